This design comes from an exercise in tuning for small area, a short achievable clock period and few clock cycles on the open sky130 flow, not from production work.
RTL that was checked went through simulation tests only; none was proved equivalent to the original.
Order is by start time. A run may have started before the one above it ended, and the first run may already hold edits.
Not every run is shown, and edits may drop behaviour that the tests do not exercise.
Only the layout flow was run in runs 2 to 5; the RTL was not checked for function there.
Power is estimated from default activity; no workload was simulated.

### design/flow/config.mk
export PLATFORM = sky130hd
export DESIGN_NAME = core
export DESIGN_NICKNAME = core
export VERILOG_FILES = /design/flow/design.v
export SDC_FILE = /design/flow/constraint.sdc
export NUM_CORES = 4
export LEC_CHECK = 0
export CAP_MARGIN = 20
export CORE_MARGIN = 2
export CORE_UTILIZATION = 40
export SLEW_MARGIN = 20
### design/flow/constraint.sdc
create_clock -name core_clock -period 10.0 [get_ports {clk}]
set_input_delay 2.0000 -clock core_clock [delete_from_list [all_inputs] [get_ports {clk}]]
set_output_delay 2.0000 -clock core_clock [all_outputs]
set_load 0.01 [all_outputs]
### design/flow/design.v
module core_alu #(
  parameter int W = 8
) (
  input  logic [3:0]   op,
  input  logic [W-1:0] a,
  input  logic [W-1:0] b,
  output logic [W-1:0] res,
  output logic         we
);
  localparam logic [3:0] OP_ADD = 4'h1;
  localparam logic [3:0] OP_SUB = 4'h2;
  localparam logic [3:0] OP_MUL = 4'h3;
  localparam logic [3:0] OP_AND = 4'h4;
  localparam logic [3:0] OP_OR  = 4'h5;
  localparam logic [3:0] OP_XOR = 4'h6;
  always_comb begin
    res = '0;
    we  = 1'b1;
    case (op)
      OP_ADD: res = a + b;
      OP_SUB: res = a - b;
      OP_MUL: res = a * b;
      OP_AND: res = a & b;
      OP_OR:  res = a | b;
      OP_XOR: res = a ^ b;
      default: we = 1'b0;
    endcase
  end
endmodule
module core #(
  parameter int REG_SIZE   = 8,
  parameter int ADDR_SIZE  = 8,
  parameter int INSN_SIZE  = 16,
  parameter int INSN_COUNT = 16
) (
  input  logic                            clk,
  input  logic                            reset,
  input  logic                            init_R0_flag,
  input  logic [REG_SIZE-1:0]             init_R0_data,
  input  logic [INSN_SIZE*INSN_COUNT-1:0] insn_data,
  input  logic                            Start,
  output logic                            Ready,
  output logic [1:0]                      enable_M,
  output logic [ADDR_SIZE-1:0]            addr_M,
  output logic [REG_SIZE-1:0]             wr_data_M,
  input  logic [REG_SIZE-1:0]             rd_data_M,
  input  logic                            ready_M
);
  localparam int PCW = $clog2(INSN_COUNT);
  localparam logic [3:0] OP_SET  = 4'h7;
  localparam logic [3:0] OP_LD   = 4'h8;
  localparam logic [3:0] OP_ST   = 4'h9;
  localparam logic [3:0] OP_BNZ  = 4'hA;
  localparam logic [3:0] OP_STOP = 4'hF;
  localparam logic [1:0] MEM_IDLE = 2'b00;
  localparam logic [1:0] MEM_RD   = 2'b01;
  localparam logic [1:0] MEM_WR   = 2'b10;
  localparam logic S_IDLE = 1'b0;
  localparam logic S_RUN  = 1'b1;
  logic                                  state_q, state_d;
  logic [PCW-1:0]                        pc_q, pc_d;
  logic [INSN_COUNT-1:0][INSN_SIZE-1:0]  buf_q, buf_d;
  logic [15:0][REG_SIZE-1:0]             regs_q, regs_d;
  logic [INSN_SIZE-1:0] insn;
  logic [3:0]           op, rd, rs0, rs1;
  logic [7:0]           imm;
  logic [REG_SIZE-1:0]  a_val, b_val, alu_res;
  logic                 alu_we, is_ld, is_st, advance, take_br;
  assign insn  = buf_q[pc_q];
  assign op    = insn[15:12];
  assign rd    = insn[11:8];
  assign rs0   = insn[7:4];
  assign rs1   = insn[3:0];
  assign imm   = insn[7:0];
  assign a_val = regs_q[rs0];
  assign b_val = regs_q[rs1];
  assign is_ld = (state_q == S_RUN) && (op == OP_LD);
  assign is_st = (state_q == S_RUN) && (op == OP_ST);
  assign Ready = (state_q == S_IDLE);
  core_alu #(.W(REG_SIZE)) u_alu (
    .op (op),
    .a  (a_val),
    .b  (b_val),
    .res(alu_res),
    .we (alu_we)
  );
  assign enable_M  = is_ld ? MEM_RD : (is_st ? MEM_WR : MEM_IDLE);
  assign addr_M    = is_ld ? ADDR_SIZE'(a_val)
                   : (is_st ? ADDR_SIZE'(regs_q[rd]) : '0);
  assign wr_data_M = is_st ? a_val : '0;
  always_comb begin
    state_d = state_q;
    pc_d    = pc_q;
    buf_d   = buf_q;
    regs_d  = regs_q;
    advance = 1'b0;
    take_br = 1'b0;
    case (state_q)
      S_IDLE: begin
        if (init_R0_flag) regs_d[0] = init_R0_data;
        if (Start) begin
          buf_d   = insn_data;
          pc_d    = '0;
          state_d = S_RUN;
        end
      end
      default: begin
        advance = !((is_ld || is_st) && !ready_M);
        take_br = (op == OP_BNZ) && (regs_q[rd] != '0);
        if (alu_we) regs_d[rd] = alu_res;
        if (op == OP_SET) regs_d[rd] = REG_SIZE'(imm);
        if (is_ld && ready_M) regs_d[rd] = rd_data_M;
        if (advance) begin
          pc_d = take_br ? imm[PCW-1:0] : pc_q + 1'b1;
          if ((op == OP_STOP) || (!take_br && pc_q == PCW'(INSN_COUNT-1))) begin
            state_d = S_IDLE;
            pc_d    = '0;
          end
        end
      end
    endcase
  end
  always_ff @(posedge clk) begin
    if (reset) begin
      state_q <= S_IDLE;
      pc_q    <= '0;
      buf_q   <= '0;
      regs_q  <= '0;
    end else begin
      state_q <= state_d;
      pc_q    <= pc_d;
      buf_q   <= buf_d;
      regs_q  <= regs_d;
    end
  end
endmodule
### design/flow/run.sh
#!/bin/bash
# synth_recipe.tcl (not shown) runs the flow's synth.tcl, then flattens the netlist and writes it again
# the make line also repeats each setting of config.mk as NAME=value (left out here)
make -C /OpenROAD-flow-scripts/flow DESIGN_CONFIG=/design/flow/config.mk WORK_HOME=/design/flow/orfs CLKGATE_MAP_FILE= SYNTH_SCRIPT=/design/flow/synth_recipe.tcl finish
==> flow_summary_export.csv, run 1 <==
group,metric,value,unit
setup_path,crit_arrival,9.07,ns
setup_path,crit_family,"adder cells",
clock_tree,postCtsHoldBufs,0,
floorplanning,fp.dieW,240,um
placed_design,dp_hpwl,71.3,mm
setup_path,cpMaxStageDelayCell,"nand3_1",
yosys,postSynthCellCount,2729,
final_layout,multi_input_area,13400,sq um
final_layout,areaGrowthSynthToFinish,21.6,%
clock_tree,clockBufferDepth,3,
drt,vias,22200,
setup_path,critPathCaptureType,"register",
clock_tree,clock_latency,0.60,ns
drt,avgRoutedWirePerCell,26.0,um
setup_path,crit_buf_inv,5,
global_routing,grt_max_degree,256,
setup_path,rr_worst_depth,25,
global_routing,track_usage,0.329,
setup_path,cp_data_required_time,10.50,ns
floorplanning,dieArea,57800,sq um
setup_path,start_kind,"register",
yosys,ys_seq_elements,389,
drt,drc,0,
yosys,syn_area_per_cell,8.19,sq um
setup_path,timing.rr.start,"pc_q[1]$_SDFFE_PP0P_",
sta,hold_violations,0,
clock_tree,cts_buffers,44,
floorplanning,rows,86,
yosys,async_reset_ff_frac,0,
sta,post-route-period-util,0.857,
yosys,ys_warn_count,2,
sta,setup_viol,0,
sta,max_freq,117,MHz
clock_tree,cts-root-buf,"clkbuf_16",
final_layout,final_nets,3243,
yosys,yosysTopAreaCell,"dfxtp_1",
sta,maxSlewHeadroom,0.227,
drt,via_per_inst,6.02,
setup_path,cp_num_cells,25,
yosys,yosysSeqAreaShare,0.349,
floorplanning,io_pins,296,
yosys,syn_nets,3062,
final_layout,fin_cells,3691,
setup_path,r2r_slack,1.43,ns
yosys,synth_edf_count,0,
setup_path,r2r_end,"regs_q[127]$_SDFFE_PP0P_",
power_and_ir_drop,p_leak,9.60,nW
yosys,yosysUniqueCellTypes,87,
final_layout,seq_area,7790,sq um
final_layout,antenna_cells,0,
global_routing,antenna_found_initial,1,
sta,maxSlewViolCount,0,
global_routing,grt_pass1_vias,21700,
placed_design,gp_congestion,0.986,
status,outcome,"no timing/DRC/antenna violations",
yosys,synth_area,22300,sq um
flow_run,maxCapViolations,0,
min_path,holdPathEnd,"buf_q[106]$_SDFFE_PP0P_",
setup_path,critPathMaxStageDelay,0.67,ns
clock_tree,post-cts-setup-buffer-count,0,
clock_tree,cts_resized,0,
placed_design,numPortBuffers,295,
min_path,hp-start,"buf_q[106]$_SDFFE_PP0P_",
sta,period_needed,8.57,ns
sta,worst_pin_slew,1.16,ns
sta,setup_tns,0,ns
placed_design,placed_cells,3610,
drt,wirelength,96.1,mm
drt,firstDrtPassIters,6,
final_layout,drive_gt1_frac,0.0887,
sta,hold-worst-slack,0.451,ns
setup_path,cp_max_fo,16,
min_path,min_path_type,"reg2reg",
final_layout,fillers,5385,
yosys,synth_ff_type,"dfxtp_1",
global_routing,grt.overflow.total,0,
yosys,synth_area_leaders,"dfxtp_1 35%, nand2_1 11%, mux4_2 10%",
setup_path,crit_top_cell,"fa_1",
clock_tree,htree_levels,2,
floorplanning,chipHeight,240,um
clock_tree,cts.sinks,389,
power_and_ir_drop,power_density,164,nW/um^2
placed_design,placed_cell_area,25700,sq um
min_path,min_path_cells,2,
power_and_ir_drop,ir_drop,0.106,mV
drt,initialDrtViolationCount,2479,
sta,rsz0062_at_grt,"no",
floorplanning,core-area,55200,sq um
final_layout,fin_area,27200,sq um
global_routing,grt_pass1_wl,141,mm
drt,ant_nets,0,
clock_tree,clk_pin_slew,0.06,ns
floorplanning,initial_core_util,0.405,
clock_tree,cts_tree,"built",
setup_path,worst-setup-path-type,"reg2reg",
sta,finClkSkew,0.0248,ns
yosys,synth_top_area_share,0.349,
-- synthesized netlist by cell type (all sizes together) (8+ instances only) --
master	n
inv	66
mux2i	101
buf	64
a22oi	124
nor3	20
a32oi	10
mux2	14
a221oi	26
and2	25
o22ai	9
a21oi	302
ha	43
xnor2	21
o21ai	68
fa	13
nor2	250
o211ai	20
nor2b	17
clkbuf	142
a221o	8
dfxtp	389
and3	19
mux4	100
nand3	59
and4	8
nand2	659
o211a	8
a211oi	23
-- worst min-delay path: cells and delay by family, from the launching register on --
family,cells,cell delay (ns)
flip-flops,1,0.30
AND/OR/NAND/NOR,1,0.05
AO/OA/AOI/OAI,1,0.05
-- stage by stage --
stage | util | setup WS (ns) | power [mW]
global placement | 0.466 | 1.64 | 2.88
detailed placement | 0.466 | 1.45 | 2.89
finish | 0.492 | 1.43 | 4.46
global route | 0.492 | 1.05 | 4.62
floorplan | - | 3.38 | 2.41
CTS | 0.492 | 1.42 | 4.46
-- cell families after synthesis --
group / after synthesis / share of synthesized area
AO/OA/AOI/OAI: 673 / 0.193
XOR/XNOR: 27 / 0.0118
multiplexers: 215 / 0.153
buffers and inverters: 275 / 0.0530
AND/OR/NAND/NOR: 1094 / 0.204
adder cells (fa/ha/maj): 56 / 0.0357
flip-flops: 389 / 0.349
-- registers in the layout, indices dropped and copies added (netlist names) --
register	count
pc_q	4
buf_q	256
regs_q	128
state_q	1
-- placed cells by master (no fill, tap or decap), types with 8 or more instances in the layout --
cell type        count
nand2_1            657
clkdlybuf4s50_1    294
o22ai_1              9
and4_1               8
clkbuf_1            11
nor2b_1             16
nand3_1             59
mux2i_1             99
and3_1              19
fa_1                13
a221oi_1            24
and2_1              20
a221o_1              8
o211ai_1            20
clkbuf_16           44
ha_1                43
clkinv_2             8
inv_1               65
o21ai_1             13
buf_4               41
a21oi_1            302
dfxtp_1            386
o211a_1              8
nor3_1              17
clkbuf_8             9
a22oi_1            124
o21ai_0             54
a211oi_1            20
xnor2_1             21
nor2_1             242
a32oi_1             10
mux4_2             100
mux2_2              10
-- metal layers --
metal  share of wire  up-vias  track usage
met4           0.061        2        0.179
met1            0.40    10800        0.414
met2            0.46     1098        0.534
met3           0.076      264       0.0630
li1                -    10000            -
met5         0.00014        -            0
-- cell type report --
| class | instances | share of cell area |
|---|---|---|
| multi-input combinational | 2065 | 0.494 |
| sequential | 389 | 0.287 |
| timing repair buffer | 341 | 0.124 |
| clock buffer | 64 | 0.0466 |
| tap | 748 | 0.0344 |
| inverter | 69 | 0.00953 |
| clock inverter | 15 | 0.00484 |
-- worst max-delay path by stage --
stage,start,endpoint,slack (ns)
floorplan,pc_q[0]$_SDFFE_PP0P_,regs_q[23]$_SDFFE_PP0P_,3.38
global placement,pc_q[1]$_SDFFE_PP0P_,regs_q[110]$_SDFFE_PP0P_,1.64
detailed placement,pc_q[1]$_SDFFE_PP0P_,regs_q[46]$_SDFFE_PP0P_,1.45
CTS,pc_q[1]$_SDFFE_PP0P_,regs_q[46]$_SDFFE_PP0P_,1.42
global route,pc_q[2]$_SDFFE_PP0P_,regs_q[94]$_SDFFE_PP0P_,1.05
finish,pc_q[1]$_SDFFE_PP0P_,regs_q[127]$_SDFFE_PP0P_,1.43
-- report_power, final --
part           internal, mW  switching, mW  total, mW
sequential             1.62         0.0650       1.69
combinational         0.449          0.734       1.18
clock                 0.888          0.696       1.58
Testbench counts, summed over its fixed seeds: cycles 8,208.
==> run 2: changes to the inputs <==
==> design/flow/design.v (replaced) <==
module core_add8 (
  input  logic [7:0] x,
  input  logic [7:0] y,
  input  logic       ci,
  output logic [7:0] s
);
  logic [7:0] g, p, g1, p1, g2, p2, g3;
  always_comb begin
    g = x & y;
    p = x ^ y;
    g[0] = g[0] | (p[0] & ci);
    g1 = g; p1 = p;
    for (int i = 1; i < 8; i += 2) begin
      g1[i] = g[i] | (p[i] & g[i-1]);
      p1[i] = p[i] & p[i-1];
    end
    g2 = g1; p2 = p1;
    for (int i = 2; i < 8; i++) begin
      if (i[1]) begin
        g2[i] = g1[i] | (p1[i] & g1[(i & 4) | 1]);
        p2[i] = p1[i] & p1[(i & 4) | 1];
      end
    end
    g3 = g2;
    for (int i = 4; i < 8; i++) begin
      g3[i] = g2[i] | (p2[i] & g2[3]);
    end
    s = p ^ {g3[6:0], ci};
  end
endmodule
module core_mul8 (
  input  logic [7:0] a,
  input  logic [7:0] b,
  output logic [7:0] p
);
  logic pp0_0, pp0_1, pp0_2, pp0_3, pp0_4, pp0_5, pp0_6, pp0_7, pp1_0, pp1_1, pp1_2, pp1_3, pp1_4, pp1_5, pp1_6, pp2_0, pp2_1, pp2_2, pp2_3, pp2_4, pp2_5, pp3_0, pp3_1, pp3_2, pp3_3, pp3_4, pp4_0, pp4_1, pp4_2, pp4_3, pp5_0, pp5_1, pp5_2, pp6_0, pp6_1, pp7_0, s0, c0, s1, c1, s2, c2, s3, c3, s4, c4, s5, c5, s6, c6, s7, c7, s8, c8, s9, c9, s10, c10, s11, c11, s12, c12, s13, c13, s14, c14, s15, c15, s16, c16, s17, c17, s18, c18, s19, c19, s20, c20;
  logic [7:0] x, y;
  assign pp0_0 = a[0] & b[0];
  assign pp0_1 = a[1] & b[0];
  assign pp0_2 = a[2] & b[0];
  assign pp0_3 = a[3] & b[0];
  assign pp0_4 = a[4] & b[0];
  assign pp0_5 = a[5] & b[0];
  assign pp0_6 = a[6] & b[0];
  assign pp0_7 = a[7] & b[0];
  assign pp1_0 = a[0] & b[1];
  assign pp1_1 = a[1] & b[1];
  assign pp1_2 = a[2] & b[1];
  assign pp1_3 = a[3] & b[1];
  assign pp1_4 = a[4] & b[1];
  assign pp1_5 = a[5] & b[1];
  assign pp1_6 = a[6] & b[1];
  assign pp2_0 = a[0] & b[2];
  assign pp2_1 = a[1] & b[2];
  assign pp2_2 = a[2] & b[2];
  assign pp2_3 = a[3] & b[2];
  assign pp2_4 = a[4] & b[2];
  assign pp2_5 = a[5] & b[2];
  assign pp3_0 = a[0] & b[3];
  assign pp3_1 = a[1] & b[3];
  assign pp3_2 = a[2] & b[3];
  assign pp3_3 = a[3] & b[3];
  assign pp3_4 = a[4] & b[3];
  assign pp4_0 = a[0] & b[4];
  assign pp4_1 = a[1] & b[4];
  assign pp4_2 = a[2] & b[4];
  assign pp4_3 = a[3] & b[4];
  assign pp5_0 = a[0] & b[5];
  assign pp5_1 = a[1] & b[5];
  assign pp5_2 = a[2] & b[5];
  assign pp6_0 = a[0] & b[6];
  assign pp6_1 = a[1] & b[6];
  assign pp7_0 = a[0] & b[7];
  assign s0 = pp0_6 ^ pp1_5;
  assign c0 = pp0_6 & pp1_5;
  assign s1 = pp0_7 ^ pp1_6 ^ pp2_5;
  assign c1 = (pp0_7 & pp1_6) | (pp0_7 & pp2_5) | (pp1_6 & pp2_5);
  assign s2 = pp3_4 ^ pp4_3;
  assign c2 = pp3_4 & pp4_3;
  assign s3 = pp0_4 ^ pp1_3;
  assign c3 = pp0_4 & pp1_3;
  assign s4 = pp0_5 ^ pp1_4 ^ pp2_3;
  assign c4 = (pp0_5 & pp1_4) | (pp0_5 & pp2_3) | (pp1_4 & pp2_3);
  assign s5 = pp3_2 ^ pp4_1;
  assign c5 = pp3_2 & pp4_1;
  assign s6 = s0 ^ pp2_4 ^ pp3_3;
  assign c6 = (s0 & pp2_4) | (s0 & pp3_3) | (pp2_4 & pp3_3);
  assign s7 = pp4_2 ^ pp5_1 ^ pp6_0;
  assign c7 = (pp4_2 & pp5_1) | (pp4_2 & pp6_0) | (pp5_1 & pp6_0);
  assign s8 = s1 ^ s2 ^ pp5_2;
  assign c8 = (s1 & s2) | (s1 & pp5_2) | (s2 & pp5_2);
  assign s9 = pp6_1 ^ pp7_0 ^ c0;
  assign c9 = (pp6_1 & pp7_0) | (pp6_1 & c0) | (pp7_0 & c0);
  assign s10 = pp0_3 ^ pp1_2;
  assign c10 = pp0_3 & pp1_2;
  assign s11 = s3 ^ pp2_2 ^ pp3_1;
  assign c11 = (s3 & pp2_2) | (s3 & pp3_1) | (pp2_2 & pp3_1);
  assign s12 = s4 ^ s5 ^ pp5_0;
  assign c12 = (s4 & s5) | (s4 & pp5_0) | (s5 & pp5_0);
  assign s13 = s6 ^ s7 ^ c4;
  assign c13 = (s6 & s7) | (s6 & c4) | (s7 & c4);
  assign s14 = s8 ^ s9 ^ c6;
  assign c14 = (s8 & s9) | (s8 & c6) | (s9 & c6);
  assign s15 = pp0_2 ^ pp1_1;
  assign c15 = pp0_2 & pp1_1;
  assign s16 = s10 ^ pp2_1 ^ pp3_0;
  assign c16 = (s10 & pp2_1) | (s10 & pp3_0) | (pp2_1 & pp3_0);
  assign s17 = s11 ^ pp4_0 ^ c10;
  assign c17 = (s11 & pp4_0) | (s11 & c10) | (pp4_0 & c10);
  assign s18 = s12 ^ c3 ^ c11;
  assign c18 = (s12 & c3) | (s12 & c11) | (c3 & c11);
  assign s19 = s13 ^ c5 ^ c12;
  assign c19 = (s13 & c5) | (s13 & c12) | (c5 & c12);
  assign s20 = s14 ^ c7 ^ c13;
  assign c20 = (s14 & c7) | (s14 & c13) | (c7 & c13);
  assign x = {s20, s19, s18, s17, s16, s15, pp0_1, pp0_0};
  assign y = {c19, c18, c17, c16, c15, pp2_0, pp1_0, 1'b0};
  core_add8 u_add (.x(x), .y(y), .ci(1'b0), .s(p));
endmodule
module core_alu #(
  parameter int W = 8
) (
  input  logic [3:0]   op,
  input  logic [W-1:0] a,
  input  logic [W-1:0] b,
  output logic [W-1:0] fast,
  output logic [W-1:0] mul
);
  localparam logic [3:0] OP_ADD = 4'h1;
  localparam logic [3:0] OP_SUB = 4'h2;
  localparam logic [3:0] OP_AND = 4'h4;
  localparam logic [3:0] OP_OR  = 4'h5;
  localparam logic [3:0] OP_XOR = 4'h6;
  logic       sub;
  logic [7:0] sum;
  assign sub = (op == OP_SUB);
  core_add8 u_add (.x(a), .y(b ^ {8{sub}}), .ci(sub), .s(sum));
  core_mul8 u_mul (.a(a), .b(b), .p(mul));
  always_comb begin
    case (op)
      OP_ADD, OP_SUB: fast = sum;
      OP_AND:         fast = a & b;
      OP_OR:          fast = a | b;
      OP_XOR:         fast = a ^ b;
      default:        fast = b;       
    endcase
  end
endmodule
module core #(
  parameter int REG_SIZE   = 8,
  parameter int ADDR_SIZE  = 8,
  parameter int INSN_SIZE  = 16,
  parameter int INSN_COUNT = 16
) (
  input  logic                            clk,
  input  logic                            reset,
  input  logic                            init_R0_flag,
  input  logic [REG_SIZE-1:0]             init_R0_data,
  input  logic [INSN_SIZE*INSN_COUNT-1:0] insn_data,
  input  logic                            Start,
  output logic                            Ready,
  output logic [1:0]                      enable_M,
  output logic [ADDR_SIZE-1:0]            addr_M,
  output logic [REG_SIZE-1:0]             wr_data_M,
  input  logic [REG_SIZE-1:0]             rd_data_M,
  input  logic                            ready_M
);
  localparam logic [3:0] OP_NOP  = 4'h0;
  localparam logic [3:0] OP_MUL  = 4'h3;
  localparam logic [3:0] OP_SET  = 4'h7;
  localparam logic [3:0] OP_LD   = 4'h8;
  localparam logic [3:0] OP_ST   = 4'h9;
  localparam logic [3:0] OP_BNZ  = 4'hA;
  localparam logic [3:0] OP_STOP = 4'hF;
  logic                 run_q;
  logic [15:0][15:0]    buf_q;
  logic [15:0][7:0]     regs_q;
  logic [15:0]          ir1_q;
  logic [3:0]           pc1_q;
  logic                 idv_q;      
  logic [3:0]           op2_q, rd2_q;
  logic                 ld2_q, st2_q, wr2_q, mul2_q;
  logic [7:0]           opa_q, opb_q;
  logic [7:0] alu_fast, alu_mul, wdata, fwd;
  logic       we2, ex_stall;
  core_alu #(.W(REG_SIZE)) u_alu (
    .op  (op2_q),
    .a   (opa_q),
    .b   (opb_q),
    .fast(alu_fast),
    .mul (alu_mul)
  );
  assign we2      = wr2_q | ld2_q;
  assign wdata    = ld2_q ? rd_data_M : (mul2_q ? alu_mul : alu_fast);
  assign fwd      = ld2_q ? rd_data_M : alu_fast;
  assign ex_stall = (ld2_q | st2_q) & !ready_M;
  assign enable_M  = {st2_q, ld2_q};
  assign addr_M    = ld2_q ? opa_q : opb_q;
  assign wr_data_M = opa_q;
  assign Ready     = !run_q;
  logic [15:0] idi;                  
  logic [3:0]  op1, rd1, aidx, bidx;
  logic [7:0]  imm1, rda, rdb, vala, valb, fsrc;
  logic        fa, fb, use_a, use_b, is_bnz1, is_set1;
  logic        is_bnz0, is_stop0;
  logic [15:0] nzf;
  logic        taken, id_stall, endb;
  logic [3:0]  pc_next;
  logic [15:0] fetched;
  assign idi     = run_q ? ir1_q : insn_data[15:0];
  assign op1     = idi[15:12];
  assign rd1     = idi[11:8];
  assign imm1    = idi[7:0];
  assign aidx    = idi[7:4];
  assign bidx    = idi[15] ? idi[11:8] : idi[3:0];
  assign is_bnz1 = (op1 == OP_BNZ);
  assign is_set1 = (op1 == OP_SET);
  assign use_a   = (op1 != OP_NOP) && (op1 < OP_SET || op1 == OP_LD || op1 == OP_ST);
  assign use_b   = (op1 != OP_NOP) && (op1 < OP_SET || op1 == OP_ST);
  assign rda = regs_q[aidx];
  assign rdb = regs_q[bidx];
  assign fsrc = run_q ? fwd : init_R0_data;
  assign fa   = run_q ? (we2 && rd2_q == aidx) : (init_R0_flag && aidx == 4'd0);
  assign fb   = run_q ? (we2 && rd2_q == bidx) : (init_R0_flag && bidx == 4'd0);
  assign vala = fa ? fsrc : rda;
  assign valb = is_set1 ? imm1 : (fb ? fsrc : rdb);
  always_comb begin
    for (int k = 0; k < 16; k++) nzf[k] = (regs_q[k] != 8'd0);
  end
  assign is_bnz0  = (insn_data[15:12] == OP_BNZ);
  assign is_stop0 = (insn_data[15:12] == OP_STOP);
  assign id_stall = run_q ? ((ir1_q[15:12] == OP_BNZ && we2 && rd2_q == ir1_q[11:8]) ||
                             (mul2_q && ((use_a && fa) || (use_b && fb))))
                          : is_bnz0;
  assign taken    = (ir1_q[15:12] == OP_BNZ) && nzf[ir1_q[11:8]];
  assign pc_next  = run_q ? (taken ? ir1_q[3:0] : pc1_q + 4'd1) : {3'd0, !is_bnz0};
  assign fetched  = run_q ? buf_q[pc_next]
                          : (is_bnz0 ? insn_data[15:0] : insn_data[31:16]);
  assign endb     = run_q ? ((fetched[15:12] == OP_STOP) || (!taken && pc1_q == 4'd15))
                          : (!is_bnz0 && insn_data[31:28] == OP_STOP);
  logic ex_load, id_load;
  assign ex_load = run_q ? (idv_q && !id_stall) : (Start && !is_bnz0);
  assign id_load = run_q ? (idv_q && !id_stall && !ex_stall) : 1'b1;
  always_ff @(posedge clk) begin
    if (reset) begin
      run_q <= 1'b0;
      ld2_q <= 1'b0;
      st2_q <= 1'b0;
      wr2_q <= 1'b0;
    end else begin
      if (!run_q) run_q <= Start && !is_stop0;
      else if (!ex_stall && !idv_q) run_q <= 1'b0;
      if (!ex_stall) begin
        ld2_q <= ex_load && (op1 == OP_LD);
        st2_q <= ex_load && (op1 == OP_ST);
        wr2_q <= ex_load && (op1 != OP_NOP) && (op1 <= OP_SET);
      end
    end
  end
  always_ff @(posedge clk) begin
    if (!ex_stall) begin
      op2_q  <= op1;
      mul2_q <= (op1 == OP_MUL);
      rd2_q  <= rd1;
      opa_q  <= vala;
      opb_q  <= valb;
    end
    if (id_load) begin
      ir1_q <= fetched;
      pc1_q <= pc_next;
      idv_q <= !endb;
    end
  end
  always_ff @(posedge clk) begin
    if (!run_q) buf_q <= insn_data;
  end
  logic       wen;
  logic [7:0] wd;
  always_comb begin
    if (reset) begin
      wd  = '0;
      wen = 1'b1;
    end else if (run_q) begin
      wd  = wdata;
      wen = we2;
    end else begin
      wd  = init_R0_data;
      wen = init_R0_flag;
    end
  end
  always_ff @(posedge clk) begin
    for (int k = 0; k < 16; k++) begin
      if (wen && (reset || (run_q ? (rd2_q == 4'(k)) : (k == 0)))) regs_q[k] <= wd;
    end
  end
endmodule
--- a/design/flow/config.mk
+++ b/design/flow/config.mk
@@ -7,5 +7,7 @@
 export LEC_CHECK = 0
 export CAP_MARGIN = 20
 export CORE_MARGIN = 2
-export CORE_UTILIZATION = 40
+export CORE_UTILIZATION = 65
+export CTS_BUF_LIST = sky130_fd_sc_hd__clkbuf_4 sky130_fd_sc_hd__clkbuf_8
+export SETUP_SLACK_MARGIN = 5
 export SLEW_MARGIN = 20
==> flow_summary_export.csv, run 2 <==
group,metric,value,unit
yosys,synth_ff_type,"edfxtp_1",
setup_path,worst-setup-path-type,"in2reg",
placed_design,placed_cells,2237,
global_routing,grt.overflow.total,0,
sta,post-route-period-util,0.492,
setup_path,rr_worst_depth,12,
sta,setup_viol,0,
global_routing,grt_pass1_vias,15900,
yosys,syn_nets,1897,
yosys,yosysSeqAreaShare,0.598,
drt,firstDrtPassIters,6,
yosys,synth_area,21700,sq um
clock_tree,htree_levels,3,
clock_tree,cts_buffers,69,
drt,via_per_inst,6.55,
min_path,min_path_cells,2,
drt,vias,15500,
min_path,hp-start,"wr2_q$_SDFFE_PP0N_",
flow_run,maxCapViolations,0,
final_layout,areaGrowthSynthToFinish,21.8,%
floorplanning,fp.dieW,187,um
global_routing,grt_use_met1,0.447,
final_layout,regMostFlops,"buf_q",
setup_path,crit_arrival,5.36,ns
min_path,min_path_type,"reg2reg",
global_routing,grt_max_degree,88,
setup_path,cp-startpoint,"insn_data[15]",
yosys,synth-simple-area-share,0.0836,
setup_path,r2r_end,"idv_q$_DFFE_PP_",
yosys,ys_seq_elements,434,
placed_design,gp_congestion,0.915,
yosys,muxShareOfSynthArea,0.145,
clock_tree,clk_pin_slew,0.06,ns
yosys,synth_comb_area_leader,"multiplexers",
power_and_ir_drop,ir_drop,0.214,mV
final_layout,multi_input_area,8190,sq um
yosys,syn_area_per_cell,13.8,sq um
power_and_ir_drop,power_density,231,nW/um^2
setup_path,cp_data_required_time,10.44,ns
sta,fin_ws,5.08,ns
power_and_ir_drop,netSwitchingFraction,0.341,
final_layout,fin_area,26500,sq um
floorplanning,initial_core_util,0.664,
yosys,synth_compound_area_frac,0.0920,
drt,initialDrtViolationCount,1811,
global_routing,grt_pass1_wl,93.9,mm
sta,rsz0062_at_grt,"no",
setup_path,critPathCaptureType,"register",
placed_design,dp_hpwl,42.1,mm
drt,wirelength,62.6,mm
clock_tree,clockBufferDepth,3,
sta,max_freq,203,MHz
placed_design,placed_cell_area,25100,sq um
drt,drc,0,
setup_path,timing.rr.start,"ir1_q[11]$_DFFE_PP_",
setup_path,start_kind,"input pin",
final_layout,drive_gt1_frac,0.131,
global_routing,track_usage,0.359,
clock_tree,cts-root-buf,"clkbuf_8",
global_routing,met3_usage,0.0769,
sta,hold_violations,0,
setup_path,r2r_slack,5.13,ns
final_layout,final_nets,2195,
floorplanning,dieArea,34900,sq um
floorplanning,io_pins,296,
clock_tree,postCtsHoldBufs,0,
global_routing,grt_use_met2,0.608,
final_layout,mostFrequentLayoutCell,"edfxtp_1",
yosys,yosysUniqueCellTypes,74,
yosys,ys_warn_count,3,
final_layout,fin_cells,2366,
sta,finClkSkew,0.0351,ns
yosys,yosysTopAreaCell,"edfxtp_1",
final_layout,fillers,1844,
power_and_ir_drop,p_leak,9.53,nW
final_layout,final_cell_mix,"430 x edfxtp_1, 295 x clkdlybuf4s50_1, 147 x mux2i_1, 139 x nand2_1, 71 x clkbuf_8",
floorplanning,core-area,32700,sq um
floorplanning,rows,66,
clock_tree,clock_latency,0.61,ns
drt,ant_nets,0,
min_path,holdPathEnd,"wr2_q$_SDFFE_PP0N_",
power_and_ir_drop,pwr-share-seq,0.408,
global_routing,antenna_found_initial,11,
yosys,synth_edf_count,430,
floorplanning,chipHeight,187,um
yosys,async_reset_ff_frac,0,
power_and_ir_drop,clkPwrFrac,0.238,
status,outcome,"no timing/DRC/antenna violations",
setup_path,cp_max_fo,59,
yosys,synthXorXnorAreaFrac,0.0165,
sta,hold-worst-slack,0.567,ns
clock_tree,cts_tree,"built",
sta,setup_tns,0,ns
yosys,yosys.cell_count.top_type,"edfxtp_1",
power_and_ir_drop,pwr-share-comb,0.354,
final_layout,seq_area,13000,sq um
power_and_ir_drop,power.internal,4.04,mW
sta,period_needed,4.92,ns
yosys,synth_area_leaders,"edfxtp_1 59%, mux2i_1 7.1%, mux4_2 6.0%",
clock_tree,cts.sinks,434,
yosys,synth_commonest_cells,"430 x edfxtp_1, 154 x mux2i_1, 139 x nand2_1, 67 x a21oi_1, 59 x clkbuf_1",
sta,worst_pin_slew,1.17,ns
yosys,synth_top_area_share,0.595,
placed_design,preCtsSetupSlack,3.96,ns
drt,avgRoutedWirePerCell,26.5,um
yosys,synth_fa_ha_area_frac,0.0328,
final_layout,final_util,0.809,
global_routing,busiest_layer,"met2",
power_and_ir_drop,power_switching,2.09,mW
yosys,postSynthCellCount,1572,
placed_design,numPortBuffers,295,
final_layout,reg_top3,"buf_q: 256 flops, regs_q: 128 flops, ir1_q: 16 flops",
final_layout,largest_reg_flops,256,
sta,maxSlewHeadroom,0.218,
power_and_ir_drop,p_total,6.12,mW
sta,maxSlewViolCount,0,
-- run 2: cell count changes after synthesis, moves of 28 or more --
| cell | delta |
|---|---|
| nand2_1 | -519 |
| mux4_2 | -42 |
| a211oi_1 | +30 |
| dfxtp_1 | -385 |
| edfxtp_1 | +430 |
| nor4_1 | +28 |
| mux2i_1 | +54 |
| a22oi_1 | -120 |
| a21oi_1 | -235 |
| clkbuf_1 | -83 |
| nand3_1 | -36 |
| nor2_1 | -192 |
-- run 2: timing repair --
action,CTS,global route
pin swaps,1,0
gates cloned,2,0
setup buffers,2,0
resized for setup,4,8
endpoints found under the setup margin,34,48
-- run 2: cell families after synthesis --
| group | Yosys count |
|---|---|
| AOI/OAI and AO/OA | 291 |
| adders and majority gates | 48 |
| DFF | 434 |
| and+or+nand+nor | 365 |
| buffers and inverters | 156 |
| muxes | 237 |
| xor gates and xnor gates | 41 |
-- run 2: power by group through the flow --
stage / clock network (mW) / logic (mW) / registers, mW
floorplan: 0 / 1.48 / 2.42
finish: 1.46 / 2.17 / 2.50
CTS: 1.46 / 2.15 / 2.49
global route: 1.55 / 2.34 / 2.52
detailed placement: 0 / 2.12 / 2.53
global placement: 0 / 2.06 / 2.51
-- run 2: how the worst max path moves through the flow --
stage | slack (ns) | cells after the start | end
floorplan | 5.34 | 9 | idv_q$_DFFE_PP_
global placement | 4.14 | 9 | ir1_q[14]$_DFFE_PP_
detailed placement | 3.96 | 9 | ir1_q[14]$_DFFE_PP_
CTS | 5.02 | 10 | ir1_q[3]$_DFFE_PP_
global route | 5.01 | 10 | ir1_q[5]$_DFFE_PP_
finish | 5.08 | 10 | ir1_q[5]$_DFFE_PP_
-- run 2: final cells by class --
| cell class | count | share of cell area |
|---|---|---|
| clock buffers | 91 | 0.0426 |
| multi-input cells | 984 | 0.310 |
| flip-flops and latches | 434 | 0.491 |
| clock inverters | 25 | 0.00596 |
| inverters | 58 | 0.00870 |
| repair buffers | 323 | 0.120 |
| diodes | 9 | 0.000851 |
| well taps | 442 | 0.0209 |
-- run 2: worst max-delay path: stages --
cell,delay (ns)
clkdlybuf4s50_1,0.58
nand2_1,0.12
nor3_2,0.18
nand2_1,0.30
nand3_4,0.49
buf_8,0.52
mux2i_1,0.20
mux4_2,0.50
a22o_1,0.24
a21oi_1,0.14
-- run 2: per-layer routing --
layer  wire, um  share of wire
met2      31600           0.50
met5         26        0.00042
met1      22000           0.35
met3       6420           0.10
met4       2570          0.041
==> run 3: changes to the inputs <==
--- a/design/flow/config.mk
+++ b/design/flow/config.mk
@@ -7,7 +7,6 @@
 export LEC_CHECK = 0
 export CAP_MARGIN = 20
 export CORE_MARGIN = 2
-export CORE_UTILIZATION = 65
-export CTS_BUF_LIST = sky130_fd_sc_hd__clkbuf_4 sky130_fd_sc_hd__clkbuf_8
+export CORE_UTILIZATION = 40
 export SETUP_SLACK_MARGIN = 5
 export SLEW_MARGIN = 20
==> flow_summary_export.csv, run 3 <==
group,metric,value,unit
sta,finClkSkew,0.0620,ns
power_and_ir_drop,power.internal,4.27,mW
power_and_ir_drop,p_leak,9.63,nW
sta,setup_viol,0,
drt,initialDrtViolationCount,1432,
clock_tree,clockBufferDepth,3,
clock_tree,htree_levels,2,
yosys,syn_area_per_cell,13.8,sq um
yosys,yosys.cell_count.top_type,"edfxtp_1",
sta,post-route-period-util,0.485,
sta,maxSlewHeadroom,0.331,
yosys,synth_top_area_share,0.595,
sta,hold-worst-slack,0.579,ns
yosys,yosysTopAreaCell,"edfxtp_1",
placed_design,numPortBuffers,295,
final_layout,largest_reg_flops,256,
floorplanning,io_pins,296,
drt,avgRoutedWirePerCell,25.6,um
yosys,synth_commonest_cells,"430 x edfxtp_1, 154 x mux2i_1, 139 x nand2_1, 67 x a21oi_1, 59 x clkbuf_1",
yosys,synth_edf_count,430,
sta,worst_pin_slew,1.00,ns
floorplanning,core-area,53700,sq um
clock_tree,clk_pin_slew,0.06,ns
placed_design,gp_congestion,0.926,
sta,maxSlewViolCount,0,
clock_tree,cts.sinks,434,
sta,period_needed,4.85,ns
status,outcome,"no timing/DRC/antenna violations",
yosys,postSynthCellCount,1572,
yosys,ys_seq_elements,434,
floorplanning,dieArea,56200,sq um
global_routing,antenna_found_initial,4,
global_routing,grt_pass1_vias,15100,
drt,wirelength,66.3,mm
final_layout,regMostFlops,"buf_q",
floorplanning,initial_core_util,0.404,
floorplanning,chipHeight,237,um
sta,setup_tns,0,ns
clock_tree,cts-root-buf,"clkbuf_16",
power_and_ir_drop,ir_drop,0.165,mV
global_routing,grt.overflow.total,0,
drt,via_per_inst,5.72,
global_routing,grt_pass1_wl,99.3,mm
drt,drc,0,
power_and_ir_drop,power_switching,2.17,mW
clock_tree,cts_tree,"built",
power_and_ir_drop,clkPwrFrac,0.272,
global_routing,grt_max_degree,81,
setup_path,start_kind,"input pin",
setup_path,cp_max_fo,28,
setup_path,critPathCaptureType,"register",
yosys,synth_ff_type,"edfxtp_1",
setup_path,crit_arrival,5.22,ns
clock_tree,cts_buffers,47,
sta,hold_violations,0,
yosys,yosysSeqAreaShare,0.598,
final_layout,fin_area,27100,sq um
yosys,synth_area_leaders,"edfxtp_1 59%, mux2i_1 7.1%, mux4_2 6.0%",
yosys,synth_area,21700,sq um
placed_design,placed_cell_area,25400,sq um
yosys,ys_warn_count,3,
clock_tree,clock_latency,0.62,ns
final_layout,final_cell_mix,"430 x edfxtp_1, 295 x clkdlybuf4s50_1, 148 x mux2i_1, 139 x nand2_1, 62 x a21oi_1",
final_layout,final_nets,2178,
floorplanning,rows,85,
final_layout,mostFrequentLayoutCell,"edfxtp_1",
final_layout,fillers,4553,
drt,ant_nets,0,
global_routing,track_usage,0.238,
power_and_ir_drop,pwr-share-comb,0.340,
final_layout,final_util,0.505,
setup_path,worst-setup-path-type,"in2reg",
clock_tree,postCtsHoldBufs,0,
floorplanning,fp.dieW,237,um
power_and_ir_drop,netSwitchingFraction,0.337,
flow_run,maxCapViolations,0,
yosys,syn_nets,1897,
placed_design,dp_hpwl,47.4,mm
power_and_ir_drop,power_density,237,nW/um^2
sta,rsz0062_at_grt,"yes",
final_layout,drive_gt1_frac,0.121,
yosys,async_reset_ff_frac,0,
min_path,min_path_type,"reg2reg",
final_layout,areaGrowthSynthToFinish,24.9,%
power_and_ir_drop,pwr-share-seq,0.388,
drt,firstDrtPassIters,6,
sta,max_freq,206,MHz
power_and_ir_drop,p_total,6.44,mW
final_layout,reg_top3,"buf_q: 256 flops, regs_q: 128 flops, ir1_q: 16 flops",
setup_path,cp_data_required_time,10.36,ns
drt,vias,14800,
yosys,yosysUniqueCellTypes,74,
-- run 3: power groups by stage --
| stage | registers, mW | clock network [mW] | logic, mW |
|---|---|---|---|
| floorplan | 2.42 | 0 | 1.48 |
| global placement | 2.54 | 0 | 2.12 |
| detailed placement | 2.54 | 0 | 2.14 |
| CTS | 2.50 | 1.79 | 2.18 |
| global route | 2.52 | 1.87 | 2.39 |
| finish | 2.50 | 1.75 | 2.19 |
-- run 3: layer usage --
metal | routed length (um) | track usage
met1 | 28300 | 0.325
met2 | 31300 | 0.386
met3 | 4820 | 0.0419
met4 | 1860 | 0.0746
met5 | 12 | 0
-- run 3: cell families after synthesis --
family | after synthesis | synth area share
buffers and inverters | 156 | 0.0320
adder cells (fa/ha/maj) | 48 | 0.0328
AND/OR/NAND/NOR | 365 | 0.0836
AO/OA/AOI/OAI | 291 | 0.0920
multiplexers | 237 | 0.145
flip-flops | 434 | 0.598
XOR/XNOR | 41 | 0.0165
-- run 3: layout make-up --
cell class                 instances  area [sq um]  share of cell area
clock inverter                    30           348              0.0128
inverter                          58           230             0.00849
clock buffer                      56          1210              0.0446
multi-input combinational        984          8230               0.303
sequential                       434         13000               0.479
timing repair buffer             328          3230               0.119
tap                              696           871              0.0321
antenna                            3          7.51            0.000277
-- run 3: critical path: stages --
cell,delay [ns]
clkdlybuf4s50_1,0.63
nor3_2,0.10
nand2_1,0.23
nand3_4,0.51
inv_6,0.42
mux4_1,0.59
mux2_2,0.29
a22o_1,0.19
or2_1,0.23
-- run 3: per-stage QoR --
step	cells	worst slack, ns
after global placement	2494	3.66
after detailed placement	2494	3.96
after floorplan	1572	5.34
after global routing	2589	5.00
final	2589	5.15
after CTS	2584	5.00
-- run 3: what timing repair did --
item	4_1_cts	5_1_grt
pin swaps	2	2
hold endpoints to repair	0	0
resized for setup	5	11
setup buffers	2	2
setup endpoints to repair	61	67
gates cloned	2	0
-- run 3: path summary, 6_finish.rpt --
check	cells after the start	slack, ns	startpoint	endpoint
setup / recovery	9	5.15	insn_data[14]	ir1_q[14]$_DFFE_PP_
hold / removal	2	0.58	wr2_q$_SDFFE_PP0N_	wr2_q$_SDFFE_PP0N_
setup reg to reg	19	5.25	opb_q[1]$_DFFE_PN_	regs_q[87]$_DFFE_PP_
hold reg to reg	2	0.58	wr2_q$_SDFFE_PP0N_	wr2_q$_SDFFE_PP0N_
==> run 4: changes to the inputs <==
==> design/flow/flow/run.sh (new file) <==
#!/bin/bash
# Layout: the standard flow (standard.sh) with three changes:
#  - port buffers of the smallest drive (buffer_ports -buffer_cell buf_1);
#    repair resizes the ones that need more;
#  - no adder cells in synthesis (ADDER_MAP_FILE empty), so abc maps the
#    arithmetic together with the logic around it;
#  - timing repair aims at a larger setup slack margin.
# make's output goes to flow.log; each step's own log is under orfs/logs/.
set -uo pipefail
bash standard.sh "ADDER_MAP_FILE=" "SETUP_SLACK_MARGIN=6.5" \
  "BUFFER_PORTS_ARGS=-buffer_cell sky130_fd_sc_hd__buf_1" finish > flow.log 2>&1
==> design/flow/standard.sh (new file) <==
#!/bin/bash
# synth_recipe.tcl (not shown) runs the flow's synth.tcl, then flattens the netlist and writes it again
# the make line also repeats each setting of config.mk as NAME=value (left out here)
make -C /OpenROAD-flow-scripts/flow DESIGN_CONFIG=/design/flow/config.mk WORK_HOME=/design/flow/orfs CLKGATE_MAP_FILE= SYNTH_SCRIPT=/design/flow/synth_recipe.tcl "${@:-finish}"
--- a/design/flow/config.mk
+++ b/design/flow/config.mk
@@ -7,6 +7,6 @@
 export LEC_CHECK = 0
 export CAP_MARGIN = 20
 export CORE_MARGIN = 2
-export CORE_UTILIZATION = 40
-export SETUP_SLACK_MARGIN = 5
+export CORE_UTILIZATION = 65
+export CTS_CLUSTER_SIZE = 30
 export SLEW_MARGIN = 20
removed: design/flow/run.sh
==> flow_summary_export.csv, run 4 <==
group,metric,value,unit
min_path,min_path_type,"reg2reg",
yosys,synth_commonest_cells,"430 x edfxtp_1, 400 x nand2_1, 115 x a21oi_1, 88 x nand3_1, 79 x clkbuf_1",
clock_tree,htree_levels,2,
global_routing,track_usage,0.409,
final_layout,regMostFlops,"buf_q",
sta,period_needed,3.98,ns
setup_path,worst-setup-path-type,"in2reg",
setup_path,cp_max_fo,6,
power_and_ir_drop,netSwitchingFraction,0.415,
setup_path,cp_data_required_time,10.32,ns
final_layout,fin_area,29500,sq um
sta,hold_violations,0,
final_layout,areaGrowthSynthToFinish,33.3,%
power_and_ir_drop,power_switching,3.92,mW
flow_run,maxCapViolations,0,
yosys,synth_ff_type,"edfxtp_1",
drt,vias,19700,
final_layout,drive_gt1_frac,0.289,
floorplanning,fp.dieW,189,um
global_routing,grt.overflow.total,0,
power_and_ir_drop,pwr-share-seq,0.275,
power_and_ir_drop,power_density,320,nW/um^2
sta,max_freq,251,MHz
yosys,ys_warn_count,3,
floorplanning,io_pins,296,
final_layout,final_cell_mix,"430 x edfxtp_1, 342 x nand2_1, 287 x buf_1, 124 x buf_4, 73 x a21oi_1",
power_and_ir_drop,clkPwrFrac,0.182,
sta,maxSlewViolCount,0,
sta,setup_viol,0,
placed_design,preCtsSetupSlack,4.20,ns
power_and_ir_drop,ir_drop,0.385,mV
global_routing,antenna_found_initial,5,
clock_tree,postCtsHoldBufs,0,
drt,drc,0,
clock_tree,clockBufferDepth,3,
clock_tree,cts_buffers,44,
yosys,synth_area,22100,sq um
yosys,yosys.cell_count.top_type,"edfxtp_1",
power_and_ir_drop,p_leak,10.7,nW
yosys,syn_area_per_cell,11.6,sq um
status,outcome,"no timing/DRC/antenna violations",
setup_path,critPathCaptureType,"register",
yosys,synth_top_area_share,0.583,
clock_tree,cts.sinks,434,
global_routing,grt_max_degree,78,
clock_tree,cts-root-buf,"clkbuf_16",
final_layout,final_nets,2618,
yosys,syn_nets,2189,
placed_design,gp_congestion,0.906,
yosys,postSynthCellCount,1912,
setup_path,r2r_slack,6.12,ns
placed_design,placed_cells,2539,
sta,rsz0062_at_grt,"yes",
yosys,yosysTopAreaCell,"edfxtp_1",
drt,firstDrtPassIters,6,
clock_tree,cts_tree,"built",
floorplanning,rows,67,
sta,setup_tns,0,ns
sta,post-route-period-util,0.398,
power_and_ir_drop,power.internal,5.52,mW
final_layout,fin_cells,2829,
sta,maxSlewHeadroom,0.313,
sta,finClkSkew,0.0340,ns
global_routing,grt_pass1_wl,108,mm
drt,avgRoutedWirePerCell,28.7,um
placed_design,numPortBuffers,295,
drt,initialDrtViolationCount,3219,
final_layout,mostFrequentLayoutCell,"edfxtp_1",
placed_design,placed_cell_area,23700,sq um
final_layout,largest_reg_flops,256,
floorplanning,chipHeight,189,um
yosys,synth_area_leaders,"edfxtp_1 58%, nand2_1 6.8%, mux4_2 3.4%",
clock_tree,clk_pin_slew,0.06,ns
sta,fin_ws,6.02,ns
yosys,ys_seq_elements,434,
setup_path,start_kind,"input pin",
clock_tree,clock_latency,0.61,ns
floorplanning,initial_core_util,0.660,
global_routing,grt_pass1_vias,18400,
floorplanning,core-area,33500,sq um
yosys,yosysSeqAreaShare,0.587,
setup_path,crit_arrival,4.30,ns
drt,ant_nets,0,
drt,wirelength,81.2,mm
placed_design,dp_hpwl,42.0,mm
drt,via_per_inst,6.95,
power_and_ir_drop,pwr-share-comb,0.543,
yosys,synth_edf_count,430,
sta,worst_pin_slew,1.02,ns
yosys,async_reset_ff_frac,0,
yosys,yosysUniqueCellTypes,89,
final_layout,reg_top3,"buf_q: 256 flops, regs_q: 128 flops, ir1_q: 16 flops",
floorplanning,dieArea,35500,sq um
run 4: cell types whose count changed in the layout (fill, tap and decap cells not counted), sizes merged, moves of 17 or more:
cell           change
a21o              -17
a21oi             +49
buf              +464
clkdlybuf4s50    -295
ha                -33
inv               -37
mux2              +18
mux2i            -110
mux4              -26
nand2            +264
nand3             +63
xnor2             +26
run 4: cells by family after synthesis:
family          after synthesis  share of synthesized area
compound gates              409                      0.126
xor+xnor                     79                     0.0313
fa+ha+maj                     9                    0.00407
buf+inv                     158                     0.0309
flops                       434                      0.587
mux                         117                     0.0744
simple gates                706                      0.146
run 4: cell type report:
class	count	area, sq um
diodes	4	10.0
clock buffers	52	1150
clock inverters	30	335
fillers	1454	4030
inverters	17	101
multi-input cells	1325	10400
flip-flops and latches	434	13000
well taps	448	561
repair buffers	510	3750
repair inverters	9	176
run 4: timing repair:
action | in CTS | in global routing
gates cloned | 26 | 16
setup buffers | 122 | 40
resized for setup | 227 | 262
setup endpoints to repair | 179 | 243
pin swaps | 67 | 105
run 4: stage by stage:
step           power [mW]  hold WS [ns]  utilization
2_1_floorplan        4.93         0.438            -
3_3_place_gp         5.66         0.453        0.707
3_5_place_dp         5.72         0.474        0.707
4_1_cts              8.46         0.486        0.827
5_1_grt              9.69         0.538        0.880
6_report             9.44         0.529        0.880
run 4: layer usage:
metal | part of all wire | routed length, um | GRT usage | vias up
met1 | 0.31 | 25500 | 0.509 | 9212
met5 | 0.00033 | 27 | 0 | -
met2 | 0.46 | 37800 | 0.663 | 1898
li1 | - | - | - | 8091
met3 | 0.14 | 11400 | 0.0959 | 460
met4 | 0.080 | 6530 | 0.235 | 4
run 4: power by group through the flow:
stage	combinational, mW	sequential, mW	clock, mW
floorplan	2.45	2.49	0
global placement	2.94	2.71	0
detailed placement	2.99	2.72	0
CTS	4.21	2.55	1.70
global route	5.30	2.60	1.78
finish	5.13	2.59	1.72
run 4: critical path, cell delays in order:
cell     delay (ns)
buf_12         0.10
mux2i_4        0.28
nor2_4         0.06
a21oi_4        0.24
buf_12         0.15
buf_16         0.12
mux4_2         0.53
mux2_4         0.31
a211o_1        0.28
a21oi_2        0.16
a21oi_2        0.05
run 4: worst paths after layout:
kind | endpoint | start | cells after the start
worst max-delay path | opb_q[5]$_DFFE_PN_ | insn_data[15] | 11
worst min-delay path | wr2_q$_SDFFE_PP0N_ | wr2_q$_SDFFE_PP0N_ | 2
worst max register to register | idv_q$_DFFE_PP_ | regs_q[11]$_DFFE_PP_ | 14
worst min register to register | wr2_q$_SDFFE_PP0N_ | wr2_q$_SDFFE_PP0N_ | 2
==> run 5: changes to the inputs <==
--- a/design/flow/design.v
+++ b/design/flow/design.v
@@ -198,27 +198,41 @@
   assign addr_M    = ld2_q ? opa_q : opb_q;
   assign wr_data_M = opa_q;
   assign Ready     = !run_q;
-  logic [15:0] idi;                  
+  logic [3:0]  r_op, r_aidx, r_bidx, s_op, s_aidx, s_bidx;
+  logic        r_use_a, r_use_b, r_fa, r_fb, r_bnz, s_bnz;
   logic [3:0]  op1, rd1, aidx, bidx;
   logic [7:0]  imm1, rda, rdb, vala, valb, fsrc;
-  logic        fa, fb, use_a, use_b, is_bnz1, is_set1;
-  logic        is_bnz0, is_stop0;
+  logic        fa, fb, is_set1;
   logic [15:0] nzf;
   logic        taken, id_stall, endb;
   logic [3:0]  pc_next;
   logic [15:0] fetched;
-  assign idi     = run_q ? ir1_q : insn_data[15:0];
-  assign op1     = idi[15:12];
-  assign rd1     = idi[11:8];
-  assign imm1    = idi[7:0];
-  assign aidx    = idi[7:4];
-  assign bidx    = idi[15] ? idi[11:8] : idi[3:0];
-  assign is_bnz1 = (op1 == OP_BNZ);
+  assign r_op    = ir1_q[15:12];
+  assign r_aidx  = ir1_q[7:4];
+  assign r_bidx  = ir1_q[15] ? ir1_q[11:8] : ir1_q[3:0];
+  assign r_bnz   = (r_op == OP_BNZ);
+  assign r_use_a = (r_op != OP_NOP) && (r_op < OP_SET || r_op == OP_LD || r_op == OP_ST);
+  assign r_use_b = (r_op != OP_NOP) && (r_op < OP_SET || r_op == OP_ST);
+  assign r_fa    = (rd2_q == r_aidx);
+  assign r_fb    = (rd2_q == r_bidx);
+  assign s_op    = insn_data[15:12];
+  assign s_aidx  = insn_data[7:4];
+  assign s_bidx  = insn_data[15] ? insn_data[11:8] : insn_data[3:0];
+  assign s_bnz   = (s_op == OP_BNZ);
+  assign op1     = run_q ? r_op : s_op;
+  assign rd1     = run_q ? ir1_q[11:8] : insn_data[11:8];
+  assign imm1    = run_q ? ir1_q[7:0] : insn_data[7:0];
+  assign aidx    = run_q ? r_aidx : s_aidx;
+  assign bidx    = run_q ? r_bidx : s_bidx;
   assign is_set1 = (op1 == OP_SET);
-  assign use_a   = (op1 != OP_NOP) && (op1 < OP_SET || op1 == OP_LD || op1 == OP_ST);
-  assign use_b   = (op1 != OP_NOP) && (op1 < OP_SET || op1 == OP_ST);
-  assign rda = regs_q[aidx];
-  assign rdb = regs_q[bidx];
+  always_comb begin
+    rda = '0;
+    rdb = '0;
+    for (int k = 0; k < 16; k++) begin
+      rda = rda | (regs_q[k] & {8{aidx == 4'(k)}});
+      rdb = rdb | (regs_q[k] & {8{bidx == 4'(k)}});
+    end
+  end
   assign fsrc = run_q ? fwd : init_R0_data;
   assign fa   = run_q ? (we2 && rd2_q == aidx) : (init_R0_flag && aidx == 4'd0);
   assign fb   = run_q ? (we2 && rd2_q == bidx) : (init_R0_flag && bidx == 4'd0);
@@ -227,20 +241,27 @@
   always_comb begin
     for (int k = 0; k < 16; k++) nzf[k] = (regs_q[k] != 8'd0);
   end
-  assign is_bnz0  = (insn_data[15:12] == OP_BNZ);
-  assign is_stop0 = (insn_data[15:12] == OP_STOP);
-  assign id_stall = run_q ? ((ir1_q[15:12] == OP_BNZ && we2 && rd2_q == ir1_q[11:8]) ||
-                             (mul2_q && ((use_a && fa) || (use_b && fb))))
-                          : is_bnz0;
-  assign taken    = (ir1_q[15:12] == OP_BNZ) && nzf[ir1_q[11:8]];
-  assign pc_next  = run_q ? (taken ? ir1_q[3:0] : pc1_q + 4'd1) : {3'd0, !is_bnz0};
-  assign fetched  = run_q ? buf_q[pc_next]
-                          : (is_bnz0 ? insn_data[15:0] : insn_data[31:16]);
+  assign id_stall = run_q ? ((r_bnz && we2 && rd2_q == ir1_q[11:8]) ||
+                             (mul2_q && ((r_use_a && r_fa) || (r_use_b && r_fb))))
+                          : s_bnz;
+  assign taken    = r_bnz && nzf[ir1_q[11:8]];
+  assign pc_next  = run_q ? (taken ? ir1_q[3:0] : pc1_q + 4'd1) : {3'd0, !s_bnz};
+  logic [15:0] fsel;
+  logic [15:0] fbuf;
+  always_comb begin
+    fbuf = '0;
+    for (int k = 0; k < 16; k++) begin
+      fsel[k] = taken ? (ir1_q[3:0] == 4'(k)) : (pc1_q + 4'd1 == 4'(k));
+      fbuf = fbuf | (buf_q[k] & {16{fsel[k]}});
+    end
+  end
+  assign fetched  = run_q ? fbuf
+                          : (s_bnz ? insn_data[15:0] : insn_data[31:16]);
   assign endb     = run_q ? ((fetched[15:12] == OP_STOP) || (!taken && pc1_q == 4'd15))
-                          : (!is_bnz0 && insn_data[31:28] == OP_STOP);
+                          : (!s_bnz && insn_data[31:28] == OP_STOP);
   logic ex_load, id_load;
-  assign ex_load = run_q ? (idv_q && !id_stall) : (Start && !is_bnz0);
-  assign id_load = run_q ? (idv_q && !id_stall && !ex_stall) : 1'b1;
+  assign ex_load = run_q ? (idv_q && !id_stall) : (Start && !s_bnz);
+  assign id_load = !run_q || (idv_q && !id_stall && !ex_stall);
   always_ff @(posedge clk) begin
     if (reset) begin
       run_q <= 1'b0;
@@ -248,7 +269,7 @@
       st2_q <= 1'b0;
       wr2_q <= 1'b0;
     end else begin
-      if (!run_q) run_q <= Start && !is_stop0;
+      if (!run_q) run_q <= Start && (s_op != OP_STOP);
       else if (!ex_stall && !idv_q) run_q <= 1'b0;
       if (!ex_stall) begin
         ld2_q <= ex_load && (op1 == OP_LD);
--- a/design/flow/flow/run.sh
+++ b/design/flow/flow/run.sh
@@ -7,5 +7,5 @@
 #  - timing repair aims at a larger setup slack margin.
 # make's output goes to flow.log; each step's own log is under orfs/logs/.
 set -uo pipefail
-bash standard.sh "ADDER_MAP_FILE=" "SETUP_SLACK_MARGIN=6.5" \
+bash standard.sh "ADDER_MAP_FILE=" "SETUP_SLACK_MARGIN=6.2" \
   "BUFFER_PORTS_ARGS=-buffer_cell sky130_fd_sc_hd__buf_1" finish > flow.log 2>&1
--- a/design/flow/config.mk
+++ b/design/flow/config.mk
@@ -7,6 +7,9 @@
 export LEC_CHECK = 0
 export CAP_MARGIN = 20
 export CORE_MARGIN = 2
-export CORE_UTILIZATION = 65
-export CTS_CLUSTER_SIZE = 30
+export CORE_UTILIZATION = 55
+export CTS_BUF_LIST = sky130_fd_sc_hd__clkbuf_8
+export CTS_CLUSTER_DIAMETER = 60
+export CTS_CLUSTER_SIZE = 20
 export SLEW_MARGIN = 20
+export TNS_END_PERCENT = 10
==> flow_summary_export.csv, run 5 <==
group,metric,value,unit
status,outcome,"no timing/DRC/antenna violations",
floorplanning,rows,71,
power_and_ir_drop,pwr-share-seq,0.439,
yosys,async_reset_ff_frac,0,
sta,period_needed,4.08,ns
setup_path,crit_chain,"o211ai_1, o21ai_1, mux4_2, nand2_4, buf_12, buf_4, buf_16, nand2_1, o41ai_4, buf_6, a222oi_1, o2111ai_1, or4_1, o31a_1",
placed_design,numPortBuffers,295,
floorplanning,fp.dieW,200,um
sta,max_freq,245,MHz
clock_tree,clk_pin_slew,0.11,ns
sta,maxSlewViolCount,0,
sta,finClkSkew,0.0581,ns
yosys,postSynthCellCount,1674,
drt,drc,0,
power_and_ir_drop,power_density,236,nW/um^2
final_layout,fin_cells,2574,
power_and_ir_drop,power.internal,3.68,mW
power_and_ir_drop,power_switching,2.25,mW
drt,ant_nets,0,
final_layout,fillers,2839,
global_routing,antenna_found_initial,5,
global_routing,grt_pass1_wl,107,mm
floorplanning,core-area,37800,sq um
setup_path,crit_family,"compound AO/OA/AOI/OAI gates",
clock_tree,cts.sinks,434,
final_layout,final_util,0.665,
yosys,syn_area_per_cell,12.6,sq um
drt,via_per_inst,6.72,
final_layout,final_cell_mix,"430 x edfxtp_1, 290 x buf_1, 116 x nand2_1, 110 x a22oi_1, 97 x buf_4",
yosys,synth_area,21100,sq um
drt,firstDrtPassIters,8,
setup_path,cp_max_fo,30,
power_and_ir_drop,p_leak,8.57,nW
yosys,synth_ff_type,"edfxtp_1",
drt,wirelength,74.6,mm
final_layout,regMostFlops,"buf_q",
final_layout,mostFrequentLayoutCell,"edfxtp_1",
clock_tree,htree_levels,1,
min_path,min_path_type,"reg2reg",
setup_path,critPathMaxStageDelay,0.75,ns
clock_tree,clockBufferDepth,3,
setup_path,start_kind,"register",
sta,rsz0062_at_grt,"yes",
setup_path,crit_arrival,4.50,ns
floorplanning,dieArea,39900,sq um
sta,hold_violations,0,
placed_design,gp_congestion,1.05,
sta,setup_tns,0,ns
flow_run,maxCapViolations,0,
clock_tree,cts_buffers,30,
power_and_ir_drop,ir_drop,0.150,mV
clock_tree,cts_tree,"built",
power_and_ir_drop,pwr-share-comb,0.395,
setup_path,cpMaxStageDelayCell,"edfxtp_1",
sta,maxSlewHeadroom,0.267,
yosys,ys_warn_count,3,
clock_tree,cts-root-buf,"clkbuf_8",
final_layout,reg_top3,"buf_q: 256 flops, regs_q: 128 flops, ir1_q: 16 flops",
yosys,syn_nets,1951,
sta,setup_viol,0,
global_routing,grt_pass1_vias,16300,
final_layout,largest_reg_flops,256,
power_and_ir_drop,clkPwrFrac,0.165,
yosys,synth_top_area_share,0.612,
floorplanning,chipHeight,200,um
final_layout,areaGrowthSynthToFinish,19.0,%
placed_design,dp_hpwl,51.8,mm
final_layout,final_nets,2318,
yosys,ys_seq_elements,434,
global_routing,grt_max_degree,73,
drt,avgRoutedWirePerCell,29.0,um
clock_tree,clock_latency,0.71,ns
floorplanning,initial_core_util,0.559,
sta,hold-worst-slack,0.608,ns
yosys,yosysSeqAreaShare,0.616,
yosys,synth_edf_count,430,
setup_path,worst-setup-path-type,"reg2reg",
placed_design,placed_cells,2420,
setup_path,cp_data_required_time,10.42,ns
yosys,synth_commonest_cells,"430 x edfxtp_1, 118 x nand2_1, 113 x a22oi_1, 104 x nor2_1, 68 x o21ai_0",
setup_path,crit_buf_inv,4,
yosys,yosysTopAreaCell,"edfxtp_1",
final_layout,drive_gt1_frac,0.159,
yosys,synth_area_leaders,"edfxtp_1 61%, a22oi_1 4.0%, mux2i_1 2.8%",
setup_path,critPathCaptureType,"register",
drt,initialDrtViolationCount,2633,
power_and_ir_drop,netSwitchingFraction,0.379,
drt,vias,17300,
yosys,yosysUniqueCellTypes,81,
sta,worst_pin_slew,1.09,ns
global_routing,track_usage,0.370,
floorplanning,io_pins,296,
sta,post-route-period-util,0.408,
global_routing,grt.overflow.total,0,
yosys,yosys.cell_count.top_type,"edfxtp_1",
## run 5: changes by cell type in the layout (fill, tap and decap cells not counted), sizes merged, moves of 32 or more
cell and change:
a211oi -48, a22oi +110, a22o +50, nor2 +49
buf -69, mux4 -32, nand2 -284, and2 -32
a21oi -52, a221oi +50
## run 5: final cells by class
class                           count  area [sq um]  share of cell area
Antenna cell                        5          12.5            0.000498
Clock buffer                       30           413              0.0164
Clock inverter                     19           233             0.00927
Inverter                           20          82.6             0.00329
Multi-Input combinational cell   1123          8220               0.328
Sequential cell                   434         13000               0.518
Tap cell                          511           639              0.0255
Timing Repair Buffer              432          2500              0.0997
## run 5: routing by layer
metal  part of all wire  GRT usage  vias to the layer above
met5            0.00016          0                        -
met3               0.12     0.0659                      196
li1                   -          -                     7429
met4              0.038      0.133                        2
met1               0.39      0.529                     8377
met2               0.45      0.572                     1304
## run 5: cells by family (layout without fill, tap and decap cells)
family	after synthesis	in the layout	share of synthesized area
other	0	5	0
XOR/XNOR	80	80	0.0339
flip-flops	434	434	0.616
buffers and inverters	118	501	0.0241
AO/OA/AOI/OAI	492	492	0.171
AND/OR/NAND/NOR	453	453	0.107
multiplexers	86	87	0.0430
adder cells (fa/ha/maj)	11	11	0.00528
## run 5: path summary, 6_finish.rpt
kind / start / slack [ns] / cells after the start / endpoint
min: wr2_q$_SDFFE_PP0N_ / 0.61 / 2 / wr2_q$_SDFFE_PP0N_
max: ir1_q[10]$_DFFE_PP_ / 5.92 / 14 / ir1_q[15]$_DFFE_PP_
min reg2reg: wr2_q$_SDFFE_PP0N_ / 0.61 / 2 / wr2_q$_SDFFE_PP0N_
max reg2reg: ir1_q[10]$_DFFE_PP_ / 5.92 / 14 / ir1_q[15]$_DFFE_PP_
## run 5: per-stage QoR
step / setup slack [ns] / cell area, sq um / power (mW)
detailed placement: 4.86 / 22800 / 4.54
CTS: 6.03 / 24500 / 5.69
finish: 5.92 / 25100 / 5.93
global placement: 4.79 / 22800 / 4.51
floorplan: 5.92 / 21200 / 3.93
global route: 5.93 / 25100 / 6.17
## run 5: power groups by stage
stage | combinational [mW] | clock [mW] | sequential [mW]
6_report | 2.34 | 0.981 | 2.60
5_1_grt | 2.50 | 1.05 | 2.62
4_1_cts | 2.07 | 0.985 | 2.63
3_5_place_dp | 1.84 | 0 | 2.70
3_3_place_gp | 1.81 | 0 | 2.70
2_1_floorplan | 1.48 | 0 | 2.45
## run 5: what timing repair did
action	in CTS	in global routing
gates cloned	5	1
pin swaps	26	20
endpoints found under the setup margin	107	172
hold endpoints to repair	0	0
resized for setup	97	51
hold buffers	0	0
setup buffers	57	36
## run 5: tightest hold or removal path: cells and delay by family (launching register included)
family	cells	cell delay [ns]
DFF	1	0.40
and+or+nand+nor	1	0.08
AOI/OAI and AO/OA	1	0.10
==> run 6: changes to the inputs <==
--- a/design/flow/design.v
+++ b/design/flow/design.v
@@ -121,6 +121,7 @@
   parameter int W = 8
 ) (
   input  logic [3:0]   op,
+  input  logic         sub,    
   input  logic [W-1:0] a,
   input  logic [W-1:0] b,
   output logic [W-1:0] fast,
@@ -131,9 +132,7 @@
   localparam logic [3:0] OP_AND = 4'h4;
   localparam logic [3:0] OP_OR  = 4'h5;
   localparam logic [3:0] OP_XOR = 4'h6;
-  logic       sub;
   logic [7:0] sum;
-  assign sub = (op == OP_SUB);
   core_add8 u_add (.x(a), .y(b ^ {8{sub}}), .ci(sub), .s(sum));
   core_mul8 u_mul (.a(a), .b(b), .p(mul));
   always_comb begin
@@ -179,12 +178,13 @@
   logic [3:0]           pc1_q;
   logic                 idv_q;      
   logic [3:0]           op2_q, rd2_q;
-  logic                 ld2_q, st2_q, wr2_q, mul2_q;
+  logic                 ld2_q, st2_q, wr2_q, mul2_q, sub2_q;
   logic [7:0]           opa_q, opb_q;
   logic [7:0] alu_fast, alu_mul, wdata, fwd;
   logic       we2, ex_stall;
   core_alu #(.W(REG_SIZE)) u_alu (
     .op  (op2_q),
+    .sub (sub2_q),
     .a   (opa_q),
     .b   (opb_q),
     .fast(alu_fast),
@@ -281,7 +281,8 @@
   always_ff @(posedge clk) begin
     if (!ex_stall) begin
       op2_q  <= op1;
-      mul2_q <= (op1 == OP_MUL);
+      mul2_q <= ex_load && (op1 == OP_MUL);
+      sub2_q <= (op1 == 4'h2);
       rd2_q  <= rd1;
       opa_q  <= vala;
       opb_q  <= valb;
==> flow_summary_export.csv, run 6 <==
group,metric,value,unit
final_layout,reg_top3,"buf_q: 256 flops, regs_q: 128 flops, ir1_q: 16 flops",
placed_design,gp_congestion,1.04,
final_layout,largest_reg_flops,256,
sta,worst_pin_slew,1.18,ns
drt,ant_nets,0,
setup_path,critPathCaptureType,"register",
final_layout,regMostFlops,"buf_q",
power_and_ir_drop,power.internal,3.74,mW
drt,avgRoutedWirePerCell,30.6,um
final_layout,areaGrowthSynthToFinish,15.6,%
clock_tree,clockBufferDepth,3,
floorplanning,io_pins,296,
power_and_ir_drop,p_leak,8.47,nW
setup_path,crit_arrival,4.41,ns
drt,wirelength,80.2,mm
placed_design,dp_hpwl,56.2,mm
sta,post-route-period-util,0.388,
drt,firstDrtPassIters,7,
setup_path,cp_max_fo,8,
setup_path,crit_chain,"buf_1, mux2i_1, or2_2, nor2_1, a221oi_1, nand3_1, nor3_1, a21oi_1",
yosys,yosysSeqAreaShare,0.605,
final_layout,fin_area,24900,sq um
yosys,synth_ff_type,"edfxtp_1",
floorplanning,initial_core_util,0.557,
power_and_ir_drop,netSwitchingFraction,0.407,
yosys,async_reset_ff_frac,0,
drt,drc,0,
status,outcome,"no timing/DRC/antenna violations",
global_routing,grt.overflow.total,0,
sta,maxSlewHeadroom,0.213,
clock_tree,cts-root-buf,"clkbuf_8",
clock_tree,postCtsHoldBufs,0,
setup_path,cpMaxStageDelayCell,"nor2_1",
final_layout,mostFrequentLayoutCell,"edfxtp_1",
final_layout,final_cell_mix,"431 x edfxtp_1, 288 x buf_1, 149 x nand2_1, 97 x a22oi_1, 91 x buf_4",
yosys,synth_commonest_cells,"431 x edfxtp_1, 152 x nand2_1, 99 x nor2_1, 97 x a22oi_1, 77 x a21oi_1",
global_routing,antenna_found_initial,2,
drt,initialDrtViolationCount,2898,
clock_tree,cts.sinks,435,
global_routing,grt_pass1_vias,16800,
placed_design,numPortBuffers,295,
power_and_ir_drop,pwr-share-seq,0.427,
floorplanning,chipHeight,202,um
clock_tree,cts_buffers,31,
yosys,postSynthCellCount,1749,
yosys,ys_seq_elements,435,
sta,finClkSkew,0.0326,ns
floorplanning,dieArea,40700,sq um
sta,period_needed,3.88,ns
floorplanning,rows,72,
sta,hold-worst-slack,0.552,ns
yosys,syn_area_per_cell,12.3,sq um
sta,maxSlewViolCount,0,
setup_path,cp_data_required_time,10.53,ns
global_routing,grt_pass1_wl,114,mm
yosys,synth_area_leaders,"edfxtp_1 60%, a22oi_1 3.4%, nand2_1 2.6%",
clock_tree,cts_tree,"built",
sta,max_freq,258,MHz
sta,rsz0062_at_grt,"yes",
final_layout,final_nets,2360,
floorplanning,core-area,38600,sq um
min_path,min_path_type,"reg2reg",
drt,vias,18000,
final_layout,drive_gt1_frac,0.135,
yosys,yosysTopAreaCell,"edfxtp_1",
setup_path,start_kind,"input pin",
sta,setup_tns,0,ns
power_and_ir_drop,pwr-share-comb,0.423,
global_routing,track_usage,0.383,
clock_tree,clk_pin_slew,0.12,ns
yosys,ys_warn_count,3,
yosys,yosysUniqueCellTypes,77,
yosys,yosys.cell_count.top_type,"edfxtp_1",
yosys,synth_area,21500,sq um
power_and_ir_drop,power_switching,2.57,mW
floorplanning,fp.dieW,202,um
power_and_ir_drop,ir_drop,0.153,mV
yosys,synth_top_area_share,0.601,
yosys,synth_edf_count,431,
flow_run,maxCapViolations,0,
yosys,syn_nets,2026,
setup_path,worst-setup-path-type,"in2reg",
global_routing,grt_max_degree,105,
clock_tree,htree_levels,1,
sta,hold_violations,0,
sta,setup_viol,0,
power_and_ir_drop,clkPwrFrac,0.150,
setup_path,critPathMaxStageDelay,0.90,ns
clock_tree,clock_latency,0.70,ns
placed_design,placed_cell_area,23200,sq um
drt,via_per_inst,6.86,
power_and_ir_drop,power_density,253,nW/um^2
run 6: layout make-up:
class | instances | area [sq um]
well taps | 518 | 648
clock inverters | 19 | 178
clock buffers | 32 | 440
repair buffers | 401 | 2080
inverters | 22 | 98.8
flip-flops and latches | 435 | 13000
fillers | 2959 | 13800
multi-input cells | 1192 | 8420
diodes | 3 | 7.51
run 6: routing by layer:
layer  up-vias  GRT usage  wire length [um]
li1       7653          -                 -
met2      1454      0.606             37100
met5         -          0                 0
met3       265     0.0758              9500
met1      8623      0.518             29200
met4         0      0.170              4340
run 6: power by group through the flow:
stage	registers (mW)	clock network (mW)	logic, mW
after floorplan	2.48	0	1.69
after global placement	2.82	0	2.11
after detailed placement	2.82	0	2.14
after CTS	2.75	0.949	2.24
after global routing	2.70	1.01	2.83
final	2.69	0.947	2.67
run 6: critical path: cells and delay by family:
kind / cells / cell delay (ns)
and+or+nand+nor: 4 / 1.63
AOI/OAI and AO/OA: 2 / 0.34
muxes: 1 / 0.25
buffers and inverters: 1 / 0.18
run 6: cell families (layout without fill, tap and decap cells):
kind of cell / Yosys count / count (layout) / share of synthesized area
compound gates: 500 / 501 / 0.173
xor+xnor: 85 / 85 / 0.0371
fa+ha+maj: 12 / 12 / 0.00558
buf+inv: 124 / 474 / 0.0250
flops: 435 / 435 / 0.605
mux: 76 / 76 / 0.0367
other cells: 0 / 3 / 0
simple gates: 517 / 518 / 0.118
run 6: per-stage QoR:
step                      instances  power [mW]   util  setup WS (ns)
after floorplan                1749        4.18      -           5.53
after global routing           2621        6.54  0.644           6.11
after global placement         2497        4.93  0.600           4.94
final                          2622        6.30  0.644           6.12
after CTS                      2560        5.95  0.623           6.02
after detailed placement       2497        4.96  0.601           4.85
run 6: path summary, 6_finish.rpt:
kind | start | to | slack, ns | cells after the start
setup reg to reg | regs_q[105]$_DFFE_PP_ | ir1_q[6]$_DFFE_PP_ | 6.13 | 12
hold / removal | wr2_q$_SDFFE_PP0N_ | wr2_q$_SDFFE_PP0N_ | 0.55 | 2
setup / recovery | insn_data[6] | opa_q[0]$_DFFE_PN_ | 6.12 | 8
hold reg to reg | wr2_q$_SDFFE_PP0N_ | wr2_q$_SDFFE_PP0N_ | 0.55 | 2
run 6: what timing repair did:
action | 4_1_cts | 5_1_grt
pin swaps | 4 | 12
setup buffers | 11 | 56
cloned | 1 | 3
endpoints found under the setup margin | 82 | 93
resized for setup | 32 | 69
Testbench counts for the RTL of run 6, summed over its fixed seeds: cycles 7,965.
==> run 7: changes to the inputs <==
--- a/design/flow/flow/run.sh
+++ b/design/flow/flow/run.sh
@@ -7,5 +7,5 @@
 #  - timing repair aims at a larger setup slack margin.
 # make's output goes to flow.log; each step's own log is under orfs/logs/.
 set -uo pipefail
-bash standard.sh "ADDER_MAP_FILE=" "SETUP_SLACK_MARGIN=6.2" \
+bash standard.sh "ADDER_MAP_FILE=" "SETUP_SLACK_MARGIN=6.0" \
   "BUFFER_PORTS_ARGS=-buffer_cell sky130_fd_sc_hd__buf_1" finish > flow.log 2>&1
--- a/design/flow/config.mk
+++ b/design/flow/config.mk
@@ -7,9 +7,9 @@
 export LEC_CHECK = 0
 export CAP_MARGIN = 20
 export CORE_MARGIN = 2
-export CORE_UTILIZATION = 55
+export CORE_UTILIZATION = 50
 export CTS_BUF_LIST = sky130_fd_sc_hd__clkbuf_8
-export CTS_CLUSTER_DIAMETER = 60
-export CTS_CLUSTER_SIZE = 20
+export CTS_CLUSTER_DIAMETER = 50
+export CTS_CLUSTER_SIZE = 14
 export SLEW_MARGIN = 20
 export TNS_END_PERCENT = 10
==> flow_summary_export.csv, run 7 <==
group,metric,value,unit
final_layout,fillers,3542,
flow_run,maxCapViolations,0,
clock_tree,cts_buffers,45,
sta,setup_tns,0,ns
yosys,synth-simple-area-share,0.118,
setup_path,crit_arrival,4.48,ns
yosys,syn_nets,2026,
yosys,yosysTopAreaCell,"edfxtp_1",
global_routing,grt.overflow.total,0,
global_routing,antenna_found_initial,1,
power_and_ir_drop,p_leak,8.37,nW
sta,max_freq,245,MHz
final_layout,multi_input_area,8270,sq um
power_and_ir_drop,ir_drop,0.148,mV
clock_tree,cts_tree,"built",
placed_design,placed_cells,2529,
final_layout,final_nets,2344,
drt,wirelength,81.4,mm
yosys,postSynthCellCount,1749,
sta,maxSlewViolCount,0,
sta,hold-worst-slack,0.573,ns
sta,post-route-period-util,0.409,
setup_path,cp_data_required_time,10.40,ns
floorplanning,rows,76,
drt,ant_nets,0,
floorplanning,chipHeight,212,um
placed_design,dp_hpwl,58.8,mm
yosys,synth_top_area_share,0.601,
yosys,synth_compound_area_frac,0.173,
yosys,synth_edf_count,431,
yosys,synth_fa_ha_area_frac,0.00558,
final_layout,areaGrowthSynthToFinish,14.6,%
yosys,syn_area_per_cell,12.3,sq um
yosys,yosysSeqAreaShare,0.605,
floorplanning,initial_core_util,0.503,
sta,maxSlewHeadroom,0.201,
clock_tree,cts.sinks,435,
final_layout,final_cell_mix,"431 x edfxtp_1, 290 x buf_1, 148 x nand2_1, 96 x a22oi_1, 86 x nor2_1",
drt,avgRoutedWirePerCell,30.9,um
clock_tree,clock_latency,0.66,ns
global_routing,track_usage,0.359,
final_layout,largest_reg_flops,256,
power_and_ir_drop,power_density,256,nW/um^2
clock_tree,clockBufferDepth,3,
setup_path,start_kind,"input pin",
final_layout,mostFrequentLayoutCell,"edfxtp_1",
min_path,min_path_type,"reg2reg",
yosys,ys_warn_count,3,
yosys,synth_ff_type,"edfxtp_1",
yosys,synth_area_leaders,"edfxtp_1 60%, a22oi_1 3.4%, nand2_1 2.6%",
placed_design,placed_cell_area,23300,sq um
global_routing,grt_max_degree,93,
yosys,yosys.cell_count.top_type,"edfxtp_1",
setup_path,cp_max_fo,9,
clock_tree,postCtsHoldBufs,0,
sta,finClkSkew,0.0326,ns
clock_tree,htree_levels,2,
final_layout,regMostFlops,"buf_q",
placed_design,gp_congestion,1.04,
drt,firstDrtPassIters,6,
status,outcome,"no timing/DRC/antenna violations",
global_routing,grt_pass1_vias,17000,
drt,vias,17800,
sta,hold_violations,0,
setup_path,worst-setup-path-type,"in2reg",
sta,rsz0062_at_grt,"yes",
floorplanning,dieArea,44700,sq um
yosys,ys_seq_elements,435,
final_layout,drive_gt1_frac,0.114,
final_layout,fin_cells,2636,
sta,worst_pin_slew,1.19,ns
floorplanning,io_pins,296,
yosys,async_reset_ff_frac,0,
final_layout,seq_area,13000,sq um
final_layout,reg_top3,"buf_q: 256 flops, regs_q: 128 flops, ir1_q: 16 flops",
global_routing,grt_pass1_wl,115,mm
yosys,yosysUniqueCellTypes,77,
yosys,synth_area,21500,sq um
drt,drc,0,
yosys,synth_comb_area_leader,"compound AO/OA/AOI/OAI gates",
setup_path,critPathCaptureType,"register",
sta,period_needed,4.09,ns
yosys,synthXorXnorAreaFrac,0.0371,
drt,via_per_inst,6.75,
drt,initialDrtViolationCount,2087,
yosys,muxShareOfSynthArea,0.0367,
placed_design,numPortBuffers,295,
clock_tree,clk_pin_slew,0.08,ns
yosys,synth_commonest_cells,"431 x edfxtp_1, 152 x nand2_1, 99 x nor2_1, 97 x a22oi_1, 77 x a21oi_1",
final_layout,fin_area,24700,sq um
sta,setup_viol,0,
floorplanning,core-area,42800,sq um
clock_tree,cts-root-buf,"clkbuf_8",
floorplanning,fp.dieW,212,um
run 7: changes by cell type in the layout (fill, tap and decap cells not counted), moves of 3 or more:
cell / change
buf_4: -20
clkbuf_8: +15
nor2_1: +15
nor2_2: -14
buf_12: -6
nor4_1: +6
nor4_2: -6
inv_12: -3
run 7: cell families after synthesis:
| kind of cell | count (synthesis) |
|---|---|
| flip-flops | 435 |
| multiplexers | 76 |
| AND/OR/NAND/NOR | 517 |
| XOR/XNOR | 85 |
| buffers and inverters | 124 |
| AO/OA/AOI/OAI | 500 |
| adder cells (fa/ha/maj) | 12 |
run 7: timing repair:
action / in CTS / in global routing
setup endpoints to repair: 67 / 79
setup buffers: 8 / 27
pin swaps: 3 / 10
resized for setup: 13 / 46
cloned: 0 / 1
run 7: cell type report:
type | count | share of cell area
clock inverters | 21 | 0.00842
inverters | 22 | 0.00365
well taps | 546 | 0.0277
multi-input cells | 1191 | 0.335
flip-flops and latches | 435 | 0.528
repair buffers | 372 | 0.0705
diodes | 2 | 0.000203
clock buffers | 47 | 0.0262
run 7: critical path: stages:
cell	delay [ns]
clkbuf_2	0.24
mux2i_1	0.29
mux2i_2	0.17
or2_2	0.41
nor2_2	0.44
a22o_1	0.22
a221oi_1	0.05
nand4_1	0.13
o22ai_1	0.12
mux2i_1	0.39
run 7: power by group:
| part | total (mW) | switching, mW | internal [mW] |
|---|---|---|---|
| logic | 2.43 | 1.47 | 0.956 |
| clock network | 1.15 | 0.665 | 0.482 |
| registers | 2.74 | 0.400 | 2.34 |
run 7: worst paths after layout:
| kind | start | to | slack, ns | cells past startpoint |
|---|---|---|---|---|
| worst min register to register | wr2_q$_SDFFE_PP0N_ | wr2_q$_SDFFE_PP0N_ | 0.57 | 2 |
| worst max register to register | regs_q[57]$_DFFE_PP_ | ir1_q[6]$_DFFE_PP_ | 5.92 | 11 |
| worst min-delay path | wr2_q$_SDFFE_PP0N_ | wr2_q$_SDFFE_PP0N_ | 0.57 | 2 |
| worst max-delay path | insn_data[15] | opb_q[4]$_DFFE_PN_ | 5.91 | 10 |
run 7: per-stage QoR:
step,utilization,setup slack [ns],total power [mW]
6_report,0.577,5.91,6.31
3_5_place_dp,0.544,4.65,5.00
5_1_grt,0.576,5.85,6.57
4_1_cts,0.567,5.57,6.16
2_1_floorplan,-,5.53,4.18
3_3_place_gp,0.543,4.72,4.98
run 7: metal layers:
layer,global-route usage,vias to the layer above,wire (um)
met1,0.473,8697,31100
met4,0.190,0,4520
met5,0,-,0
met3,0.0630,263,7770
met2,0.572,1221,38100
li1,-,7610,-
==> run 8: changes to the inputs <==
--- a/design/flow/design.v
+++ b/design/flow/design.v
@@ -245,21 +245,35 @@
                              (mul2_q && ((r_use_a && r_fa) || (r_use_b && r_fb))))
                           : s_bnz;
   assign taken    = r_bnz && nzf[ir1_q[11:8]];
-  assign pc_next  = run_q ? (taken ? ir1_q[3:0] : pc1_q + 4'd1) : {3'd0, !s_bnz};
+  logic [15:0] isnop;
+  logic [3:0]  pc_inc1, pc_seq;
+  logic        skip;
+  always_comb begin
+    for (int k = 0; k < 16; k++)
+      isnop[k] = (buf_q[k][15:12] == OP_NOP) ||
+                 (buf_q[k][15:12] >= 4'hB && buf_q[k][15:12] <= 4'hE);
+  end
+  assign pc_inc1 = pc1_q + 4'd1;
+  assign skip    = isnop[pc_inc1];
+  assign pc_seq  = skip ? pc1_q + 4'd2 : pc_inc1;
+  assign pc_next = run_q ? (taken ? ir1_q[3:0] : pc_seq) : {3'd0, !s_bnz};
   logic [15:0] fsel;
   logic [15:0] fbuf;
   always_comb begin
     fbuf = '0;
     for (int k = 0; k < 16; k++) begin
-      fsel[k] = taken ? (ir1_q[3:0] == 4'(k)) : (pc1_q + 4'd1 == 4'(k));
+      fsel[k] = taken ? (ir1_q[3:0] == 4'(k)) : (pc_seq == 4'(k));
       fbuf = fbuf | (buf_q[k] & {16{fsel[k]}});
     end
   end
   assign fetched  = run_q ? fbuf
                           : (s_bnz ? insn_data[15:0] : insn_data[31:16]);
-  assign endb     = run_q ? ((fetched[15:12] == OP_STOP) || (!taken && pc1_q == 4'd15))
+  assign endb     = run_q ? ((fetched[15:12] == OP_STOP) ||
+                             (!taken && (pc1_q == 4'd15 || (pc1_q == 4'd14 && skip))))
                           : (!s_bnz && insn_data[31:28] == OP_STOP);
-  logic ex_load, id_load;
+  logic ex_load, id_load, fin;
+  assign fin     = idv_q && !id_stall && endb &&
+                   ((r_bnz && !taken) || r_op == OP_NOP || (r_op >= 4'hB && r_op <= 4'hE));
   assign ex_load = run_q ? (idv_q && !id_stall) : (Start && !s_bnz);
   assign id_load = !run_q || (idv_q && !id_stall && !ex_stall);
   always_ff @(posedge clk) begin
@@ -270,7 +284,7 @@
       wr2_q <= 1'b0;
     end else begin
       if (!run_q) run_q <= Start && (s_op != OP_STOP);
-      else if (!ex_stall && !idv_q) run_q <= 1'b0;
+      else if (!ex_stall && (!idv_q || fin)) run_q <= 1'b0;
       if (!ex_stall) begin
         ld2_q <= ex_load && (op1 == OP_LD);
         st2_q <= ex_load && (op1 == OP_ST);
--- a/design/flow/flow/run.sh
+++ b/design/flow/flow/run.sh
@@ -7,5 +7,5 @@
 #  - timing repair aims at a larger setup slack margin.
 # make's output goes to flow.log; each step's own log is under orfs/logs/.
 set -uo pipefail
-bash standard.sh "ADDER_MAP_FILE=" "SETUP_SLACK_MARGIN=6.0" \
+bash standard.sh "ADDER_MAP_FILE=" "SETUP_SLACK_MARGIN=6.2" \
   "BUFFER_PORTS_ARGS=-buffer_cell sky130_fd_sc_hd__buf_1" finish > flow.log 2>&1
--- a/design/flow/config.mk
+++ b/design/flow/config.mk
@@ -7,9 +7,9 @@
 export LEC_CHECK = 0
 export CAP_MARGIN = 20
 export CORE_MARGIN = 2
-export CORE_UTILIZATION = 50
+export CORE_UTILIZATION = 55
 export CTS_BUF_LIST = sky130_fd_sc_hd__clkbuf_8
-export CTS_CLUSTER_DIAMETER = 50
-export CTS_CLUSTER_SIZE = 14
+export CTS_CLUSTER_DIAMETER = 60
+export CTS_CLUSTER_SIZE = 16
 export SLEW_MARGIN = 20
 export TNS_END_PERCENT = 10
==> flow_summary_export.csv, run 8 <==
group,metric,value,unit
yosys,synth_area,21600,sq um
floorplanning,io_pins,296,
setup_path,timing.rr.start,"buf_q[127]$_DFFE_PN_",
min_path,min_path_type,"reg2reg",
floorplanning,rows,72,
drt,wirelength,81.6,mm
sta,rsz0062_at_grt,"yes",
setup_path,rr_worst_depth,15,
global_routing,antenna_found_initial,0,
floorplanning,chipHeight,202,um
yosys,yosys.cell_count.top_type,"edfxtp_1",
floorplanning,initial_core_util,0.558,
clock_tree,cts_tree,"built",
setup_path,r2r_slack,5.89,ns
global_routing,grt_max_degree,105,
drt,firstDrtPassIters,6,
setup_path,worst-setup-path-type,"in2reg",
placed_design,numPortBuffers,295,
yosys,syn_nets,2071,
final_layout,areaGrowthSynthToFinish,19.5,%
setup_path,critPathCaptureType,"register",
drt,initialDrtViolationCount,2451,
clock_tree,cts.sinks,435,
drt,via_per_inst,6.86,
sta,maxSlewHeadroom,0.222,
final_layout,largest_reg_flops,256,
setup_path,crit_arrival,4.58,ns
placed_design,dp_hpwl,57.6,mm
yosys,synth_commonest_cells,"431 x edfxtp_1, 156 x nand2_1, 149 x nor2_1, 93 x a21oi_1, 80 x a22oi_1",
clock_tree,postCtsHoldBufs,0,
sta,post-route-period-util,0.421,
flow_run,maxCapViolations,0,
setup_path,start_kind,"input pin",
floorplanning,fp.dieW,202,um
sta,finClkSkew,0.0325,ns
yosys,postSynthCellCount,1794,
min_path,hp-start,"wr2_q$_SDFFE_PP0N_",
global_routing,grt_pass1_wl,118,mm
yosys,synth_top_area_share,0.600,
setup_path,cp-startpoint,"insn_data[3]",
clock_tree,htree_levels,2,
final_layout,final_nets,2469,
yosys,async_reset_ff_frac,0,
sta,max_freq,238,MHz
yosys,synth_ff_type,"edfxtp_1",
power_and_ir_drop,ir_drop,0.166,mV
drt,drc,0,
global_routing,grt.overflow.total,0,
drt,ant_nets,0,
clock_tree,clock_latency,0.65,ns
yosys,yosysSeqAreaShare,0.604,
yosys,yosysUniqueCellTypes,79,
sta,hold-worst-slack,0.546,ns
final_layout,final_util,0.667,
global_routing,grt_pass1_vias,18000,
power_and_ir_drop,p_total,6.88,mW
final_layout,mostFrequentLayoutCell,"edfxtp_1",
drt,avgRoutedWirePerCell,29.9,um
setup_path,cp_data_required_time,10.37,ns
sta,maxSlewViolCount,0,
sta,worst_pin_slew,1.16,ns
global_routing,track_usage,0.394,
sta,setup_viol,0,
yosys,ys_seq_elements,435,
power_and_ir_drop,p_leak,8.88,nW
yosys,syn_area_per_cell,12.0,sq um
sta,setup_tns,0,ns
final_layout,fin_area,25800,sq um
status,outcome,"no timing/DRC/antenna violations",
clock_tree,clockBufferDepth,3,
floorplanning,core-area,38600,sq um
power_and_ir_drop,power_density,267,nW/um^2
clock_tree,clk_pin_slew,0.09,ns
final_layout,drive_gt1_frac,0.162,
yosys,synth_area_leaders,"edfxtp_1 60%, a22oi_1 2.8%, nand2_1 2.7%",
clock_tree,cts-root-buf,"clkbuf_8",
setup_path,cp_max_fo,8,
placed_design,placed_cell_area,23400,sq um
yosys,ys_warn_count,3,
sta,period_needed,4.21,ns
setup_path,r2r_end,"idv_q$_DFFE_PP_",
clock_tree,cts_buffers,39,
sta,hold_violations,0,
final_layout,reg_top3,"buf_q: 256 flops, regs_q: 128 flops, ir1_q: 16 flops",
drt,vias,18700,
setup_path,endpoint,"opb_q[7]$_DFFE_PN_",
final_layout,final_cell_mix,"431 x edfxtp_1, 294 x buf_1, 156 x nand2_1, 128 x buf_4, 127 x nor2_1",
yosys,yosysTopAreaCell,"edfxtp_1",
yosys,synth_edf_count,431,
placed_design,gp_congestion,1.04,
final_layout,regMostFlops,"buf_q",
floorplanning,dieArea,40800,sq um
## run 8: final cells by class
cell class / count / area (sq um)
multi-input cells: 1244 / 8830
clock buffers: 40 / 551
repair buffers: 443 / 2420
clock inverters: 18 / 171
diodes: 1 / 2.50
flip-flops and latches: 435 / 13000
inverters: 29 / 121
well taps: 518 / 648
fillers: 2798 / 12900
## run 8: routing by layer
| layer | up-vias | GRT usage | share of wire |
|---|---|---|---|
| met1 | 9025 | 0.496 | 0.35 |
| met5 | - | 0 | 0 |
| met4 | 0 | 0.212 | 0.065 |
| met3 | 323 | 0.0905 | 0.11 |
| li1 | 7861 | - | - |
| met2 | 1499 | 0.638 | 0.47 |
## run 8: worst min path at each step
stage                                     to  slack, ns  cells past startpoint
after global routing      wr2_q$_SDFFE_PP0N_       0.59                      2
after detailed placement  wr2_q$_SDFFE_PP0N_       0.53                      2
after floorplan           wr2_q$_SDFFE_PP0N_       0.48                      2
final                     wr2_q$_SDFFE_PP0N_       0.55                      2
after global placement    wr2_q$_SDFFE_PP0N_       0.49                      2
after CTS                 wr2_q$_SDFFE_PP0N_       0.55                      2
## run 8: cells by family (layout without fill, tap and decap cells)
family | count (synthesis) | after routing | synth area share
AOI/OAI and AO/OA | 494 | 494 | 0.164
xor gates and xnor gates | 88 | 88 | 0.0357
adders and majority gates | 13 | 13 | 0.00603
buffers and inverters | 115 | 530 | 0.0212
DFF | 435 | 435 | 0.604
muxes | 82 | 82 | 0.0395
other | 0 | 1 | 0
and+or+nand+nor | 567 | 567 | 0.129
## run 8: repair_timing
action                     4_1_cts  5_1_grt
setup endpoints to repair       77       75
cloned                           3        2
setup buffers                   77       20
resized for setup              114       38
pin swaps                       28       19
## run 8: through the flow
step | setup slack, ns | std cells
6_report | 5.79 | 2728
5_1_grt | 5.75 | 2727
4_1_cts | 6.01 | 2705
3_5_place_dp | 4.12 | 2567
3_3_place_gp | 4.22 | 2567
2_1_floorplan | 5.99 | 1794
## run 8: critical path, stage by stage
cell,delay (ns)
buf_1,0.37
mux2i_1,0.17
o21ai_2,0.27
nand2b_1,0.26
nor2_1,0.07
buf_4,0.20
a22o_1,0.20
a221oi_1,0.28
and3_1,0.21
nand4_1,0.24
o211ai_1,0.18
o21ai_0,0.12
## run 8: power breakdown
part	internal [mW]	switching (mW)	total (mW)
clock	0.415	0.644	1.06
sequential	2.32	0.314	2.64
combinational	1.35	1.83	3.18
total	4.09	2.79	6.88
Testbench counts for the RTL of run 8, summed over its fixed seeds: cycles 7,675.
==> run 9: changes to the inputs <==
--- a/design/flow/flow/run.sh
+++ b/design/flow/flow/run.sh
@@ -7,5 +7,5 @@
 #  - timing repair aims at a larger setup slack margin.
 # make's output goes to flow.log; each step's own log is under orfs/logs/.
 set -uo pipefail
-bash standard.sh "ADDER_MAP_FILE=" "SETUP_SLACK_MARGIN=6.2" \
+bash standard.sh "ADDER_MAP_FILE=" "SETUP_SLACK_MARGIN=6.5" \
   "BUFFER_PORTS_ARGS=-buffer_cell sky130_fd_sc_hd__buf_1" finish > flow.log 2>&1
==> flow_summary_export.csv, run 9 <==
group,metric,value,unit
yosys,ys_seq_elements,435,
setup_path,start_kind,"register",
placed_design,numPortBuffers,295,
sta,hold-worst-slack,0.523,ns
power_and_ir_drop,ir_drop,0.157,mV
sta,max_freq,226,MHz
power_and_ir_drop,power.internal,4.35,mW
drt,drc,0,
clock_tree,htree_levels,2,
yosys,syn_nets,2071,
final_layout,final_nets,2537,
min_path,min_path_type,"reg2reg",
sta,hold_violations,0,
clock_tree,cts.sinks,435,
setup_path,worst-setup-path-type,"reg2reg",
setup_path,rr_worst_depth,17,
yosys,synth_edf_count,431,
drt,via_per_inst,6.81,
power_and_ir_drop,power_switching,2.98,mW
yosys,yosysTopAreaCell,"edfxtp_1",
clock_tree,clock_latency,0.67,ns
power_and_ir_drop,pwr-share-seq,0.358,
sta,post-route-period-util,0.442,
global_routing,track_usage,0.392,
floorplanning,fp.dieW,202,um
setup_path,r2r_end,"run_q$_SDFF_PP0_",
min_path,hp-start,"wr2_q$_SDFFE_PP0N_",
drt,ant_nets,0,
clock_tree,clockBufferDepth,3,
yosys,async_reset_ff_frac,0,
floorplanning,core-area,38600,sq um
power_and_ir_drop,power_density,271,nW/um^2
floorplanning,dieArea,40800,sq um
final_layout,mostFrequentLayoutCell,"edfxtp_1",
final_layout,drive_gt1_frac,0.228,
yosys,syn_area_per_cell,12.0,sq um
sta,setup_tns,0,ns
flow_run,maxCapViolations,0,
min_path,holdPathEnd,"wr2_q$_SDFFE_PP0N_",
yosys,ys_warn_count,3,
global_routing,grt_max_degree,84,
floorplanning,io_pins,296,
setup_path,timing.rr.start,"regs_q[84]$_DFFE_PP_",
setup_path,r2r_slack,5.58,ns
global_routing,grt_pass1_vias,18300,
sta,maxSlewViolCount,0,
clock_tree,cts-root-buf,"clkbuf_8",
status,outcome,"no timing/DRC/antenna violations",
sta,setup_viol,0,
final_layout,final_cell_mix,"431 x edfxtp_1, 283 x buf_1, 178 x buf_4, 152 x nand2_1, 99 x nor2_1",
min_path,min_path_cells,2,
drt,initialDrtViolationCount,2809,
final_layout,largest_reg_flops,256,
global_routing,antenna_found_initial,4,
global_routing,grt.overflow.total,0,
clock_tree,clk_pin_slew,0.10,ns
sta,finClkSkew,0.0421,ns
power_and_ir_drop,clkPwrFrac,0.154,
drt,vias,19100,
power_and_ir_drop,p_leak,9.44,nW
power_and_ir_drop,pwr-share-comb,0.488,
power_and_ir_drop,netSwitchingFraction,0.406,
final_layout,fin_cells,2802,
global_routing,grt_pass1_wl,117,mm
clock_tree,cts_tree,"built",
yosys,synth_ff_type,"edfxtp_1",
yosys,postSynthCellCount,1794,
yosys,synth_area_leaders,"edfxtp_1 60%, a22oi_1 2.8%, nand2_1 2.7%",
setup_path,critPathCaptureType,"register",
yosys,synth_commonest_cells,"431 x edfxtp_1, 156 x nand2_1, 149 x nor2_1, 93 x a21oi_1, 80 x a22oi_1",
yosys,synth_top_area_share,0.600,
yosys,yosysSeqAreaShare,0.604,
final_layout,regMostFlops,"buf_q",
floorplanning,initial_core_util,0.558,
drt,wirelength,82.4,mm
clock_tree,postCtsHoldBufs,0,
setup_path,cp_max_fo,6,
sta,worst_pin_slew,0.998,ns
drt,avgRoutedWirePerCell,29.4,um
placed_design,dp_hpwl,54.7,mm
sta,rsz0062_at_grt,"yes",
floorplanning,rows,72,
sta,maxSlewHeadroom,0.332,
clock_tree,cts_buffers,38,
floorplanning,chipHeight,202,um
final_layout,areaGrowthSynthToFinish,25.8,%
drt,firstDrtPassIters,7,
setup_path,cp_data_required_time,10.59,ns
sta,period_needed,4.42,ns
yosys,yosys.cell_count.top_type,"edfxtp_1",
final_layout,reg_top3,"buf_q: 256 flops, regs_q: 128 flops, ir1_q: 16 flops",
setup_path,crit_arrival,5.00,ns
yosys,yosysUniqueCellTypes,79,
placed_design,placed_cells,2557,
yosys,synth_area,21600,sq um
placed_design,gp_congestion,1.06,
run 9: cell counts after synthesis:
Identical to the previous run, type by type.
run 9: cells by family after synthesis:
family	synth area share
AOI/OAI and AO/OA	0.164
DFF	0.604
muxes	0.0395
buffers and inverters	0.0212
and+or+nand+nor	0.129
xor gates and xnor gates	0.0357
adders and majority gates	0.00603
run 9: worst max-delay path by stage:
| stage | startpoint | to | slack (ns) | cells after the start |
|---|---|---|---|---|
| 6_report | regs_q[84]$_DFFE_PP_ | run_q$_SDFF_PP0_ | 5.58 | 17 |
| 5_1_grt | regs_q[87]$_DFFE_PP_ | run_q$_SDFF_PP0_ | 5.53 | 16 |
| 4_1_cts | buf_q[124]$_DFFE_PN_ | idv_q$_DFFE_PP_ | 6.07 | 13 |
| 3_5_place_dp | regs_q[109]$_DFFE_PP_ | idv_q$_DFFE_PP_ | 4.62 | 13 |
| 3_3_place_gp | regs_q[109]$_DFFE_PP_ | idv_q$_DFFE_PP_ | 4.68 | 13 |
| 2_1_floorplan | run_q$_SDFF_PP0_ | Ready | 5.99 | 7 |
run 9: metal layers:
layer,GRT usage,vias to the layer above,share of wire
li1,-,8003,-
met1,0.496,9092,0.35
met2,0.631,1609,0.46
met3,0.101,377,0.13
met4,0.196,0,0.060
met5,0,-,0
run 9: worst max-delay path, cell delays in order, from the launching register on:
cell and delay (ns):
edfxtp_1 0.47, nor4_2 0.70, nand2_1 0.12, o21ai_0 0.28, a41oi_2 0.28, nand3_4 0.22
buf_12 0.12, mux2i_4 0.37, buf_12 0.16, buf_16 0.12, buf_4 0.13, mux2i_1 0.25
o21ai_1 0.14, a2111oi_2 0.28, a31oi_1 0.20, a41oi_2 0.21, buf_4 0.15, o21a_1 0.11
run 9: layout make-up:
class / count / area, sq um
clock inverters: 21 / 262
inverters: 29 / 116
multi-input cells: 1245 / 9470
repair buffers: 511 / 3050
well taps: 518 / 648
fillers: 2773 / 11500
clock buffers: 39 / 537
flip-flops and latches: 435 / 13000
diodes: 4 / 10.0
run 9: repair_timing:
action | in CTS | in global routing
gates resized for setup | 177 | 151
endpoints found under the hold margin | 0 | 0
endpoints found under the setup margin | 196 | 190
setup buffers | 117 | 56
gates cloned | 5 | 2
pin swaps | 46 | 47
run 9: power by group through the flow:
stage | logic (mW) | registers, mW | clock network (mW)
after global placement | 2.34 | 2.73 | 0
after global routing | 3.73 | 2.64 | 1.20
after detailed placement | 2.38 | 2.73 | 0
final | 3.58 | 2.63 | 1.13
after floorplan | 1.81 | 2.47 | 0
after CTS | 3.09 | 2.61 | 1.13
run 9: metrics by stage:
| stage | area, sq um | setup slack [ns] | total power, mW | utilization |
|---|---|---|---|---|
| finish | 27100 | 5.58 | 7.34 | 0.702 |
| global route | 27100 | 5.53 | 7.57 | 0.702 |
| CTS | 25900 | 6.07 | 6.82 | 0.671 |
| detailed placement | 23300 | 4.62 | 5.11 | 0.604 |
| global placement | 23300 | 4.68 | 5.07 | 0.603 |
| floorplan | 21600 | 5.99 | 4.28 | - |
==> run 10: changes to the inputs <==
--- a/design/flow/design.v
+++ b/design/flow/design.v
@@ -179,7 +179,7 @@
   logic                 idv_q;      
   logic [3:0]           op2_q, rd2_q;
   logic                 ld2_q, st2_q, wr2_q, mul2_q, sub2_q;
-  logic [7:0]           opa_q, opb_q;
+  logic [7:0]           opa_q, opb_q, adr_q;    
   logic [7:0] alu_fast, alu_mul, wdata, fwd;
   logic       we2, ex_stall;
   core_alu #(.W(REG_SIZE)) u_alu (
@@ -195,7 +195,7 @@
   assign fwd      = ld2_q ? rd_data_M : alu_fast;
   assign ex_stall = (ld2_q | st2_q) & !ready_M;
   assign enable_M  = {st2_q, ld2_q};
-  assign addr_M    = ld2_q ? opa_q : opb_q;
+  assign addr_M    = adr_q;
   assign wr_data_M = opa_q;
   assign Ready     = !run_q;
   logic [3:0]  r_op, r_aidx, r_bidx, s_op, s_aidx, s_bidx;
@@ -271,9 +271,7 @@
   assign endb     = run_q ? ((fetched[15:12] == OP_STOP) ||
                              (!taken && (pc1_q == 4'd15 || (pc1_q == 4'd14 && skip))))
                           : (!s_bnz && insn_data[31:28] == OP_STOP);
-  logic ex_load, id_load, fin;
-  assign fin     = idv_q && !id_stall && endb &&
-                   ((r_bnz && !taken) || r_op == OP_NOP || (r_op >= 4'hB && r_op <= 4'hE));
+  logic ex_load, id_load;
   assign ex_load = run_q ? (idv_q && !id_stall) : (Start && !s_bnz);
   assign id_load = !run_q || (idv_q && !id_stall && !ex_stall);
   always_ff @(posedge clk) begin
@@ -284,7 +282,7 @@
       wr2_q <= 1'b0;
     end else begin
       if (!run_q) run_q <= Start && (s_op != OP_STOP);
-      else if (!ex_stall && (!idv_q || fin)) run_q <= 1'b0;
+      else if (!ex_stall && !idv_q) run_q <= 1'b0;
       if (!ex_stall) begin
         ld2_q <= ex_load && (op1 == OP_LD);
         st2_q <= ex_load && (op1 == OP_ST);
@@ -300,6 +298,7 @@
       rd2_q  <= rd1;
       opa_q  <= vala;
       opb_q  <= valb;
+      adr_q  <= (op1 == OP_LD) ? vala : valb;
     end
     if (id_load) begin
       ir1_q <= fetched;
--- a/design/flow/flow/run.sh
+++ b/design/flow/flow/run.sh
@@ -7,5 +7,5 @@
 #  - timing repair aims at a larger setup slack margin.
 # make's output goes to flow.log; each step's own log is under orfs/logs/.
 set -uo pipefail
-bash standard.sh "ADDER_MAP_FILE=" "SETUP_SLACK_MARGIN=6.5" \
+bash standard.sh "ADDER_MAP_FILE=" "SETUP_SLACK_MARGIN=6.2" \
   "BUFFER_PORTS_ARGS=-buffer_cell sky130_fd_sc_hd__buf_1" finish > flow.log 2>&1
==> flow_summary_export.csv, run 10 <==
group,metric,value,unit
placed_design,dp_hpwl,57.0,mm
final_layout,reg_top3,"buf_q: 256 flops, regs_q: 128 flops, ir1_q: 16 flops",
drt,firstDrtPassIters,8,
floorplanning,io_pins,296,
yosys,async_reset_ff_frac,0,
min_path,min_path_type,"reg2reg",
clock_tree,htree_levels,2,
final_layout,final_nets,2412,
global_routing,grt_pass1_wl,116,mm
drt,initialDrtViolationCount,2622,
yosys,synth_edf_count,439,
sta,maxSlewHeadroom,0.271,
sta,hold_violations,0,
yosys,yosys.cell_count.top_type,"edfxtp_1",
clock_tree,clock_latency,0.67,ns
yosys,yosysUniqueCellTypes,89,
final_layout,drive_gt1_frac,0.197,
sta,maxSlewViolCount,0,
global_routing,track_usage,0.390,
yosys,synth_top_area_share,0.608,
floorplanning,chipHeight,203,um
clock_tree,clockBufferDepth,3,
drt,avgRoutedWirePerCell,30.1,um
flow_run,maxCapViolations,0,
placed_design,preCtsSetupSlack,4.64,ns
yosys,yosysSeqAreaShare,0.612,
setup_path,worst-setup-path-type,"reg2reg",
yosys,ys_warn_count,3,
setup_path,critPathCaptureType,"register",
drt,vias,18500,
global_routing,grt_pass1_vias,17900,
floorplanning,rows,72,
yosys,ys_seq_elements,443,
sta,worst_pin_slew,1.09,ns
final_layout,areaGrowthSynthToFinish,21.5,%
power_and_ir_drop,p_leak,8.95,nW
floorplanning,core-area,38700,sq um
yosys,yosysTopAreaCell,"edfxtp_1",
global_routing,grt.overflow.total,0,
global_routing,antenna_found_initial,3,
sta,fin_ws,5.85,ns
status,outcome,"no timing/DRC/antenna violations",
yosys,synth_ff_type,"edfxtp_1",
final_layout,regMostFlops,"buf_q",
clock_tree,cts_buffers,39,
drt,via_per_inst,6.91,
placed_design,numPortBuffers,295,
yosys,postSynthCellCount,1729,
yosys,synth_commonest_cells,"439 x edfxtp_1, 135 x nand2_1, 108 x nor2_1, 85 x a22oi_1, 70 x xnor2_1",
final_layout,largest_reg_flops,256,
clock_tree,cts.sinks,443,
power_and_ir_drop,power_density,279,nW/um^2
floorplanning,initial_core_util,0.560,
drt,wirelength,80.5,mm
global_routing,grt_max_degree,91,
floorplanning,dieArea,41000,sq um
setup_path,crit_arrival,4.52,ns
yosys,synth_area_leaders,"edfxtp_1 61%, a22oi_1 2.9%, xnor2_1 2.8%",
sta,finClkSkew,0.0675,ns
final_layout,final_cell_mix,"439 x edfxtp_1, 286 x buf_1, 131 x nand2_1, 125 x buf_4, 81 x a22oi_1",
sta,post-route-period-util,0.415,
setup_path,cp_max_fo,7,
yosys,syn_area_per_cell,12.5,sq um
power_and_ir_drop,ir_drop,0.151,mV
setup_path,cp_data_required_time,10.37,ns
clock_tree,clk_pin_slew,0.10,ns
sta,setup_viol,0,
sta,setup_tns,0,ns
yosys,syn_nets,2006,
clock_tree,cts-root-buf,"clkbuf_8",
floorplanning,fp.dieW,203,um
sta,period_needed,4.15,ns
drt,drc,0,
sta,max_freq,241,MHz
final_layout,mostFrequentLayoutCell,"edfxtp_1",
clock_tree,cts_tree,"built",
setup_path,start_kind,"register",
sta,rsz0062_at_grt,"yes",
drt,ant_nets,0,
placed_design,gp_congestion,1.05,
yosys,synth_area,21700,sq um
[run 10: worst paths after layout]
kind	start	to	slack [ns]	cells past startpoint
setup / recovery	regs_q[10]$_DFFE_PP_	idv_q$_DFFE_PP_	5.85	18
hold / removal	st2_q$_SDFFE_PP0N_	st2_q$_SDFFE_PP0N_	0.53	2
setup reg to reg	regs_q[10]$_DFFE_PP_	idv_q$_DFFE_PP_	5.85	18
hold reg to reg	st2_q$_SDFFE_PP0N_	st2_q$_SDFFE_PP0N_	0.53	2
[run 10: cells by family after synthesis]
kind of cell,count (synthesis),synth area share
compound gates,498,0.174
xor+xnor,91,0.0368
fa+ha+maj,12,0.00554
buf+inv,114,0.0212
flops,443,0.612
mux,75,0.0365
simple gates,496,0.114
[run 10: layout make-up]
| type | count | area, sq um |
|---|---|---|
| Inverter | 27 | 111 |
| Clock buffer | 41 | 564 |
| Sequential cell | 443 | 13300 |
| Antenna cell | 2 | 5.00 |
| Multi-Input combinational cell | 1175 | 9070 |
| Fill cell | 2786 | 12400 |
| Tap cell | 518 | 648 |
| Timing Repair Buffer | 449 | 2540 |
| Clock inverter | 16 | 145 |
[run 10: what timing repair did]
item                                    4_1_cts  5_1_grt
gates cloned                                  3        0
pin swaps                                    44       47
setup buffers                               102       32
hold buffers                                  0        0
endpoints found under the setup margin      126      104
resized for setup                           142       65
[run 10: routing by layer]
| metal | global-route usage | share of wire | vias to the layer above |
|---|---|---|---|
| met2 | 0.623 | 0.46 | 1497 |
| met3 | 0.0788 | 0.11 | 318 |
| li1 | - | - | 7747 |
| met1 | 0.512 | 0.36 | 8896 |
| met5 | 0 | 0 | - |
| met4 | 0.193 | 0.061 | 0 |
[run 10: power by group]
part / switching [mW] / leakage [nW] / internal [mW] / total, mW
Combinational: 2.00 / 4.06 / 1.49 / 3.48
Sequential: 0.401 / 4.53 / 2.42 / 2.82
Clock: 0.640 / 0.364 / 0.399 / 1.04
[run 10: worst max-delay path, stage by stage (launching register included)]
cell and delay (ns):
edfxtp_1 0.49, nor4_2 0.42, nand4b_1 0.22, a32oi_2 0.28, a311oi_4 0.17, a31oi_4 0.20, buf_12 0.16, buf_6 0.14
buf_6 0.14, nand2b_1 0.11, o41a_1 0.45, buf_4 0.20, buf_4 0.11, a22o_1 0.12, nand2_1 0.06, and4b_1 0.22
nand2_1 0.13, and3_4 0.19, a31oi_1 0.07
[run 10: per-stage QoR]
step / util / cell area, sq um / hold slack (ns) / total power [mW] / cells
after global routing: 0.680 / 26300 / 0.591 / 7.62 / 2670
final: 0.680 / 26300 / 0.528 / 7.35 / 2671
after floorplan: - / 22000 / 0.476 / 4.59 / 1729
after global placement: 0.608 / 23500 / 0.514 / 5.45 / 2474
after detailed placement: 0.608 / 23500 / 0.516 / 5.49 / 2475
after CTS: 0.666 / 25800 / 0.530 / 7.02 / 2637
Testbench counts for the RTL of run 10, summed over its fixed seeds: cycles 7,731.
==> run 11: changes to the inputs <==
--- a/design/flow/flow/run.sh
+++ b/design/flow/flow/run.sh
@@ -7,5 +7,5 @@
 #  - timing repair aims at a larger setup slack margin.
 # make's output goes to flow.log; each step's own log is under orfs/logs/.
 set -uo pipefail
-bash standard.sh "ADDER_MAP_FILE=" "SETUP_SLACK_MARGIN=6.2" \
+bash standard.sh "ADDER_MAP_FILE=" "SETUP_SLACK_MARGIN=6.0" \
   "BUFFER_PORTS_ARGS=-buffer_cell sky130_fd_sc_hd__buf_1" finish > flow.log 2>&1
--- a/design/flow/config.mk
+++ b/design/flow/config.mk
@@ -7,9 +7,9 @@
 export LEC_CHECK = 0
 export CAP_MARGIN = 20
 export CORE_MARGIN = 2
-export CORE_UTILIZATION = 55
+export CORE_UTILIZATION = 50
 export CTS_BUF_LIST = sky130_fd_sc_hd__clkbuf_8
 export CTS_CLUSTER_DIAMETER = 60
 export CTS_CLUSTER_SIZE = 16
 export SLEW_MARGIN = 20
-export TNS_END_PERCENT = 10
+export TNS_END_PERCENT = 30
==> flow_summary_export.csv, run 11 <==
group,metric,value,unit
yosys,synth_comb_area_leader,"compound AO/OA/AOI/OAI gates",
final_layout,reg_top3,"buf_q: 256 flops, regs_q: 128 flops, ir1_q: 16 flops",
flow_run,maxCapViolations,0,
final_layout,seq_area,13300,sq um
yosys,ys_seq_elements,443,
sta,fin_ws,5.82,ns
yosys,syn_area_per_cell,12.5,sq um
clock_tree,postCtsHoldBufs,0,
floorplanning,rows,76,
sta,finClkSkew,0.0503,ns
yosys,yosys.cell_count.top_type,"edfxtp_1",
setup_path,r2r_slack,5.82,ns
floorplanning,core-area,43000,sq um
clock_tree,htree_levels,2,
yosys,synth_area,21700,sq um
yosys,synth_top_area_share,0.608,
floorplanning,dieArea,45000,sq um
sta,period_needed,4.18,ns
floorplanning,io_pins,296,
final_layout,antenna_cells,0,
yosys,synth_ff_type,"edfxtp_1",
final_layout,fillers,3466,
yosys,synthXorXnorAreaFrac,0.0368,
yosys,postSynthCellCount,1729,
final_layout,fin_area,26500,sq um
yosys,synth_fa_ha_area_frac,0.00554,
clock_tree,cts_buffers,39,
sta,rsz0062_at_grt,"yes",
power_and_ir_drop,p_total,7.58,mW
setup_path,rr_worst_depth,12,
drt,drc,0,
yosys,yosysSeqAreaShare,0.612,
sta,max_freq,239,MHz
sta,hold_violations,0,
yosys,muxShareOfSynthArea,0.0365,
min_path,hp-start,"st2_q$_SDFFE_PP0N_",
yosys,synth-simple-area-share,0.114,
drt,via_per_inst,6.66,
drt,avgRoutedWirePerCell,29.9,um
global_routing,grt_pass1_wl,117,mm
drt,ant_nets,0,
sta,setup_tns,0,ns
min_path,min_path_type,"reg2reg",
yosys,synth_edf_count,439,
sta,setup_viol,0,
global_routing,grt_max_degree,92,
power_and_ir_drop,p_leak,9.07,nW
setup_path,start_kind,"register",
power_and_ir_drop,ir_drop,0.132,mV
yosys,syn_nets,2006,
floorplanning,chipHeight,212,um
clock_tree,clk_pin_slew,0.10,ns
global_routing,grt_pass1_vias,17700,
yosys,synth_compound_area_frac,0.174,
final_layout,regMostFlops,"buf_q",
setup_path,r2r_end,"idv_q$_DFFE_PP_",
setup_path,cp_max_fo,5,
yosys,synth_area_leaders,"edfxtp_1 61%, a22oi_1 2.9%, xnor2_1 2.8%",
setup_path,crit_arrival,4.65,ns
final_layout,final_cell_mix,"439 x edfxtp_1, 286 x buf_1, 143 x buf_4, 131 x nand2_1, 83 x nor2_1",
clock_tree,cts_tree,"built",
final_layout,drive_gt1_frac,0.192,
clock_tree,clock_latency,0.65,ns
final_layout,largest_reg_flops,256,
yosys,ys_warn_count,3,
min_path,holdPathEnd,"st2_q$_SDFFE_PP0N_",
global_routing,track_usage,0.360,
placed_design,gp_congestion,1.04,
final_layout,fin_cells,2755,
min_path,min_path_cells,2,
placed_design,numPortBuffers,295,
placed_design,placed_cell_area,23600,sq um
clock_tree,cts.sinks,443,
final_layout,areaGrowthSynthToFinish,22.2,%
setup_path,critPathCaptureType,"register",
drt,initialDrtViolationCount,2498,
drt,wirelength,82.4,mm
yosys,yosysUniqueCellTypes,89,
clock_tree,cts-root-buf,"clkbuf_8",
placed_design,placed_cells,2544,
final_layout,mostFrequentLayoutCell,"edfxtp_1",
yosys,synth_commonest_cells,"439 x edfxtp_1, 135 x nand2_1, 108 x nor2_1, 85 x a22oi_1, 70 x xnor2_1",
sta,worst_pin_slew,1.02,ns
floorplanning,fp.dieW,212,um
drt,vias,18300,
placed_design,preCtsSetupSlack,4.45,ns
setup_path,cp_data_required_time,10.48,ns
sta,maxSlewViolCount,0,
final_layout,final_nets,2429,
drt,firstDrtPassIters,9,
setup_path,worst-setup-path-type,"reg2reg",
floorplanning,initial_core_util,0.504,
clock_tree,clockBufferDepth,3,
global_routing,antenna_found_initial,1,
sta,maxSlewHeadroom,0.315,
setup_path,timing.rr.start,"buf_q[61]$_DFFE_PN_",
yosys,async_reset_ff_frac,0,
power_and_ir_drop,power_density,286,nW/um^2
sta,post-route-period-util,0.418,
placed_design,dp_hpwl,57.8,mm
global_routing,grt.overflow.total,0,
final_layout,multi_input_area,8940,sq um
status,outcome,"no timing/DRC/antenna violations",
yosys,yosysTopAreaCell,"edfxtp_1",
## run 11: cell count changes in the layout (fill, tap and decap cells not counted), moves of 8 or more
| cell | previous run | this run |
|---|---|---|
| a221oi_2 | 18 | 9 |
| nor2_2 | 19 | 10 |
| nor2_1 | 71 | 83 |
| a221oi_1 | 41 | 49 |
| buf_4 | 125 | 143 |
## run 11: critical path: stages, from the launching register on
cell and delay (ns):
edfxtp_1 0.42, or4_1 0.55, a32oi_1 0.24, o2111ai_2 0.24, nand2_4 0.16, mux2_4 0.31, o41a_1 0.53, buf_4 0.19
a222oi_1 0.33, nor2_1 0.10, or4b_4 0.59, and3_4 0.17, a31oi_1 0.16
## run 11: area by class of cell
cell class | instances | area share
clock buffers | 39 | 0.0203
multi-input cells | 1175 | 0.338
inverters | 27 | 0.00439
flip-flops and latches | 443 | 0.501
repair buffers | 466 | 0.0985
well taps | 585 | 0.0276
clock inverters | 20 | 0.0109
## run 11: logic make-up after synthesis
family / count (synthesis)
AO/OA/AOI/OAI: 498
AND/OR/NAND/NOR: 496
flip-flops: 443
buffers and inverters: 114
XOR/XNOR: 91
multiplexers: 75
adder cells (fa/ha/maj): 12
## run 11: timing repair
item | 4_1_cts | 5_1_grt
cloned | 2 | 3
setup buffers | 80 | 66
resized for setup | 97 | 85
endpoints found under the setup margin | 95 | 45
pin swaps | 23 | 54
## run 11: metal layers
metal,part of all wire,vias to the layer above,track usage
li1,-,7761,-
met1,0.38,8932,0.473
met2,0.47,1349,0.587
met3,0.098,298,0.0645
met4,0.052,2,0.159
met5,0.00016,-,0
## run 11: worst max-delay path by stage
stage	startpoint	end	slack (ns)	cells past startpoint
2_1_floorplan	insn_data[15]	adr_q[3]$_DFFE_PN_	5.82	12
3_3_place_gp	insn_data[15]	adr_q[6]$_DFFE_PN_	4.49	10
3_5_place_dp	insn_data[15]	adr_q[6]$_DFFE_PN_	4.45	10
4_1_cts	regs_q[64]$_DFFE_PP_	idv_q$_DFFE_PP_	5.91	14
5_1_grt	buf_q[254]$_DFFE_PN_	idv_q$_DFFE_PP_	5.78	13
6_report	buf_q[61]$_DFFE_PN_	idv_q$_DFFE_PP_	5.82	12
## run 11: per-stage QoR
| step | utilization | hold slack (ns) |
|---|---|---|
| 6_report | 0.616 | 0.528 |
| 5_1_grt | 0.616 | 0.579 |
| 4_1_cts | 0.593 | 0.525 |
| 3_5_place_dp | 0.548 | 0.512 |
| 3_3_place_gp | 0.548 | 0.504 |
| 2_1_floorplan | - | 0.476 |
## run 11: where the power goes
part	switching, mW	leakage (nW)	internal, mW
clock	0.654	0.428	0.514
sequential	0.399	4.53	2.42
combinational	2.05	4.11	1.55
==> run 12: changes to the inputs <==
--- a/design/flow/design.v
+++ b/design/flow/design.v
@@ -259,16 +259,19 @@
   assign pc_next = run_q ? (taken ? ir1_q[3:0] : pc_seq) : {3'd0, !s_bnz};
   logic [15:0] fsel;
   logic [15:0] fbuf;
+  logic        fstop;
   always_comb begin
-    fbuf = '0;
+    fbuf  = '0;
+    fstop = 1'b0;
     for (int k = 0; k < 16; k++) begin
       fsel[k] = taken ? (ir1_q[3:0] == 4'(k)) : (pc_seq == 4'(k));
-      fbuf = fbuf | (buf_q[k] & {16{fsel[k]}});
+      fbuf  = fbuf | (buf_q[k] & {16{fsel[k]}});
+      fstop = fstop | (fsel[k] && buf_q[k][15:12] == OP_STOP);
     end
   end
   assign fetched  = run_q ? fbuf
                           : (s_bnz ? insn_data[15:0] : insn_data[31:16]);
-  assign endb     = run_q ? ((fetched[15:12] == OP_STOP) ||
+  assign endb     = run_q ? (fstop ||
                              (!taken && (pc1_q == 4'd15 || (pc1_q == 4'd14 && skip))))
                           : (!s_bnz && insn_data[31:28] == OP_STOP);
   logic ex_load, id_load;
--- a/design/flow/flow/run.sh
+++ b/design/flow/flow/run.sh
@@ -7,5 +7,5 @@
 #  - timing repair aims at a larger setup slack margin.
 # make's output goes to flow.log; each step's own log is under orfs/logs/.
 set -uo pipefail
-bash standard.sh "ADDER_MAP_FILE=" "SETUP_SLACK_MARGIN=6.0" \
+bash standard.sh "ADDER_MAP_FILE=" "SETUP_SLACK_MARGIN=6.2" \
   "BUFFER_PORTS_ARGS=-buffer_cell sky130_fd_sc_hd__buf_1" finish > flow.log 2>&1
--- a/design/flow/config.mk
+++ b/design/flow/config.mk
@@ -7,9 +7,9 @@
 export LEC_CHECK = 0
 export CAP_MARGIN = 20
 export CORE_MARGIN = 2
-export CORE_UTILIZATION = 50
+export CORE_UTILIZATION = 55
 export CTS_BUF_LIST = sky130_fd_sc_hd__clkbuf_8
 export CTS_CLUSTER_DIAMETER = 60
-export CTS_CLUSTER_SIZE = 16
+export CTS_CLUSTER_SIZE = 18
 export SLEW_MARGIN = 20
-export TNS_END_PERCENT = 30
+export TNS_END_PERCENT = 10
==> flow_summary_export.csv, run 12 <==
group,metric,value,unit
sta,setup_tns,0,ns
min_path,min_path_type,"reg2reg",
clock_tree,clock_latency,0.68,ns
clock_tree,cts_tree,"built",
final_layout,seq_area,13300,sq um
floorplanning,rows,74,
power_and_ir_drop,netSwitchingFraction,0.422,
final_layout,final_cell_mix,"439 x edfxtp_1, 286 x buf_1, 172 x nand2_1, 170 x buf_4, 84 x nor2_1",
final_layout,regMostFlops,"buf_q",
yosys,synth_comb_area_leader,"compound AO/OA/AOI/OAI gates",
drt,drc,0,
clock_tree,clk_pin_slew,0.11,ns
yosys,synth_ff_type,"edfxtp_1",
drt,vias,21000,
global_routing,track_usage,0.403,
yosys,syn_area_per_cell,11.7,sq um
yosys,synth_area,23000,sq um
setup_path,worst-setup-path-type,"in2reg",
sta,hold-worst-slack,0.476,ns
final_layout,fin_area,28200,sq um
yosys,syn_nets,2247,
yosys,synth-simple-area-share,0.133,
yosys,muxShareOfSynthArea,0.0328,
final_layout,largest_reg_flops,256,
yosys,yosysTopAreaCell,"edfxtp_1",
power_and_ir_drop,power_density,262,nW/um^2
yosys,synth_top_area_share,0.572,
final_layout,final_nets,2679,
yosys,ys_warn_count,3,
clock_tree,clockBufferDepth,3,
setup_path,critPathCaptureType,"register",
sta,setup_viol,0,
global_routing,antenna_found_initial,2,
drt,avgRoutedWirePerCell,30.5,um
yosys,yosysSeqAreaShare,0.576,
power_and_ir_drop,p_total,7.37,mW
setup_path,cp_data_required_time,10.52,ns
clock_tree,htree_levels,2,
yosys,postSynthCellCount,1970,
power_and_ir_drop,power.internal,4.26,mW
yosys,synth_fa_ha_area_frac,0.00347,
flow_run,maxCapViolations,0,
final_layout,fillers,3000,
global_routing,grt.overflow.total,0,
clock_tree,cts-root-buf,"clkbuf_8",
floorplanning,dieArea,43600,sq um
sta,post-route-period-util,0.402,
status,outcome,"no timing/DRC/antenna violations",
final_layout,reg_top3,"buf_q: 256 flops, regs_q: 128 flops, ir1_q: 16 flops",
floorplanning,io_pins,296,
yosys,synthXorXnorAreaFrac,0.0320,
power_and_ir_drop,pwr-share-comb,0.478,
floorplanning,fp.dieW,209,um
global_routing,grt_pass1_wl,129,mm
yosys,synth_compound_area_frac,0.190,
final_layout,multi_input_area,10200,sq um
placed_design,placed_cells,2714,
drt,wirelength,90.2,mm
drt,via_per_inst,7.10,
final_layout,mostFrequentLayoutCell,"edfxtp_1",
final_layout,areaGrowthSynthToFinish,22.3,%
placed_design,placed_cell_area,24700,sq um
sta,period_needed,4.02,ns
drt,ant_nets,0,
clock_tree,cts.sinks,443,
final_layout,fin_cells,2956,
power_and_ir_drop,power_switching,3.11,mW
setup_path,crit_arrival,4.54,ns
clock_tree,cts_buffers,36,
floorplanning,core-area,41100,sq um
global_routing,grt_max_degree,79,
sta,rsz0062_at_grt,"yes",
sta,maxSlewHeadroom,0.215,
yosys,synth_area_leaders,"edfxtp_1 57%, nand2_1 2.8%, a22oi_1 2.5%",
setup_path,start_kind,"input pin",
placed_design,dp_hpwl,60.7,mm
power_and_ir_drop,clkPwrFrac,0.146,
drt,initialDrtViolationCount,3181,
sta,max_freq,249,MHz
sta,maxSlewViolCount,0,
placed_design,numPortBuffers,295,
setup_path,cp_max_fo,8,
sta,finClkSkew,0.0635,ns
drt,firstDrtPassIters,7,
power_and_ir_drop,p_leak,9.75,nW
power_and_ir_drop,pwr-share-seq,0.376,
floorplanning,chipHeight,209,um
power_and_ir_drop,ir_drop,0.200,mV
placed_design,gp_congestion,1.13,
floorplanning,initial_core_util,0.561,
global_routing,grt_pass1_vias,19600,
yosys,synth_edf_count,439,
yosys,synth_commonest_cells,"439 x edfxtp_1, 174 x nand2_1, 99 x nor2_1, 94 x a21oi_1, 77 x a22oi_1",
yosys,yosysUniqueCellTypes,96,
yosys,yosys.cell_count.top_type,"edfxtp_1",
sta,worst_pin_slew,1.17,ns
final_layout,drive_gt1_frac,0.197,
yosys,async_reset_ff_frac,0,
yosys,ys_seq_elements,443,
sta,hold_violations,0,
==> run 12: critical path: stages <==
cell and delay, ns:
buf_12 0.12, buf_16 0.14, o32a_1 0.35, nor2_1 0.13, a21oi_2 0.08, buf_4 0.20, nor2_2 0.44, a22oi_1 0.17
and4_1 0.25, nand4_1 0.09, o211ai_1 0.15, o21ai_2 0.15, buf_4 0.16, buf_4 0.10
==> run 12: routing by layer <==
layer  up-vias  share of wire  global-route usage
met2      1803           0.46               0.643
met3       394           0.12              0.0912
li1       8722              -                   -
met5         -        0.00013                   0
met1     10100           0.35               0.519
met4         2          0.068               0.207
==> run 12: power groups by stage <==
stage | clock network [mW] | logic [mW] | registers, mW
finish | 1.07 | 3.53 | 2.77
global route | 1.15 | 3.71 | 2.77
CTS | 1.08 | 3.15 | 2.74
detailed placement | 0 | 2.62 | 2.84
global placement | 0 | 2.59 | 2.85
floorplan | 0 | 2.06 | 2.53
==> run 12: repair_timing <==
action	CTS	global route
gates cloned	10	1
resized for setup	126	94
pin swaps	36	56
setup buffers	90	80
hold buffers	0	0
endpoints found under the setup margin	122	154
==> run 12: cells by family (layout without fill, tap and decap cells) <==
| kind of cell | Yosys count | count (layout) |
|---|---|---|
| AO/OA/AOI/OAI | 590 | 591 |
| XOR/XNOR | 81 | 81 |
| adder cells (fa/ha/maj) | 8 | 8 |
| buffers and inverters | 177 | 626 |
| flip-flops | 443 | 443 |
| multiplexers | 64 | 65 |
| other | 0 | 1 |
| AND/OR/NAND/NOR | 607 | 609 |
==> run 12: area by class of cell <==
class / count / area share
Tap cell: 532 / 0.0236
Multi-Input combinational cell: 1354 / 0.362
Timing Repair inverter: 2 / 0.000622
Timing Repair Buffer: 498 / 0.107
Inverter: 67 / 0.00963
Clock inverter: 23 / 0.00875
Antenna cell: 1 / 0.0000888
Clock buffer: 36 / 0.0176
Sequential cell: 443 / 0.471
==> run 12: stage by stage <==
step	util	setup WS (ns)
floorplan	-	5.91
global placement	0.601	4.58
detailed placement	0.602	4.50
CTS	0.658	5.96
global route	0.686	5.99
finish	0.686	5.98
==> run 12: worst paths after layout <==
check	startpoint	cells after the start	end	slack, ns
setup / recovery	insn_data[15]	14	opb_q[4]$_DFFE_PN_	5.98
hold / removal	wr2_q$_SDFFE_PP0N_	2	wr2_q$_SDFFE_PP0N_	0.48
setup reg to reg	regs_q[10]$_DFFE_PP_	11	ir1_q[3]$_DFFE_PP_	6.00
hold reg to reg	wr2_q$_SDFFE_PP0N_	2	wr2_q$_SDFFE_PP0N_	0.48
Testbench counts for the RTL of run 12, summed over its fixed seeds: cycles 7,731.
==> run 13: changes to the inputs <==
--- a/design/flow/design.v
+++ b/design/flow/design.v
@@ -259,19 +259,16 @@
   assign pc_next = run_q ? (taken ? ir1_q[3:0] : pc_seq) : {3'd0, !s_bnz};
   logic [15:0] fsel;
   logic [15:0] fbuf;
-  logic        fstop;
   always_comb begin
-    fbuf  = '0;
-    fstop = 1'b0;
+    fbuf = '0;
     for (int k = 0; k < 16; k++) begin
       fsel[k] = taken ? (ir1_q[3:0] == 4'(k)) : (pc_seq == 4'(k));
-      fbuf  = fbuf | (buf_q[k] & {16{fsel[k]}});
-      fstop = fstop | (fsel[k] && buf_q[k][15:12] == OP_STOP);
+      fbuf = fbuf | (buf_q[k] & {16{fsel[k]}});
     end
   end
   assign fetched  = run_q ? fbuf
                           : (s_bnz ? insn_data[15:0] : insn_data[31:16]);
-  assign endb     = run_q ? (fstop ||
+  assign endb     = run_q ? ((fetched[15:12] == OP_STOP) ||
                              (!taken && (pc1_q == 4'd15 || (pc1_q == 4'd14 && skip))))
                           : (!s_bnz && insn_data[31:28] == OP_STOP);
   logic ex_load, id_load;
==> flow_summary_export.csv, run 13 <==
group,metric,value,unit
floorplanning,initial_core_util,0.560,
global_routing,antenna_found_initial,4,
setup_path,crit_arrival,4.55,ns
setup_path,r2r_end,"idv_q$_DFFE_PP_",
final_layout,fillers,2793,
yosys,synth_edf_count,439,
placed_design,preCtsSetupSlack,4.64,ns
yosys,synth_area_leaders,"edfxtp_1 61%, a22oi_1 2.9%, xnor2_1 2.8%",
clock_tree,htree_levels,2,
floorplanning,fp.dieW,203,um
setup_path,r2r_slack,5.94,ns
clock_tree,cts_buffers,36,
floorplanning,io_pins,296,
sta,setup_tns,0,ns
floorplanning,dieArea,41000,sq um
sta,hold_violations,0,
power_and_ir_drop,power_density,278,nW/um^2
clock_tree,clk_pin_slew,0.10,ns
sta,hold-worst-slack,0.529,ns
floorplanning,rows,72,
placed_design,dp_hpwl,57.0,mm
status,outcome,"no timing/DRC/antenna violations",
final_layout,regMostFlops,"buf_q",
setup_path,cp_data_required_time,10.49,ns
yosys,ys_warn_count,3,
sta,maxSlewHeadroom,0.269,
global_routing,grt.overflow.total,0,
sta,max_freq,246,MHz
min_path,min_path_cells,2,
sta,period_needed,4.06,ns
global_routing,grt_pass1_wl,116,mm
clock_tree,cts.sinks,443,
setup_path,start_kind,"register",
drt,wirelength,80.5,mm
global_routing,grt_max_degree,91,
yosys,postSynthCellCount,1729,
final_layout,multi_input_area,9030,sq um
min_path,min_path_type,"reg2reg",
sta,rsz0062_at_grt,"yes",
setup_path,critPathCaptureType,"register",
sta,post-route-period-util,0.406,
min_path,hp-start,"st2_q$_SDFFE_PP0N_",
yosys,syn_area_per_cell,12.5,sq um
final_layout,areaGrowthSynthToFinish,21.3,%
yosys,yosysTopAreaCell,"edfxtp_1",
yosys,synth_area,21700,sq um
power_and_ir_drop,netSwitchingFraction,0.414,
setup_path,rr_worst_depth,15,
placed_design,gp_congestion,1.05,
setup_path,cp_max_fo,6,
min_path,holdPathEnd,"st2_q$_SDFFE_PP0N_",
yosys,yosysSeqAreaShare,0.612,
power_and_ir_drop,pwr-share-seq,0.386,
sta,maxSlewViolCount,0,
drt,avgRoutedWirePerCell,30.1,um
setup_path,worst-setup-path-type,"reg2reg",
yosys,yosysUniqueCellTypes,89,
power_and_ir_drop,clkPwrFrac,0.143,
drt,vias,18500,
yosys,async_reset_ff_frac,0,
sta,fin_ws,5.94,ns
final_layout,final_nets,2414,
placed_design,placed_cells,2475,
power_and_ir_drop,power_switching,3.03,mW
floorplanning,chipHeight,203,um
final_layout,final_cell_mix,"439 x edfxtp_1, 286 x buf_1, 138 x buf_4, 131 x nand2_1, 83 x a22oi_1",
final_layout,drive_gt1_frac,0.193,
power_and_ir_drop,ir_drop,0.157,mV
yosys,ys_seq_elements,443,
power_and_ir_drop,p_total,7.31,mW
global_routing,grt_pass1_vias,17800,
yosys,syn_nets,2006,
placed_design,numPortBuffers,295,
sta,finClkSkew,0.0800,ns
flow_run,maxCapViolations,0,
power_and_ir_drop,power.internal,4.28,mW
global_routing,track_usage,0.388,
clock_tree,clockBufferDepth,3,
drt,initialDrtViolationCount,2809,
final_layout,mostFrequentLayoutCell,"edfxtp_1",
yosys,synth_top_area_share,0.608,
final_layout,seq_area,13300,sq um
yosys,yosys.cell_count.top_type,"edfxtp_1",
power_and_ir_drop,p_leak,8.96,nW
final_layout,largest_reg_flops,256,
clock_tree,cts-root-buf,"clkbuf_8",
drt,drc,0,
setup_path,timing.rr.start,"regs_q[10]$_DFFE_PP_",
drt,ant_nets,0,
clock_tree,postCtsHoldBufs,0,
yosys,synth_ff_type,"edfxtp_1",
final_layout,reg_top3,"buf_q: 256 flops, regs_q: 128 flops, ir1_q: 16 flops",
sta,worst_pin_slew,1.10,ns
yosys,synth_commonest_cells,"439 x edfxtp_1, 135 x nand2_1, 108 x nor2_1, 85 x a22oi_1, 70 x xnor2_1",
clock_tree,cts_tree,"built",
power_and_ir_drop,pwr-share-comb,0.470,
floorplanning,core-area,38700,sq um
clock_tree,clock_latency,0.67,ns
sta,setup_viol,0,
final_layout,fin_cells,2673,
drt,firstDrtPassIters,6,
drt,via_per_inst,6.94,
==> run 13: cell types whose count changed after synthesis, sizes merged, moves of 13 or more <==
cell,delta
nor4,-13
mux2i,+18
inv,-42
nand2,-39
a21oi,-37
nor3,-24
buf,-23
a21o,+13
nand3,-17
==> run 13: cell type report <==
type	count	share of cell area
Clock buffer	38	0.0199
Sequential cell	443	0.504
Timing Repair Buffer	455	0.0965
Inverter	27	0.00442
Antenna cell	2	0.000190
Clock inverter	16	0.00671
Tap cell	518	0.0246
Multi-Input combinational cell	1174	0.343
==> run 13: power by group through the flow <==
stage	Combinational, mW	Clock [mW]	Sequential (mW)
floorplan	2.00	0	2.59
global placement	2.56	0	2.89
detailed placement	2.59	0	2.89
CTS	3.17	1.05	2.80
global route	3.62	1.11	2.84
finish	3.44	1.05	2.82
==> run 13: how the worst max path moves through the flow <==
stage                          from  cells past startpoint                  end  slack, ns
6_report       regs_q[10]$_DFFE_PP_                     15      idv_q$_DFFE_PP_       5.94
5_1_grt          opb_q[1]$_DFFE_PN_                     14  regs_q[7]$_DFFE_PP_       5.89
4_1_cts          opb_q[1]$_DFFE_PN_                     14  regs_q[7]$_DFFE_PP_       6.04
3_5_place_dp          insn_data[15]                     11   adr_q[5]$_DFFE_PN_       4.64
3_3_place_gp    ir1_q[15]$_DFFE_PP_                     12   ir1_q[7]$_DFFE_PP_       4.58
2_1_floorplan         insn_data[15]                     12   adr_q[5]$_DFFE_PN_       5.83
==> run 13: kinds of logic after synthesis <==
kind of cell,count (synthesis),share of synthesized area
and+or+nand+nor,496,0.114
muxes,75,0.0365
adders and majority gates,12,0.00554
xor gates and xnor gates,91,0.0368
buffers and inverters,114,0.0212
AOI/OAI and AO/OA,498,0.174
DFF,443,0.612
==> run 13: timing repair <==
item,4_1_cts,5_1_grt
endpoints found under the setup margin,126,104
pin swaps,45,34
resized for setup,139,51
setup buffers,106,34
gates cloned,2,0
==> run 13: per-layer routing <==
metal | global-route usage | up-vias | wire (um)
li1 | - | 7751 | -
met1 | 0.509 | 8981 | 29300
met2 | 0.622 | 1492 | 37600
met3 | 0.0732 | 324 | 8710
met4 | 0.200 | 0 | 4890
met5 | 0 | - | 0
==> run 13: critical path, stage by stage (launching register included) <==
cell	delay [ns]
edfxtp_1	0.49
nor4_2	0.38
nand4b_1	0.22
a32oi_2	0.31
a311oi_4	0.17
a31oi_4	0.22
buf_12	0.17
nor2_4	0.06
a31oi_4	0.20
buf_12	0.15
mux2_2	0.33
a22oi_2	0.21
nand4_1	0.12
or4b_4	0.53
and3_4	0.17
a31oi_2	0.18
==> run 13: per-stage QoR <==
step	instance area [sq um]	utilization
finish	26300	0.679
global route	26300	0.679
CTS	25800	0.665
detailed placement	23500	0.608
global placement	23500	0.608
floorplan	22000	-
Testbench counts for the RTL of run 13, summed over its fixed seeds: cycles 7,731.
==> run 14: changes to the inputs <==
--- a/design/flow/design.v
+++ b/design/flow/design.v
@@ -178,8 +178,10 @@
   logic [3:0]           pc1_q;
   logic                 idv_q;      
   logic [3:0]           op2_q, rd2_q;
-  logic                 ld2_q, st2_q, wr2_q, mul2_q, sub2_q;
-  logic [7:0]           opa_q, opb_q, adr_q;    
+  logic                 ld2_q, wr2_q, mul2_q, sub2_q;
+  logic [7:0]           opa_q, opb_q;
+  logic [7:0]           adr_q, wd_q;
+  logic                 stp_q;
   logic [7:0] alu_fast, alu_mul, wdata, fwd;
   logic       we2, ex_stall;
   core_alu #(.W(REG_SIZE)) u_alu (
@@ -193,10 +195,10 @@
   assign we2      = wr2_q | ld2_q;
   assign wdata    = ld2_q ? rd_data_M : (mul2_q ? alu_mul : alu_fast);
   assign fwd      = ld2_q ? rd_data_M : alu_fast;
-  assign ex_stall = (ld2_q | st2_q) & !ready_M;
-  assign enable_M  = {st2_q, ld2_q};
+  assign ex_stall = ld2_q & !ready_M;
+  assign enable_M  = {stp_q, ld2_q};
   assign addr_M    = adr_q;
-  assign wr_data_M = opa_q;
+  assign wr_data_M = wd_q;
   assign Ready     = !run_q;
   logic [3:0]  r_op, r_aidx, r_bidx, s_op, s_aidx, s_bidx;
   logic        r_use_a, r_use_b, r_fa, r_fb, r_bnz, s_bnz;
@@ -242,6 +244,7 @@
     for (int k = 0; k < 16; k++) nzf[k] = (regs_q[k] != 8'd0);
   end
   assign id_stall = run_q ? ((r_bnz && we2 && rd2_q == ir1_q[11:8]) ||
+                             ((r_op == OP_LD || r_op == OP_ST) && stp_q && !ready_M) ||
                              (mul2_q && ((r_use_a && r_fa) || (r_use_b && r_fb))))
                           : s_bnz;
   assign taken    = r_bnz && nzf[ir1_q[11:8]];
@@ -259,16 +262,19 @@
   assign pc_next = run_q ? (taken ? ir1_q[3:0] : pc_seq) : {3'd0, !s_bnz};
   logic [15:0] fsel;
   logic [15:0] fbuf;
+  logic        fstop;
   always_comb begin
-    fbuf = '0;
+    fbuf  = '0;
+    fstop = 1'b0;
     for (int k = 0; k < 16; k++) begin
       fsel[k] = taken ? (ir1_q[3:0] == 4'(k)) : (pc_seq == 4'(k));
-      fbuf = fbuf | (buf_q[k] & {16{fsel[k]}});
+      fbuf  = fbuf | (buf_q[k] & {16{fsel[k]}});
+      fstop = fstop | (fsel[k] && buf_q[k][15:12] == OP_STOP);
     end
   end
   assign fetched  = run_q ? fbuf
                           : (s_bnz ? insn_data[15:0] : insn_data[31:16]);
-  assign endb     = run_q ? ((fetched[15:12] == OP_STOP) ||
+  assign endb     = run_q ? (fstop ||
                              (!taken && (pc1_q == 4'd15 || (pc1_q == 4'd14 && skip))))
                           : (!s_bnz && insn_data[31:28] == OP_STOP);
   logic ex_load, id_load;
@@ -278,14 +284,14 @@
     if (reset) begin
       run_q <= 1'b0;
       ld2_q <= 1'b0;
-      st2_q <= 1'b0;
+      stp_q <= 1'b0;
       wr2_q <= 1'b0;
     end else begin
       if (!run_q) run_q <= Start && (s_op != OP_STOP);
-      else if (!ex_stall && !idv_q) run_q <= 1'b0;
+      else if (!ex_stall && !idv_q && !(stp_q && !ready_M)) run_q <= 1'b0;
+      stp_q <= (!ex_stall && ex_load && op1 == OP_ST) || (stp_q && !ready_M);
       if (!ex_stall) begin
         ld2_q <= ex_load && (op1 == OP_LD);
-        st2_q <= ex_load && (op1 == OP_ST);
         wr2_q <= ex_load && (op1 != OP_NOP) && (op1 <= OP_SET);
       end
     end
@@ -298,7 +304,10 @@
       rd2_q  <= rd1;
       opa_q  <= vala;
       opb_q  <= valb;
-      adr_q  <= (op1 == OP_LD) ? vala : valb;
+    end
+    if (!ex_stall && ex_load && (op1 == OP_LD || op1 == OP_ST)) begin
+      adr_q <= (op1 == OP_LD) ? vala : valb;
+      wd_q  <= vala;
     end
     if (id_load) begin
       ir1_q <= fetched;
--- a/design/flow/flow/run.sh
+++ b/design/flow/flow/run.sh
@@ -7,5 +7,5 @@
 #  - timing repair aims at a larger setup slack margin.
 # make's output goes to flow.log; each step's own log is under orfs/logs/.
 set -uo pipefail
-bash standard.sh "ADDER_MAP_FILE=" "SETUP_SLACK_MARGIN=6.2" \
+bash standard.sh "ADDER_MAP_FILE=" "SETUP_SLACK_MARGIN=5.9" \
   "BUFFER_PORTS_ARGS=-buffer_cell sky130_fd_sc_hd__buf_1" finish > flow.log 2>&1
==> flow_summary_export.csv, run 14 <==
group,metric,value,unit
sta,finClkSkew,0.0253,ns
yosys,synth_top_area_share,0.576,
sta,rsz0062_at_grt,"yes",
yosys,postSynthCellCount,1932,
placed_design,numPortBuffers,295,
sta,fin_ws,5.74,ns
final_layout,mostFrequentLayoutCell,"edfxtp_1",
yosys,yosysSeqAreaShare,0.579,
setup_path,crit_chain,"clkbuf_2, mux2i_4, nand2b_1, nor2_1, buf_4, a22o_1, a221oi_1, nand4_1, mux2_2, mux2_2",
floorplanning,rows,75,
sta,period_needed,4.26,ns
global_routing,grt_pass1_wl,122,mm
global_routing,grt_pass1_vias,18700,
clock_tree,clk_pin_slew,0.10,ns
power_and_ir_drop,ir_drop,0.237,mV
yosys,yosysTopAreaCell,"edfxtp_1",
min_path,min_path_type,"reg2reg",
drt,wirelength,85.4,mm
yosys,syn_area_per_cell,12.1,sq um
placed_design,placed_cell_area,25000,sq um
final_layout,fin_area,27000,sq um
yosys,synth_commonest_cells,"447 x edfxtp_1, 129 x nor2_1, 128 x nand2_1, 86 x a22oi_1, 73 x o21ai_0",
yosys,yosys.cell_count.top_type,"edfxtp_1",
sta,post-route-period-util,0.426,
yosys,async_reset_ff_frac,0,
final_layout,reg_top3,"buf_q: 256 flops, regs_q: 128 flops, ir1_q: 16 flops",
clock_tree,cts_tree,"built",
drt,firstDrtPassIters,6,
final_layout,drive_gt1_frac,0.156,
global_routing,grt_max_degree,164,
final_layout,regMostFlops,"buf_q",
yosys,ys_warn_count,3,
final_layout,largest_reg_flops,256,
sta,maxSlewHeadroom,0.264,
yosys,ys_seq_elements,451,
clock_tree,clockBufferDepth,3,
sta,hold-worst-slack,0.589,ns
sta,setup_tns,0,ns
placed_design,dp_hpwl,61.7,mm
yosys,synth_edf_count,447,
floorplanning,fp.dieW,210,um
yosys,synth_area_leaders,"edfxtp_1 58%, a22oi_1 2.8%, a221oi_1 2.2%",
yosys,synth_ff_type,"edfxtp_1",
final_layout,final_nets,2562,
setup_path,critPathMaxStageDelay,0.43,ns
global_routing,track_usage,0.380,
power_and_ir_drop,power_density,246,nW/um^2
sta,hold_violations,0,
clock_tree,cts.sinks,451,
drt,ant_nets,0,
drt,initialDrtViolationCount,2569,
sta,worst_pin_slew,1.10,ns
setup_path,cpMaxStageDelayCell,"mux2_2",
final_layout,fillers,3151,
floorplanning,dieArea,44100,sq um
setup_path,critPathCaptureType,"register",
status,outcome,"no timing/DRC/antenna violations",
floorplanning,chipHeight,210,um
floorplanning,io_pins,296,
flow_run,maxCapViolations,0,
drt,via_per_inst,7.02,
setup_path,start_kind,"input pin",
yosys,synth_area,23300,sq um
setup_path,cp_max_fo,8,
setup_path,crit_buf_inv,2,
yosys,yosysUniqueCellTypes,95,
final_layout,seq_area,13500,sq um
setup_path,crit_arrival,4.66,ns
sta,max_freq,235,MHz
drt,drc,0,
clock_tree,cts_buffers,37,
placed_design,gp_congestion,1.05,
floorplanning,core-area,41900,sq um
placed_design,preCtsSetupSlack,4.56,ns
clock_tree,clock_latency,0.65,ns
final_layout,final_cell_mix,"447 x edfxtp_1, 285 x buf_1, 128 x nand2_1, 117 x nor2_1, 116 x buf_4",
drt,avgRoutedWirePerCell,30.0,um
global_routing,antenna_found_initial,2,
global_routing,grt.overflow.total,0,
sta,maxSlewViolCount,0,
setup_path,crit_top_cell,"mux2_2",
clock_tree,htree_levels,2,
final_layout,multi_input_area,9820,sq um
clock_tree,postCtsHoldBufs,0,
power_and_ir_drop,p_leak,8.99,nW
floorplanning,initial_core_util,0.557,
setup_path,crit_family,"multiplexers",
final_layout,areaGrowthSynthToFinish,15.9,%
sta,setup_viol,0,
drt,vias,20000,
clock_tree,cts-root-buf,"clkbuf_8",
setup_path,cp_data_required_time,10.40,ns
setup_path,worst-setup-path-type,"in2reg",
yosys,syn_nets,2209,
==> run 14: tightest hold or removal path, stage by stage, from the launching register on <==
cell and delay [ns]:
dfxtp_1 0.38, a22oi_1 0.10, nor2_1 0.08
==> run 14: logic make-up after synthesis <==
family / count (synthesis) / synth area share
adder cells (fa/ha/maj): 14 / 0.00601
AO/OA/AOI/OAI: 602 / 0.198
XOR/XNOR: 72 / 0.0282
buffers and inverters: 135 / 0.0250
multiplexers: 73 / 0.0335
flip-flops: 451 / 0.579
AND/OR/NAND/NOR: 585 / 0.130
==> run 14: layer usage <==
| layer | track usage | up-vias | wire [um] |
|---|---|---|---|
| li1 | - | 8500 | - |
| met5 | 0 | - | 13 |
| met2 | 0.631 | 1558 | 40400 |
| met3 | 0.0554 | 334 | 8770 |
| met4 | 0.201 | 2 | 5490 |
| met1 | 0.488 | 9566 | 30800 |
==> run 14: power breakdown <==
group          total (mW)  internal [mW]  switching, mW
logic                2.73           1.14           1.59
clock network        1.11          0.441          0.671
registers            2.80           2.39          0.403
total                6.64           3.97           2.66
==> run 14: area by class of cell <==
class                      count  area share
antenna                        1   0.0000926
tap                          539      0.0250
sequential                   451       0.500
inverter                      28     0.00435
clock buffer                  39      0.0199
timing repair buffer         420      0.0791
clock inverter                19     0.00852
multi-input combinational   1347       0.363
==> run 14: worst paths after layout <==
check	slack [ns]	startpoint	endpoint	depth (start not counted)
max	5.74	insn_data[4]	adr_q[5]$_DFFE_PP_	10
min	0.59	wr2_q$_SDFFE_PP0N_	wr2_q$_SDFFE_PP0N_	2
max reg2reg	5.76	regs_q[65]$_DFFE_PP_	ir1_q[9]$_DFFE_PP_	13
min reg2reg	0.59	wr2_q$_SDFFE_PP0N_	wr2_q$_SDFFE_PP0N_	2
==> run 14: through the flow <==
stage | instances | util | power [mW]
detailed placement | 2694 | 0.597 | 5.13
CTS | 2781 | 0.624 | 6.29
global route | 2843 | 0.646 | 6.88
global placement | 2694 | 0.597 | 5.10
floorplan | 1932 | - | 4.34
finish | 2844 | 0.646 | 6.64
==> run 14: timing repair <==
item,4_1_cts,5_1_grt
setup endpoints to repair,97,95
gates resized for setup,27,84
setup buffers,29,59
pin swaps,3,19
gates cloned,0,1
endpoints found under the hold margin,0,0
Testbench counts for the RTL of run 14, summed over its fixed seeds: cycles 7,544.
==> run 15: changes to the inputs <==
--- a/design/flow/flow/run.sh
+++ b/design/flow/flow/run.sh
@@ -7,5 +7,5 @@
 #  - timing repair aims at a larger setup slack margin.
 # make's output goes to flow.log; each step's own log is under orfs/logs/.
 set -uo pipefail
-bash standard.sh "ADDER_MAP_FILE=" "SETUP_SLACK_MARGIN=5.9" \
+bash standard.sh "ADDER_MAP_FILE=" "SETUP_SLACK_MARGIN=6.2" \
   "BUFFER_PORTS_ARGS=-buffer_cell sky130_fd_sc_hd__buf_1" finish > flow.log 2>&1
==> flow_summary_export.csv, run 15 <==
group,metric,value,unit
floorplanning,initial_core_util,0.557,
drt,drc,0,
yosys,synth_area_leaders,"edfxtp_1 58%, a22oi_1 2.8%, a221oi_1 2.2%",
drt,vias,20600,
final_layout,largest_reg_flops,256,
global_routing,grt_max_degree,89,
sta,hold-worst-slack,0.609,ns
final_layout,areaGrowthSynthToFinish,21.0,%
global_routing,antenna_found_initial,0,
drt,ant_nets,0,
placed_design,numPortBuffers,295,
clock_tree,htree_levels,2,
yosys,syn_area_per_cell,12.1,sq um
drt,wl_met1,30.9,mm
sta,hold_violations,0,
yosys,synth_area,23300,sq um
floorplanning,io_pins,296,
clock_tree,cts_buffers,37,
sta,post-route-period-util,0.405,
drt,highest_layer,"met4",
clock_tree,cts-root-buf,"clkbuf_8",
sta,period_needed,4.05,ns
floorplanning,fp.dieW,210,um
final_layout,antenna_cells,0,
yosys,yosys.cell_count.top_type,"edfxtp_1",
yosys,synth_ff_type,"edfxtp_1",
floorplanning,core-area,41900,sq um
clock_tree,cts_tree,"built",
power_and_ir_drop,ir_drop,0.250,mV
drt,initialDrtViolationCount,2947,
yosys,async_reset_ff_frac,0,
setup_path,critPathCaptureType,"register",
drt,firstDrtPassIters,7,
drt,wl_met2,41.7,mm
clock_tree,clockBufferDepth,3,
yosys,ys_warn_count,3,
floorplanning,rows,75,
global_routing,grt_pass1_vias,19300,
setup_path,crit_arrival,4.49,ns
drt,via_per_inst,7.06,
sta,finClkSkew,0.0736,ns
setup_path,cp_max_fo,6,
sta,setup_viol,0,
sta,max_freq,247,MHz
power_and_ir_drop,p_leak,9.55,nW
final_layout,reg_top3,"buf_q: 256 flops, regs_q: 128 flops, ir1_q: 16 flops",
floorplanning,dieArea,44100,sq um
sta,worst_pin_slew,1.06,ns
yosys,synth_edf_count,447,
drt,routed-wl-met3,10.6,mm
yosys,synth_commonest_cells,"447 x edfxtp_1, 129 x nor2_1, 128 x nand2_1, 86 x a22oi_1, 73 x o21ai_0",
yosys,yosysUniqueCellTypes,95,
setup_path,start_kind,"register",
yosys,ys_seq_elements,451,
yosys,yosysTopAreaCell,"edfxtp_1",
yosys,yosysSeqAreaShare,0.579,
drt,avgRoutedWirePerCell,30.8,um
setup_path,cp_data_required_time,10.44,ns
power_and_ir_drop,power_density,248,nW/um^2
sta,setup_tns,0,ns
flow_run,maxCapViolations,0,
sta,maxSlewHeadroom,0.289,
floorplanning,chipHeight,210,um
setup_path,worst-setup-path-type,"reg2reg",
sta,rsz0062_at_grt,"yes",
global_routing,track_usage,0.395,
global_routing,grt.overflow.total,0,
yosys,synth_top_area_share,0.576,
placed_design,gp_congestion,1.01,
status,outcome,"no timing/DRC/antenna violations",
yosys,syn_nets,2209,
final_layout,regMostFlops,"buf_q",
clock_tree,postCtsHoldBufs,0,
min_path,min_path_type,"reg2reg",
yosys,postSynthCellCount,1932,
final_layout,final_cell_mix,"447 x edfxtp_1, 283 x buf_1, 159 x buf_4, 126 x nand2_1, 109 x nor2_1",
global_routing,grt_pass1_wl,126,mm
final_layout,drive_gt1_frac,0.211,
clock_tree,clk_pin_slew,0.12,ns
drt,wirelength,89.9,mm
sta,maxSlewViolCount,0,
final_layout,final_nets,2637,
clock_tree,clock_latency,0.70,ns
final_layout,mostFrequentLayoutCell,"edfxtp_1",
placed_design,dp_hpwl,61.1,mm
clock_tree,cts.sinks,451,
run 15: cell counts after synthesis:
No cell type changed its count.
run 15: repair_timing:
item / in CTS / in global routing
cloned: 10 / 2
pin swaps: 23 / 54
resized for setup: 134 / 116
setup buffers: 75 / 84
endpoints found under the setup margin: 130 / 190
run 15: kinds of logic after synthesis:
group	count (synthesis)	share of synthesized area
adder cells (fa/ha/maj)	14	0.00601
buffers and inverters	135	0.0250
AO/OA/AOI/OAI	602	0.198
AND/OR/NAND/NOR	585	0.130
flip-flops	451	0.579
multiplexers	73	0.0335
XOR/XNOR	72	0.0282
run 15: cell type report:
type                       count  area [sq um]
clock buffer                  38           523
clock inverter                18           190
tap                          539           674
timing repair inverter         2          17.5
sequential                   451         13500
timing repair buffer         487          2810
fill                        3049         13600
inverter                      28           128
multi-input combinational   1353         10400
run 15: power by group:
group	switching (mW)	internal [mW]	total [mW]	leakage, nW
registers	0.334	2.39	2.72	4.59
logic	1.87	1.35	3.21	4.60
clock network	0.680	0.382	1.06	0.358
total	2.88	4.12	7.00	9.55
run 15: per-layer routing:
metal,GRT usage,up-vias
met4,0.220,0
met5,0,-
li1,-,8660
met3,0.0808,445
met2,0.648,1704
met1,0.492,9789
run 15: critical path, cell delays in order, from the launching register on:
cell and delay, ns:
edfxtp_1 0.48, nor4_4 0.38, nand2_2 0.16, o211ai_1 0.44
a41oi_4 0.30, buf_6 0.21, o21a_4 0.21, a32oi_2 0.26
a31o_4 0.31, nor3_4 0.07, buf_12 0.15, buf_4 0.14
a22oi_1 0.18, nand2_1 0.12, o32a_1 0.37
run 15: through the flow:
stage          worst slack, ns  area (sq um)  cells  utilization  power [mW]
4_1_cts                   6.06         27000   2830        0.645        6.50
2_1_floorplan             5.77         23400   1932            -        4.34
5_1_grt                   5.88         28200   2916        0.674        7.22
6_report                  5.95         28200   2916        0.674        7.00
3_3_place_gp              4.49         25000   2689        0.596        5.12
3_5_place_dp              4.37         25000   2689        0.596        5.16
run 15: path summary, 6_finish.rpt:
path | startpoint | to | slack [ns] | cells past startpoint
worst max register to register | regs_q[98]$_DFFE_PP_ | ir1_q[14]$_DFFE_PP_ | 5.95 | 14
worst min register to register | wr2_q$_SDFFE_PP0N_ | wr2_q$_SDFFE_PP0N_ | 0.61 | 2
worst min-delay path | wr2_q$_SDFFE_PP0N_ | wr2_q$_SDFFE_PP0N_ | 0.61 | 2
worst max-delay path | regs_q[98]$_DFFE_PP_ | ir1_q[14]$_DFFE_PP_ | 5.95 | 14
==> run 16: changes to the inputs <==
--- a/design/flow/design.v
+++ b/design/flow/design.v
@@ -262,19 +262,16 @@
   assign pc_next = run_q ? (taken ? ir1_q[3:0] : pc_seq) : {3'd0, !s_bnz};
   logic [15:0] fsel;
   logic [15:0] fbuf;
-  logic        fstop;
   always_comb begin
-    fbuf  = '0;
-    fstop = 1'b0;
+    fbuf = '0;
     for (int k = 0; k < 16; k++) begin
       fsel[k] = taken ? (ir1_q[3:0] == 4'(k)) : (pc_seq == 4'(k));
-      fbuf  = fbuf | (buf_q[k] & {16{fsel[k]}});
-      fstop = fstop | (fsel[k] && buf_q[k][15:12] == OP_STOP);
+      fbuf = fbuf | (buf_q[k] & {16{fsel[k]}});
     end
   end
   assign fetched  = run_q ? fbuf
                           : (s_bnz ? insn_data[15:0] : insn_data[31:16]);
-  assign endb     = run_q ? (fstop ||
+  assign endb     = run_q ? ((fetched[15:12] == OP_STOP) ||
                              (!taken && (pc1_q == 4'd15 || (pc1_q == 4'd14 && skip))))
                           : (!s_bnz && insn_data[31:28] == OP_STOP);
   logic ex_load, id_load;
@@ -305,7 +302,7 @@
       opa_q  <= vala;
       opb_q  <= valb;
     end
-    if (!ex_stall && ex_load && (op1 == OP_LD || op1 == OP_ST)) begin
+    if (!ex_stall && !(stp_q && !ready_M)) begin
       adr_q <= (op1 == OP_LD) ? vala : valb;
       wd_q  <= vala;
     end
==> design/flow/flow/run.sh (replaced) <==
#!/bin/bash
# Layout: the standard flow (standard.sh) with three changes:
#  - port buffers of the smallest drive (buffer_ports -buffer_cell buf_1);
#    repair resizes the ones that need more;
#  - no adder cells in synthesis (ADDER_MAP_FILE empty), so abc maps the
#    arithmetic together with the logic around it;
#  - timing repair aims at a larger setup slack margin, and runs after
#    global routing only (not after clock tree synthesis).
# make's output goes to flow.log; each step's own log is under orfs/logs/.
set -uo pipefail
bash standard.sh "ADDER_MAP_FILE=" "SETUP_SLACK_MARGIN=6.2" "SKIP_CTS_REPAIR_TIMING=1" \
  "BUFFER_PORTS_ARGS=-buffer_cell sky130_fd_sc_hd__buf_1" finish > flow.log 2>&1
--- a/design/flow/config.mk
+++ b/design/flow/config.mk
@@ -10,6 +10,6 @@
 export CORE_UTILIZATION = 55
 export CTS_BUF_LIST = sky130_fd_sc_hd__clkbuf_8
 export CTS_CLUSTER_DIAMETER = 60
-export CTS_CLUSTER_SIZE = 18
+export CTS_CLUSTER_SIZE = 16
 export SLEW_MARGIN = 20
 export TNS_END_PERCENT = 10
==> flow_summary_export.csv, run 16 <==
group,metric,value,unit
final_layout,multi_input_area,9090,sq um
setup_path,r2r_end,"ir1_q[2]$_DFFE_PP_",
yosys,synth_edf_count,447,
sta,maxSlewViolCount,0,
yosys,syn_area_per_cell,12.4,sq um
yosys,ys_seq_elements,451,
yosys,synth_commonest_cells,"447 x edfxtp_1, 147 x nand2_1, 101 x nor2_1, 80 x a21oi_1, 75 x a22oi_1",
clock_tree,cts.sinks,451,
yosys,synth_top_area_share,0.605,
global_routing,grt_max_degree,88,
clock_tree,cts_tree,"built",
global_routing,track_usage,0.364,
clock_tree,clk_pin_slew,0.09,ns
power_and_ir_drop,p_leak,8.92,nW
global_routing,grt_pass1_vias,17100,
drt,ant_nets,0,
power_and_ir_drop,clkPwrFrac,0.151,
sta,worst_pin_slew,1.07,ns
power_and_ir_drop,pwr-share-seq,0.381,
power_and_ir_drop,pwr-share-comb,0.467,
power_and_ir_drop,ir_drop,0.168,mV
drt,avgRoutedWirePerCell,28.9,um
floorplanning,chipHeight,205,um
sta,hold_violations,0,
flow_run,maxCapViolations,0,
sta,setup_tns,0,ns
yosys,yosys.cell_count.top_type,"edfxtp_1",
drt,vias,18400,
power_and_ir_drop,power.internal,4.33,mW
yosys,async_reset_ff_frac,0,
floorplanning,rows,73,
yosys,postSynthCellCount,1781,
placed_design,preCtsSetupSlack,4.35,ns
yosys,ys_warn_count,3,
final_layout,final_cell_mix,"447 x edfxtp_1, 289 x buf_1, 146 x nand2_1, 113 x buf_4",
clock_tree,clock_latency,0.66,ns
final_layout,areaGrowthSynthToFinish,18.9,%
sta,hold-worst-slack,0.497,ns
setup_path,r2r_slack,5.83,ns
setup_path,rr_worst_depth,12,
setup_path,critPathCaptureType,"register",
final_layout,regMostFlops,"buf_q",
final_layout,seq_area,13500,sq um
clock_tree,htree_levels,2,
final_layout,final_nets,2440,
placed_design,dp_hpwl,56.8,mm
setup_path,timing.rr.start,"regs_q[71]$_DFFE_PP_",
yosys,yosysTopAreaCell,"edfxtp_1",
global_routing,antenna_found_initial,1,
setup_path,crit_arrival,4.78,ns
setup_path,cp_max_fo,8,
final_layout,fillers,3018,
sta,period_needed,4.25,ns
drt,initialDrtViolationCount,2506,
floorplanning,initial_core_util,0.558,
min_path,min_path_type,"reg2reg",
sta,max_freq,235,MHz
clock_tree,clockBufferDepth,3,
setup_path,cpMaxStageDelayCell,"nor2_1",
yosys,synth_area_leaders,"edfxtp_1 61%, a22oi_1 2.5%, nand2_1 2.5%",
sta,finClkSkew,0.0255,ns
setup_path,endpoint,"adr_q[4]$_DFFE_PP_",
setup_path,cp_data_required_time,10.53,ns
power_and_ir_drop,power_density,281,nW/um^2
floorplanning,core-area,39700,sq um
final_layout,largest_reg_flops,256,
final_layout,drive_gt1_frac,0.166,
power_and_ir_drop,p_total,7.40,mW
global_routing,grt_pass1_wl,111,mm
setup_path,start_kind,"input pin",
status,outcome,"no timing/DRC/antenna violations",
setup_path,worst-setup-path-type,"in2reg",
yosys,syn_nets,2058,
final_layout,reg_top3,"buf_q: 256 flops, regs_q: 128 flops, ir1_q: 16 flops",
sta,setup_viol,0,
setup_path,crit_chain,"buf_1, mux2i_4, nand2b_1, nor2_1, a22o_1, a221oi_1, nand3_1, nor2_2, mux2i_1, mux2_2",
final_layout,mostFrequentLayoutCell,"edfxtp_1",
sta,maxSlewHeadroom,0.284,
sta,post-route-period-util,0.425,
drt,via_per_inst,6.81,
global_routing,grt.overflow.total,0,
placed_design,gp_congestion,1.05,
power_and_ir_drop,netSwitchingFraction,0.415,
sta,rsz0062_at_grt,"yes",
power_and_ir_drop,power_switching,3.07,mW
floorplanning,io_pins,296,
setup_path,critPathMaxStageDelay,0.85,ns
yosys,yosysSeqAreaShare,0.609,
sta,fin_ws,5.75,ns
drt,drc,0,
clock_tree,cts-root-buf,"clkbuf_8",
yosys,synth_ff_type,"edfxtp_1",
floorplanning,dieArea,41900,sq um
clock_tree,cts_buffers,42,
drt,wirelength,78.3,mm
yosys,synth_area,22200,sq um
floorplanning,fp.dieW,205,um
placed_design,numPortBuffers,295,
setup_path,cp-startpoint,"insn_data[6]",
yosys,yosysUniqueCellTypes,77,
drt,firstDrtPassIters,7,
run 16: kinds of logic (layout without fill, tap and decap cells):
kind of cell               Yosys count  in the layout  synth area share
DFF                                451            451             0.609
and+or+nand+nor                    535            537             0.123
xor gates and xnor gates            87             87            0.0360
muxes                               66             66            0.0312
buffers and inverters              118            516            0.0208
adders and majority gates           11             11           0.00497
other                                0              1                 0
AOI/OAI and AO/OA                  513            513             0.175
run 16: layout make-up:
type | instances | area share
Antenna cell | 1 | 0.0000949
Sequential cell | 451 | 0.512
Inverter | 32 | 0.00498
Clock buffer | 44 | 0.0230
Multi-Input combinational cell | 1214 | 0.345
Clock inverter | 18 | 0.00740
Timing Repair Buffer | 422 | 0.0825
Tap cell | 525 | 0.0249
run 16: metrics by stage:
stage          cells   util  cell area (sq um)
3_3_place_gp    2546  0.604              24000
5_1_grt         2706  0.663              26400
6_report        2707  0.663              26400
2_1_floorplan   1781      -              22300
4_1_cts         2608  0.624              24800
3_5_place_dp    2546  0.604              24000
run 16: layer usage:
| layer | track usage | wire length [um] | up-vias |
|---|---|---|---|
| li1 | - | - | 7927 |
| met1 | 0.476 | 28800 | 8914 |
| met2 | 0.590 | 37100 | 1290 |
| met3 | 0.0702 | 8090 | 298 |
| met4 | 0.164 | 4320 | 0 |
| met5 | 0 | 0 | - |
run 16: worst max-delay path, delay by kind of cell:
kind	cells	cell delay, ns
AND/OR/NAND/NOR	4	1.35
multiplexers	3	0.87
AO/OA/AOI/OAI	2	0.30
buffers and inverters	1	0.25
run 16: how the worst min path moves through the flow:
stage,cells past startpoint,start,to
final,2,wr2_q$_SDFFE_PP0N_,wr2_q$_SDFFE_PP0N_
after global routing,2,wr2_q$_SDFFE_PP0N_,wr2_q$_SDFFE_PP0N_
after global placement,2,wr2_q$_SDFFE_PP0N_,wr2_q$_SDFFE_PP0N_
after CTS,2,wr2_q$_SDFFE_PP0N_,wr2_q$_SDFFE_PP0N_
after detailed placement,2,wr2_q$_SDFFE_PP0N_,wr2_q$_SDFFE_PP0N_
after floorplan,2,wr2_q$_SDFFE_PP0N_,wr2_q$_SDFFE_PP0N_
run 16: power groups by stage:
stage / clock, mW / sequential, mW / combinational [mW]
after global placement: 0 / 2.92 / 2.66
after floorplan: 0 / 2.63 / 2.02
after CTS: 1.12 / 2.88 / 2.72
after global routing: 1.19 / 2.84 / 3.65
after detailed placement: 0 / 2.92 / 2.70
final: 1.12 / 2.82 / 3.46
Testbench counts for the RTL of run 16, summed over its fixed seeds: cycles 7,544.
==> run 17: changes to the inputs <==
==> design/flow/flow/run.sh (replaced) <==
#!/bin/bash
# Layout: the standard flow (standard.sh) with three changes:
#  - port buffers of the smallest drive (buffer_ports -buffer_cell buf_1);
#    repair resizes the ones that need more;
#  - no adder cells in synthesis (ADDER_MAP_FILE empty), so abc maps the
#    arithmetic together with the logic around it;
#  - timing repair aims at a larger setup slack margin.
# make's output goes to flow.log; each step's own log is under orfs/logs/.
set -uo pipefail
bash standard.sh "ADDER_MAP_FILE=" "SETUP_SLACK_MARGIN=6.2" \
  "BUFFER_PORTS_ARGS=-buffer_cell sky130_fd_sc_hd__buf_1" finish > flow.log 2>&1
==> flow_summary_export.csv, run 17 <==
group,metric,value,unit
clock_tree,cts_tree,"built",
yosys,synth_top_area_share,0.605,
yosys,synth_area_leaders,"edfxtp_1 61%, a22oi_1 2.5%, nand2_1 2.5%",
power_and_ir_drop,pwr-share-comb,0.479,
final_layout,mostFrequentLayoutCell,"edfxtp_1",
global_routing,grt_pass1_wl,113,mm
sta,finClkSkew,0.0232,ns
final_layout,drive_gt1_frac,0.186,
power_and_ir_drop,ir_drop,0.187,mV
sta,setup_viol,0,
setup_path,r2r_end,"ir1_q[1]$_DFFE_PP_",
sta,fin_ws,5.83,ns
final_layout,fin_area,26800,sq um
power_and_ir_drop,clkPwrFrac,0.148,
floorplanning,initial_core_util,0.558,
yosys,yosysSeqAreaShare,0.609,
status,outcome,"no timing/DRC/antenna violations",
power_and_ir_drop,netSwitchingFraction,0.415,
setup_path,crit_arrival,4.69,ns
global_routing,track_usage,0.373,
setup_path,timing.rr.start,"pc1_q[0]$_DFFE_PP_",
clock_tree,cts_buffers,42,
drt,initialDrtViolationCount,2406,
setup_path,start_kind,"input pin",
floorplanning,chipHeight,205,um
final_layout,final_util,0.675,
power_and_ir_drop,p_leak,9.15,nW
global_routing,antenna_found_initial,3,
floorplanning,dieArea,41900,sq um
global_routing,grt_pass1_vias,17500,
final_layout,largest_reg_flops,256,
yosys,yosysUniqueCellTypes,77,
floorplanning,rows,73,
yosys,synth_commonest_cells,"447 x edfxtp_1, 147 x nand2_1, 101 x nor2_1, 80 x a21oi_1, 75 x a22oi_1",
yosys,postSynthCellCount,1781,
floorplanning,core-area,39700,sq um
min_path,min_path_type,"reg2reg",
floorplanning,io_pins,296,
final_layout,final_nets,2470,
power_and_ir_drop,power_density,282,nW/um^2
drt,ant_nets,0,
setup_path,r2r_slack,5.95,ns
clock_tree,htree_levels,2,
final_layout,fillers,2973,
yosys,syn_nets,2058,
sta,maxSlewHeadroom,0.280,
setup_path,cp_max_fo,8,
yosys,ys_warn_count,3,
yosys,ys_seq_elements,451,
power_and_ir_drop,pwr-share-seq,0.374,
flow_run,maxCapViolations,0,
sta,max_freq,240,MHz
floorplanning,fp.dieW,205,um
setup_path,critPathMaxStageDelay,0.35,ns
placed_design,numPortBuffers,295,
yosys,synth_area,22200,sq um
drt,wirelength,79.9,mm
setup_path,worst-setup-path-type,"in2reg",
yosys,async_reset_ff_frac,0,
power_and_ir_drop,power.internal,4.42,mW
sta,worst_pin_slew,1.08,ns
power_and_ir_drop,power_switching,3.14,mW
global_routing,grt.overflow.total,0,
sta,maxSlewViolCount,0,
final_layout,areaGrowthSynthToFinish,20.9,%
sta,setup_tns,0,ns
min_path,hp-start,"wr2_q$_SDFFE_PP0N_",
final_layout,reg_top3,"buf_q: 256 flops, regs_q: 128 flops, ir1_q: 16 flops",
placed_design,dp_hpwl,56.8,mm
drt,via_per_inst,6.80,
setup_path,crit_buf_inv,2,
sta,period_needed,4.17,ns
clock_tree,cts-root-buf,"clkbuf_8",
setup_path,critPathCaptureType,"register",
clock_tree,clockBufferDepth,3,
yosys,syn_area_per_cell,12.4,sq um
drt,firstDrtPassIters,6,
drt,drc,0,
min_path,holdPathEnd,"wr2_q$_SDFFE_PP0N_",
setup_path,crit_top_cell,"mux2_2",
placed_design,preCtsSetupSlack,4.35,ns
final_layout,regMostFlops,"buf_q",
drt,vias,18600,
power_and_ir_drop,p_total,7.56,mW
yosys,yosysTopAreaCell,"edfxtp_1",
global_routing,grt_max_degree,88,
drt,avgRoutedWirePerCell,29.2,um
setup_path,cpMaxStageDelayCell,"nor2_4",
placed_design,placed_cell_area,24000,sq um
yosys,synth_edf_count,447,
sta,rsz0062_at_grt,"yes",
setup_path,crit_chain,"buf_2, mux2_2, nor3_1, a31oi_4, buf_12, nor2_4, a22o_1, a221oi_1, nand3_1, nor2_1, mux2_2, a21oi_1, mux2_2",
yosys,yosys.cell_count.top_type,"edfxtp_1",
sta,post-route-period-util,0.417,
sta,hold_violations,0,
yosys,synth_ff_type,"edfxtp_1",
min_path,min_path_cells,2,
final_layout,fin_cells,2739,
setup_path,crit_family,"simple AND/OR/NAND/NOR gates",
clock_tree,clk_pin_slew,0.09,ns
placed_design,placed_cells,2546,
setup_path,rr_worst_depth,13,
final_layout,final_cell_mix,"447 x edfxtp_1, 286 x buf_1, 145 x nand2_1, 128 x buf_4, 74 x a22oi_1",
placed_design,gp_congestion,1.05,
sta,hold-worst-slack,0.496,ns
clock_tree,clock_latency,0.65,ns
clock_tree,cts.sinks,451,
setup_path,cp_data_required_time,10.52,ns
==> run 17: cell counts after synthesis <==
Identical to the previous run, type by type.
==> run 17: cell families (layout without fill, tap and decap cells) <==
kind of cell,Yosys count,in the layout,synth area share
AO/OA/AOI/OAI,513,513,0.175
XOR/XNOR,87,87,0.0360
adder cells (fa/ha/maj),11,11,0.00497
buffers and inverters,118,547,0.0208
flip-flops,451,451,0.609
multiplexers,66,66,0.0312
other,0,3,0
AND/OR/NAND/NOR,535,536,0.123
==> run 17: power groups by stage <==
stage,combinational [mW],clock (mW),sequential (mW)
6_report,3.62,1.12,2.82
5_1_grt,3.81,1.19,2.84
4_1_cts,3.11,1.12,2.84
3_5_place_dp,2.70,0,2.92
3_3_place_gp,2.66,0,2.92
2_1_floorplan,2.02,0,2.63
==> run 17: how the worst max path moves through the flow <==
stage / startpoint / to / slack (ns) / cells past startpoint
finish: insn_data[1] / adr_q[4]$_DFFE_PP_ / 5.83 / 13
global route: pc1_q[0]$_DFFE_PP_ / ir1_q[6]$_DFFE_PP_ / 5.82 / 13
CTS: insn_data[15] / adr_q[5]$_DFFE_PP_ / 5.90 / 12
detailed placement: insn_data[15] / adr_q[5]$_DFFE_PP_ / 4.35 / 12
global placement: insn_data[15] / adr_q[5]$_DFFE_PP_ / 4.35 / 12
floorplan: insn_data[15] / adr_q[3]$_DFFE_PP_ / 5.77 / 11
==> run 17: layer usage <==
metal / up-vias / GRT usage / wire length, um
li1: 7987 / - / -
met1: 8960 / 0.484 / 29400
met2: 1373 / 0.602 / 37800
met3: 318 / 0.0730 / 8010
met4: 0 / 0.181 / 4670
met5: - / 0 / 0
==> run 17: final cells by class <==
class	instances	area, sq um	share of cell area
diodes	3	7.51	0.000280
clock buffers	44	606	0.0226
clock inverters	18	195	0.00728
inverters	32	128	0.00476
multi-input cells	1213	9210	0.343
flip-flops and latches	451	13500	0.504
well taps	525	657	0.0245
repair buffers	453	2500	0.0933
==> run 17: tightest hold or removal path: stages (launching register included) <==
cell and delay, ns:
dfxtp_1 0.33, nand3b_1 0.08, a21oi_1 0.05
==> run 17: what timing repair did <==
action	CTS	global route
setup endpoints to repair	87	98
resized for setup	102	111
gates cloned	1	4
setup buffers	56	67
pin swaps	17	44
hold buffers	0	0
==> run 18: changes to the inputs <==
--- a/design/flow/design.v
+++ b/design/flow/design.v
@@ -178,10 +178,8 @@
   logic [3:0]           pc1_q;
   logic                 idv_q;      
   logic [3:0]           op2_q, rd2_q;
-  logic                 ld2_q, wr2_q, mul2_q, sub2_q;
+  logic                 ld2_q, st2_q, wr2_q, mul2_q, sub2_q;
   logic [7:0]           opa_q, opb_q;
-  logic [7:0]           adr_q, wd_q;
-  logic                 stp_q;
   logic [7:0] alu_fast, alu_mul, wdata, fwd;
   logic       we2, ex_stall;
   core_alu #(.W(REG_SIZE)) u_alu (
@@ -195,10 +193,10 @@
   assign we2      = wr2_q | ld2_q;
   assign wdata    = ld2_q ? rd_data_M : (mul2_q ? alu_mul : alu_fast);
   assign fwd      = ld2_q ? rd_data_M : alu_fast;
-  assign ex_stall = ld2_q & !ready_M;
-  assign enable_M  = {stp_q, ld2_q};
-  assign addr_M    = adr_q;
-  assign wr_data_M = wd_q;
+  assign ex_stall = (ld2_q | st2_q) & !ready_M;
+  assign enable_M  = {st2_q, ld2_q};
+  assign addr_M    = ld2_q ? opa_q : opb_q;
+  assign wr_data_M = opa_q;
   assign Ready     = !run_q;
   logic [3:0]  r_op, r_aidx, r_bidx, s_op, s_aidx, s_bidx;
   logic        r_use_a, r_use_b, r_fa, r_fb, r_bnz, s_bnz;
@@ -244,7 +242,6 @@
     for (int k = 0; k < 16; k++) nzf[k] = (regs_q[k] != 8'd0);
   end
   assign id_stall = run_q ? ((r_bnz && we2 && rd2_q == ir1_q[11:8]) ||
-                             ((r_op == OP_LD || r_op == OP_ST) && stp_q && !ready_M) ||
                              (mul2_q && ((r_use_a && r_fa) || (r_use_b && r_fb))))
                           : s_bnz;
   assign taken    = r_bnz && nzf[ir1_q[11:8]];
@@ -257,7 +254,10 @@
                  (buf_q[k][15:12] >= 4'hB && buf_q[k][15:12] <= 4'hE);
   end
   assign pc_inc1 = pc1_q + 4'd1;
-  assign skip    = isnop[pc_inc1];
+  always_comb begin
+    skip = 1'b0;
+    for (int k = 0; k < 16; k++) skip = skip | (isnop[k] && pc_inc1 == 4'(k));
+  end
   assign pc_seq  = skip ? pc1_q + 4'd2 : pc_inc1;
   assign pc_next = run_q ? (taken ? ir1_q[3:0] : pc_seq) : {3'd0, !s_bnz};
   logic [15:0] fsel;
@@ -281,14 +281,14 @@
     if (reset) begin
       run_q <= 1'b0;
       ld2_q <= 1'b0;
-      stp_q <= 1'b0;
+      st2_q <= 1'b0;
       wr2_q <= 1'b0;
     end else begin
       if (!run_q) run_q <= Start && (s_op != OP_STOP);
-      else if (!ex_stall && !idv_q && !(stp_q && !ready_M)) run_q <= 1'b0;
-      stp_q <= (!ex_stall && ex_load && op1 == OP_ST) || (stp_q && !ready_M);
+      else if (!ex_stall && !idv_q) run_q <= 1'b0;
       if (!ex_stall) begin
         ld2_q <= ex_load && (op1 == OP_LD);
+        st2_q <= ex_load && (op1 == OP_ST);
         wr2_q <= ex_load && (op1 != OP_NOP) && (op1 <= OP_SET);
       end
     end
@@ -302,10 +302,6 @@
       opa_q  <= vala;
       opb_q  <= valb;
     end
-    if (!ex_stall && !(stp_q && !ready_M)) begin
-      adr_q <= (op1 == OP_LD) ? vala : valb;
-      wd_q  <= vala;
-    end
     if (id_load) begin
       ir1_q <= fetched;
       pc1_q <= pc_next;
==> design/flow/flow/run.sh (replaced) <==
#!/bin/bash
# Layout: the standard flow (standard.sh) with three changes:
#  - port buffers of the smallest drive (buffer_ports -buffer_cell buf_1);
#    repair resizes the ones that need more;
#  - no adder cells in synthesis (ADDER_MAP_FILE empty), so abc maps the
#    arithmetic together with the logic around it;
#  - timing repair aims at a larger setup slack margin, and runs after
#    global routing only (not after clock tree synthesis).
# make's output goes to flow.log; each step's own log is under orfs/logs/.
set -uo pipefail
bash standard.sh "ADDER_MAP_FILE=" "SETUP_SLACK_MARGIN=6.2" "SKIP_CTS_REPAIR_TIMING=1" \
  "BUFFER_PORTS_ARGS=-buffer_cell sky130_fd_sc_hd__buf_1" finish > flow.log 2>&1
==> flow_summary_export.csv, run 18 <==
group,metric,value,unit
drt,wl_met1,29.1,mm
global_routing,grt_pass1_vias,17500,
floorplanning,chipHeight,203,um
min_path,min_path_type,"reg2reg",
yosys,ys_warn_count,3,
placed_design,numPortBuffers,295,
flow_run,maxCapViolations,0,
sta,setup_tns,0,ns
floorplanning,initial_core_util,0.560,
power_and_ir_drop,power_switching,3.18,mW
setup_path,crit_family,"compound AO/OA/AOI/OAI gates",
drt,wl_met2,37.6,mm
clock_tree,clk_pin_slew,0.09,ns
yosys,synth_ff_type,"edfxtp_1",
setup_path,crit_arrival,4.48,ns
drt,wirelength,79.6,mm
clock_tree,cts_buffers,40,
setup_path,worst-setup-path-type,"in2reg",
clock_tree,clockBufferDepth,3,
final_layout,mostFrequentLayoutCell,"edfxtp_1",
sta,setup_viol,0,
placed_design,gp_congestion,1.05,
final_layout,areaGrowthSynthToFinish,17.5,%
power_and_ir_drop,pwr-share-comb,0.469,
yosys,syn_area_per_cell,11.9,sq um
yosys,yosysTopAreaCell,"edfxtp_1",
final_layout,regMostFlops,"buf_q",
power_and_ir_drop,netSwitchingFraction,0.425,
yosys,yosysUniqueCellTypes,80,
final_layout,reg_top3,"buf_q: 256 flops, regs_q: 128 flops, ir1_q: 16 flops",
yosys,synth_edf_count,431,
final_layout,drive_gt1_frac,0.140,
clock_tree,clock_latency,0.66,ns
floorplanning,fp.dieW,203,um
drt,vias,18800,
setup_path,cp-startpoint,"insn_data[15]",
setup_path,r2r_slack,5.91,ns
drt,avgRoutedWirePerCell,29.2,um
floorplanning,rows,72,
yosys,synth_top_area_share,0.597,
power_and_ir_drop,p_leak,8.53,nW
drt,via_per_inst,6.89,
sta,worst_pin_slew,1.14,ns
power_and_ir_drop,power_density,294,nW/um^2
sta,finClkSkew,0.0501,ns
final_layout,fillers,2977,
yosys,synth_area_leaders,"edfxtp_1 60%, a22oi_1 4.3%, nand2_1 2.7%",
drt,highest_layer,"met5",
power_and_ir_drop,ir_drop,0.231,mV
yosys,synth_area,21700,sq um
drt,firstDrtPassIters,8,
setup_path,critPathCaptureType,"register",
placed_design,dp_hpwl,56.7,mm
setup_path,critPathMaxStageDelay,0.36,ns
setup_path,crit_buf_inv,1,
yosys,ys_seq_elements,435,
yosys,syn_nets,2101,
sta,maxSlewHeadroom,0.238,
clock_tree,htree_levels,2,
sta,post-route-period-util,0.415,
yosys,postSynthCellCount,1824,
min_path,holdPathEnd,"wr2_q$_SDFFE_PP0N_",
clock_tree,cts.sinks,435,
global_routing,grt_pass1_wl,113,mm
drt,initialDrtViolationCount,2621,
status,outcome,"no timing/DRC/antenna violations",
floorplanning,dieArea,41000,sq um
power_and_ir_drop,pwr-share-seq,0.381,
global_routing,grt.overflow.total,0,
sta,hold_violations,0,
yosys,yosysSeqAreaShare,0.601,
setup_path,crit_top_cell,"mux2i_1",
final_layout,fin_cells,2726,
setup_path,timing.rr.start,"pc1_q[2]$_SDFFCE_PN0P_",
clock_tree,cts_tree,"built",
min_path,min_path_cells,2,
sta,maxSlewViolCount,0,
power_and_ir_drop,clkPwrFrac,0.150,
sta,period_needed,4.15,ns
drt,drc,0,
min_path,hp-start,"wr2_q$_SDFFE_PP0N_",
setup_path,cpMaxStageDelayCell,"o21ai_2",
global_routing,antenna_found_initial,5,
placed_design,placed_cells,2577,
yosys,async_reset_ff_frac,0,
setup_path,cp_data_required_time,10.33,ns
global_routing,grt_max_degree,213,
setup_path,rr_worst_depth,15,
setup_path,r2r_end,"ir1_q[7]$_DFFE_PP_",
power_and_ir_drop,power.internal,4.31,mW
clock_tree,cts-root-buf,"clkbuf_8",
setup_path,start_kind,"input pin",
setup_path,cp_max_fo,8,
setup_path,crit_chain,"clkbuf_2, mux2i_1, o21ai_2, or2_4, nor2_4, a22o_1, a221oi_1, nand3_1, nor2_2, mux2_2, mux2i_1",
floorplanning,io_pins,296,
sta,rsz0062_at_grt,"yes",
global_routing,track_usage,0.373,
drt,ant_nets,0,
final_layout,final_nets,2461,
sta,max_freq,241,MHz
yosys,yosys.cell_count.top_type,"edfxtp_1",
final_layout,largest_reg_flops,256,
yosys,synth_commonest_cells,"431 x edfxtp_1, 158 x nand2_1, 135 x nor2_1, 124 x a22oi_1, 84 x a21oi_1",
floorplanning,core-area,38700,sq um
drt,routed-wl-met3,8.79,mm
final_layout,final_cell_mix,"431 x edfxtp_1, 291 x buf_1, 155 x nand2_1, 123 x a22oi_1, 103 x nor2_1",
==> run 18: cell families after synthesis <==
logic type / share of synthesized area
AND/OR/NAND/NOR: 0.126
AO/OA/AOI/OAI: 0.182
flip-flops: 0.601
buffers and inverters: 0.0231
XOR/XNOR: 0.0335
multiplexers: 0.0286
adder cells (fa/ha/maj): 0.00554
==> run 18: cell type report <==
type	instances	area, sq um	share of cell area
Inverter	39	166	0.00653
Clock inverter	20	233	0.00914
Sequential cell	435	13000	0.511
Multi-Input combinational cell	1262	8730	0.343
Clock buffer	42	578	0.0227
Timing Repair Buffer	406	2080	0.0816
Antenna cell	4	10.0	0.000393
Tap cell	518	648	0.0254
==> run 18: metal layers <==
metal	GRT usage	vias to the layer above
li1	-	7979
met1	0.484	9059
met2	0.603	1437
met3	0.0788	290
met4	0.180	6
met5	0	-
==> run 18: power by group through the flow <==
stage / sequential [mW] / combinational (mW) / clock [mW]
floorplan: 2.60 / 2.15 / 0
global placement: 2.92 / 2.82 / 0
detailed placement: 2.92 / 2.86 / 0
CTS: 2.88 / 2.87 / 1.13
global route: 2.87 / 3.72 / 1.19
finish: 2.85 / 3.51 / 1.13
==> run 18: worst min-delay path: cells and delay by family (launching register included) <==
kind | cells | cell delay (ns)
DFF | 1 | 0.32
and+or+nand+nor | 1 | 0.05
AOI/OAI and AO/OA | 1 | 0.05
==> run 18: worst max-delay path by stage <==
stage	cells after the start	slack (ns)	to
after detailed placement	11	4.77	opb_q[2]$_DFFE_PN_
after global placement	11	4.70	opb_q[2]$_DFFE_PN_
after floorplan	11	6.08	opb_q[4]$_DFFE_PN_
final	11	5.85	opb_q[5]$_DFFE_PN_
after CTS	12	5.03	ir1_q[8]$_DFFE_PP_
after global routing	11	5.85	opb_q[5]$_DFFE_PN_
==> run 18: per-stage QoR <==
stage	total power, mW	setup slack, ns	hold WS (ns)	utilization	instance area (sq um)
after global placement	5.74	4.70	0.440	0.605	23400
after CTS	6.88	5.03	0.467	0.626	24300
final	7.49	5.85	0.469	0.658	25500
after global routing	7.78	5.85	0.492	0.657	25500
after detailed placement	5.78	4.77	0.452	0.606	23500
after floorplan	4.75	6.08	0.432	-	21900
Testbench counts for the RTL of run 18, summed over its fixed seeds: cycles 7,731.
==> run 19: changes to the inputs <==
==> design/flow/flow/run.sh (replaced) <==
#!/bin/bash
# Layout: the standard flow (standard.sh) with three changes:
#  - port buffers of the smallest drive (buffer_ports -buffer_cell buf_1);
#    repair resizes the ones that need more;
#  - no adder cells in synthesis (ADDER_MAP_FILE empty), so abc maps the
#    arithmetic together with the logic around it;
#  - timing repair aims at a larger setup slack margin.
# make's output goes to flow.log; each step's own log is under orfs/logs/.
set -uo pipefail
bash standard.sh "ADDER_MAP_FILE=" "SETUP_SLACK_MARGIN=6.2" \
  "BUFFER_PORTS_ARGS=-buffer_cell sky130_fd_sc_hd__buf_1" finish > flow.log 2>&1
==> flow_summary_export.csv, run 19 <==
group,metric,value,unit
setup_path,cp_data_required_time,10.35,ns
yosys,postSynthCellCount,1824,
clock_tree,cts_tree,"built",
drt,initialDrtViolationCount,2540,
yosys,synth_edf_count,431,
sta,period_needed,4.12,ns
power_and_ir_drop,ir_drop,0.230,mV
floorplanning,core-area,38700,sq um
global_routing,grt.overflow.total,0,
clock_tree,cts.sinks,435,
yosys,synth_commonest_cells,"431 x edfxtp_1, 158 x nand2_1, 135 x nor2_1, 124 x a22oi_1, 84 x a21oi_1",
final_layout,multi_input_area,8890,sq um
floorplanning,initial_core_util,0.560,
final_layout,fillers,2958,
flow_run,maxCapViolations,0,
yosys,synth_ff_type,"edfxtp_1",
final_layout,final_util,0.664,
status,outcome,"no timing/DRC/antenna violations",
placed_design,numPortBuffers,295,
power_and_ir_drop,power_switching,3.23,mW
power_and_ir_drop,pwr-share-seq,0.372,
sta,worst_pin_slew,1.13,ns
sta,max_freq,243,MHz
setup_path,r2r_slack,5.91,ns
setup_path,cp_max_fo,6,
final_layout,seq_area,13000,sq um
floorplanning,chipHeight,203,um
drt,vias,18800,
final_layout,drive_gt1_frac,0.152,
drt,drc,0,
power_and_ir_drop,pwr-share-comb,0.480,
power_and_ir_drop,netSwitchingFraction,0.425,
yosys,yosys.cell_count.top_type,"edfxtp_1",
clock_tree,clockBufferDepth,3,
sta,finClkSkew,0.0526,ns
drt,ant_nets,0,
clock_tree,cts_buffers,40,
clock_tree,clock_latency,0.67,ns
sta,maxSlewViolCount,0,
drt,wirelength,79.7,mm
power_and_ir_drop,p_leak,8.67,nW
clock_tree,clk_pin_slew,0.09,ns
clock_tree,cts-root-buf,"clkbuf_8",
final_layout,reg_top3,"buf_q: 256 flops, regs_q: 128 flops, ir1_q: 16 flops",
sta,fin_ws,5.88,ns
floorplanning,rows,72,
global_routing,track_usage,0.381,
floorplanning,fp.dieW,203,um
placed_design,gp_congestion,1.05,
yosys,syn_nets,2101,
floorplanning,io_pins,296,
min_path,min_path_type,"reg2reg",
clock_tree,postCtsHoldBufs,0,
global_routing,grt_pass1_wl,115,mm
setup_path,crit_arrival,4.46,ns
clock_tree,htree_levels,2,
floorplanning,dieArea,41000,sq um
final_layout,mostFrequentLayoutCell,"edfxtp_1",
yosys,yosysTopAreaCell,"edfxtp_1",
drt,firstDrtPassIters,8,
placed_design,preCtsSetupSlack,4.77,ns
yosys,synth_area,21700,sq um
power_and_ir_drop,clkPwrFrac,0.148,
global_routing,grt_max_degree,213,
global_routing,grt_pass1_vias,17900,
yosys,ys_warn_count,3,
power_and_ir_drop,power_density,295,nW/um^2
yosys,ys_seq_elements,435,
yosys,yosysSeqAreaShare,0.601,
sta,rsz0062_at_grt,"yes",
final_layout,regMostFlops,"buf_q",
drt,avgRoutedWirePerCell,29.0,um
final_layout,largest_reg_flops,256,
global_routing,antenna_found_initial,4,
sta,hold_violations,0,
final_layout,final_cell_mix,"431 x edfxtp_1, 287 x buf_1, 155 x nand2_1, 122 x a22oi_1, 115 x buf_4",
power_and_ir_drop,power.internal,4.36,mW
sta,setup_tns,0,ns
final_layout,areaGrowthSynthToFinish,18.6,%
sta,maxSlewHeadroom,0.241,
drt,via_per_inst,6.86,
yosys,async_reset_ff_frac,0,
final_layout,final_nets,2478,
setup_path,start_kind,"input pin",
yosys,synth_top_area_share,0.597,
sta,setup_viol,0,
placed_design,dp_hpwl,56.7,mm
yosys,yosysUniqueCellTypes,80,
yosys,synth_area_leaders,"edfxtp_1 60%, a22oi_1 4.3%, nand2_1 2.7%",
yosys,syn_area_per_cell,11.9,sq um
setup_path,critPathCaptureType,"register",
setup_path,worst-setup-path-type,"in2reg",
sta,post-route-period-util,0.412,
## run 19: cell counts after synthesis
No cell type changed its count.
## run 19: cells by family after synthesis
kind of cell	Yosys count	synth area share
simple gates	561	0.126
compound gates	547	0.182
flops	435	0.601
buf+inv	127	0.0231
xor+xnor	83	0.0335
mux	59	0.0286
fa+ha+maj	12	0.00554
## run 19: per-layer routing
metal  wire (um)  vias up  track usage  share of wire
met5          26        -            0        0.00033
met4        4500        4        0.185          0.056
met3        8670      304       0.0745           0.11
met2       37300     1460        0.615           0.47
met1       29200     9029        0.496           0.37
li1            -     8014            -              -
## run 19: worst max-delay path: stages
cell and delay [ns]:
buf_1 0.15, mux2i_2 0.54, or2_2 0.26, nor2_1 0.16, buf_4 0.22, a221oi_1 0.34, nand3_1 0.19, o21ai_0 0.43
o21ai_0 0.16
## run 19: repair_timing
item	4_1_cts	5_1_grt
pin swaps	46	18
gates cloned	1	1
gates resized for setup	101	54
setup endpoints to repair	93	90
setup buffers	51	46
## run 19: final timing paths
path / startpoint / to / cells past startpoint
worst max register to register: pc1_q[0]$_DFFE_PP_ / ir1_q[7]$_DFFE_PP_ / 14
worst min-delay path: wr2_q$_SDFFE_PP0N_ / wr2_q$_SDFFE_PP0N_ / 2
worst min register to register: wr2_q$_SDFFE_PP0N_ / wr2_q$_SDFFE_PP0N_ / 2
worst max-delay path: insn_data[4] / opa_q[7]$_DFFE_PN_ / 9
## run 19: metrics by stage
stage / instances / hold slack (ns) / total power, mW / area, sq um
after global placement: 2576 / 0.440 / 5.74 / 23400
after global routing: 2740 / 0.492 / 7.88 / 25700
after floorplan: 1824 / 0.432 / 4.75 / 21900
after CTS: 2691 / 0.467 / 7.27 / 25100
final: 2744 / 0.471 / 7.59 / 25700
after detailed placement: 2577 / 0.452 / 5.78 / 23500
## run 19: layout make-up
| cell class | count | share of cell area |
|---|---|---|
| Timing Repair Buffer | 423 | 0.0844 |
| Clock inverter | 20 | 0.00905 |
| Multi-Input combinational cell | 1262 | 0.346 |
| Inverter | 39 | 0.00647 |
| Antenna cell | 5 | 0.000486 |
| Sequential cell | 435 | 0.506 |
| Tap cell | 518 | 0.0252 |
| Clock buffer | 42 | 0.0225 |
## run 19: power by group through the flow
stage	registers [mW]	logic (mW)	clock network (mW)
2_1_floorplan	2.60	2.15	0
6_report	2.82	3.64	1.12
4_1_cts	2.85	3.29	1.13
3_5_place_dp	2.92	2.86	0
3_3_place_gp	2.92	2.82	0
5_1_grt	2.84	3.85	1.19
==> run 20: changes to the inputs <==
--- a/design/flow/design.v
+++ b/design/flow/design.v
@@ -247,32 +247,34 @@
   assign taken    = r_bnz && nzf[ir1_q[11:8]];
   logic [15:0] isnop;
   logic [3:0]  pc_inc1, pc_seq;
-  logic        skip;
+  logic        skip_q, skip_d;
+  function automatic logic nop_op(input logic [3:0] op);
+    nop_op = (op == OP_NOP) || (op >= 4'hB && op <= 4'hE);
+  endfunction
   always_comb begin
-    for (int k = 0; k < 16; k++)
-      isnop[k] = (buf_q[k][15:12] == OP_NOP) ||
-                 (buf_q[k][15:12] >= 4'hB && buf_q[k][15:12] <= 4'hE);
+    for (int k = 0; k < 16; k++) isnop[k] = nop_op(buf_q[k][15:12]);
   end
   assign pc_inc1 = pc1_q + 4'd1;
-  always_comb begin
-    skip = 1'b0;
-    for (int k = 0; k < 16; k++) skip = skip | (isnop[k] && pc_inc1 == 4'(k));
-  end
-  assign pc_seq  = skip ? pc1_q + 4'd2 : pc_inc1;
+  assign pc_seq  = skip_q ? pc1_q + 4'd2 : pc_inc1;
   assign pc_next = run_q ? (taken ? ir1_q[3:0] : pc_seq) : {3'd0, !s_bnz};
   logic [15:0] fsel;
   logic [15:0] fbuf;
+  logic        fnop;
   always_comb begin
     fbuf = '0;
+    fnop = 1'b0;
     for (int k = 0; k < 16; k++) begin
       fsel[k] = taken ? (ir1_q[3:0] == 4'(k)) : (pc_seq == 4'(k));
       fbuf = fbuf | (buf_q[k] & {16{fsel[k]}});
+      fnop = fnop | (fsel[k] && isnop[(k + 1) % 16]);
     end
   end
   assign fetched  = run_q ? fbuf
                           : (s_bnz ? insn_data[15:0] : insn_data[31:16]);
+  assign skip_d   = run_q ? fnop
+                          : (s_bnz ? nop_op(insn_data[31:28]) : nop_op(insn_data[47:44]));
   assign endb     = run_q ? ((fetched[15:12] == OP_STOP) ||
-                             (!taken && (pc1_q == 4'd15 || (pc1_q == 4'd14 && skip))))
+                             (!taken && (pc1_q == 4'd15 || (pc1_q == 4'd14 && skip_q))))
                           : (!s_bnz && insn_data[31:28] == OP_STOP);
   logic ex_load, id_load;
   assign ex_load = run_q ? (idv_q && !id_stall) : (Start && !s_bnz);
@@ -304,6 +306,7 @@
     end
     if (id_load) begin
       ir1_q <= fetched;
+      skip_q <= skip_d;
       pc1_q <= pc_next;
       idv_q <= !endb;
     end
==> design/flow/flow/run.sh (replaced) <==
#!/bin/bash
# Layout: the standard flow (standard.sh) with three changes:
#  - port buffers of the smallest drive (buffer_ports -buffer_cell buf_1);
#    repair resizes the ones that need more;
#  - no adder cells in synthesis (ADDER_MAP_FILE empty), so abc maps the
#    arithmetic together with the logic around it;
#  - timing repair aims at a larger setup slack margin, and runs after
#    global routing only (not after clock tree synthesis).
# make's output goes to flow.log; each step's own log is under orfs/logs/.
set -uo pipefail
bash standard.sh "ADDER_MAP_FILE=" "SETUP_SLACK_MARGIN=6.2" "SKIP_CTS_REPAIR_TIMING=1" \
  "BUFFER_PORTS_ARGS=-buffer_cell sky130_fd_sc_hd__buf_1" finish > flow.log 2>&1
==> flow_summary_export.csv, run 20 <==
group,metric,value,unit
status,outcome,"no timing/DRC/antenna violations",
power_and_ir_drop,pwr-share-seq,0.420,
flow_run,maxCapViolations,0,
setup_path,rr_worst_depth,10,
yosys,muxShareOfSynthArea,0.0341,
global_routing,grt_pass1_wl,111,mm
sta,fin_ws,5.73,ns
global_routing,track_usage,0.366,
yosys,syn_area_per_cell,12.2,sq um
power_and_ir_drop,ir_drop,0.172,mV
yosys,synth_area_leaders,"edfxtp_1 59%, a22oi_1 3.9%, xnor2_1 2.9%",
yosys,yosysTopAreaCell,"edfxtp_1",
final_layout,drive_gt1_frac,0.0999,
clock_tree,clk_pin_slew,0.09,ns
setup_path,timing.rr.start,"sub2_q$_DFFE_PN_",
yosys,synth_ff_type,"edfxtp_1",
floorplanning,dieArea,41500,sq um
setup_path,cp_max_fo,8,
sta,maxSlewViolCount,0,
yosys,ys_warn_count,3,
global_routing,grt_pass1_vias,17100,
yosys,synth_compound_area_frac,0.181,
clock_tree,htree_levels,2,
setup_path,critPathCaptureType,"register",
min_path,min_path_type,"reg2reg",
drt,initialDrtViolationCount,2195,
floorplanning,initial_core_util,0.554,
clock_tree,cts_buffers,36,
placed_design,gp_congestion,1.01,
power_and_ir_drop,power.internal,3.80,mW
min_path,min_path_cells,2,
final_layout,reg_top3,"buf_q: 256 flops, regs_q: 128 flops, ir1_q: 16 flops",
floorplanning,fp.dieW,204,um
drt,ant_nets,0,
power_and_ir_drop,power_density,262,nW/um^2
clock_tree,cts_tree,"built",
setup_path,r2r_end,"regs_q[45]$_DFFE_PP_",
yosys,yosys.cell_count.top_type,"edfxtp_1",
sta,maxSlewHeadroom,0.213,
placed_design,placed_cell_area,23600,sq um
placed_design,numPortBuffers,295,
setup_path,crit_arrival,4.70,ns
sta,max_freq,234,MHz
min_path,hp-start,"wr2_q$_SDFFE_PP0N_",
final_layout,fin_cells,2650,
floorplanning,chipHeight,204,um
setup_path,r2r_slack,5.92,ns
final_layout,areaGrowthSynthToFinish,13.1,%
clock_tree,cts.sinks,436,
yosys,synth_edf_count,432,
global_routing,grt_max_degree,187,
sta,hold_violations,0,
sta,setup_viol,0,
setup_path,worst-setup-path-type,"in2reg",
placed_design,dp_hpwl,56.4,mm
final_layout,mostFrequentLayoutCell,"edfxtp_1",
floorplanning,core-area,39500,sq um
drt,firstDrtPassIters,8,
placed_design,preCtsSetupSlack,4.97,ns
clock_tree,cts-root-buf,"clkbuf_8",
placed_design,placed_cells,2560,
global_routing,grt.overflow.total,0,
final_layout,fin_area,24800,sq um
drt,drc,0,
drt,wirelength,77.9,mm
yosys,synth_comb_area_leader,"compound AO/OA/AOI/OAI gates",
sta,rsz0062_at_grt,"yes",
drt,via_per_inst,6.88,
yosys,synth_area,21900,sq um
drt,avgRoutedWirePerCell,29.4,um
yosys,yosysSeqAreaShare,0.595,
yosys,synth_commonest_cells,"432 x edfxtp_1, 135 x nand2_1, 135 x nor2_1, 114 x a22oi_1",
yosys,synth-simple-area-share,0.115,
yosys,yosysUniqueCellTypes,83,
yosys,syn_nets,2081,
setup_path,start_kind,"input pin",
power_and_ir_drop,pwr-share-comb,0.432,
sta,finClkSkew,0.0530,ns
yosys,synth_fa_ha_area_frac,0.00559,
power_and_ir_drop,netSwitchingFraction,0.415,
yosys,async_reset_ff_frac,0,
floorplanning,io_pins,296,
final_layout,final_cell_mix,"432 x edfxtp_1, 294 x buf_1, 135 x nand2_1, 120 x nor2_1, 114 x a22oi_1",
drt,vias,18200,
clock_tree,clockBufferDepth,3,
power_and_ir_drop,p_leak,8.42,nW
floorplanning,rows,73,
setup_path,cp_data_required_time,10.44,ns
sta,worst_pin_slew,1.17,ns
final_layout,fillers,3059,
sta,period_needed,4.27,ns
global_routing,antenna_found_initial,1,
sta,setup_tns,0,ns
final_layout,largest_reg_flops,256,
clock_tree,clock_latency,0.66,ns
final_layout,final_nets,2384,
yosys,synth_top_area_share,0.592,
min_path,holdPathEnd,"wr2_q$_SDFFE_PP0N_",
power_and_ir_drop,power_switching,2.70,mW
yosys,synthXorXnorAreaFrac,0.0433,
final_layout,regMostFlops,"buf_q",
yosys,ys_seq_elements,436,
sta,post-route-period-util,0.427,
yosys,postSynthCellCount,1804,
power_and_ir_drop,clkPwrFrac,0.147,
-- run 20: worst max path at each step --
stage                                from            endpoint  depth (start not counted)
floorplan                run_q$_SDFF_PP0_               Ready                          4
global placement            insn_data[15]  opb_q[3]$_DFFE_PN_                         11
detailed placement          insn_data[15]  opb_q[7]$_DFFE_PN_                         11
CTS                 regs_q[116]$_DFFE_PP_     idv_q$_DFFE_PP_                         13
global route                 insn_data[0]  opb_q[7]$_DFFE_PN_                         11
finish                       insn_data[5]  opa_q[7]$_DFFE_PN_                          8
-- run 20: critical path, stage by stage --
cell and delay, ns:
buf_1 0.13, mux2i_1 0.71, nand2_1 0.27, nor2_1 0.87, a22oi_1 0.20, nand3_1 0.24, o21ai_0 0.17, o31ai_1 0.10
-- run 20: cell families after synthesis --
logic type	count (synthesis)
AO/OA/AOI/OAI	532
AND/OR/NAND/NOR	524
flip-flops	436
buffers and inverters	126
XOR/XNOR	102
multiplexers	72
adder cells (fa/ha/maj)	12
-- run 20: layout make-up --
type,count,area (sq um),area share
Multi-Input combinational cell,1242,8600,0.347
Inverter,25,101,0.00409
Sequential cell,436,13100,0.527
Clock buffer,36,495,0.0200
Timing Repair Buffer,366,1740,0.0703
Tap cell,525,657,0.0265
Clock inverter,18,138,0.00555
Antenna cell,2,5.00,0.000202
-- run 20: metal layers --
layer	vias up	track usage	share of wire
met3	265	0.0754	0.11
li1	7811	-	-
met2	1364	0.594	0.47
met1	8779	0.471	0.37
met4	0	0.175	0.050
met5	-	0	0
-- run 20: stage by stage --
step | power, mW | hold slack (ns) | utilization
after global routing | 6.75 | 0.514 | 0.627
final | 6.49 | 0.463 | 0.627
after CTS | 6.22 | 0.462 | 0.613
after floorplan | 4.42 | 0.432 | -
after detailed placement | 5.29 | 0.450 | 0.597
after global placement | 5.26 | 0.446 | 0.597
-- run 20: power groups by stage --
stage | combinational (mW) | clock (mW) | sequential, mW
6_report | 2.81 | 0.957 | 2.73
3_5_place_dp | 2.47 | 0 | 2.82
5_1_grt | 2.98 | 1.02 | 2.75
4_1_cts | 2.48 | 0.962 | 2.78
3_3_place_gp | 2.44 | 0 | 2.82
2_1_floorplan | 1.93 | 0 | 2.48
Testbench counts for the RTL of run 20, summed over its fixed seeds: cycles 7,731.
==> run 21: changes to the inputs <==
==> design/flow/flow/run.sh (replaced) <==
#!/bin/bash
# Layout: the standard flow (standard.sh) with three changes:
#  - port buffers of the smallest drive (buffer_ports -buffer_cell buf_1);
#    repair resizes the ones that need more;
#  - no adder cells in synthesis (ADDER_MAP_FILE empty), so abc maps the
#    arithmetic together with the logic around it;
#  - timing repair aims at a larger setup slack margin.
# make's output goes to flow.log; each step's own log is under orfs/logs/.
set -uo pipefail
bash standard.sh "ADDER_MAP_FILE=" "SETUP_SLACK_MARGIN=6.2" \
  "BUFFER_PORTS_ARGS=-buffer_cell sky130_fd_sc_hd__buf_1" finish > flow.log 2>&1
==> flow_summary_export.csv, run 21 <==
group,metric,value,unit
status,outcome,"no timing/DRC/antenna violations",
yosys,synth_edf_count,432,
clock_tree,cts_tree,"built",
setup_path,crit_arrival,4.44,ns
final_layout,multi_input_area,8710,sq um
drt,vias,18300,
clock_tree,htree_levels,2,
setup_path,worst-setup-path-type,"in2reg",
global_routing,grt_use_met2,0.601,
sta,max_freq,252,MHz
global_routing,grt.overflow.total,0,
placed_design,preCtsSetupSlack,4.97,ns
yosys,ys_warn_count,3,
yosys,syn_area_per_cell,12.2,sq um
drt,initialDrtViolationCount,2200,
drt,ant_nets,0,
floorplanning,io_pins,296,
floorplanning,rows,73,
sta,post-route-period-util,0.397,
final_layout,final_util,0.633,
placed_design,numPortBuffers,295,
drt,via_per_inst,6.87,
power_and_ir_drop,p_leak,8.52,nW
clock_tree,cts_buffers,36,
final_layout,seq_area,13100,sq um
drt,wirelength,78.2,mm
setup_path,start_kind,"input pin",
clock_tree,clk_pin_slew,0.09,ns
yosys,synth_area,21900,sq um
yosys,syn_nets,2081,
placed_design,placed_cells,2560,
sta,fin_ws,6.03,ns
placed_design,dp_hpwl,56.4,mm
flow_run,maxCapViolations,0,
global_routing,grt_pass1_vias,17200,
floorplanning,core-area,39500,sq um
final_layout,mostFrequentLayoutCell,"edfxtp_1",
global_routing,busiest_layer,"met2",
clock_tree,clock_latency,0.65,ns
drt,drc,0,
final_layout,final_nets,2401,
global_routing,antenna_found_initial,2,
floorplanning,chipHeight,204,um
yosys,synth_area_leaders,"edfxtp_1 59%, a22oi_1 3.9%, xnor2_1 2.9%",
global_routing,track_usage,0.369,
yosys,async_reset_ff_frac,0,
floorplanning,dieArea,41500,sq um
power_and_ir_drop,power_density,260,nW/um^2
power_and_ir_drop,ir_drop,0.170,mV
sta,worst_pin_slew,1.09,ns
setup_path,cp_max_fo,8,
final_layout,fillers,3032,
drt,firstDrtPassIters,7,
sta,hold_violations,0,
sta,setup_viol,0,
sta,finClkSkew,0.0462,ns
final_layout,reg_top3,"buf_q: 256 flops, regs_q: 128 flops, ir1_q: 16 flops",
global_routing,met3_usage,0.0786,
final_layout,largest_reg_flops,256,
sta,maxSlewHeadroom,0.269,
sta,rsz0062_at_grt,"yes",
final_layout,regMostFlops,"buf_q",
drt,avgRoutedWirePerCell,29.3,um
placed_design,gp_congestion,1.01,
sta,setup_tns,0,ns
clock_tree,cts-root-buf,"clkbuf_8",
setup_path,cp_data_required_time,10.47,ns
clock_tree,clockBufferDepth,3,
yosys,synth_ff_type,"edfxtp_1",
yosys,synth_commonest_cells,"432 x edfxtp_1, 135 x nand2_1, 135 x nor2_1, 114 x a22oi_1",
global_routing,grt_pass1_wl,112,mm
yosys,yosysTopAreaCell,"edfxtp_1",
final_layout,fin_cells,2667,
global_routing,grt_max_degree,187,
clock_tree,postCtsHoldBufs,0,
yosys,postSynthCellCount,1804,
floorplanning,fp.dieW,204,um
clock_tree,cts.sinks,436,
yosys,ys_seq_elements,436,
sta,period_needed,3.97,ns
floorplanning,initial_core_util,0.554,
min_path,min_path_type,"reg2reg",
sta,maxSlewViolCount,0,
sta,hold-worst-slack,0.463,ns
global_routing,grt_use_met1,0.473,
final_layout,drive_gt1_frac,0.119,
setup_path,critPathCaptureType,"register",
final_layout,areaGrowthSynthToFinish,14.2,%
yosys,yosys.cell_count.top_type,"edfxtp_1",
yosys,yosysUniqueCellTypes,83,
yosys,synth_top_area_share,0.592,
yosys,yosysSeqAreaShare,0.595,
final_layout,final_cell_mix,"432 x edfxtp_1, 287 x buf_1, 135 x nand2_1, 114 x a22oi_1, 113 x nor2_1",
==> run 21: cell counts after synthesis <==
No cell type changed its count.
==> run 21: layout make-up <==
cell class / count / share of cell area
Inverter: 25 / 0.00440
Antenna cell: 2 / 0.000200
Timing Repair Buffer: 383 / 0.0744
Multi-Input combinational cell: 1242 / 0.348
Clock buffer: 36 / 0.0198
Clock inverter: 18 / 0.00550
Tap cell: 525 / 0.0262
Sequential cell: 436 / 0.521
==> run 21: path summary, 6_finish.rpt <==
check	start	end	slack [ns]	cells after the start
setup / recovery	insn_data[4]	opa_q[0]$_DFFE_PN_	6.03	9
hold / removal	wr2_q$_SDFFE_PP0N_	wr2_q$_SDFFE_PP0N_	0.46	2
setup reg to reg	ir1_q[10]$_DFFE_PP_	ir1_q[1]$_DFFE_PP_	6.06	10
hold reg to reg	wr2_q$_SDFFE_PP0N_	wr2_q$_SDFFE_PP0N_	0.46	2
==> run 21: logic make-up (layout without fill, tap and decap cells) <==
kind of cell | Yosys count | in the layout | synth area share
AO/OA/AOI/OAI | 532 | 532 | 0.181
AND/OR/NAND/NOR | 524 | 524 | 0.115
flip-flops | 436 | 436 | 0.595
buffers and inverters | 126 | 462 | 0.0264
XOR/XNOR | 102 | 102 | 0.0433
multiplexers | 72 | 72 | 0.0341
adder cells (fa/ha/maj) | 12 | 12 | 0.00559
other | 0 | 2 | 0
==> run 21: metrics by stage <==
step	power [mW]	instance area, sq um
finish	6.52	25000
global route	6.77	25000
CTS	6.28	24400
detailed placement	5.29	23600
global placement	5.26	23600
floorplan	4.42	21900
==> run 21: worst max-delay path, cell delays in order <==
cell and delay (ns):
buf_1 0.27, mux2i_4 0.19, or2_2 0.37, nor2_1 0.84
a22o_1 0.24, a221oi_1 0.05, nand3_1 0.21, o21ai_0 0.15
o21ai_0 0.11
==> run 21: report_power, final <==
part	internal (mW)	switching [mW]
Sequential	2.34	0.388
Combinational	1.12	1.72
Clock	0.352	0.602
Total	3.81	2.71
==> run 21: per-layer routing <==
metal | share of wire | up-vias
met1 | 0.37 | 8887
met3 | 0.11 | 252
met4 | 0.049 | 0
li1 | - | 7841
met2 | 0.48 | 1336
met5 | 0 | -
==> run 21: what timing repair did <==
item	CTS	global route
setup buffers	12	37
gates cloned	0	2
resized for setup	11	75
setup endpoints to repair	100	111
pin swaps	1	6
==> run 22: changes to the inputs <==
--- a/design/flow/flow/run.sh
+++ b/design/flow/flow/run.sh
@@ -7,5 +7,5 @@
 #  - timing repair aims at a larger setup slack margin.
 # make's output goes to flow.log; each step's own log is under orfs/logs/.
 set -uo pipefail
-bash standard.sh "ADDER_MAP_FILE=" "SETUP_SLACK_MARGIN=6.2" \
+bash standard.sh "ADDER_MAP_FILE=" "SETUP_SLACK_MARGIN=6.4" \
   "BUFFER_PORTS_ARGS=-buffer_cell sky130_fd_sc_hd__buf_1" finish > flow.log 2>&1
==> flow_summary_export.csv, run 22 <==
group,metric,value,unit
drt,ant_nets,0,
sta,finClkSkew,0.0374,ns
global_routing,grt_use_met1,0.502,
power_and_ir_drop,p_leak,9.04,nW
power_and_ir_drop,power.internal,4.04,mW
sta,maxSlewViolCount,0,
drt,vias,19200,
sta,setup_tns,0,ns
floorplanning,initial_core_util,0.554,
power_and_ir_drop,pwr-share-comb,0.465,
power_and_ir_drop,ir_drop,0.184,mV
power_and_ir_drop,clkPwrFrac,0.145,
sta,worst_pin_slew,1.13,ns
floorplanning,core-area,39500,sq um
global_routing,grt.overflow.total,0,
yosys,yosysTopAreaCell,"edfxtp_1",
sta,post-route-period-util,0.381,
clock_tree,cts_tree,"built",
drt,wirelength,84.7,mm
global_routing,grt_max_degree,90,
global_routing,grt_pass1_vias,18100,
final_layout,areaGrowthSynthToFinish,19.4,%
sta,hold_violations,0,
drt,drc,0,
sta,rsz0062_at_grt,"yes",
drt,firstDrtPassIters,8,
global_routing,grt_use_met2,0.666,
clock_tree,htree_levels,2,
setup_path,critPathCaptureType,"register",
yosys,ys_seq_elements,436,
yosys,synth_area,21900,sq um
min_path,min_path_type,"reg2reg",
sta,setup_viol,0,
yosys,synth_ff_type,"edfxtp_1",
final_layout,mostFrequentLayoutCell,"edfxtp_1",
yosys,synth_edf_count,432,
clock_tree,cts.sinks,436,
floorplanning,chipHeight,204,um
yosys,synth_commonest_cells,"432 x edfxtp_1, 135 x nand2_1, 135 x nor2_1, 114 x a22oi_1",
final_layout,drive_gt1_frac,0.159,
sta,hold-worst-slack,0.463,ns
setup_path,start_kind,"register",
clock_tree,clockBufferDepth,3,
yosys,syn_nets,2081,
yosys,postSynthCellCount,1804,
yosys,yosysUniqueCellTypes,83,
clock_tree,clock_latency,0.66,ns
global_routing,met3_usage,0.0852,
global_routing,grt_pass1_wl,121,mm
power_and_ir_drop,power_density,265,nW/um^2
placed_design,gp_congestion,1.01,
setup_path,worst-setup-path-type,"reg2reg",
global_routing,busiest_layer,"met2",
yosys,ys_warn_count,3,
floorplanning,rows,73,
final_layout,final_nets,2461,
flow_run,maxCapViolations,0,
final_layout,final_cell_mix,"432 x edfxtp_1, 286 x buf_1, 132 x nand2_1, 114 x nor2_1, 113 x a22oi_1",
floorplanning,fp.dieW,204,um
yosys,yosysSeqAreaShare,0.595,
final_layout,largest_reg_flops,256,
setup_path,rr_worst_depth,13,
drt,via_per_inst,7.02,
setup_path,cp_data_required_time,10.39,ns
drt,initialDrtViolationCount,2372,
final_layout,reg_top3,"buf_q: 256 flops, regs_q: 128 flops, ir1_q: 16 flops",
yosys,async_reset_ff_frac,0,
setup_path,crit_arrival,4.20,ns
sta,period_needed,3.81,ns
clock_tree,clk_pin_slew,0.10,ns
global_routing,track_usage,0.404,
power_and_ir_drop,netSwitchingFraction,0.417,
setup_path,cp_max_fo,15,
yosys,yosys.cell_count.top_type,"edfxtp_1",
sta,maxSlewHeadroom,0.248,
placed_design,dp_hpwl,59.0,mm
status,outcome,"no timing/DRC/antenna violations",
power_and_ir_drop,pwr-share-seq,0.391,
yosys,syn_area_per_cell,12.2,sq um
clock_tree,cts_buffers,37,
clock_tree,postCtsHoldBufs,0,
global_routing,antenna_found_initial,2,
sta,max_freq,263,MHz
power_and_ir_drop,power_switching,2.90,mW
floorplanning,io_pins,296,
yosys,synth_area_leaders,"edfxtp_1 59%, a22oi_1 3.9%, xnor2_1 2.9%",
min_path,min_path_cells,2,
floorplanning,dieArea,41500,sq um
clock_tree,cts-root-buf,"clkbuf_8",
drt,avgRoutedWirePerCell,31.1,um
yosys,synth_top_area_share,0.592,
placed_design,numPortBuffers,295,
final_layout,regMostFlops,"buf_q",
[run 22: worst paths after layout]
kind / from / endpoint / slack [ns]
max: regs_q[22]$_DFFE_PP_ / ir1_q[5]$_DFFE_PP_ / 6.19
min: wr2_q$_SDFFE_PP0N_ / wr2_q$_SDFFE_PP0N_ / 0.46
max reg2reg: regs_q[22]$_DFFE_PP_ / ir1_q[5]$_DFFE_PP_ / 6.19
min reg2reg: wr2_q$_SDFFE_PP0N_ / wr2_q$_SDFFE_PP0N_ / 0.46
[run 22: kinds of logic after synthesis]
family                     count (synthesis)  share of synthesized area
DFF                                      436                      0.595
xor gates and xnor gates                 102                     0.0433
muxes                                     72                     0.0341
adders and majority gates                 12                    0.00559
AOI/OAI and AO/OA                        532                      0.181
and+or+nand+nor                          524                      0.115
buffers and inverters                    126                     0.0264
[run 22: stage by stage]
step           area, sq um   util  power, mW  setup slack, ns  instances
2_1_floorplan        22200      -       4.46             6.01       1804
3_3_place_gp         23800  0.602       5.30             5.01       2561
3_5_place_dp         23800  0.602       5.34             4.96       2561
4_1_cts              25800  0.653       6.72             6.33       2702
5_1_grt              26200  0.662       7.18             6.21       2726
6_report             26200  0.662       6.94             6.19       2726
[run 22: worst max-delay path, stage by stage (launching register included)]
cell and delay [ns]:
edfxtp_1 0.46, nor4_4 0.36, nand2_1 0.09, o211ai_1 0.45, a41oi_2 0.27, o21ai_4 0.21, buf_12 0.14, buf_4 0.16
buf_16 0.16, o21ai_1 0.09, buf_4 0.22, a222oi_1 0.57, and4_1 0.28, a22oi_1 0.09
[run 22: what timing repair did]
action / CTS / global route
setup buffers: 78 / 22
cloned: 8 / 1
gates resized for setup: 101 / 37
pin swaps: 24 / 10
setup endpoints to repair: 244 / 115
[run 22: power groups by stage]
stage,clock network (mW),registers [mW],logic (mW)
detailed placement,0,2.87,2.47
global route,1.07,2.72,3.39
floorplan,0,2.48,1.97
global placement,0,2.86,2.43
finish,1.00,2.71,3.22
CTS,1.01,2.70,3.02
[run 22: per-layer routing]
metal	vias up	wire [um]
li1	7963	-
met5	-	0
met1	9201	29200
met3	341	9680
met4	0	5350
met2	1645	40500
[run 22: final cells by class]
class | instances | area, sq um
fill | 2919 | 13400
sequential | 436 | 13100
multi-input combinational | 1242 | 9100
timing repair buffer | 441 | 2560
tap | 525 | 657
clock buffer | 37 | 509
clock inverter | 18 | 165
inverter | 25 | 110
timing repair inverter | 1 | 8.76
antenna | 1 | 2.50
==> run 23: changes to the inputs <==
--- a/design/flow/flow/run.sh
+++ b/design/flow/flow/run.sh
@@ -7,5 +7,5 @@
 #  - timing repair aims at a larger setup slack margin.
 # make's output goes to flow.log; each step's own log is under orfs/logs/.
 set -uo pipefail
-bash standard.sh "ADDER_MAP_FILE=" "SETUP_SLACK_MARGIN=6.4" \
+bash standard.sh "ADDER_MAP_FILE=" "SETUP_SLACK_MARGIN=6.2" \
   "BUFFER_PORTS_ARGS=-buffer_cell sky130_fd_sc_hd__buf_1" finish > flow.log 2>&1
--- a/design/flow/config.mk
+++ b/design/flow/config.mk
@@ -7,7 +7,7 @@
 export LEC_CHECK = 0
 export CAP_MARGIN = 20
 export CORE_MARGIN = 2
-export CORE_UTILIZATION = 55
+export CORE_UTILIZATION = 60
 export CTS_BUF_LIST = sky130_fd_sc_hd__clkbuf_8
 export CTS_CLUSTER_DIAMETER = 60
 export CTS_CLUSTER_SIZE = 16
==> flow_summary_export.csv, run 23 <==
group,metric,value,unit
placed_design,preCtsSetupSlack,4.95,ns
drt,vias,18800,
global_routing,grt_max_degree,85,
sta,maxSlewHeadroom,0.242,
power_and_ir_drop,p_total,6.53,mW
global_routing,antenna_found_initial,2,
setup_path,crit_family,"compound AO/OA/AOI/OAI gates",
floorplanning,io_pins,296,
sta,post-route-period-util,0.395,
yosys,synth_ff_type,"edfxtp_1",
drt,ant_nets,0,
final_layout,largest_reg_flops,256,
drt,initialDrtViolationCount,2769,
setup_path,cpMaxStageDelayCell,"edfxtp_1",
global_routing,grt.overflow.total,0,
floorplanning,initial_core_util,0.605,
setup_path,critPathMaxStageDelay,0.50,ns
setup_path,cp_max_fo,19,
final_layout,final_util,0.686,
clock_tree,cts-root-buf,"clkbuf_8",
yosys,synth_commonest_cells,"432 x edfxtp_1, 135 x nand2_1, 135 x nor2_1, 114 x a22oi_1",
sta,worst_pin_slew,1.13,ns
sta,max_freq,253,MHz
clock_tree,cts_buffers,35,
yosys,synth_top_area_share,0.592,
setup_path,crit_top_cell,"buf_4",
yosys,async_reset_ff_frac,0,
final_layout,drive_gt1_frac,0.114,
setup_path,r2r_end,"ir1_q[1]$_DFFE_PP_",
setup_path,crit_arrival,4.30,ns
yosys,syn_area_per_cell,12.2,sq um
status,outcome,"no timing/DRC/antenna violations",
setup_path,cp_data_required_time,10.35,ns
placed_design,dp_hpwl,56.5,mm
min_path,hp-start,"wr2_q$_SDFFE_PP0N_",
drt,avgRoutedWirePerCell,31.0,um
yosys,syn_nets,2081,
final_layout,areaGrowthSynthToFinish,13.5,%
global_routing,grt_pass1_vias,17800,
final_layout,fillers,2619,
final_layout,mostFrequentLayoutCell,"edfxtp_1",
power_and_ir_drop,power_density,262,nW/um^2
floorplanning,dieArea,38100,sq um
drt,via_per_inst,7.24,
floorplanning,chipHeight,195,um
yosys,postSynthCellCount,1804,
flow_run,maxCapViolations,0,
power_and_ir_drop,ir_drop,0.219,mV
floorplanning,rows,70,
floorplanning,core-area,36300,sq um
clock_tree,cts_tree,"built",
clock_tree,clock_latency,0.65,ns
placed_design,numPortBuffers,295,
clock_tree,clockBufferDepth,3,
placed_design,gp_congestion,1.02,
yosys,yosysSeqAreaShare,0.595,
setup_path,r2r_slack,6.05,ns
global_routing,track_usage,0.412,
clock_tree,cts.sinks,436,
setup_path,worst-setup-path-type,"reg2reg",
sta,fin_ws,6.05,ns
yosys,yosysUniqueCellTypes,83,
clock_tree,htree_levels,2,
final_layout,regMostFlops,"buf_q",
final_layout,seq_area,13100,sq um
sta,maxSlewViolCount,0,
sta,setup_viol,0,
setup_path,critPathCaptureType,"register",
yosys,yosys.cell_count.top_type,"edfxtp_1",
min_path,holdPathEnd,"wr2_q$_SDFFE_PP0N_",
setup_path,timing.rr.start,"regs_q[37]$_DFFE_PP_",
yosys,synth_edf_count,432,
final_layout,reg_top3,"buf_q: 256 flops, regs_q: 128 flops, ir1_q: 16 flops",
final_layout,fin_cells,2598,
clock_tree,postCtsHoldBufs,0,
sta,finClkSkew,0.0501,ns
yosys,yosysTopAreaCell,"edfxtp_1",
sta,setup_tns,0,ns
setup_path,start_kind,"register",
final_layout,multi_input_area,8700,sq um
placed_design,placed_cells,2501,
sta,period_needed,3.95,ns
setup_path,crit_buf_inv,3,
final_layout,fin_area,24900,sq um
min_path,min_path_type,"reg2reg",
sta,hold_violations,0,
yosys,synth_area_leaders,"edfxtp_1 59%, a22oi_1 3.9%, xnor2_1 2.9%",
setup_path,crit_chain,"nor4_4, nand2_1, o211ai_1, a41oi_1, o21ai_4, buf_4, buf_6, o21ai_1, buf_4, a222oi_1, nand4_1, a2bb2oi_1",
sta,rsz0062_at_grt,"yes",
setup_path,rr_worst_depth,12,
power_and_ir_drop,p_leak,8.45,nW
yosys,ys_warn_count,3,
yosys,ys_seq_elements,436,
floorplanning,fp.dieW,195,um
final_layout,final_cell_mix,"432 x edfxtp_1, 288 x buf_1, 135 x nand2_1, 114 x a22oi_1, 108 x nor2_1",
drt,firstDrtPassIters,9,
min_path,min_path_cells,2,
drt,wirelength,80.5,mm
drt,drc,0,
final_layout,final_nets,2392,
placed_design,placed_cell_area,23500,sq um
clock_tree,clk_pin_slew,0.11,ns
global_routing,grt_pass1_wl,114,mm
sta,hold-worst-slack,0.482,ns
yosys,synth_area,21900,sq um
[run 23: worst max path at each step]
stage,start,endpoint,slack [ns],cells past startpoint
5_1_grt,insn_data[15],opb_q[5]$_DFFE_PN_,5.99,9
4_1_cts,insn_data[11],opb_q[7]$_DFFE_PN_,5.99,11
3_3_place_gp,insn_data[15],opb_q[2]$_DFFE_PN_,5.01,11
2_1_floorplan,run_q$_SDFF_PP0_,Ready,5.89,4
3_5_place_dp,insn_data[15],opb_q[3]$_DFFE_PN_,4.95,11
6_report,regs_q[37]$_DFFE_PP_,ir1_q[1]$_DFFE_PP_,6.05,12
[run 23: kinds of logic after synthesis]
logic type	count (synthesis)	synth area share
adders and majority gates	12	0.00559
AOI/OAI and AO/OA	532	0.181
and+or+nand+nor	524	0.115
buffers and inverters	126	0.0264
DFF	436	0.595
muxes	72	0.0341
xor gates and xnor gates	102	0.0433
[run 23: area by class of cell]
class | count | area share
Antenna cell | 2 | 0.000201
Timing Repair Buffer | 375 | 0.0742
Inverter | 25 | 0.00407
Sequential cell | 436 | 0.525
Multi-Input combinational cell | 1242 | 0.350
Clock inverter | 15 | 0.00422
Clock buffer | 35 | 0.0194
Tap cell | 468 | 0.0235
[run 23: where the power goes]
group	leakage [nW]	total (mW)	switching [mW]	internal (mW)
clock	0.326	0.935	0.597	0.337
sequential	4.40	2.73	0.390	2.34
combinational	3.72	2.87	1.74	1.13
[run 23: timing repair]
item / in CTS / in global routing
pin swaps: 1 / 3
setup buffers: 15 / 27
gates resized for setup: 23 / 61
cloned: 0 / 2
setup endpoints to repair: 146 / 114
[run 23: routing by layer]
| metal | global-route usage | share of wire | up-vias |
|---|---|---|---|
| met5 | 0 | 0 | - |
| met4 | 0.226 | 0.064 | 0 |
| met3 | 0.0965 | 0.13 | 387 |
| met2 | 0.671 | 0.47 | 1695 |
| met1 | 0.512 | 0.34 | 8903 |
| li1 | - | - | 7830 |
[run 23: worst reg2reg max path, delay by kind of cell (launching register included)]
kind | cells | cell delay (ns)
AO/OA/AOI/OAI | 6 | 1.77
AND/OR/NAND/NOR | 3 | 0.72
buffers and inverters | 3 | 0.66
flip-flops | 1 | 0.50

## what the ideal ports hide
The results above use ideal ports. As a check the final layouts listed here were re-extracted and re-timed, cells and wires unchanged. Step 1 assumes that a clkbuf_16 drives the clock port and a buf_2 every other input. Step 2, shift: input delay + t, output delay - t, t = (earliest + latest rising clock arrival at the registers) / 2. This alone moves slack from input paths to output paths. Slacks: ideal / step 1 / step 2; pairs: ideal / step 1.
run	t, ns	slack for setup (ns)	hold WS [ns]	worst setup path at the end
run 1	0.655	1.432 / 1.432 / 1.432	0.451 / 0.451 / 0.451	register to register
run 2	0.638	5.079 / 5.071 / 4.433	0.567 / 0.567 / 0.567	input to register
run 3	0.645	5.146 / 5.120 / 4.476	0.579 / 0.579 / 0.579	input to register
run 4	0.641	6.015 / 5.975 / 5.334	0.529 / 0.529 / 0.529	input to register
run 5	0.733	5.922 / 5.922 / 5.293	0.608 / 0.608 / 0.608	input to register
run 6	0.738	6.118 / 6.070 / 5.374	0.552 / 0.552 / 0.552	input to register
run 7	0.699	5.915 / 5.911 / 5.212	0.573 / 0.573 / 0.573	input to register
run 8	0.683	5.793 / 5.795 / 5.112	0.546 / 0.546 / 0.546	input to register
run 9	0.701	5.585 / 5.585 / 5.408	0.523 / 0.523 / 0.523	input to register
run 10	0.688	5.850 / 5.850 / 5.332	0.528 / 0.528 / 0.528	input to register
run 11	0.684	5.821 / 5.821 / 5.285	0.528 / 0.528 / 0.528	input to register
run 12	0.705	5.977 / 5.984 / 5.279	0.476 / 0.476 / 0.476	input to register
run 13	0.688	5.936 / 5.936 / 5.344	0.529 / 0.529 / 0.529	input to register
run 14	0.695	5.737 / 5.759 / 5.074	0.589 / 0.589 / 0.589	input to register
run 15	0.716	5.947 / 5.947 / 5.321	0.609 / 0.609 / 0.609	input to register
run 16	0.699	5.749 / 5.776 / 5.077	0.497 / 0.497 / 0.497	input to register
run 17	0.696	5.829 / 5.736 / 5.040	0.496 / 0.496 / 0.496	input to register
run 18	0.691	5.852 / 5.884 / 5.193	0.469 / 0.469 / 0.469	input to register
run 19	0.692	5.885 / 5.874 / 5.222	0.471 / 0.471 / 0.471	input to register
run 20	0.683	5.734 / 5.760 / 5.077	0.463 / 0.463 / 0.463	input to register
run 21	0.681	6.032 / 6.049 / 5.368	0.463 / 0.463 / 0.463	input to register
run 22	0.697	6.193 / 6.193 / 5.612	0.463 / 0.463 / 0.463	input to register
run 23	0.679	6.048 / 6.012 / 5.403	0.482 / 0.482 / 0.482	input to register
After both steps every run listed still meets setup and hold. For run 17, which loses most, drivers alone change the setup slack by -0.093 ns; drivers and shift together by -0.789 ns.
